Background: an optimization exercise with open tools, aiming at small area. Do not read the settings as production practice. At most, simulation tests tie the RTL to the original design; equivalence was not proved. The runs stand in the order in which they began. Some may have run side by side, so a run need not build on the results above it, and the first need not be the original design. Not every run is shown, and edits may drop behaviour that the tests do not exercise. For runs 4 to 6, 8 and 14 to 16, only the layout was checked, not whether the RTL still works. Power figures rest on the tool's default switching activity, not on a simulated workload.

==> design.v <==
`timescale 1ns / 1ps
package ptpc_pkg;
    localparam int SENSOR_BITS_DEF = 16;
    localparam int US_PER_MS_DEF   = 1000;
    typedef struct packed {
        logic clear;
        logic restart;
        logic track;
    } peak_ctl_t;
endpackage
`timescale 1ns / 1ps
module ptpc_peak
#(
    parameter int SENSOR_BITS = ptpc_pkg::SENSOR_BITS_DEF
)
(
    input  ptpc_pkg::peak_ctl_t                ctl,
    input  logic [SENSOR_BITS-1:0]   reading,
    input  logic [SENSOR_BITS-1:0]   base,
    input  logic [SENSOR_BITS-1:0]   peak_mv,
    input  logic signed [SENSOR_BITS:0] delta,
    output logic [SENSOR_BITS-1:0]   peak_mv_next,
    output logic signed [SENSOR_BITS:0] delta_next
);
    logic signed [SENSOR_BITS:0] dev;
    logic [SENSOR_BITS:0]        mag_dev;
    logic [SENSOR_BITS:0]        mag_old;
    assign dev     = $signed({1'b0, reading}) - $signed({1'b0, base});
    assign mag_dev = dev[SENSOR_BITS] ? (~dev + 1'b1) : dev;
    assign mag_old = delta[SENSOR_BITS] ? (~delta + 1'b1) : delta;
    always_comb
    begin
        peak_mv_next = peak_mv;
        delta_next   = delta;
        if (ctl.restart)
        begin
            peak_mv_next = reading;
            delta_next   = dev;
        end
        else if (ctl.clear)
        begin
            peak_mv_next = '0;
            delta_next   = '0;
        end
        else if (ctl.track && (mag_dev >= mag_old))
        begin
            peak_mv_next = reading;
            delta_next   = dev;
        end
    end
endmodule
`timescale 1ns / 1ps
module pulse_train_peak_capture
#(
    parameter int SENSOR_BITS = ptpc_pkg::SENSOR_BITS_DEF,
    parameter int US_PER_MS   = ptpc_pkg::US_PER_MS_DEF
)
(
    input  logic                        clk,
    input  logic                        rst_n,
    input  logic                        in_valid,
    output logic                        in_stall,
    input  logic [1:0]                  cmd,
    input  logic [31:0]                 now_us,
    input  logic [SENSOR_BITS-1:0]      hall_low_mv,
    input  logic [SENSOR_BITS-1:0]      hall_high_mv,
    output logic                        out_valid,
    input  logic                        out_stall,
    output logic                        run_active,
    output logic                        run_finished,
    output logic [7:0]                  pwm_level,
    output logic [2:0]                  phase_code,
    output logic [7:0]                  pulse_number,
    output logic [SENSOR_BITS-1:0]      peak_low_mv,
    output logic [SENSOR_BITS-1:0]      peak_high_mv,
    output logic signed [SENSOR_BITS:0] peak_low_delta,
    output logic signed [SENSOR_BITS:0] peak_high_delta,
    input  logic                        cfg_valid,
    output logic                        cfg_ready,
    input  logic [2:0]                  cfg_index,
    input  logic [15:0]                 cfg_data
);
    localparam int THR_W = 16 + $clog2(US_PER_MS + 1);
    localparam int CMP_W = (THR_W > 32) ? THR_W : 32;
    localparam logic [2:0] REG_PULSE_COUNT = 3'd0;
    localparam logic [2:0] REG_PULSE_LEVEL = 3'd1;
    localparam logic [2:0] REG_PULSE_TIME  = 3'd2;
    localparam logic [2:0] REG_GAP_TIME    = 3'd3;
    localparam logic [2:0] REG_PRE_DELAY   = 3'd4;
    localparam logic [7:0]       PULSE_COUNT_RST = 8'd10;
    localparam logic [7:0]       PULSE_LEVEL_RST = 8'd200;
    localparam logic [THR_W-1:0] PULSE_THR_RST   = THR_W'(30 * US_PER_MS);
    localparam logic [THR_W-1:0] GAP_THR_RST     = THR_W'(1000 * US_PER_MS);
    localparam logic [1:0] CMD_UPDATE = 2'd0;
    localparam logic [1:0] CMD_START  = 2'd1;
    localparam logic [1:0] CMD_STOP   = 2'd2;
    localparam logic [2:0] PH_STOP  = 3'd0;
    localparam logic [2:0] PH_PRE   = 3'd1;
    localparam logic [2:0] PH_PULSE = 3'd2;
    localparam logic [2:0] PH_GAP   = 3'd3;
    localparam logic [2:0] PH_DONE  = 3'd4;
    logic [7:0]       count_reg;       
    logic [7:0]       level_reg;
    logic [THR_W-1:0] pulse_thr_reg;   
    logic [THR_W-1:0] gap_thr_reg;
    logic [THR_W-1:0] pre_thr_reg;
    logic [15:0]      cfg_ms;
    logic [THR_W-1:0] cfg_thr;
    assign cfg_ready = 1'b1;
    assign cfg_ms  = ((cfg_index == REG_PULSE_TIME) && (cfg_data == 16'd0)) ?
                     16'd1 : cfg_data;
    assign cfg_thr = THR_W'(cfg_ms) * THR_W'(US_PER_MS);
    always_ff @(posedge clk or negedge rst_n)
    begin
        if (!rst_n)
        begin
            count_reg     <= PULSE_COUNT_RST;
            level_reg     <= PULSE_LEVEL_RST;
            pulse_thr_reg <= PULSE_THR_RST;
            gap_thr_reg   <= GAP_THR_RST;
            pre_thr_reg   <= '0;
        end
        else if (cfg_valid && cfg_ready)
        begin
            unique case (cfg_index)
                REG_PULSE_COUNT: count_reg     <= (cfg_data[7:0] == 8'd0) ?
                                                  8'd1 : cfg_data[7:0];
                REG_PULSE_LEVEL: level_reg     <= cfg_data[7:0];
                REG_PULSE_TIME:  pulse_thr_reg <= cfg_thr;
                REG_GAP_TIME:    gap_thr_reg   <= cfg_thr;
                REG_PRE_DELAY:   pre_thr_reg   <= cfg_thr;
                default:         ;   
            endcase
        end
    end
    logic                   s1_valid_reg;
    logic [1:0]             s1_cmd_reg;
    logic [31:0]            s1_now_reg;
    logic [SENSOR_BITS-1:0] s1_lo_reg;
    logic [SENSOR_BITS-1:0] s1_hi_reg;
    logic                   out_valid_reg;
    logic                   advance;
    logic                   in_accept;
    assign advance   = !out_valid_reg || !out_stall;
    assign in_stall  = s1_valid_reg && !advance;
    assign in_accept = in_valid && !in_stall;
    always_ff @(posedge clk or negedge rst_n)
    begin
        if (!rst_n)
        begin
            s1_valid_reg  <= 1'b0;
            out_valid_reg <= 1'b0;
        end
        else
        begin
            if (in_accept)
                s1_valid_reg <= 1'b1;
            else if (advance)
                s1_valid_reg <= 1'b0;
            if (advance)
                out_valid_reg <= s1_valid_reg;
        end
    end
    always_ff @(posedge clk)
    begin
        if (in_accept)
        begin
            s1_cmd_reg <= cmd;
            s1_now_reg <= now_us;
            s1_lo_reg  <= hall_low_mv;
            s1_hi_reg  <= hall_high_mv;
        end
    end
    logic [2:0]                  phase_reg,   phase_next;
    logic                        active_reg,  active_next;
    logic                        finished_reg, finished_next;
    logic [7:0]                  pwm_reg,     pwm_next;
    logic [7:0]                  count_cur_reg, count_cur_next;
    logic [31:0]                 stamp_reg,   stamp_next;
    logic [SENSOR_BITS-1:0]      base_lo_reg, base_lo_next;
    logic [SENSOR_BITS-1:0]      base_hi_reg, base_hi_next;
    logic [SENSOR_BITS-1:0]      peak_lo_reg, peak_lo_next;
    logic [SENSOR_BITS-1:0]      peak_hi_reg, peak_hi_next;
    logic signed [SENSOR_BITS:0] delta_lo_reg, delta_lo_next;
    logic signed [SENSOR_BITS:0] delta_hi_reg, delta_hi_next;
    ptpc_pkg::peak_ctl_t         peak_ctl;
    logic [THR_W-1:0] thr_sel;
    logic [31:0]      elapsed_us;
    logic             time_up;
    always_comb
    begin
        case (phase_reg)
            PH_PRE:   thr_sel = pre_thr_reg;
            PH_PULSE: thr_sel = pulse_thr_reg;
            default:  thr_sel = gap_thr_reg;
        endcase
    end
    assign elapsed_us = s1_now_reg - stamp_reg;
    assign time_up = (stamp_reg == 32'd0) ? (thr_sel == '0) :
                     (CMP_W'(elapsed_us) >= CMP_W'(thr_sel));
    always_comb
    begin
        phase_next     = phase_reg;
        active_next    = active_reg;
        finished_next  = finished_reg;
        pwm_next       = pwm_reg;
        count_cur_next = count_cur_reg;
        stamp_next     = stamp_reg;
        base_lo_next   = base_lo_reg;
        base_hi_next   = base_hi_reg;
        peak_ctl       = '0;
        unique case (s1_cmd_reg)
            CMD_START:
            begin
                finished_next = 1'b0;
                active_next   = 1'b1;
                base_lo_next  = s1_lo_reg;
                base_hi_next  = s1_hi_reg;
                stamp_next    = s1_now_reg;
                peak_ctl.clear = 1'b1;
                if (pre_thr_reg != '0)
                begin
                    phase_next     = PH_PRE;
                    pwm_next       = 8'd0;
                    count_cur_next = 8'd0;
                end
                else
                begin
                    phase_next       = PH_PULSE;
                    pwm_next         = level_reg;
                    count_cur_next   = 8'd1;
                    peak_ctl.restart = 1'b1;
                end
            end
            CMD_STOP:
            begin
                phase_next     = PH_STOP;
                active_next    = 1'b0;
                finished_next  = 1'b0;
                pwm_next       = 8'd0;
                count_cur_next = 8'd0;
                stamp_next     = 32'd0;
                base_lo_next   = '0;
                base_hi_next   = '0;
                peak_ctl.clear = 1'b1;
            end
            CMD_UPDATE:
            begin
                if (active_reg)
                begin
                    unique case (phase_reg)
                        PH_PRE:
                        begin
                            pwm_next = 8'd0;
                            if (time_up)
                            begin
                                phase_next       = PH_PULSE;
                                stamp_next       = s1_now_reg;
                                pwm_next         = level_reg;
                                peak_ctl.restart = 1'b1;
                                if (count_cur_reg < count_reg)
                                    count_cur_next = count_cur_reg + 8'd1;
                            end
                        end
                        PH_PULSE:
                        begin
                            pwm_next       = level_reg;
                            peak_ctl.track = 1'b1;
                            if (time_up)
                            begin
                                pwm_next   = 8'd0;
                                phase_next = PH_GAP;
                                stamp_next = s1_now_reg;
                            end
                        end
                        PH_GAP:
                        begin
                            pwm_next       = 8'd0;
                            peak_ctl.track = 1'b1;
                            if (time_up)
                            begin
                                stamp_next = s1_now_reg;
                                if (count_cur_reg >= count_reg)
                                begin
                                    active_next   = 1'b0;
                                    finished_next = 1'b1;
                                    phase_next    = PH_DONE;
                                end
                                else
                                begin
                                    phase_next       = PH_PULSE;
                                    pwm_next         = level_reg;
                                    peak_ctl.restart = 1'b1;
                                    count_cur_next   = count_cur_reg + 8'd1;
                                end
                            end
                        end
                        default: ;   
                    endcase
                end
            end
            default: ;   
        endcase
    end
    ptpc_peak #(
        .SENSOR_BITS (SENSOR_BITS)
    ) u_peak_lo (
        .ctl          (peak_ctl),
        .reading      (s1_lo_reg),
        .base         (base_lo_next),
        .peak_mv      (peak_lo_reg),
        .delta        (delta_lo_reg),
        .peak_mv_next (peak_lo_next),
        .delta_next   (delta_lo_next)
    );
    ptpc_peak #(
        .SENSOR_BITS (SENSOR_BITS)
    ) u_peak_hi (
        .ctl          (peak_ctl),
        .reading      (s1_hi_reg),
        .base         (base_hi_next),
        .peak_mv      (peak_hi_reg),
        .delta        (delta_hi_reg),
        .peak_mv_next (peak_hi_next),
        .delta_next   (delta_hi_next)
    );
    always_ff @(posedge clk or negedge rst_n)
    begin
        if (!rst_n)
        begin
            phase_reg     <= PH_STOP;
            active_reg    <= 1'b0;
            finished_reg  <= 1'b0;
            pwm_reg       <= 8'd0;
            count_cur_reg <= 8'd0;
            stamp_reg     <= 32'd0;
            base_lo_reg   <= '0;
            base_hi_reg   <= '0;
            peak_lo_reg   <= '0;
            peak_hi_reg   <= '0;
            delta_lo_reg  <= '0;
            delta_hi_reg  <= '0;
        end
        else if (advance && s1_valid_reg)
        begin
            phase_reg     <= phase_next;
            active_reg    <= active_next;
            finished_reg  <= finished_next;
            pwm_reg       <= pwm_next;
            count_cur_reg <= count_cur_next;
            stamp_reg     <= stamp_next;
            base_lo_reg   <= base_lo_next;
            base_hi_reg   <= base_hi_next;
            peak_lo_reg   <= peak_lo_next;
            peak_hi_reg   <= peak_hi_next;
            delta_lo_reg  <= delta_lo_next;
            delta_hi_reg  <= delta_hi_next;
        end
    end
    assign out_valid       = out_valid_reg;
    assign run_active      = active_reg;
    assign run_finished    = finished_reg;
    assign pwm_level       = pwm_reg;
    assign phase_code      = phase_reg;
    assign pulse_number    = count_cur_reg;
    assign peak_low_mv     = peak_lo_reg;
    assign peak_high_mv    = peak_hi_reg;
    assign peak_low_delta  = delta_lo_reg;
    assign peak_high_delta = delta_hi_reg;
endmodule
==> run.sh <==
#!/bin/bash
# synth_recipe.tcl (not shown) runs the flow's synth.tcl, then flattens the netlist and writes it again
# the make line also repeats each setting of config.mk as NAME=value (left out here)
make -C /OpenROAD-flow-scripts/flow DESIGN_CONFIG=/design/flow/config.mk WORK_HOME=/design/flow/orfs CLKGATE_MAP_FILE= SYNTH_SCRIPT=/design/flow/synth_recipe.tcl finish
==> config.mk <==
export PLATFORM = sky130hd
export DESIGN_NAME = pulse_train_peak_capture
export DESIGN_NICKNAME = pulse_train_peak_capture
export VERILOG_FILES = /design/flow/design.v
export SDC_FILE = /design/flow/constraint.sdc
export NUM_CORES = 4
export LEC_CHECK = 0
export CAP_MARGIN = 20
export CORE_MARGIN = 2
export CORE_UTILIZATION = 40
export SLEW_MARGIN = 20
==> constraint.sdc <==
create_clock -name core_clock -period 8.0 [get_ports {clk}]
set_input_delay 1.6000 -clock core_clock [delete_from_list [all_inputs] [get_ports {clk}]]
set_output_delay 1.6000 -clock core_clock [all_outputs]
set_load 0.01 [all_outputs]
==> results of run 1 <==
[logic make-up (layout without fill, tap and decap cells)]
logic type      after synthesis  in the layout  synth area share
compound gates              607            607             0.194
xor+xnor                    124            124            0.0530
fa+ha+maj                   247            247             0.172
buf+inv                     209            402            0.0397
flops                       304            304             0.389
mux                          20             20            0.0108
other cells                   1              1          0.000183
simple gates                595            595             0.142
[layer usage]
layer	wire length, µm	vias up	GRT usage	part of all wire
met5	13	-	0	0.00025
met4	1190	2	0.0546	0.023
met1	23800	7916	0.265	0.45
li1	-	7893	-	-
met2	25500	294	0.344	0.49
met3	1870	86	0.0247	0.036
[layout make-up]
type / instances / area [µm²]
clock inverter: 14 / 200
inverter: 120 / 450
clock buffer: 50 / 1000
timing repair buffer: 218 / 2100
tap: 672 / 841
fill: 4685 / 26100
multi-input combinational: 1594 / 11700
sequential: 304 / 7960
[worst max-delay path by stage]
stage / startpoint / end / cells past startpoint
after CTS: cfg_data[4] / pulse_thr_reg[24]$_DFFE_PN0P_ / 23
after detailed placement: cfg_data[4] / gap_thr_reg[24]$_DFFE_PN0P_ / 23
after floorplan: cfg_data[4] / pre_thr_reg[24]$_DFFE_PN0P_ / 19
after global routing: cfg_data[4] / pulse_thr_reg[24]$_DFFE_PN0P_ / 24
after global placement: cfg_data[4] / pulse_thr_reg[24]$_DFFE_PN0P_ / 20
final: cfg_data[4] / pulse_thr_reg[24]$_DFFE_PN0P_ / 23
[worst register-to-register path, delay by kind of cell (launching register included)]
kind                     cells  cell delay, ns
adder cells (fa/ha/maj)      4            1.58
AO/OA/AOI/OAI               17            3.85
buffers and inverters        3            0.40
AND/OR/NAND/NOR              3            0.59
XOR/XNOR                     1            0.18
flip-flops                   1            0.38
[where the power goes]
group / switching (W) / total [W] / internal (W)
clock network: 0.000675 / 0.00169 / 0.00101
logic: 0.00212 / 0.00374 / 0.00162
registers: 0.000308 / 0.00228 / 0.00197
total: 0.00310 / 0.00771 / 0.00460
[cells in the final DEF (no fill, tap or decap), types with 58 or more instances in the layout]
| master | count |
|---|---|
| clkdlybuf4s50_1 | 177 |
| a21oi_1 | 127 |
| dfrtp_1 | 219 |
| nand2b_1 | 58 |
| edfxtp_1 | 66 |
| o21ai_0 | 185 |
| xor2_1 | 60 |
| xnor2_1 | 64 |
| nor2_1 | 94 |
| nand2_1 | 238 |
| a22o_1 | 82 |
| ha_1 | 189 |
| inv_1 | 119 |
[cell usage after synthesis, types with 58 or more instances]
| library cell | n | area share |
|---|---|---|
| nand2_1 | 239 | 0.044 |
| dfrtp_1 | 219 | 0.27 |
| ha_1 | 190 | 0.12 |
| o21ai_0 | 185 | 0.045 |
| a21oi_1 | 127 | 0.031 |
| inv_1 | 119 | 0.022 |
| nor2_1 | 94 | 0.017 |
| a22o_1 | 82 | 0.035 |
| clkbuf_1 | 74 | 0.014 |
| edfxtp_1 | 66 | 0.097 |
| xnor2_1 | 64 | 0.027 |
| xor2_1 | 60 | 0.026 |
| nand2b_1 | 58 | 0.018 |
[per-stage QoR]
stage | instance area (µm²) | instances
6_report | 24300 | 2972
5_1_grt | 24300 | 2972
4_1_cts | 24300 | 2972
3_5_place_dp | 23100 | 2908
3_3_place_gp | 23100 | 2908
2_1_floorplan | 20500 | 2107
==> impl_metrics.toml, run 1 <==
[clock_network]
cts_resized = 0
postCtsSetupBuffers = 0
cts_tree = "built"
clk_path_buf_depth = 3
cts_buffers = 35
ctsHtreeMaxLevel = 2
clock-root-buffer = "clkbuf_16"
clk_pin_slew_ns = 0.06
clock_latency_ns = 0.56
clock_sinks = 304
cts_hold_buffers = 0

[yosys]
synthArstFlopShare = 0.783
postSynthAreaPerCell_um2 = 9.72
netlist_instances = 2107
synthesis.nets = 2444
ys_seq_area_frac = 0.389
ys_warn_count = 2
ys_seq_elements = 304
synth_cell_types = 77
ys.flop_type = "dfrtp_1"
synth-edff-count = 66
netlist_area_mm2 = 0.0205

[worst_setup_path]
r2r_slack_ns = 0.93
critPathTopFamily = "adder cells"
path_max_fanout = 4
crit_path_start_kind = "input port"
r2r_start = "s1_cmd_reg[1]$_DFFE_PP_"
crit_chain = "clkdlybuf4s50_1 > or4_1 > nor2_1 > a41oi_1 > buf_4 > inv_1 > ha_1 > inv_1 > fa_1 > fa_1 > inv_1 > fa_1 > ha_1 > a21oi_1 > nand2b_1 > a211oi_1 > o311a_1 > o21a_1 > o21ai_0 > a21oi_1 > a21oi_1 > xor2_1 > o21ai_0"
crit_arrival_ns = 7.56
cp_slowest_stage_delay_ns = 0.53
r2r_cells = 28
critPathBufInv = 5
worstSetupEndpointType = "flip-flop"
r2r-end = "delta_hi_reg[15]$_DFFE_PN0P_"
required_ns = 8.38
critPathKind = "in2reg"
worst_path_max_delay_cell = "fa_1"

[worst_hold_path]
hold_path.class = "reg2reg"
hp-start = "base_hi_reg[5]$_DFFE_PN0P_"
holdPathStages = 2
worstHoldEndpoint = "base_hi_reg[5]$_DFFE_PN0P_"

[sta]
min_period_ns = 7.17
finalCritPeriodShare = 0.897
rsz0062_at_grt = "false"
tns_ns = 0
setup_ws_ns = 0.826
tightest_slew_ns = 1.08
timing.final.max_slew_violations = 0
finalSetupViolations = 0
fmax_ghz = 0.139
skew_ns = 0.0251
hold_viol = 0
maxSlewHeadroom = 0.281
hold_slack_ns = 0.474

[global_route]
grt_antenna_before_repair = 1
grt_pass1_vias = 16100
gr-total-overflow = 0
track_usage = 0.200
grt_pass1_wl_mm = 86.1
grt_max_degree = 102

[power]
vdd_drop_max_mv = 0.195
p_leak_nw = 10.4
pwr_density_cell_mw_per_mm2 = 317
total_power_w = 0.00771

[cells_and_area]
final_nets = 2610
n_antenna_cell = 0
drive_gt1_frac = 0.0674
utilization = 0.483
area_growth_pct = 18.7

[run_status]
outcome = "finished clean"

[place]
dpl.hpwl_mm = 39.6
gp_congestion = 0.866
post-place-ws_ns = 0.229
port_buffers = 178

[die]
dieHeight_um = 230
dieWidth_um = 230
start_util = 0.407
boundaryPins = 180
fp.dieArea_mm2 = 0.0530
fp.coreArea_mm2 = 0.0504
num_rows = 82

[routing]
ant_nets = 0
dr.pass1.iters = 5
drtIter0Drc = 847
drt-total-wl_mm = 52.3
vias = 16200
wl_per_cell_um = 17.6
drc_errors = 0
viasPerCell = 5.45

[flow_run]
maxCapViolCount = 0
==> run 2, diff against run 1 <==
==> design.v (replaced) <==
`timescale 1ns / 1ps
package ptpc_pkg;
    localparam int SENSOR_BITS_DEF = 16;
    localparam int US_PER_MS_DEF   = 1000;
    typedef struct packed {
        logic clear;
        logic restart;
        logic track;
    } peak_ctl_t;
endpackage
`timescale 1ns / 1ps
module ptpc_add
#(
    parameter int W = 8,
    parameter int B = 8
)
(
    input  logic [W-1:0] a,
    input  logic [W-1:0] b,
    input  logic         ci,
    output logic [W-1:0] s,
    output logic         co
);
    logic [W-1:0] s0;
    logic         c, k, t;   
    always_comb
    begin
        c = ci;
        for (int lo = 0; lo < W; lo += B)
        begin
            k = (lo == 0) ? ci : 1'b0;
            for (int i = lo; i < lo + B && i < W; i++)
            begin
                s0[i] = a[i] ^ b[i] ^ k;
                k     = (a[i] & b[i]) | (k & (a[i] ^ b[i]));
            end
            if (lo == 0)
            begin
                for (int i = lo; i < lo + B && i < W; i++)
                    s[i] = s0[i];
                c = k;
            end
            else
            begin
                t = 1'b1;
                for (int i = lo; i < lo + B && i < W; i++)
                begin
                    s[i] = s0[i] ^ (c & t);
                    t    = t & s0[i];
                end
                c = k | (c & t);
            end
        end
        co = c;
    end
endmodule
module ptpc_carry
#(
    parameter int W = 8
)
(
    input  logic [W-1:0] a,
    input  logic [W-1:0] b,
    input  logic         ci,
    output logic         co
);
    logic [W:0] c;
    always_comb
    begin
        c[0] = ci;
        for (int i = 0; i < W; i++)
            c[i+1] = (a[i] & b[i]) | (c[i] & (a[i] | b[i]));
    end
    assign co = c[W];
endmodule
module ptpc_peak
#(
    parameter int SENSOR_BITS = ptpc_pkg::SENSOR_BITS_DEF
)
(
    input  logic                        clk,
    input  logic                        load_base,   
    input  logic                        load_peak,   
    input  logic                        track,       
    input  logic                        held,        
    input  logic [SENSOR_BITS-1:0]      reading,
    output logic [SENSOR_BITS-1:0]      peak_out,
    output logic signed [SENSOR_BITS:0] delta_out
);
    localparam int N = SENSOR_BITS;
    logic [N-1:0] base_n_reg;    
    logic [N-1:0] peak_reg;
    logic [N:0]   delta_reg;
    logic [N-1:0] dev;
    logic         dev_c;
    ptpc_add #(.W(N), .B(6)) u_dev (.a(reading), .b(base_n_reg), .ci(1'b1),
                                    .s(dev), .co(dev_c));
    logic [N-1:0] dev_x;
    assign dev_x = dev ^ {N{!dev_c}};
    logic [N-1:0] dm1;
    logic         dm1_b;         
    logic [N-1:0] mag_m1;
    ptpc_add #(.W(N), .B(N)) u_dm1 (.a(delta_reg[N-1:0]), .b('1), .ci(1'b0),
                                    .s(dm1), .co(dm1_b));
    assign mag_m1 = delta_reg[N] ? ~delta_reg[N-1:0] : dm1;
    logic ge;
    ptpc_carry #(.W(N)) u_ge (.a(dev_x), .b(~mag_m1), .ci(!dev_c), .co(ge));
    logic take;
    assign take = load_peak || (track && (ge || (!delta_reg[N] && !dm1_b)));
    always_ff @(posedge clk)
    begin
        if (load_base)
            base_n_reg <= ~reading;
        if (take)
        begin
            peak_reg  <= reading;
            delta_reg <= load_base ? '0 : {!dev_c, dev};
        end
    end
    assign peak_out  = held ? peak_reg : '0;
    assign delta_out = held ? delta_reg : '0;
endmodule
`timescale 1ns / 1ps
module pulse_train_peak_capture
#(
    parameter int SENSOR_BITS = ptpc_pkg::SENSOR_BITS_DEF,
    parameter int US_PER_MS   = ptpc_pkg::US_PER_MS_DEF
)
(
    input  logic                        clk,
    input  logic                        rst_n,
    input  logic                        in_valid,
    output logic                        in_stall,
    input  logic [1:0]                  cmd,
    input  logic [31:0]                 now_us,
    input  logic [SENSOR_BITS-1:0]      hall_low_mv,
    input  logic [SENSOR_BITS-1:0]      hall_high_mv,
    output logic                        out_valid,
    input  logic                        out_stall,
    output logic                        run_active,
    output logic                        run_finished,
    output logic [7:0]                  pwm_level,
    output logic [2:0]                  phase_code,
    output logic [7:0]                  pulse_number,
    output logic [SENSOR_BITS-1:0]      peak_low_mv,
    output logic [SENSOR_BITS-1:0]      peak_high_mv,
    output logic signed [SENSOR_BITS:0] peak_low_delta,
    output logic signed [SENSOR_BITS:0] peak_high_delta,
    input  logic                        cfg_valid,
    output logic                        cfg_ready,
    input  logic [2:0]                  cfg_index,
    input  logic [15:0]                 cfg_data
);
    localparam logic [1:0] CMD_UPDATE = 2'd0;
    localparam logic [1:0] CMD_START  = 2'd1;
    localparam logic [1:0] CMD_STOP   = 2'd2;
    localparam logic [2:0] PH_STOP  = 3'd0;
    localparam logic [2:0] PH_PRE   = 3'd1;
    localparam logic [2:0] PH_PULSE = 3'd2;
    localparam logic [2:0] PH_GAP   = 3'd3;
    localparam logic [2:0] PH_DONE  = 3'd4;
    logic [7:0]  count_reg;      
    logic [7:0]  level_reg;
    logic [15:0] pulse_ms_reg;   
    logic [15:0] gap_ms_reg;
    logic [15:0] pre_ms_reg;
    assign cfg_ready = 1'b1;
    always_ff @(posedge clk or negedge rst_n)
    begin
        if (!rst_n)
        begin
            count_reg    <= 8'd10;
            level_reg    <= 8'd200;
            pulse_ms_reg <= 16'd30;
            gap_ms_reg   <= 16'd1000;
            pre_ms_reg   <= 16'd0;
        end
        else if (cfg_valid)
        begin
            case (cfg_index)
                3'd0: count_reg    <= (cfg_data[7:0] == 8'd0) ? 8'd1 : cfg_data[7:0];
                3'd1: level_reg    <= cfg_data[7:0];
                3'd2: pulse_ms_reg <= (cfg_data == 16'd0) ? 16'd1 : cfg_data;
                3'd3: gap_ms_reg   <= cfg_data;
                3'd4: pre_ms_reg   <= cfg_data;
                default: ;
            endcase
        end
    end
    logic                   s1_valid_reg;
    logic [1:0]             s1_cmd_reg;
    logic [31:0]            s1_now_reg;
    logic [SENSOR_BITS-1:0] s1_lo_reg;
    logic [SENSOR_BITS-1:0] s1_hi_reg;
    logic                   out_valid_reg;
    logic                   advance;
    logic                   in_accept;
    assign advance   = !out_valid_reg || !out_stall;
    assign in_stall  = s1_valid_reg && !advance;
    assign in_accept = in_valid && !in_stall;
    always_ff @(posedge clk or negedge rst_n)
    begin
        if (!rst_n)
        begin
            s1_valid_reg  <= 1'b0;
            out_valid_reg <= 1'b0;
        end
        else
        begin
            if (in_accept)
                s1_valid_reg <= 1'b1;
            else if (advance)
                s1_valid_reg <= 1'b0;
            if (advance)
                out_valid_reg <= s1_valid_reg;
        end
    end
    always_ff @(posedge clk)
    begin
        if (in_accept)
        begin
            s1_cmd_reg <= cmd;
            s1_now_reg <= now_us;
            s1_lo_reg  <= hall_low_mv;
            s1_hi_reg  <= hall_high_mv;
        end
    end
    logic [2:0]  phase_reg, phase_next;
    logic [7:0]  pwm_reg;
    logic [7:0]  cnt_reg, cnt_next;
    logic [31:0] stamp_n_reg;
    logic        en;
    logic        is_start, is_stop, is_upd;
    logic        pre_nz;
    logic        time_up;
    logic        load_stamp;
    logic        load_peak;
    logic        track;
    assign en       = advance && s1_valid_reg;
    assign is_start = (s1_cmd_reg == CMD_START);
    assign is_stop  = (s1_cmd_reg == CMD_STOP);
    assign is_upd   = (s1_cmd_reg == CMD_UPDATE);
    assign pre_nz   = (pre_ms_reg != 16'd0);
    logic [15:0] ms_sel;
    logic [31:0] elapsed_us;
    logic        stamp_zero;
    logic        ge_lo;
    always_comb
    begin
        case (phase_reg)
            PH_PRE:   ms_sel = pre_ms_reg;
            PH_PULSE: ms_sel = pulse_ms_reg;
            default:  ms_sel = gap_ms_reg;
        endcase
    end
    ptpc_add #(.W(32), .B(5)) u_el (.a(s1_now_reg), .b(stamp_n_reg), .ci(1'b1),
                                    .s(elapsed_us), .co());
    logic [23:0] op_a, op_b, op_c, op_d;
    logic [23:0] cs1_s, cs1_c, cs2_s, cs2_c;
    assign op_a = {1'b0, elapsed_us[25:3]};
    assign op_b = {8'd0, ms_sel};
    assign op_c = {7'd0, ms_sel, 1'b0};
    assign op_d = ~{1'b0, ms_sel, 7'd0};
    assign cs1_s = op_a ^ op_b ^ op_c;
    assign cs1_c = {(op_a[22:0] & op_b[22:0]) | (op_a[22:0] & op_c[22:0]) |
                    (op_b[22:0] & op_c[22:0]), 1'b0};
    assign cs2_s = cs1_s ^ cs1_c ^ op_d;
    assign cs2_c = {(cs1_s[22:0] & cs1_c[22:0]) | (cs1_s[22:0] & op_d[22:0]) |
                    (cs1_c[22:0] & op_d[22:0]), 1'b1};
    ptpc_carry #(.W(24)) u_cmp (.a(cs2_s), .b(cs2_c), .ci(1'b0), .co(ge_lo));
    assign stamp_zero = &stamp_n_reg;
    assign time_up    = (ms_sel == 16'd0) ||
                        (!stamp_zero && ((|elapsed_us[31:26]) || ge_lo));
    always_comb
    begin
        phase_next = phase_reg;
        cnt_next   = cnt_reg;
        load_stamp = 1'b0;
        load_peak  = 1'b0;
        track      = 1'b0;
        if (is_start)
        begin
            load_stamp = 1'b1;
            if (pre_nz)
            begin
                phase_next = PH_PRE;
                cnt_next   = 8'd0;
            end
            else
            begin
                phase_next = PH_PULSE;
                cnt_next   = 8'd1;
                load_peak  = 1'b1;
            end
        end
        else if (is_stop)
        begin
            phase_next = PH_STOP;
            cnt_next   = 8'd0;
        end
        else if (is_upd)
        begin
            case (phase_reg)
                PH_PRE:
                    if (time_up)
                    begin
                        phase_next = PH_PULSE;
                        load_stamp = 1'b1;
                        load_peak  = 1'b1;
                        cnt_next   = 8'd1;
                    end
                PH_PULSE:
                begin
                    track = 1'b1;
                    if (time_up)
                    begin
                        phase_next = PH_GAP;
                        load_stamp = 1'b1;
                    end
                end
                PH_GAP:
                begin
                    track = 1'b1;
                    if (time_up)
                    begin
                        load_stamp = 1'b1;
                        if (cnt_reg >= count_reg)
                            phase_next = PH_DONE;
                        else
                        begin
                            phase_next = PH_PULSE;
                            load_peak  = 1'b1;
                            cnt_next   = cnt_reg + 8'd1;
                        end
                    end
                end
                default: ;
            endcase
        end
    end
    always_ff @(posedge clk or negedge rst_n)
    begin
        if (!rst_n)
        begin
            phase_reg <= PH_STOP;
            pwm_reg   <= 8'd0;
            cnt_reg   <= 8'd0;
        end
        else if (en && (s1_cmd_reg != 2'd3))
        begin
            phase_reg <= phase_next;
            pwm_reg   <= (phase_next == PH_PULSE) ? level_reg : 8'd0;
            cnt_reg   <= cnt_next;
        end
    end
    always_ff @(posedge clk)
    begin
        if (en && load_stamp)
            stamp_n_reg <= ~s1_now_reg;
    end
    logic held;
    assign held = phase_reg[1] || phase_reg[2];
    ptpc_peak #(
        .SENSOR_BITS (SENSOR_BITS)
    ) u_peak_lo (
        .clk       (clk),
        .load_base (en && is_start),
        .load_peak (en && load_peak),
        .track     (en && track),
        .held      (held),
        .reading   (s1_lo_reg),
        .peak_out  (peak_low_mv),
        .delta_out (peak_low_delta)
    );
    ptpc_peak #(
        .SENSOR_BITS (SENSOR_BITS)
    ) u_peak_hi (
        .clk       (clk),
        .load_base (en && is_start),
        .load_peak (en && load_peak),
        .track     (en && track),
        .held      (held),
        .reading   (s1_hi_reg),
        .peak_out  (peak_high_mv),
        .delta_out (peak_high_delta)
    );
    assign out_valid    = out_valid_reg;
    assign run_active   = phase_reg[0] || phase_reg[1];
    assign run_finished = phase_reg[2];
    assign pwm_level    = pwm_reg;
    assign phase_code   = phase_reg;
    assign pulse_number = cnt_reg;
endmodule
==> run 2 against run 1 <==
Net effect:
- sequential power is 21% lower
- area after synthesis down 19%
- register-to-register slack improved by 0.16 ns
- sequential share of layout area is 7.1 points higher
==> impl_metrics.toml, run 2 <==
[sta]
min_period_ns = 6.91
timing.final.max_slew_violations = 0
setup_ws_ns = 1.09
fmax_ghz = 0.145
hold_slack_ns = 0.447
maxSlewHeadroom = 0.259
hold_viol = 0
tns_ns = 0
tightest_slew_ns = 1.10
finalSetupViolations = 0
finalCritPeriodShare = 0.864
skew_ns = 0.0350
rsz0062_at_grt = "false"

[clock_network]
postCtsSetupBuffers = 0
cts_resized = 0
cts_hold_buffers = 0
ctsHtreeMaxLevel = 2
clock_sinks = 281
clock_latency_ns = 0.56
cts_tree = "built"
cts_buffers = 35
clk_path_buf_depth = 3
clk_pin_slew_ns = 0.06
clock-root-buffer = "clkbuf_16"

[power]
p_sw_w = 0.00184
vdd_drop_max_mv = 0.159
p_leak_nw = 8.20
p_int_w = 0.00368
comb_power_share = 0.374
total_power_w = 0.00552
pwr_density_cell_mw_per_mm2 = 274
netSwitchingFraction = 0.334
clkPwrFrac = 0.299
p_seq_frac = 0.328

[flow_run]
maxCapViolCount = 0

[die]
boundaryPins = 180
start_util = 0.405
dieHeight_um = 207
fp.coreArea_mm2 = 0.0408
dieWidth_um = 207
fp.dieArea_mm2 = 0.0429
num_rows = 74

[cells_and_area]
drive_gt1_frac = 0.110
final_common_cell = "inv_1"
n_antenna_cell = 0
utilization = 0.494
area_growth_pct = 22.1
final_nets = 1883
final_cell_mix = "inv_1 (210), edfxtp_1 (196), clkdlybuf4s50_1 (177)"

[run_status]
outcome = "finished clean"

[yosys]
yosys.area.top_type = "edfxtp_1"
synth_commonest_cells = "inv_1 (211), edfxtp_1 (196), nor2_1 (108)"
synthXorXnorAreaFrac = 0.0255
synth-compound-area-share = 0.104
ys_seq_elements = 281
ys.flop_type = "edfxtp_1"
synthTopCellsByArea = "edfxtp_1 (36%), dfrtp_1 (11%), fa_1 (9.0%)"
synth_cell_types = 78
synth_comb_area_leader = "adder cells"
synth-edff-count = 196
synth_top_area_frac = 0.356
postSynthAreaPerCell_um2 = 11.4
ys_warn_count = 7
synthesis.nets = 1694
synth.area.mux_share = 0.0629
post-synth-top-count-cell = "inv_1"
synthArstFlopShare = 0.302
netlist_instances = 1450
ys_seq_area_frac = 0.486
synthAdderAreaFrac = 0.152
netlist_area_mm2 = 0.0165
synthSimpleGateAreaFrac = 0.110

[place]
port_buffers = 178
gp_congestion = 0.824
dpl.hpwl_mm = 26.6
post-place-ws_ns = 1.14

[worst_setup_path]
crit_path_start_kind = "flip-flop"
critPathKind = "reg2reg"
crit_arrival_ns = 7.38
required_ns = 8.47
path_max_fanout = 8
worst_path_max_delay_cell = "nor4b_2"
worstSetupEndpointType = "flip-flop"
cp_slowest_stage_delay_ns = 0.73
cpMostUsedCell = "fa_1"

[routing]
vias = 11300
dr_wl_met2_mm = 17.3
wl_per_cell_um = 16.7
wl_met3_mm = 1.87
top_layer_used = "met4"
wl_met1_mm = 16.5
drtIter0Drc = 509
viasPerCell = 5.14
drc_errors = 0
dr.pass1.iters = 6
ant_nets = 0
drt-total-wl_mm = 36.8

[global_route]
grt_max_degree = 74
grt_pass1_vias = 11500
grt_pass1_wl_mm = 60.1
track_usage = 0.174
gr-total-overflow = 0
grt_antenna_before_repair = 0

[worst_hold_path]
hold_path.class = "reg2reg"
-- run 2: changes by cell type after synthesis, sizes merged, moves of 35 or more --
cell	before	now
edfxtp	66	196
xor2	60	18
nand2	239	63
a22o	82	8
o21ai	189	86
mux2	17	70
ha	190	80
a21o	40	5
inv	120	211
dfrtp	219	70
clkbuf	74	34
a21oi	127	28
-- run 2: per-stage QoR --
| step | std cells | cell area, µm² |
|---|---|---|
| after floorplan | 1450 | 16500 |
| after global placement | 2129 | 18900 |
| after detailed placement | 2131 | 18900 |
| after CTS | 2195 | 20100 |
| after global routing | 2198 | 20200 |
| final | 2198 | 20200 |
-- run 2: cells by family after synthesis --
family,after synthesis
DFF,281
muxes,95
xor gates and xnor gates,48
buffers and inverters,258
other,1
and+or+nand+nor,358
adders and majority gates,157
AOI/OAI and AO/OA,252
-- run 2: area by class of cell --
type | instances | area, µm²
timing repair buffer | 199 | 1950
tap | 532 | 666
multi-input combinational | 911 | 7530
clock buffer | 41 | 920
sequential | 281 | 8030
inverter | 211 | 792
clock inverter | 23 | 280
fill | 3640 | 20700
-- run 2: power by group through the flow --
stage / Clock [W] / Sequential, W / Combinational, W
CTS: 0.00170 / 0.00181 / 0.00207
finish: 0.00165 / 0.00181 / 0.00206
global route: 0.00175 / 0.00183 / 0.00233
global placement: 0 / 0.00183 / 0.00199
floorplan: 0 / 0.00181 / 0.00145
detailed placement: 0 / 0.00184 / 0.00206
-- run 2: worst max-delay path, delay by kind of cell (launching register included) --
family | cells | cell delay (ns)
xor+xnor | 1 | 0.11
fa+ha+maj | 5 | 2.15
compound gates | 13 | 2.49
flops | 1 | 0.40
simple gates | 5 | 1.62
buf+inv | 1 | 0.06
-- run 2: metal layers --
layer,track usage,vias to the layer above
li1,-,5470
met4,0.0594,0
met3,0.0334,69
met5,0,-
met2,0.284,272
met1,0.233,5483
-- run 2: path summary, 6_finish.rpt --
kind / start / end / slack [ns] / cells after the start
max: stamp_n_reg[1]$_DFFE_PP_ / pwm_reg[0]$_DFFE_PN0P_ / 1.09 / 25
min: s1_lo_reg[7]$_DFFE_PP_ / u_peak_lo.peak_reg[7]$_DFFE_PP_ / 0.45 / 0
max reg2reg: stamp_n_reg[1]$_DFFE_PP_ / pwm_reg[0]$_DFFE_PN0P_ / 1.09 / 25
min reg2reg: s1_lo_reg[7]$_DFFE_PP_ / u_peak_lo.peak_reg[7]$_DFFE_PP_ / 0.45 / 0
max in group asynchronous: rst_n / s1_valid_reg$_DFFE_PN0P_ / 5.96 / 2
min in group asynchronous: rst_n / pre_ms_reg[14]$_DFFE_PN0P_ / 0.88 / 1
==> run 3, diff against run 2 <==
==> flow/run.sh (new file) <==
#!/bin/bash
# Standard layout, with the smallest buffer on the ports and a lighter clock tree
# (clkbuf_4 buffers, no dummy clock loads). Each tool's output goes to its own
# log under orfs/logs; make's own output goes to flow_make.log here.
set -euo pipefail
export BUFFER_PORTS_ARGS="-buffer_cell sky130_fd_sc_hd__buf_1"
export CTS_ARGS="-sink_clustering_enable -repair_clock_nets -buf_list sky130_fd_sc_hd__clkbuf_4 -dont_use_dummy_load"
bash standard.sh finish > flow_make.log 2>&1
==> standard.sh (new file) <==
#!/bin/bash
# synth_recipe.tcl (not shown) runs the flow's synth.tcl, then flattens the netlist and writes it again
# the make line also repeats each setting of config.mk as NAME=value (left out here)
make -C /OpenROAD-flow-scripts/flow DESIGN_CONFIG=/design/flow/config.mk WORK_HOME=/design/flow/orfs CLKGATE_MAP_FILE= SYNTH_SCRIPT=/design/flow/synth_recipe.tcl "${@:-finish}"
--- a/config.mk
+++ b/config.mk
@@ -5,6 +5,7 @@
 export SDC_FILE = /design/flow/constraint.sdc
 export NUM_CORES = 4
 export LEC_CHECK = 0
+export ABC_AREA = 1
 export CAP_MARGIN = 20
 export CORE_MARGIN = 2
 export CORE_UTILIZATION = 40
removed: run.sh
==> run 3 against run 2 <==
Net effect:
- clock power is about 40% lower
- critical endpoint is now u_peak_lo.peak_reg[2]$_DFFE_PP_
- critical path depth is 14 higher
- sequential cell count stayed put
==> impl_metrics.toml, run 3 <==
[run_status]
outcome = "finished clean"

[sta]
maxSlewHeadroom = 0.350
skew_ns = 0.0910
finalSetupViolations = 0
rsz0062_at_grt = "false"
tightest_slew_ns = 0.965
hold_viol = 0
timing.final.max_slew_violations = 0
tns_ns = 0
min_period_ns = 6.47
fmax_ghz = 0.155
finalCritPeriodShare = 0.808

[worst_setup_path]
r2r_cells = 39
r2r-end = "u_peak_lo.peak_reg[2]$_DFFE_PP_"
worst_path_max_delay_cell = "fa_1"
cpMostUsedCell = "nand2_1"
critPathLaunch = "s1_now_reg[5]$_DFFE_PP_"
critPathTopFamily = "adder cells"
cp_slowest_stage_delay_ns = 0.52
required_ns = 8.33
critPathKind = "reg2reg"
crit_path_start_kind = "flip-flop"
path_depth = 39
r2r_slack_ns = 1.53
critPathBufInv = 5
path_max_fanout = 33
cp-endpoint = "u_peak_lo.peak_reg[2]$_DFFE_PP_"
crit_arrival_ns = 6.80
worstSetupEndpointType = "flip-flop"
r2r_start = "s1_now_reg[5]$_DFFE_PP_"

[yosys]
ys.flop_type = "edfxtp_1"
ys_seq_elements = 281
synth_cell_types = 58
synthesis.nets = 1926
synth_top_area_frac = 0.362
yosys.area.top_type = "edfxtp_1"
synth_commonest_cells = "inv_1 (399), nand2_1 (311), edfxtp_1 (196)"
ys_warn_count = 7
synth-edff-count = 196
post-synth-top-count-cell = "inv_1"
synthTopCellsByArea = "edfxtp_1 (36%), dfrtp_1 (11%), inv_1 (9.2%)"
postSynthAreaPerCell_um2 = 9.65
synthArstFlopShare = 0.302
netlist_instances = 1682
netlist_area_mm2 = 0.0162
ys_seq_area_frac = 0.495

[clock_network]
cts_hold_buffers = 0
clock_sinks = 281
clk_pin_slew_ns = 0.06
clock-root-buffer = "clkbuf_4"
cts_tree = "built"
cts_buffers = 80
clk_path_buf_depth = 3
ctsHtreeMaxLevel = 3
postCtsSetupBuffers = 0
cts_resized = 0
clock_latency_ns = 0.73

[global_route]
track_usage = 0.167
gr-total-overflow = 0
grt_pass1_wl_mm = 55.4
grt_pass1_vias = 11300
grt_max_degree = 75
grt_antenna_before_repair = 2

[worst_hold_path]
holdPathStages = 0
hold_path.class = "reg2reg"

[die]
num_rows = 73
boundaryPins = 180
fp.coreArea_mm2 = 0.0399
dieWidth_um = 205
start_util = 0.407
dieHeight_um = 205
fp.dieArea_mm2 = 0.0422

[routing]
ant_nets = 0
drtIter0Drc = 583
viasPerCell = 4.63
dr.pass1.iters = 5
drt-total-wl_mm = 33.7
wl_per_cell_um = 13.8
vias = 11300
drc_errors = 0

[cells_and_area]
final_common_cell = "inv_1"
area_growth_pct = 11.9
final_cell_mix = "inv_1 (398), nand2_1 (311), edfxtp_1 (196)"
drive_gt1_frac = 0.0911
final_nets = 2166

[power]
total_power_w = 0.00474
p_leak_nw = 8.55
vdd_drop_max_mv = 0.133
pwr_density_cell_mw_per_mm2 = 261

[flow_run]
maxCapViolCount = 0

[place]
gp_congestion = 0.816
dpl.hpwl_mm = 25.1
port_buffers = 178
## run 3: changes by cell type in the layout (fill, tap and decap cells not counted), sizes merged, moves of 62 or more
| cell | before | now |
|---|---|---|
| mux2 | 70 | 0 |
| inv | 214 | 408 |
| clkdlybuf4s50 | 177 | 0 |
| o21ai | 86 | 148 |
| buf | 21 | 192 |
| nand2 | 63 | 318 |
## run 3: where the power goes
part / internal, W / total (W) / switching, W
clock: 0.000451 / 0.000983 / 0.000531
combinational: 0.000734 / 0.00192 / 0.00119
sequential: 0.00174 / 0.00183 / 0.0000948
total: 0.00292 / 0.00474 / 0.00181
## run 3: metal layers
metal  part of all wire  global-route usage  wire [µm]
met1               0.43               0.206      14500
met2               0.50               0.288      16700
met3              0.051              0.0374       1730
met4              0.022              0.0570        757
met5                  0                   0          0
## run 3: worst register-to-register path, delay by kind of cell, from the launching register on
family / cells / cell delay (ns)
and+or+nand+nor: 22 / 1.57
AOI/OAI and AO/OA: 3 / 0.51
buffers and inverters: 5 / 0.58
DFF: 1 / 0.36
adders and majority gates: 8 / 2.96
xor gates and xnor gates: 1 / 0.08
## run 3: area by class of cell
class	count	area, µm²
timing repair buffer	193	785
clock buffer	80	601
antenna	3	7.51
fill	3886	21700
inverter	409	1540
sequential	281	8030
multi-input combinational	957	6550
tap	525	657
## run 3: kinds of logic after synthesis
group	synth area share
adder cells (fa/ha/maj)	0.153
buffers and inverters	0.104
flip-flops	0.495
other	0.000231
AO/OA/AOI/OAI	0.0690
AND/OR/NAND/NOR	0.153
XOR/XNOR	0.0259
## run 3: worst min path at each step
stage / from / endpoint
after global placement: s1_lo_reg[9]$_DFFE_PP_ / u_peak_lo.peak_reg[9]$_DFFE_PP_
after global routing: s1_hi_reg[4]$_DFFE_PP_ / u_peak_hi.peak_reg[4]$_DFFE_PP_
final: s1_hi_reg[4]$_DFFE_PP_ / u_peak_hi.peak_reg[4]$_DFFE_PP_
after detailed placement: s1_lo_reg[0]$_DFFE_PP_ / u_peak_lo.peak_reg[0]$_DFFE_PP_
after floorplan: s1_hi_reg[0]$_DFFE_PP_ / u_peak_hi.peak_reg[0]$_DFFE_PP_
after CTS: s1_hi_reg[4]$_DFFE_PP_ / u_peak_hi.peak_reg[4]$_DFFE_PP_
## run 3: through the flow
step	setup slack, ns	std cells	utilization	instance area (µm²)	hold slack [ns]
2_1_floorplan	0.130	1682	-	16200	0.426
3_3_place_gp	1.58	2365	0.440	17600	0.433
3_5_place_dp	1.50	2365	0.440	17600	0.432
4_1_cts	1.48	2445	0.455	18200	0.440
5_1_grt	1.03	2448	0.455	18200	0.444
6_report	1.53	2448	0.455	18200	0.441
==> run 4, diff against run 3 <==
--- a/design.v
+++ b/design.v
@@ -245,16 +245,18 @@
     logic [31:0] elapsed_us;
     logic        stamp_zero;
     logic        ge_lo;
-    always_comb
-    begin
-        case (phase_reg)
-            PH_PRE:   ms_sel = pre_ms_reg;
-            PH_PULSE: ms_sel = pulse_ms_reg;
-            default:  ms_sel = gap_ms_reg;
-        endcase
-    end
-    ptpc_add #(.W(32), .B(5)) u_el (.a(s1_now_reg), .b(stamp_n_reg), .ci(1'b1),
-                                    .s(elapsed_us), .co());
+    assign ms_sel = !phase_reg[1] ? pre_ms_reg :
+                    (phase_reg[0] ? gap_ms_reg : pulse_ms_reg);
+    logic        c26;
+    logic [5:0]  hx, hy;
+    logic        hi_zero;
+    ptpc_add #(.W(26), .B(5)) u_el (.a(s1_now_reg[25:0]), .b(stamp_n_reg[25:0]), .ci(1'b1),
+                                    .s(elapsed_us[25:0]), .co(c26));
+    assign elapsed_us[31:26] = '0;   
+    assign hx      = s1_now_reg[31:26];
+    assign hy      = stamp_n_reg[31:26];
+    assign hi_zero = ((hx[0] ^ hy[0]) == c26) &&
+                     ((hx[5:1] ^ hy[5:1]) == (hx[4:0] | hy[4:0]));
     logic [23:0] op_a, op_b, op_c, op_d;
     logic [23:0] cs1_s, cs1_c, cs2_s, cs2_c;
     assign op_a = {1'b0, elapsed_us[25:3]};
@@ -270,7 +272,7 @@
     ptpc_carry #(.W(24)) u_cmp (.a(cs2_s), .b(cs2_c), .ci(1'b0), .co(ge_lo));
     assign stamp_zero = &stamp_n_reg;
     assign time_up    = (ms_sel == 16'd0) ||
-                        (!stamp_zero && ((|elapsed_us[31:26]) || ge_lo));
+                        (!stamp_zero && (!hi_zero || ge_lo));
     always_comb
     begin
         phase_next = phase_reg;
==> flow/run.sh (replaced) <==
#!/bin/bash
# Standard layout, with the smallest buffer on the ports and a lighter clock tree
# (no dummy clock loads). Each tool's output goes to its own log under
# orfs/logs; make's own output goes to flow_make.log here.
set -euo pipefail
export BUFFER_PORTS_ARGS="-buffer_cell sky130_fd_sc_hd__buf_1"
export CTS_ARGS="-sink_clustering_enable -repair_clock_nets -buf_list sky130_fd_sc_hd__clkbuf_8 -sink_clustering_size 15 -sink_clustering_max_diameter 60 -dont_use_dummy_load"
bash standard.sh finish > flow_make.log 2>&1
==> run 4 against run 3 <==
Net effect:
- still clean
- worst setup slack lost 0.32 ns
- combinational power is 23% lower
- cell count down 2.8%
- core utilization fell by 0.64 points
- clock power down about 20%
- final area fell by 1.9%
- die area is 1.0% lower
- sequential power is essentially flat
==> impl_metrics.toml, run 4 <==
[run_status]
outcome = "finished clean"

[yosys]
ys_seq_elements = 281
synth_commonest_cells = "inv_1 (388), nand2_1 (313), edfxtp_1 (196)"
synthesis.nets = 1905
ys.flop_type = "edfxtp_1"
synthTopCellsByArea = "edfxtp_1 (37%), dfrtp_1 (11%), inv_1 (9.1%)"
ys_seq_area_frac = 0.500
ys_warn_count = 7
postSynthAreaPerCell_um2 = 9.66
synth_top_area_frac = 0.366
synth_cell_types = 54
netlist_instances = 1663
synth-edff-count = 196
post-synth-top-count-cell = "inv_1"
synthArstFlopShare = 0.302
netlist_area_mm2 = 0.0161
yosys.area.top_type = "edfxtp_1"

[routing]
viasPerCell = 4.58
drtIter0Drc = 537
dr.pass1.iters = 4
vias = 10900
wl_per_cell_um = 13.8
drc_errors = 0
drt-total-wl_mm = 32.7
ant_nets = 0

[sta]
maxSlewHeadroom = 0.278
timing.final.max_slew_violations = 0
tns_ns = 0
finalCritPeriodShare = 0.848
fmax_ghz = 0.147
min_period_ns = 6.79
skew_ns = 0.0443
hold_viol = 0
finalSetupViolations = 0
rsz0062_at_grt = "false"
tightest_slew_ns = 1.08

[cells_and_area]
drive_gt1_frac = 0.0674
n_antenna_cell = 0
num-fill-cells = 3887
final_common_cell = "inv_1"
layout.cells.non_filler = 2380
final_cell_mix = "inv_1 (387), nand2_1 (313), edfxtp_1 (196)"
final-seq-area_mm2 = 0.00803
final_nets = 2099
multi_input_area_mm2 = 0.00640
area_growth_pct = 11.0

[global_route]
grt_antenna_before_repair = 0
grt_max_degree = 68
gr-total-overflow = 0
grt_pass1_vias = 10800
grt_pass1_wl_mm = 53.3
track_usage = 0.159

[clock_network]
clk_path_buf_depth = 3
cts_tree = "built"
cts_hold_buffers = 0
cts_resized = 0
clock-root-buffer = "clkbuf_8"
postCtsSetupBuffers = 0
clk_pin_slew_ns = 0.09
ctsHtreeMaxLevel = 1
cts_buffers = 29
clock_latency_ns = 0.60
clock_sinks = 281

[worst_setup_path]
crit_path_start_kind = "flip-flop"
crit_arrival_ns = 7.32
cp_slowest_stage_delay_ns = 0.56
critPathBufInv = 7
worstSetupEndpointType = "flip-flop"
required_ns = 8.54
worst_path_max_delay_cell = "nor2_1"
cpMostUsedCell = "nand2_1"
critPathTopFamily = "simple AND/OR/NAND/NOR gates"
critPathKind = "reg2reg"
path_max_fanout = 8

[die]
fp.dieArea_mm2 = 0.0418
num_rows = 73
dieWidth_um = 204
dieHeight_um = 204
boundaryPins = 180
fp.coreArea_mm2 = 0.0397
start_util = 0.404

[power]
p_leak_nw = 8.33
vdd_drop_max_mv = 0.118
total_power_w = 0.00406
pwr_density_cell_mw_per_mm2 = 228

[place]
dpl.hpwl_mm = 24.8
place_inst = 2350
gp_congestion = 0.806
port_buffers = 178

[worst_hold_path]
hold_path.class = "reg2reg"

[flow_run]
maxCapViolCount = 0
run 4: final timing paths:
kind	cells past startpoint	slack, ns	end	startpoint
worst max-delay path	40	1.21	pwm_reg[2]$_DFFE_PN0P_	s1_now_reg[5]$_DFFE_PP_
worst min-delay path	0	0.45	u_peak_lo.peak_reg[10]$_DFFE_PP_	s1_lo_reg[10]$_DFFE_PP_
worst max register to register	40	1.21	pwm_reg[2]$_DFFE_PN0P_	s1_now_reg[5]$_DFFE_PP_
worst min register to register	0	0.45	u_peak_lo.peak_reg[10]$_DFFE_PP_	s1_lo_reg[10]$_DFFE_PP_
max in group asynchronous	2	5.89	count_reg[0]$_DFFE_PN0P_	rst_n
min in group asynchronous	1	0.91	cnt_reg[2]$_DFFE_PN0P_	rst_n
run 4: through the flow:
step	setup slack [ns]	hold slack, ns	area [µm²]	utilization
floorplan	0.877	0.426	16100	-
global placement	1.36	0.436	17400	0.438
detailed placement	1.20	0.435	17400	0.438
CTS	1.18	0.447	17800	0.448
global route	0.559	0.461	17800	0.449
finish	1.21	0.445	17800	0.449
run 4: layout make-up:
class                   count  area share
multi-input cells         945       0.359
well taps                 525      0.0368
clock buffers              29      0.0224
repair buffers            200      0.0472
flip-flops and latches    281       0.450
inverters                 400      0.0842
run 4: cells by family (layout without fill, tap and decap cells):
family	Yosys count	after routing	share of synthesized area
flops	281	281	0.500
buf+inv	437	629	0.104
simple gates	559	559	0.151
fa+ha+maj	152	152	0.152
xor+xnor	47	47	0.0261
compound gates	186	186	0.0678
other cells	1	1	0.000233
run 4: layer usage:
metal	global-route usage	vias up	wire length (µm)
li1	-	5569	-
met1	0.200	5102	14300
met2	0.282	186	16200
met3	0.0274	51	1460
met4	0.0417	0	782
met5	0	-	0
run 4: power breakdown:
group	switching (W)	internal, W	leakage [nW]
clock	0.000461	0.000321	0.209
sequential	0.0000826	0.00172	2.88
combinational	0.000900	0.000572	5.25
total	0.00144	0.00262	8.33
==> run 5, diff against run 4 <==
==> flow/run.sh (replaced) <==
#!/bin/bash
# Standard layout, with the smallest buffer on the ports and a lighter clock tree
# (no dummy clock loads). Each tool's output goes to its own log under
# orfs/logs; make's own output goes to flow_make.log here.
set -euo pipefail
export BUFFER_PORTS_ARGS="-buffer_cell sky130_fd_sc_hd__buf_1"
export CTS_ARGS="-sink_clustering_enable -repair_clock_nets -buf_list sky130_fd_sc_hd__clkbuf_4 -sink_clustering_size 9 -sink_clustering_max_diameter 50 -dont_use_dummy_load"
bash standard.sh finish > flow_make.log 2>&1
==> run 5 against run 4 <==
Net effect:
- still clean on timing, DRC and antenna
- clock power is 8.2% lower
- critical path type unchanged
- largest power group unchanged
- cell count is 0.59% higher
- register-to-register slack better by 0.06 ns
==> impl_metrics.toml, run 5 <==
[clock_network]
clk_path_buf_depth = 3
cts_hold_buffers = 0
clock_sinks = 281
ctsHtreeMaxLevel = 2
postCtsSetupBuffers = 0
clock-root-buffer = "clkbuf_4"
cts_resized = 0
clock_latency_ns = 0.72
clk_pin_slew_ns = 0.10
cts_buffers = 42
cts_tree = "built"

[power]
p_leak_nw = 8.32
vdd_drop_max_mv = 0.125
pwr_density_cell_mw_per_mm2 = 225

[yosys]
synth-compound-area-share = 0.0678
postSynthAreaPerCell_um2 = 9.66
synth-edff-count = 196
synth.area.mux_share = 0
synthTopCellsByArea = "edfxtp_1 (37%), dfrtp_1 (11%), inv_1 (9.1%)"
netlist_area_mm2 = 0.0161
yosys.area.top_type = "edfxtp_1"
synth_commonest_cells = "inv_1 (388), nand2_1 (313), edfxtp_1 (196)"
ys_seq_elements = 281
synth_comb_area_leader = "adder cells"
synth_top_area_frac = 0.366
synthSimpleGateAreaFrac = 0.151
post-synth-top-count-cell = "inv_1"
ys_warn_count = 7
synthesis.nets = 1905
synthXorXnorAreaFrac = 0.0261
synthAdderAreaFrac = 0.152
netlist_instances = 1663
synthArstFlopShare = 0.302
synth_cell_types = 54
ys_seq_area_frac = 0.500
ys.flop_type = "edfxtp_1"

[cells_and_area]
final-seq-area_mm2 = 0.00803
final_common_cell = "inv_1"
area_growth_pct = 10.5
drive_gt1_frac = 0.0739
utilization = 0.447
multi_input_area_mm2 = 0.00640
final_cell_mix = "inv_1 (387), nand2_1 (313), edfxtp_1 (196)"
final_nets = 2112
num-fill-cells = 3920

[sta]
maxSlewHeadroom = 0.284
fmax_ghz = 0.149
finalCritPeriodShare = 0.841
tightest_slew_ns = 1.07
rsz0062_at_grt = "false"
hold_viol = 0
hold_slack_ns = 0.449
setup_ws_ns = 1.27
timing.final.max_slew_violations = 0
min_period_ns = 6.73
skew_ns = 0.0651
finalSetupViolations = 0
tns_ns = 0

[routing]
drtIter0Drc = 539
viasPerCell = 4.58
vias = 11000
wl_per_cell_um = 13.9
drc_errors = 0
dr.pass1.iters = 5
ant_nets = 0
drt-total-wl_mm = 33.2

[worst_setup_path]
critPathBufInv = 7
required_ns = 8.66
worst_path_max_delay_cell = "nor2_1"
worstSetupEndpointType = "flip-flop"
crit_arrival_ns = 7.39
cpMostUsedCell = "nand2_1"
path_max_fanout = 8
critPathTopFamily = "simple AND/OR/NAND/NOR gates"
critPathKind = "reg2reg"
crit_path_start_kind = "flip-flop"
cp_slowest_stage_delay_ns = 0.57

[place]
port_buffers = 178
gp_congestion = 0.806
dpl.hpwl_mm = 24.8
post-place-ws_ns = 1.20

[die]
fp.coreArea_mm2 = 0.0397
start_util = 0.404
boundaryPins = 180
fp.dieArea_mm2 = 0.0418
dieWidth_um = 204
dieHeight_um = 204
num_rows = 73

[global_route]
grt_antenna_before_repair = 1
gr-total-overflow = 0
track_usage = 0.163
grt_pass1_vias = 10900
grt_pass1_wl_mm = 53.8
grt_max_degree = 68

[flow_run]
maxCapViolCount = 0

[worst_hold_path]
hold_path.class = "reg2reg"

[run_status]
outcome = "finished clean"
-- run 5: cell counts after synthesis --
Identical to the previous run, type by type.
-- run 5: power breakdown --
| part | internal [W] | total (W) | switching [W] |
|---|---|---|---|
| Combinational | 0.000572 | 0.00147 | 0.000901 |
| Clock | 0.000241 | 0.000718 | 0.000477 |
| Sequential | 0.00172 | 0.00181 | 0.0000826 |
| Total | 0.00254 | 0.00400 | 0.00146 |
-- run 5: area by class of cell --
class,count,share of cell area
clock buffer,42,0.0178
multi-input combinational,945,0.361
sequential,281,0.453
inverter,400,0.0846
timing repair buffer,200,0.0474
tap,525,0.0370
antenna,1,0.000141
-- run 5: stage by stage --
| step | cell area (µm²) | total power [W] | cells |
|---|---|---|---|
| floorplan | 16100 | 0.00292 | 1663 |
| global placement | 17400 | 0.00329 | 2350 |
| detailed placement | 17400 | 0.00333 | 2350 |
| CTS | 17700 | 0.00407 | 2392 |
| global route | 17700 | 0.00437 | 2394 |
| finish | 17700 | 0.00400 | 2394 |
-- run 5: layer usage --
metal  vias up  GRT usage  part of all wire
met3        64     0.0285             0.046
li1       5603          -                 -
met2       214      0.281              0.49
met4         0     0.0683             0.034
met5         -          0                 0
met1      5092      0.201              0.43
-- run 5: worst paths after layout --
check	cells after the start	start	slack (ns)	endpoint
hold / removal	0	s1_hi_reg[2]$_DFFE_PP_	0.45	u_peak_hi.peak_reg[2]$_DFFE_PP_
min in group asynchronous	1	rst_n	0.78	cnt_reg[3]$_DFFE_PN0P_
max in group asynchronous	2	rst_n	6.00	count_reg[4]$_DFFE_PN0P_
setup reg to reg	40	s1_now_reg[5]$_DFFE_PP_	1.27	pwm_reg[2]$_DFFE_PN0P_
hold reg to reg	0	s1_hi_reg[2]$_DFFE_PP_	0.45	u_peak_hi.peak_reg[2]$_DFFE_PP_
setup / recovery	40	s1_now_reg[5]$_DFFE_PP_	1.27	pwm_reg[2]$_DFFE_PN0P_
-- run 5: cells by family (layout without fill, tap and decap cells) --
group | after synthesis | count (layout)
xor gates and xnor gates | 47 | 47
DFF | 281 | 281
adders and majority gates | 152 | 152
AOI/OAI and AO/OA | 186 | 186
and+or+nand+nor | 559 | 559
other | 1 | 2
buffers and inverters | 437 | 642
-- run 5: worst register-to-register path: cells and delay by family (launching register included) --
family                     cells  cell delay, ns
adders and majority gates      7            2.44
DFF                            1            0.36
buffers and inverters          7            0.42
AOI/OAI and AO/OA              5            0.80
and+or+nand+nor               21            2.70
==> run 6, diff against run 5 <==
--- a/design.v
+++ b/design.v
@@ -88,12 +88,12 @@
     output logic signed [SENSOR_BITS:0] delta_out
 );
     localparam int N = SENSOR_BITS;
-    logic [N-1:0] base_n_reg;    
+    logic [N-1:0] base_reg;
     logic [N-1:0] peak_reg;
     logic [N:0]   delta_reg;
     logic [N-1:0] dev;
     logic         dev_c;
-    ptpc_add #(.W(N), .B(6)) u_dev (.a(reading), .b(base_n_reg), .ci(1'b1),
+    ptpc_add #(.W(N), .B(16)) u_dev (.a(reading), .b(~base_reg), .ci(1'b1),
                                     .s(dev), .co(dev_c));
     logic [N-1:0] dev_x;
     assign dev_x = dev ^ {N{!dev_c}};
@@ -110,7 +110,7 @@
     always_ff @(posedge clk)
     begin
         if (load_base)
-            base_n_reg <= ~reading;
+            base_reg <= reading;
         if (take)
         begin
             peak_reg  <= reading;
@@ -228,7 +228,7 @@
     logic [2:0]  phase_reg, phase_next;
     logic [7:0]  pwm_reg;
     logic [7:0]  cnt_reg, cnt_next;
-    logic [31:0] stamp_n_reg;
+    logic [31:0] stamp_reg;
     logic        en;
     logic        is_start, is_stop, is_upd;
     logic        pre_nz;
@@ -250,11 +250,11 @@
     logic        c26;
     logic [5:0]  hx, hy;
     logic        hi_zero;
-    ptpc_add #(.W(26), .B(5)) u_el (.a(s1_now_reg[25:0]), .b(stamp_n_reg[25:0]), .ci(1'b1),
+    ptpc_add #(.W(26), .B(13)) u_el (.a(s1_now_reg[25:0]), .b(~stamp_reg[25:0]), .ci(1'b1),
                                     .s(elapsed_us[25:0]), .co(c26));
     assign elapsed_us[31:26] = '0;   
     assign hx      = s1_now_reg[31:26];
-    assign hy      = stamp_n_reg[31:26];
+    assign hy      = ~stamp_reg[31:26];
     assign hi_zero = ((hx[0] ^ hy[0]) == c26) &&
                      ((hx[5:1] ^ hy[5:1]) == (hx[4:0] | hy[4:0]));
     logic [23:0] op_a, op_b, op_c, op_d;
@@ -270,7 +270,7 @@
     assign cs2_c = {(cs1_s[22:0] & cs1_c[22:0]) | (cs1_s[22:0] & op_d[22:0]) |
                     (cs1_c[22:0] & op_d[22:0]), 1'b1};
     ptpc_carry #(.W(24)) u_cmp (.a(cs2_s), .b(cs2_c), .ci(1'b0), .co(ge_lo));
-    assign stamp_zero = &stamp_n_reg;
+    assign stamp_zero = ~|stamp_reg;
     assign time_up    = (ms_sel == 16'd0) ||
                         (!stamp_zero && (!hi_zero || ge_lo));
     always_comb
@@ -358,7 +358,7 @@
     always_ff @(posedge clk)
     begin
         if (en && load_stamp)
-            stamp_n_reg <= ~s1_now_reg;
+            stamp_reg <= s1_now_reg;
     end
     logic held;
     assign held = phase_reg[1] || phase_reg[2];
==> flow/run.sh (replaced) <==
#!/bin/bash
# Standard layout (bash standard.sh), with two changes passed to ORFS:
#  - the port buffers are the smallest buffer, sky130_fd_sc_hd__buf_1;
#  - the clock tree uses clkbuf_4 buffers in clusters of at most 9 sinks,
#    without dummy loads.
# Each tool writes its full output to its own log under orfs/logs/; make's
# own output goes to flow_make.log in this folder.
set -euo pipefail
export BUFFER_PORTS_ARGS="-buffer_cell sky130_fd_sc_hd__buf_1"
export CTS_ARGS="-sink_clustering_enable -repair_clock_nets -buf_list sky130_fd_sc_hd__clkbuf_4 -sink_clustering_size 9 -sink_clustering_max_diameter 50 -dont_use_dummy_load"
bash standard.sh finish > flow_make.log 2>&1
==> run 6 against run 5 <==
Net effect:
- now fails the layout checks on setup timing
- clock power about the same
- largest cell class unchanged
- via count shrank 2.9%
- area after synthesis is 4.5% lower
- cell count decreased by 5.6%
==> impl_metrics.toml, run 6 <==
[clock_network]
clock-root-buffer = "clkbuf_4"
ctsHtreeMaxLevel = 2
cts_buffers = 43
cts_tree = "built"
clock_latency_ns = 0.75
clk_pin_slew_ns = 0.10
clock_sinks = 281
clk_path_buf_depth = 3

[worst_setup_path]
cp_slowest_stage_delay_ns = 0.39
critPathBufInv = 9
path_max_fanout = 8
crit_path_start_kind = "flip-flop"
critPathKind = "reg2reg"
crit_arrival_ns = 8.58
worst_path_max_delay_cell = "edfxtp_1"
required_ns = 8.45
worstSetupEndpointType = "flip-flop"
critPathTopFamily = "adder cells"
cpMostUsedCell = "fa_2"
r2r_slack_ns = -0.13

[power]
comb_power_share = 0.387
p_leak_nw = 7.89
p_seq_frac = 0.440
p_int_w = 0.00262
clkPwrFrac = 0.174
p_sw_w = 0.00152
netSwitchingFraction = 0.366
vdd_drop_max_mv = 0.112
pwr_density_cell_mw_per_mm2 = 232

[global_route]
gr-total-overflow = 0
track_usage = 0.171
grt_pass1_wl_mm = 53.5
grt_pass1_vias = 10700
grt_max_degree = 67
grt_antenna_before_repair = 1

[sta]
timing.final.max_slew_violations = 0
min_period_ns = 8.13
hold_viol = 0
fmax_ghz = 0.123
tns_ns = -3.79
skew_ns = 0.112
rsz0062_at_grt = "true"
maxSlewHeadroom = 0.322
hold_slack_ns = 0.442
tightest_slew_ns = 1.01
setup_ws_ns = -0.127
finalSetupViolations = 73
finalCritPeriodShare = 1.02

[place]
gp_congestion = 0.835
port_buffers = 178
dpl.hpwl_mm = 24.4
post-place-ws_ns = -0.515

[die]
dieHeight_um = 200
boundaryPins = 180
fp.dieArea_mm2 = 0.0399
dieWidth_um = 200
start_util = 0.406
fp.coreArea_mm2 = 0.0378
num_rows = 71

[yosys]
netlist_instances = 1498
synthTopCellsByArea = "edfxtp_1 (38%), dfrtp_1 (11%), fa_1 (10%)"
synthXorXnorAreaFrac = 0.0246
synth-edff-count = 196
synth-compound-area-share = 0.0718
synthAdderAreaFrac = 0.156
synth_comb_area_leader = "adder cells"
yosys.area.top_type = "edfxtp_1"
synth.area.mux_share = 0
ys_seq_area_frac = 0.524
synthesis.nets = 1733
synth_commonest_cells = "inv_1 (309), nand2_1 (272), edfxtp_1 (196)"
netlist_area_mm2 = 0.0153
synth_top_area_frac = 0.384
synth_cell_types = 50
postSynthAreaPerCell_um2 = 10.2
synthSimpleGateAreaFrac = 0.133
ys.flop_type = "edfxtp_1"
ys_seq_elements = 281
synthArstFlopShare = 0.302
ys_warn_count = 6
post-synth-top-count-cell = "inv_1"

[routing]
wl_met3_mm = 1.42
drtIter0Drc = 459
viasPerCell = 4.71
dr_wl_met2_mm = 16.9
wl_met1_mm = 14.9
drc_errors = 0
dr.pass1.iters = 4
top_layer_used = "met4"
vias = 10700
drt-total-wl_mm = 33.9
wl_per_cell_um = 15.0
ant_nets = 0

[cells_and_area]
utilization = 0.473
final_nets = 1986
area_growth_pct = 16.4
final_common_cell = "inv_1"
drive_gt1_frac = 0.136
final_cell_mix = "inv_1 (303), nand2_1 (264), edfxtp_1 (196)"

[flow_run]
maxCapViolCount = 0

[run_status]
so.violations = "setup timing"
outcome = "failed layout checks"

[worst_hold_path]
hold_path.class = "reg2reg"
-- run 6: cell types whose count changed after synthesis, sizes merged, moves of 14 or more --
cell,change
inv,-84
ha,-14
nor2,-20
o21ai,-15
xor2,-16
nand2,-41
-- run 6: final cells by class --
type	count	area [µm²]
multi-input cells	868	6310
fillers	3552	19900
diodes	1	2.50
flip-flops and latches	281	8030
repair buffers	241	1350
clock buffers	43	323
inverters	316	1190
well taps	511	639
-- run 6: through the flow --
step | instances | instance area (µm²) | power, W
floorplan | 1498 | 15500 | 0.00299
global placement | 2191 | 17000 | 0.00337
detailed placement | 2195 | 17000 | 0.00342
CTS | 2253 | 17700 | 0.00419
global route | 2261 | 17800 | 0.00451
finish | 2261 | 17800 | 0.00414
-- run 6: path summary, 6_finish.rpt --
kind                                          start                                     to  cells after the start
max                          s1_hi_reg[0]$_DFFE_PP_  u_peak_hi.delta_reg[11]$_SDFFCE_PP0P_                     45
min                        s1_now_reg[13]$_DFFE_PP_                stamp_reg[13]$_DFFE_PP_                      0
max reg2reg                  s1_hi_reg[0]$_DFFE_PP_  u_peak_hi.delta_reg[11]$_SDFFCE_PP0P_                     45
min reg2reg                s1_now_reg[13]$_DFFE_PP_                stamp_reg[13]$_DFFE_PP_                      0
max in group asynchronous                     rst_n               count_reg[1]$_DFFE_PN1P_                      3
min in group asynchronous                     rst_n               count_reg[2]$_DFFE_PN0P_                      2
-- run 6: logic make-up (layout without fill, tap and decap cells) --
group	count (synthesis)	count (layout)
and+or+nand+nor	488	492
buffers and inverters	353	600
DFF	281	281
AOI/OAI and AO/OA	187	187
adders and majority gates	145	145
xor gates and xnor gates	43	43
other	1	2
-- run 6: timing repair --
action | 4_1_cts | 5_1_grt
pin swaps | 47 | 8
endpoints found under the setup margin | 116 | 117
setup buffers | 10 | 5
resized for setup | 48 | 20
cloned | 5 | 4
hold buffers | 0 | 0
-- run 6: worst register-to-register path, delay by kind of cell, from the launching register on --
kind | cells | cell delay, ns
xor gates and xnor gates | 1 | 0.16
buffers and inverters | 9 | 0.74
adders and majority gates | 16 | 4.89
and+or+nand+nor | 10 | 0.72
AOI/OAI and AO/OA | 9 | 0.91
DFF | 1 | 0.39
-- run 6: power by group through the flow --
stage / combinational (W) / sequential [W] / clock, W
after global routing: 0.00186 / 0.00184 / 0.000817
final: 0.00160 / 0.00182 / 0.000720
after floorplan: 0.00117 / 0.00182 / 0
after CTS: 0.00161 / 0.00182 / 0.000765
after detailed placement: 0.00157 / 0.00185 / 0
after global placement: 0.00152 / 0.00184 / 0
-- run 6: metal layers --
layer,vias up,track usage
met4,0,0.0612
li1,5296,-
met5,-,0
met3,52,0.0284
met1,5095,0.212
met2,217,0.303
==> run 7, diff against run 6 <==
--- a/design.v
+++ b/design.v
@@ -93,7 +93,7 @@
     logic [N:0]   delta_reg;
     logic [N-1:0] dev;
     logic         dev_c;
-    ptpc_add #(.W(N), .B(16)) u_dev (.a(reading), .b(~base_reg), .ci(1'b1),
+    ptpc_add #(.W(N), .B(9)) u_dev (.a(reading), .b(~base_reg), .ci(1'b1),
                                     .s(dev), .co(dev_c));
     logic [N-1:0] dev_x;
     assign dev_x = dev ^ {N{!dev_c}};
@@ -250,7 +250,7 @@
     logic        c26;
     logic [5:0]  hx, hy;
     logic        hi_zero;
-    ptpc_add #(.W(26), .B(13)) u_el (.a(s1_now_reg[25:0]), .b(~stamp_reg[25:0]), .ci(1'b1),
+    ptpc_add #(.W(26), .B(9)) u_el (.a(s1_now_reg[25:0]), .b(~stamp_reg[25:0]), .ci(1'b1),
                                     .s(elapsed_us[25:0]), .co(c26));
     assign elapsed_us[31:26] = '0;   
     assign hx      = s1_now_reg[31:26];
==> run 7 against run 6 <==
Net effect:
- now clean on timing, DRC and antenna
- synthesized cell count is 5.3% higher
- cell count is 1.6% higher
- critical path type unchanged
- largest power group unchanged
- combinational power is 9% lower
- clock power is 2% lower
- global-route usage is 0.48 points lower
==> impl_metrics.toml, run 7 <==
[worst_setup_path]
crit_path_start_kind = "flip-flop"
r2r_cells = 42
path_max_fanout = 17
cp_slowest_stage_delay_ns = 0.55
required_ns = 8.39
critPathBufInv = 4
r2r-end = "u_peak_hi.peak_reg[13]$_DFFE_PP_"
critPathKind = "reg2reg"
r2r_slack_ns = 0.55
critPathTopFamily = "adder cells"
cpMostUsedCell = "nand2_1"
r2r_start = "s1_now_reg[1]$_DFFE_PP_"
worst_path_max_delay_cell = "fa_1"
crit_arrival_ns = 7.83
worstSetupEndpointType = "flip-flop"

[power]
netSwitchingFraction = 0.361
vdd_drop_max_mv = 0.114
pwr_density_cell_mw_per_mm2 = 229
total_power_w = 0.00398
comb_power_share = 0.366
p_seq_frac = 0.456
p_sw_w = 0.00144
p_int_w = 0.00254
p_leak_nw = 7.92
clkPwrFrac = 0.178

[worst_hold_path]
worstHoldEndpoint = "stamp_reg[9]$_DFFE_PP_"
hold_path.class = "reg2reg"
hp-start = "s1_now_reg[9]$_DFFE_PP_"
holdPathStages = 0

[yosys]
yosys.area.top_type = "edfxtp_1"
ys_warn_count = 7
synthTopCellsByArea = "edfxtp_1 (38%), dfrtp_1 (11%), fa_1 (9.6%)"
netlist_instances = 1577
synthesis.nets = 1815
ys.flop_type = "edfxtp_1"
synth_top_area_frac = 0.376
synthArstFlopShare = 0.302
post-synth-top-count-cell = "inv_1"
synth-edff-count = 196
netlist_area_mm2 = 0.0157
postSynthAreaPerCell_um2 = 9.94
synth_cell_types = 47
ys_seq_area_frac = 0.513
ys_seq_elements = 281
synth_commonest_cells = "inv_1 (348), nand2_1 (284), edfxtp_1 (196)"

[clock_network]
clock_sinks = 281
cts_resized = 0
postCtsSetupBuffers = 0
clock-root-buffer = "clkbuf_4"
cts_buffers = 42
clock_latency_ns = 0.74
cts_hold_buffers = 0
cts_tree = "built"
clk_path_buf_depth = 3
ctsHtreeMaxLevel = 2
clk_pin_slew_ns = 0.10

[die]
boundaryPins = 180
dieHeight_um = 202
fp.coreArea_mm2 = 0.0386
start_util = 0.405
fp.dieArea_mm2 = 0.0408
num_rows = 72
dieWidth_um = 202

[routing]
top_layer_used = "met4"
drtIter0Drc = 460
drt-total-wl_mm = 33.5
dr.pass1.iters = 5
viasPerCell = 4.66
wl_met1_mm = 14.4
vias = 10700
ant_nets = 0
drc_errors = 0
dr_wl_met2_mm = 16.6
wl_per_cell_um = 14.6
wl_met3_mm = 1.51

[place]
port_buffers = 178
dpl.hpwl_mm = 24.5
gp_congestion = 0.794
post-place-ws_ns = 0.509
place_inst = 2252

[sta]
hold_viol = 0
timing.final.max_slew_violations = 0
rsz0062_at_grt = "false"
maxSlewHeadroom = 0.339
fmax_ghz = 0.134
finalCritPeriodShare = 0.931
tightest_slew_ns = 0.992
min_period_ns = 7.45
finalSetupViolations = 0
tns_ns = 0
skew_ns = 0.0802
setup_ws_ns = 0.554

[global_route]
grt_max_degree = 75
grt_antenna_before_repair = 1
gr-total-overflow = 0
grt_pass1_vias = 10900
grt_pass1_wl_mm = 54.1
track_usage = 0.167

[cells_and_area]
utilization = 0.449
area_growth_pct = 10.8
final_common_cell = "inv_1"
final_nets = 2018
final-seq-area_mm2 = 0.00803
drive_gt1_frac = 0.0720
layout.cells.non_filler = 2297
num-fill-cells = 3716
final_cell_mix = "inv_1 (347), nand2_1 (282), edfxtp_1 (196)"
multi_input_area_mm2 = 0.00620

[run_status]
outcome = "finished clean"

[flow_run]
maxCapViolCount = 0
-- run 7: layer usage --
metal,global-route usage,up-vias
met4,0.0607,0
li1,-,5384
met5,0,-
met1,0.206,5035
met2,0.293,215
met3,0.0279,61
-- run 7: kinds of logic (layout without fill, tap and decap cells) --
logic type	after synthesis	count (layout)	share of synthesized area
other cells	1	2	0.000239
flops	281	281	0.513
xor+xnor	50	50	0.0279
fa+ha+maj	148	148	0.154
compound gates	183	183	0.0672
buf+inv	386	587	0.0936
simple gates	528	528	0.144
-- run 7: layout make-up --
type                            count  area share
Sequential cell                   281       0.463
Multi-Input combinational cell    910       0.357
Inverter                          349      0.0755
Timing Repair Buffer              196      0.0488
Tap cell                          518      0.0373
Clock buffer                       42      0.0182
Antenna cell                        1    0.000144
-- run 7: power groups by stage --
stage | Sequential, W | Clock [W] | Combinational (W)
floorplan | 0.00182 | 0 | 0.00110
global placement | 0.00184 | 0 | 0.00143
detailed placement | 0.00185 | 0 | 0.00147
CTS | 0.00181 | 0.000760 | 0.00148
global route | 0.00183 | 0.000809 | 0.00171
finish | 0.00181 | 0.000709 | 0.00146
-- run 7: worst max path at each step --
stage / start / to / depth (start not counted)
final: s1_now_reg[1]$_DFFE_PP_ / u_peak_hi.peak_reg[13]$_DFFE_PP_ / 42
after global routing: stamp_reg[1]$_DFFE_PP_ / u_peak_hi.peak_reg[13]$_DFFE_PP_ / 43
after CTS: s1_now_reg[1]$_DFFE_PP_ / u_peak_hi.peak_reg[15]$_DFFE_PP_ / 42
after detailed placement: s1_now_reg[1]$_DFFE_PP_ / u_peak_hi.peak_reg[2]$_DFFE_PP_ / 42
after global placement: s1_now_reg[1]$_DFFE_PP_ / u_peak_hi.peak_reg[2]$_DFFE_PP_ / 42
after floorplan: s1_now_reg[9]$_DFFE_PP_ / u_peak_hi.delta_reg[0]$_SDFFCE_PP0P_ / 34
-- run 7: per-stage QoR --
step / instance area (µm²) / hold WS, ns
2_1_floorplan: 15700 / 0.426
3_5_place_dp: 17000 / 0.437
3_3_place_gp: 17000 / 0.438
6_report: 17400 / 0.438
5_1_grt: 17400 / 0.450
4_1_cts: 17300 / 0.429
==> run 8, diff against run 7 <==
--- a/design.v
+++ b/design.v
@@ -83,6 +83,7 @@
     input  logic                        load_peak,   
     input  logic                        track,       
     input  logic                        held,        
+    input  logic                        dvalid,      
     input  logic [SENSOR_BITS-1:0]      reading,
     output logic [SENSOR_BITS-1:0]      peak_out,
     output logic signed [SENSOR_BITS:0] delta_out
@@ -106,7 +107,7 @@
     logic ge;
     ptpc_carry #(.W(N)) u_ge (.a(dev_x), .b(~mag_m1), .ci(!dev_c), .co(ge));
     logic take;
-    assign take = load_peak || (track && (ge || (!delta_reg[N] && !dm1_b)));
+    assign take = load_peak || (track && (ge || !dvalid || (!delta_reg[N] && !dm1_b)));
     always_ff @(posedge clk)
     begin
         if (load_base)
@@ -114,11 +115,11 @@
         if (take)
         begin
             peak_reg  <= reading;
-            delta_reg <= load_base ? '0 : {!dev_c, dev};
+            delta_reg <= {!dev_c, dev};
         end
     end
     assign peak_out  = held ? peak_reg : '0;
-    assign delta_out = held ? delta_reg : '0;
+    assign delta_out = (held && dvalid) ? delta_reg : '0;
 endmodule
 `timescale 1ns / 1ps
 module pulse_train_peak_capture
@@ -361,6 +362,14 @@
             stamp_reg <= s1_now_reg;
     end
     logic held;
+    logic dvalid_reg;    
+    always_ff @(posedge clk)
+    begin
+        if (en && is_start)
+            dvalid_reg <= 1'b0;
+        else if (en && (track || load_peak))
+            dvalid_reg <= 1'b1;
+    end
     assign held = phase_reg[1] || phase_reg[2];
     ptpc_peak #(
         .SENSOR_BITS (SENSOR_BITS)
@@ -370,6 +379,7 @@
         .load_peak (en && load_peak),
         .track     (en && track),
         .held      (held),
+        .dvalid    (dvalid_reg),
         .reading   (s1_lo_reg),
         .peak_out  (peak_low_mv),
         .delta_out (peak_low_delta)
@@ -382,6 +392,7 @@
         .load_peak (en && load_peak),
         .track     (en && track),
         .held      (held),
+        .dvalid    (dvalid_reg),
         .reading   (s1_hi_reg),
         .peak_out  (peak_high_mv),
         .delta_out (peak_high_delta)
==> run 8 against run 7 <==
Net effect:
- wire length decreased by 0.46%
- core utilization decreased by 0.13 points
- worst hold slack improved by 0.026 ns
- final area decreased by 0.51%
- clock skew increased by 0.0048 ns
- still clean on timing, DRC and antenna
- register-to-register slack improved by 0.04 ns
- clock power about the same
- largest power group unchanged
- power increased by 1.7%
- die area decreased by 0.62%
- area after synthesis decreased by 0.63%
- first-iteration DRC count increased by 2.4%
==> impl_metrics.toml, run 8 <==
[global_route]
grt_pass1_vias = 10700
grt_pass1_wl_mm = 54.3
grt_antenna_before_repair = 2
gr-total-overflow = 0
track_usage = 0.169
grt_max_degree = 56

[sta]
hold_viol = 0
fmax_ghz = 0.135
maxSlewHeadroom = 0.283
skew_ns = 0.0850
rsz0062_at_grt = "false"
min_period_ns = 7.41
tns_ns = 0
timing.final.max_slew_violations = 0
finalSetupViolations = 0
tightest_slew_ns = 1.07
finalCritPeriodShare = 0.926

[clock_network]
cts_hold_buffers = 0
postCtsSetupBuffers = 0
cts_tree = "built"
cts_buffers = 41
clk_path_buf_depth = 3
clock_sinks = 282
ctsHtreeMaxLevel = 2
clock_latency_ns = 0.75
clock-root-buffer = "clkbuf_4"
cts_resized = 0
clk_pin_slew_ns = 0.09

[routing]
drt-total-wl_mm = 33.3
dr.pass1.iters = 5
drc_errors = 0
drtIter0Drc = 471
vias = 10700
wl_per_cell_um = 14.7
viasPerCell = 4.71
ant_nets = 0

[yosys]
ys_seq_elements = 282
synthesis.nets = 1772
synth_top_area_frac = 0.378
netlist_area_mm2 = 0.0156
post-synth-top-count-cell = "inv_1"
synth-edff-count = 196
ys_seq_area_frac = 0.517
synth_cell_types = 54
synth_commonest_cells = "inv_1 (263), nand2_1 (262), edfxtp_1 (196)"
yosys.area.top_type = "edfxtp_1"
ys_warn_count = 7
ys.flop_type = "edfxtp_1"
synthArstFlopShare = 0.301
postSynthAreaPerCell_um2 = 10.2
synthTopCellsByArea = "edfxtp_1 (38%), dfrtp_1 (11%), fa_1 (9.6%)"
netlist_instances = 1534

[place]
port_buffers = 178
gp_congestion = 0.851
dpl.hpwl_mm = 24.8
place_inst = 2217

[worst_setup_path]
cp_slowest_stage_delay_ns = 0.53
crit_path_start_kind = "flip-flop"
worst_path_max_delay_cell = "fa_1"
crit_arrival_ns = 7.81
path_max_fanout = 33
cpMostUsedCell = "nand2_1"
r2r_slack_ns = 0.59
worstSetupEndpointType = "flip-flop"
critPathKind = "reg2reg"
required_ns = 8.40

[die]
fp.coreArea_mm2 = 0.0386
num_rows = 72
dieHeight_um = 201
boundaryPins = 180
fp.dieArea_mm2 = 0.0405
dieWidth_um = 201
start_util = 0.404

[cells_and_area]
final_nets = 1981
area_growth_pct = 10.9
multi_input_area_mm2 = 0.00617
layout.cells.non_filler = 2262
final_cell_mix = "inv_1 (262), nand2_1 (262), edfxtp_1 (196)"
final-seq-area_mm2 = 0.00805
num-fill-cells = 3809
drive_gt1_frac = 0.110

[run_status]
outcome = "finished clean"

[power]
p_sw_w = 0.00149
p_leak_nw = 7.66
p_int_w = 0.00256
comb_power_share = 0.375
total_power_w = 0.00405
pwr_density_cell_mw_per_mm2 = 234
p_seq_frac = 0.450
vdd_drop_max_mv = 0.135
netSwitchingFraction = 0.368
clkPwrFrac = 0.175

[flow_run]
maxCapViolCount = 0

[worst_hold_path]
hold_path.class = "reg2reg"
[run 8: cell types whose count changed after synthesis, sizes merged, moves of 3 or more]
cell    before  now
a21oi       19   14
clkbuf      31   25
clkinv       1    5
inv        348  325
nand2      296  273
nand4       14   30
nor2       140  128
nor4        12    9
or2         19   29
xnor2       27   23
[run 8: cell type report]
| class | count | area share |
|---|---|---|
| Tap cell | 518 | 0.0375 |
| Antenna cell | 3 | 0.000435 |
| Timing Repair Buffer | 198 | 0.0486 |
| Sequential cell | 282 | 0.466 |
| Clock buffer | 41 | 0.0178 |
| Multi-Input combinational cell | 890 | 0.357 |
| Inverter | 330 | 0.0721 |
[run 8: critical path, delay by kind of cell (launching register included)]
family | cells | cell delay (ns)
flops | 1 | 0.40
simple gates | 16 | 1.21
compound gates | 2 | 0.32
fa+ha+maj | 12 | 4.70
buf+inv | 5 | 0.41
[run 8: through the flow]
stage | util | worst slack [ns] | instance area, µm² | hold WS, ns
finish | 0.448 | 0.593 | 17300 | 0.464
global route | 0.448 | 0.171 | 17300 | 0.485
CTS | 0.447 | 0.566 | 17200 | 0.466
detailed placement | 0.439 | 0.603 | 16900 | 0.441
global placement | 0.439 | 0.677 | 16900 | 0.442
floorplan | - | 0.501 | 15600 | 0.426
[run 8: kinds of logic (layout without fill, tap and decap cells)]
| logic type | count (synthesis) | after routing | share of synthesized area |
|---|---|---|---|
| other cells | 1 | 4 | 0.000241 |
| flops | 282 | 282 | 0.517 |
| compound gates | 178 | 178 | 0.0665 |
| buf+inv | 362 | 569 | 0.0884 |
| xor+xnor | 44 | 44 | 0.0247 |
| fa+ha+maj | 148 | 148 | 0.155 |
| simple gates | 519 | 519 | 0.148 |
[run 8: worst paths after layout]
kind | start | to | depth (start not counted)
worst max-delay path | s1_now_reg[9]$_DFFE_PP_ | u_peak_hi.delta_reg[7]$_DFFE_PP_ | 35
worst min-delay path | s1_now_reg[29]$_DFFE_PP_ | stamp_reg[29]$_DFFE_PP_ | 0
worst max register to register | s1_now_reg[9]$_DFFE_PP_ | u_peak_hi.delta_reg[7]$_DFFE_PP_ | 35
worst min register to register | s1_now_reg[29]$_DFFE_PP_ | stamp_reg[29]$_DFFE_PP_ | 0
max in group asynchronous | rst_n | pulse_ms_reg[9]$_DFFE_PN0P_ | 2
min in group asynchronous | rst_n | pwm_reg[6]$_DFFE_PN0P_ | 1
[run 8: routing by layer]
metal  GRT usage  up-vias  wire (µm)  part of all wire
met2       0.295      254      16500              0.50
li1            -     5323          -                 -
met4      0.0546        0        726             0.022
met3      0.0348       53       1980             0.059
met1       0.211     5021      14100              0.42
met5           0        -          0                 0
[run 8: power groups by stage]
stage / Clock [W] / Combinational (W) / Sequential [W]
after floorplan: 0 / 0.00113 / 0.00183
after global placement: 0 / 0.00149 / 0.00185
after detailed placement: 0 / 0.00153 / 0.00186
after CTS: 0.000758 / 0.00154 / 0.00182
after global routing: 0.000810 / 0.00178 / 0.00184
final: 0.000706 / 0.00152 / 0.00182
==> run 9, diff against run 8 <==
--- a/design.v
+++ b/design.v
@@ -94,18 +94,18 @@
     logic [N:0]   delta_reg;
     logic [N-1:0] dev;
     logic         dev_c;
-    ptpc_add #(.W(N), .B(9)) u_dev (.a(reading), .b(~base_reg), .ci(1'b1),
+    ptpc_add #(.W(N), .B(16)) u_dev (.a(reading), .b(~base_reg), .ci(1'b1),
                                     .s(dev), .co(dev_c));
-    logic [N-1:0] dev_x;
-    assign dev_x = dev ^ {N{!dev_c}};
     logic [N-1:0] dm1;
     logic         dm1_b;         
     logic [N-1:0] mag_m1;
     ptpc_add #(.W(N), .B(N)) u_dm1 (.a(delta_reg[N-1:0]), .b('1), .ci(1'b0),
                                     .s(dm1), .co(dm1_b));
     assign mag_m1 = delta_reg[N] ? ~delta_reg[N-1:0] : dm1;
-    logic ge;
-    ptpc_carry #(.W(N)) u_ge (.a(dev_x), .b(~mag_m1), .ci(!dev_c), .co(ge));
+    logic ge_pos, ge_neg, ge;
+    ptpc_carry #(.W(N)) u_gep (.a(dev),  .b(~mag_m1), .ci(1'b0), .co(ge_pos));
+    ptpc_carry #(.W(N)) u_gen (.a(~dev), .b(~mag_m1), .ci(1'b1), .co(ge_neg));
+    assign ge = dev_c ? ge_pos : ge_neg;
     logic take;
     assign take = load_peak || (track && (ge || !dvalid || (!delta_reg[N] && !dm1_b)));
     always_ff @(posedge clk)
==> run 9 against run 8 <==
Net effect:
- cell count is 0.13% lower
- clock skew is 0.0065 ns higher
- final area is 1.1% lower
- power is 2.9% lower
- maximum frequency is 2.1% lower
- sequential share of layout area is 0.51 points higher
- sequential power hardly changed
- core utilization is 0.46 points higher
- die area is 1.2% lower
- clock power is 1% lower
- wire length is 2.6% lower
- worst setup slack worse by 0.16 ns
- largest power group unchanged
==> impl_metrics.toml, run 9 <==
[die]
dieHeight_um = 200
fp.dieArea_mm2 = 0.0400
start_util = 0.407
boundaryPins = 180
dieWidth_um = 200
fp.coreArea_mm2 = 0.0378
num_rows = 71

[global_route]
gr-total-overflow = 0
grt_pass1_wl_mm = 51.8
grt_antenna_before_repair = 2
grt_max_degree = 86
grt_pass1_vias = 10600
track_usage = 0.166

[yosys]
netlist_area_mm2 = 0.0154
post-synth-top-count-cell = "inv_1"
netlist_instances = 1539
synth-edff-count = 196
synth-compound-area-share = 0.0713
synth_cell_types = 45
ys_seq_area_frac = 0.524
synthSimpleGateAreaFrac = 0.148
synth_commonest_cells = "inv_1 (324), nand2_1 (292), edfxtp_1 (196)"
synthArstFlopShare = 0.301
synth_comb_area_leader = "adder cells"
synthAdderAreaFrac = 0.156
ys.flop_type = "edfxtp_1"
synth.area.mux_share = 0
yosys.area.top_type = "edfxtp_1"
ys_warn_count = 6
postSynthAreaPerCell_um2 = 9.99
synthesis.nets = 1775
synthXorXnorAreaFrac = 0.0108
ys_seq_elements = 282
synth_top_area_frac = 0.383
synthTopCellsByArea = "edfxtp_1 (38%), dfrtp_1 (11%), fa_1 (10%)"

[worst_setup_path]
r2r_start = "s1_hi_reg[0]$_DFFE_PP_"
path_max_fanout = 33
worstSetupEndpointType = "flip-flop"
r2r_slack_ns = 0.43
required_ns = 8.40
r2r_cells = 27
critPathKind = "reg2reg"
crit_arrival_ns = 7.97
r2r-end = "u_peak_hi.delta_reg[7]$_DFFE_PP_"
crit_path_start_kind = "flip-flop"

[routing]
viasPerCell = 4.71
ant_nets = 0
wl_per_cell_um = 14.4
drt-total-wl_mm = 32.4
drc_errors = 0
dr.pass1.iters = 6
vias = 10600
drtIter0Drc = 492

[cells_and_area]
final_nets = 1984
utilization = 0.452
final_common_cell = "inv_1"
drive_gt1_frac = 0.0670
final_cell_mix = "inv_1 (323), nand2_1 (291), edfxtp_1 (196)"
area_growth_pct = 11.1
fin_area_mm2 = 0.0171

[sta]
tightest_slew_ns = 1.02
finalSetupViolations = 0
rsz0062_at_grt = "false"
maxSlewHeadroom = 0.321
hold_viol = 0
min_period_ns = 7.57
hold_slack_ns = 0.460
finalCritPeriodShare = 0.946
fmax_ghz = 0.132
timing.final.max_slew_violations = 0
skew_ns = 0.0915
tns_ns = 0

[power]
vdd_drop_max_mv = 0.120
pwr_density_cell_mw_per_mm2 = 230
p_leak_nw = 7.69
total_power_w = 0.00393

[worst_hold_path]
holdPathStages = 0
hold_path.class = "reg2reg"
hp-start = "s1_now_reg[0]$_DFFE_PP_"
worstHoldEndpoint = "stamp_reg[0]$_DFFE_PP_"

[clock_network]
cts_buffers = 40
clock_sinks = 282
clk_pin_slew_ns = 0.10
cts_tree = "built"
clock-root-buffer = "clkbuf_4"
cts_hold_buffers = 0
clk_path_buf_depth = 3
clock_latency_ns = 0.75
ctsHtreeMaxLevel = 2

[flow_run]
maxCapViolCount = 0

[place]
gp_congestion = 0.834
dpl.hpwl_mm = 24.1
port_buffers = 178
placed_area_mm2 = 0.0167

[run_status]
outcome = "finished clean"
==> run 9: changes by cell type in the layout (fill, tap and decap cells not counted), sizes merged, moves of 8 or more <==
cell,delta
nand3,+21
xor2,-11
inv,+8
nor2,+12
a21oi,+11
or2,-28
nand4,-19
nand2,+30
xnor2,-14
==> run 9: how the worst max path moves through the flow <==
stage	from	endpoint	depth (start not counted)
global route	s1_lo_reg[0]$_DFFE_PP_	u_peak_lo.delta_reg[0]$_DFFE_PP_	27
finish	s1_hi_reg[0]$_DFFE_PP_	u_peak_hi.delta_reg[7]$_DFFE_PP_	27
floorplan	s1_hi_reg[0]$_DFFE_PP_	u_peak_hi.delta_reg[0]$_DFFE_PP_	25
CTS	s1_hi_reg[0]$_DFFE_PP_	u_peak_hi.delta_reg[7]$_DFFE_PP_	27
global placement	s1_lo_reg[0]$_DFFE_PP_	u_peak_lo.peak_reg[2]$_DFFE_PP_	27
detailed placement	s1_lo_reg[0]$_DFFE_PP_	u_peak_lo.peak_reg[0]$_DFFE_PP_	27
==> run 9: cell type report <==
type	count	area (µm²)
multi-input combinational	893	5980
tap	511	639
timing repair buffer	196	846
antenna	2	5.00
sequential	282	8050
fill	3631	20700
clock buffer	40	300
inverter	335	1260
==> run 9: cell families after synthesis <==
family	after synthesis
buffers and inverters	364
flip-flops	282
AND/OR/NAND/NOR	536
AO/OA/AOI/OAI	191
adder cells (fa/ha/maj)	146
XOR/XNOR	19
other	1
==> run 9: stage by stage <==
step,cells,worst slack (ns)
after CTS,2255,0.366
after floorplan,1539,0.266
final,2259,0.432
after global placement,2213,0.481
after detailed placement,2215,0.402
after global routing,2258,0.00824
==> run 9: critical path: stages, from the launching register on <==
cell and delay (ns):
edfxtp_1 0.42, inv_1 0.08, ha_1 0.16, fa_1 0.17, inv_1 0.05, fa_1 0.41
fa_1 0.43, fa_1 0.44, fa_1 0.43, fa_1 0.43, fa_1 0.42, fa_1 0.42
fa_1 0.42, fa_1 0.42, fa_1 0.42, fa_1 0.39, inv_1 0.08, fa_1 0.19
fa_1 0.20, fa_1 0.46, inv_1 0.11, nand2_1 0.06, nand3_1 0.09, nand2_1 0.05
nand2_1 0.05, nand2_1 0.04, nand2_1 0.12, buf_12 0.22
==> run 9: repair_timing <==
| action | CTS | global route |
|---|---|---|
| setup buffers | 0 | 0 |
| resized for setup | 0 | 2 |
| setup endpoints to repair | 0 | 27 |
==> run 9: power by group <==
part	switching, W	leakage (nW)	internal (W)	total, W
Combinational	0.000881	4.62	0.000536	0.00142
Sequential	0.0000869	2.88	0.00173	0.00182
Clock	0.000467	0.184	0.000230	0.000697
Total	0.00144	7.69	0.00249	0.00393
==> run 9: metal layers <==
metal,share of wire,wire length [µm],track usage,vias to the layer above
met3,0.053,1730,0.0286,65
met4,0.029,929,0.0658,0
met2,0.47,15300,0.281,247
li1,-,-,-,5347
met1,0.45,14500,0.214,4976
met5,0,0,0,-
==> run 10, diff against run 9 <==
--- a/config.mk
+++ b/config.mk
@@ -6,7 +6,7 @@
 export NUM_CORES = 4
 export LEC_CHECK = 0
 export ABC_AREA = 1
-export CAP_MARGIN = 20
+export CAP_MARGIN = 0
 export CORE_MARGIN = 2
 export CORE_UTILIZATION = 40
-export SLEW_MARGIN = 20
+export SLEW_MARGIN = 0
==> run 10 against run 9 <==
Net effect:
- still clean on timing, DRC and antenna
- sequential share of layout area is 0.059 points higher
- wire length hardly changed
- area after synthesis stayed put
- power is 0.11% lower
- worst hold slack worse by 0.0014 ns
- critical endpoint unchanged
- core utilization is 0.056 points lower
- register-to-register slack better by 0.07 ns
- cell count is 0.13% lower
==> impl_metrics.toml, run 10 <==
[worst_setup_path]
required_ns = 8.39
crit_arrival_ns = 7.89
worstSetupEndpointType = "flip-flop"
crit_path_start_kind = "flip-flop"
cp_slowest_stage_delay_ns = 0.45
critPathBufInv = 5
path_max_fanout = 33
r2r_slack_ns = 0.50
critPathKind = "reg2reg"
cpMostUsedCell = "fa_1"
worst_path_max_delay_cell = "fa_1"
critPathTopFamily = "adder cells"

[global_route]
met3_usage = 0.0289
gr-total-overflow = 0
grt_pass1_vias = 10700
track_usage = 0.167
grt_max_degree = 86
grt_use_met1 = 0.216
grt.met2_usage = 0.283
grt_antenna_before_repair = 1
grt_pass1_wl_mm = 52.2
top_usage_layer = "met2"

[clock_network]
ctsHtreeMaxLevel = 2
clk_path_buf_depth = 3
clock-root-buffer = "clkbuf_4"
cts_tree = "built"
clock_latency_ns = 0.72
clock_sinks = 282
clk_pin_slew_ns = 0.10
cts_buffers = 41

[place]
gp_congestion = 0.834
dpl.hpwl_mm = 24.0
port_buffers = 178

[die]
fp.dieArea_mm2 = 0.0400
start_util = 0.407
fp.coreArea_mm2 = 0.0378
dieWidth_um = 200
boundaryPins = 180
dieHeight_um = 200
num_rows = 71

[yosys]
postSynthAreaPerCell_um2 = 9.99
ys.flop_type = "edfxtp_1"
synthTopCellsByArea = "edfxtp_1 (38%), dfrtp_1 (11%), fa_1 (10%)"
synth_commonest_cells = "inv_1 (324), nand2_1 (292), edfxtp_1 (196)"
netlist_area_mm2 = 0.0154
ys_seq_elements = 282
ys_seq_area_frac = 0.524
synth-edff-count = 196
synthArstFlopShare = 0.301
synthesis.nets = 1775
synth_top_area_frac = 0.383
ys_warn_count = 6
netlist_instances = 1539
synth_cell_types = 45
post-synth-top-count-cell = "inv_1"
yosys.area.top_type = "edfxtp_1"

[worst_hold_path]
hold_path.class = "reg2reg"

[routing]
drc_errors = 0
viasPerCell = 4.69
vias = 10600
drt-total-wl_mm = 32.4
dr.pass1.iters = 5
drtIter0Drc = 451
wl_per_cell_um = 14.4
ant_nets = 0

[sta]
tns_ns = 0
skew_ns = 0.0683
maxSlewHeadroom = 0.228
min_period_ns = 7.50
fmax_ghz = 0.133
hold_viol = 0
finalSetupViolations = 0
tightest_slew_ns = 1.16
rsz0062_at_grt = "false"
timing.final.max_slew_violations = 0
finalCritPeriodShare = 0.938

[power]
p_leak_nw = 7.68
vdd_drop_max_mv = 0.118
total_power_w = 0.00393
pwr_density_cell_mw_per_mm2 = 230

[cells_and_area]
final_nets = 1982
drive_gt1_frac = 0.0654
final_cell_mix = "inv_1 (323), nand2_1 (291), edfxtp_1 (196)"
area_growth_pct = 11.0
final_common_cell = "inv_1"

[flow_run]
maxCapViolCount = 0

[run_status]
outcome = "finished clean"
run 10: layer usage:
metal / vias to the layer above / part of all wire
met2: 232 / 0.47
li1: 5324 / -
met4: 0 / 0.027
met1: 4965 / 0.45
met3: 65 / 0.053
met5: - / 0
run 10: worst reg2reg max path, stage by stage (launching register included):
cell and delay, ns:
edfxtp_1 0.42, inv_1 0.08, ha_1 0.16, fa_1 0.17
inv_1 0.05, fa_1 0.41, fa_1 0.43, fa_2 0.38
fa_1 0.42, fa_1 0.43, fa_1 0.43, fa_1 0.42
fa_1 0.42, fa_1 0.43, fa_1 0.42, fa_1 0.40
inv_1 0.08, fa_1 0.19, fa_1 0.20, fa_1 0.45
inv_1 0.12, nand2_1 0.07, nand3_1 0.09, nand2_1 0.05
nand2_1 0.05, nand2_1 0.04, nand2_1 0.12, buf_12 0.22
run 10: stage by stage:
step                      cells  instance area [µm²]  utilization  hold slack (ns)  worst slack (ns)
after global placement     2213                16700        0.443            0.440             0.481
after CTS                  2254                17000        0.451            0.460             0.349
after floorplan            1539                15400            -            0.426             0.266
final                      2256                17100        0.452            0.459             0.497
after global routing       2256                17100        0.452            0.470            0.0128
after detailed placement   2213                16700        0.443            0.441             0.405
run 10: cell families after synthesis:
family | count (synthesis) | share of synthesized area
AND/OR/NAND/NOR | 536 | 0.148
buffers and inverters | 364 | 0.0897
flip-flops | 282 | 0.524
AO/OA/AOI/OAI | 191 | 0.0713
adder cells (fa/ha/maj) | 146 | 0.156
XOR/XNOR | 19 | 0.0108
other | 1 | 0.000244
run 10: repair_timing:
action                     in CTS  in global routing
hold buffers                    0                  0
setup buffers                   0                  0
resized for setup               0                  3
setup endpoints to repair       0                 66
run 10: worst paths after layout:
path / cells past startpoint / endpoint / from
setup / recovery: 27 / u_peak_hi.delta_reg[7]$_DFFE_PP_ / s1_hi_reg[0]$_DFFE_PP_
hold / removal: 0 / stamp_reg[25]$_DFFE_PP_ / s1_now_reg[25]$_DFFE_PP_
setup reg to reg: 27 / u_peak_hi.delta_reg[7]$_DFFE_PP_ / s1_hi_reg[0]$_DFFE_PP_
hold reg to reg: 0 / stamp_reg[25]$_DFFE_PP_ / s1_now_reg[25]$_DFFE_PP_
max in group asynchronous: 2 / pulse_ms_reg[11]$_DFFE_PN0P_ / rst_n
min in group asynchronous: 2 / pwm_reg[1]$_DFFE_PN0P_ / rst_n
run 10: cell type report:
class,instances,area (µm²)
well taps,511,639
multi-input cells,893,5970
clock buffers,41,308
flip-flops and latches,282,8050
inverters,335,1260
fillers,3673,20700
repair buffers,193,827
diodes,1,2.50
run 10: report_power, final:
group	leakage (nW)	total, W	switching, W	internal [W]
sequential	2.88	0.00182	0.0000869	0.00173
clock	0.189	0.000704	0.000468	0.000235
combinational	4.61	0.00141	0.000874	0.000532
==> run 11, diff against run 10 <==
==> flow/run.sh (replaced) <==
#!/bin/bash
# Standard layout (bash standard.sh) with three changes passed to ORFS:
#  - synthesis maps with flow/abc_area.script in place of ORFS's ABC area
#    script (a copy of ORFS's scripts folder, scripts_abc/, differs from it
#    in that one file; the registers, and every other step, are unchanged);
#  - the port buffers are the smallest buffer, sky130_fd_sc_hd__buf_1;
#  - the clock tree uses clkbuf_4 buffers in clusters of at most 9 sinks,
#    without dummy loads.
# Each tool writes its full output to its own log under orfs/logs/; make's
# own output goes to flow_make.log in this folder.
set -euo pipefail
rm -rf scripts_abc
cp -r "$FLOW_HOME/scripts" scripts_abc
cp flow/abc_area.script scripts_abc/abc_area.script
export BUFFER_PORTS_ARGS="-buffer_cell sky130_fd_sc_hd__buf_1"
export CTS_ARGS="-sink_clustering_enable -repair_clock_nets -buf_list sky130_fd_sc_hd__clkbuf_4 -sink_clustering_size 9 -sink_clustering_max_diameter 50 -dont_use_dummy_load"
bash standard.sh SCRIPTS_DIR="$PWD/scripts_abc" finish > flow_make.log 2>&1
==> flow/abc_area.script (new file) <==
strash
dc2
dch -f
map
topo
stime -c
==> run 11 against run 10 <==
Net effect:
- non-clock buffer count is 10 higher
- die area decreased by 3.1%
- area after synthesis fell by 3.2%
- power is 4.1% lower
- still clean
- combinational power is 13% lower
==> impl_metrics.toml, run 11 <==
[worst_setup_path]
critPathKind = "reg2reg"
worstSetupEndpointType = "flip-flop"
crit_path_start_kind = "flip-flop"
crit_arrival_ns = 8.09
required_ns = 8.45
path_max_fanout = 8

[global_route]
grt_pass1_wl_mm = 53.0
grt_max_degree = 76
gr-total-overflow = 0
grt_pass1_vias = 10400
track_usage = 0.174
grt_antenna_before_repair = 2

[die]
num_rows = 70
boundaryPins = 180
fp.coreArea_mm2 = 0.0366
start_util = 0.407
fp.dieArea_mm2 = 0.0388
dieWidth_um = 197
dieHeight_um = 197

[routing]
drtIter0Drc = 524
drt-total-wl_mm = 33.4
vias = 10400
viasPerCell = 5.01
dr.pass1.iters = 7
wl_per_cell_um = 16.0
ant_nets = 0
drc_errors = 0

[yosys]
synthArstFlopShare = 0.301
post-synth-top-count-cell = "clkinv_1"
netlist_area_mm2 = 0.0149
ys_seq_elements = 282
ys_warn_count = 6
ys.flop_type = "edfxtp_1"
synthesis.nets = 1603
synth-edff-count = 196
synthTopCellsByArea = "edfxtp_1 (40%), dfrtp_1 (12%), fa_1 (10%)"
netlist_instances = 1367
synth_commonest_cells = "clkinv_1 (302), edfxtp_1 (196), nor2_1 (145)"
postSynthAreaPerCell_um2 = 10.9
yosys.area.top_type = "edfxtp_1"
synth_cell_types = 39
synth_top_area_frac = 0.395
ys_seq_area_frac = 0.541

[sta]
tightest_slew_ns = 1.01
min_period_ns = 7.64
finalCritPeriodShare = 0.955
hold_slack_ns = 0.437
finalSetupViolations = 0
maxSlewHeadroom = 0.327
fmax_ghz = 0.131
skew_ns = 0.0845
hold_viol = 0
timing.final.max_slew_violations = 0

[cells_and_area]
multi_input_area_mm2 = 0.00578
area_growth_pct = 13.4
final_cell_mix = "clkinv_1 (302), edfxtp_1 (196), buf_1 (177)"
num-fill-cells = 3421
final_nets = 1850
final_common_cell = "clkinv_1"
final-seq-area_mm2 = 0.00805
utilization = 0.461
fin_area_mm2 = 0.0169
drive_gt1_frac = 0.0726

[power]
p_leak_nw = 6.14
vdd_drop_max_mv = 0.145
total_power_w = 0.00376
pwr_density_cell_mw_per_mm2 = 223

[clock_network]
clock_sinks = 282
clock-root-buffer = "clkbuf_4"
ctsHtreeMaxLevel = 2
cts_tree = "built"
clk_pin_slew_ns = 0.10
cts_hold_buffers = 0
clk_path_buf_depth = 3
cts_buffers = 44
clock_latency_ns = 0.74

[place]
dpl.hpwl_mm = 24.6
placed_area_mm2 = 0.0163
gp_congestion = 0.858
port_buffers = 178

[worst_hold_path]
hold_path.class = "reg2reg"

[flow_run]
maxCapViolCount = 0

[run_status]
outcome = "finished clean"
[run 11: changes by cell type in the layout (fill, tap and decap cells not counted), sizes merged, moves of 13 or more]
cell and change:
a21oi +44, a221oi -15, o21ai -42, o22ai +17, o221ai +22, inv -333, nand4 +13, nand3 -47
clkinv +300, nand2 -163, a22oi +18
[run 11: repair_timing]
item                       4_1_cts  5_1_grt
resized for setup                0       16
setup endpoints to repair        0       82
setup buffers                    0        2
[run 11: path summary, 6_finish.rpt]
check                                   startpoint                               end  slack (ns)  cells past startpoint
max                         s1_lo_reg[0]$_DFFE_PP_  u_peak_lo.delta_reg[0]$_DFFE_PP_        0.36                     26
max reg2reg                 s1_lo_reg[0]$_DFFE_PP_  u_peak_lo.delta_reg[0]$_DFFE_PP_        0.36                     26
min in group asynchronous                    rst_n      pulse_ms_reg[15]$_DFFE_PN0P_        0.72                      1
min                        s1_now_reg[0]$_DFFE_PP_            stamp_reg[0]$_DFFE_PP_        0.44                      0
max in group asynchronous                    rst_n            cnt_reg[3]$_DFFE_PN0P_        6.06                      2
min reg2reg                s1_now_reg[0]$_DFFE_PP_            stamp_reg[0]$_DFFE_PP_        0.44                      0
[run 11: layer usage]
layer	routed length [µm]	global-route usage	vias up
li1	-	-	5135
met1	14500	0.225	4967
met2	16100	0.292	279
met3	1770	0.0347	65
met4	1000	0.0613	0
met5	0	0	-
[run 11: through the flow]
step	setup TNS, ns	setup slack [ns]	cells
floorplan	0	0.00843	1367
global placement	0	0.321	2028
detailed placement	0	0.193	2028
CTS	0	0.157	2072
global route	-0.000604	-0.000604	2083
finish	0	0.361	2083
[run 11: area by class of cell]
type | count | share of cell area
tap | 468 | 0.0347
sequential | 282 | 0.477
multi-input combinational | 781 | 0.342
timing repair buffer | 203 | 0.0586
antenna | 3 | 0.000445
inverter | 302 | 0.0672
clock buffer | 44 | 0.0196
[run 11: kinds of logic (layout without fill, tap and decap cells)]
logic type / after synthesis / after routing / synth area share
simple gates: 351 / 351 / 0.0981
buf+inv: 304 / 549 / 0.0771
flops: 282 / 282 / 0.541
compound gates: 260 / 260 / 0.107
fa+ha+maj: 147 / 147 / 0.162
xor+xnor: 11 / 11 / 0.00647
mux: 11 / 11 / 0.00832
other cells: 1 / 4 / 0.000252
[run 11: critical path: stages (launching register included)]
cell       delay, ns
edfxtp_1        0.42
clkinv_1        0.07
ha_1            0.16
fa_1            0.17
clkinv_1        0.08
fa_1            0.42
fa_2            0.37
fa_1            0.43
fa_2            0.39
fa_1            0.42
fa_1            0.43
fa_1            0.43
fa_2            0.38
fa_1            0.42
fa_2            0.38
fa_1            0.41
clkinv_1        0.07
fa_1            0.19
fa_1            0.45
clkinv_1        0.11
o22ai_1         0.08
a31oi_1         0.21
a221oi_1        0.09
o31ai_1         0.24
o21ai_1         0.15
nand2_4         0.21
clkbuf_16       0.19
[run 11: power by group]
part / total (W) / internal, W / switching [W]
Clock: 0.000736 / 0.000252 / 0.000484
Sequential: 0.00180 / 0.00171 / 0.0000874
Combinational: 0.00123 / 0.000503 / 0.000723
==> run 12, diff against run 11 <==
==> flow/abc_area.script (replaced) <==
strash
dc2
dch -f
map -a
topo
stime -c
==> run 12 against run 11 <==
Net effect:
- still clean
- synthesized cell count fell by 3.9%
- maximum frequency about the same
- combinational power down 3%
- die area shrank 0.91%
- largest cell class unchanged
==> impl_metrics.toml, run 12 <==
[cells_and_area]
drive_gt1_frac = 0.0948
final_common_cell = "clkinv_1"
layout.cells.non_filler = 2032
final_cell_mix = "clkinv_1 (286), edfxtp_1 (196), buf_1 (177)"
final_nets = 1800
area_growth_pct = 14.1
num-fill-cells = 3423

[yosys]
postSynthAreaPerCell_um2 = 11.2
synthTopCellsByArea = "edfxtp_1 (40%), dfrtp_1 (12%), fa_1 (10%)"
ys_warn_count = 6
synth-edff-count = 196
ys_seq_elements = 282
yosys.area.top_type = "edfxtp_1"
netlist_area_mm2 = 0.0148
ys.flop_type = "edfxtp_1"
post-synth-top-count-cell = "clkinv_1"
synthesis.nets = 1550
synth_cell_types = 37
netlist_instances = 1314
synth_top_area_frac = 0.399
synth_commonest_cells = "clkinv_1 (288), edfxtp_1 (196), nor2_1 (143)"
ys_seq_area_frac = 0.546
synthArstFlopShare = 0.301

[global_route]
top_usage_layer = "met2"
grt_antenna_before_repair = 2
met3_usage = 0.0366
gr-total-overflow = 0
grt_pass1_vias = 9988
grt_pass1_wl_mm = 51.5
track_usage = 0.171
grt_max_degree = 86
grt.met2_usage = 0.286
grt_use_met1 = 0.223

[worst_setup_path]
r2r_cells = 35
r2r_start = "s1_now_reg[1]$_DFFE_PP_"
crit_arrival_ns = 8.21
worst_path_max_delay_cell = "fa_1"
r2r-end = "cnt_reg[2]$_DFFE_PN0P_"
r2r_slack_ns = 0.36
critPathKind = "reg2reg"
path_max_fanout = 3
cp_slowest_stage_delay_ns = 0.56
worstSetupEndpointType = "flip-flop"
crit_path_start_kind = "flip-flop"
cpMostUsedCell = "fa_2"
required_ns = 8.57

[sta]
hold_viol = 0
finalSetupViolations = 0
tightest_slew_ns = 1.13
fmax_ghz = 0.131
finalCritPeriodShare = 0.955
timing.final.max_slew_violations = 0
maxSlewHeadroom = 0.238
skew_ns = 0.0829
rsz0062_at_grt = "true"
min_period_ns = 7.64
hold_slack_ns = 0.466

[clock_network]
clock-root-buffer = "clkbuf_4"
clock_latency_ns = 0.74
cts_buffers = 42
cts_hold_buffers = 0
clock_sinks = 282
cts_tree = "built"
clk_pin_slew_ns = 0.09
ctsHtreeMaxLevel = 2
clk_path_buf_depth = 3

[flow_run]
maxCapViolCount = 0

[die]
num_rows = 70
boundaryPins = 180
dieWidth_um = 196
dieHeight_um = 196
fp.coreArea_mm2 = 0.0364
start_util = 0.405
fp.dieArea_mm2 = 0.0384

[routing]
drt-total-wl_mm = 32.6
wl_per_cell_um = 16.0
viasPerCell = 4.93
drc_errors = 0
drtIter0Drc = 454
vias = 10000
ant_nets = 0
dr.pass1.iters = 5

[place]
place_inst = 1974
gp_congestion = 0.864
dpl.hpwl_mm = 23.6
port_buffers = 178

[power]
vdd_drop_max_mv = 0.135
pwr_density_cell_mw_per_mm2 = 219
p_leak_nw = 6.01

[run_status]
outcome = "finished clean"

[worst_hold_path]
hold_path.class = "reg2reg"
hp-start = "s1_now_reg[27]$_DFFE_PP_"
holdPathStages = 0
worstHoldEndpoint = "stamp_reg[27]$_DFFE_PP_"
run 12: changes by cell type in the layout (fill, tap and decap cells not counted), moves of 8 or more:
cell	before	now
nand2_1	137	102
clkinv_1	302	286
nand4_1	24	16
o21ai_0	78	87
maj3_1	1	28
o221ai_1	26	8
a21oi_1	69	55
o21ai_1	1	9
fa_2	6	15
fa_1	71	62
run 12: how the worst max path moves through the flow:
stage / slack [ns] / to / cells after the start / from
after CTS: -0.02 / pwm_reg[1]$_DFFE_PN0P_ / 31 / stamp_reg[9]$_DFFE_PP_
after global placement: 0.18 / pwm_reg[2]$_DFFE_PN0P_ / 35 / stamp_reg[1]$_DFFE_PP_
after floorplan: 0.12 / u_peak_hi.delta_reg[0]$_DFFE_PP_ / 28 / s1_now_reg[9]$_DFFE_PP_
after global routing: -0.06 / cnt_reg[6]$_DFFE_PN0P_ / 36 / s1_now_reg[1]$_DFFE_PP_
after detailed placement: -0.11 / pwm_reg[0]$_DFFE_PN0P_ / 34 / s1_now_reg[1]$_DFFE_PP_
final: 0.36 / cnt_reg[2]$_DFFE_PN0P_ / 35 / s1_now_reg[1]$_DFFE_PP_
run 12: cell type report:
| type | instances | area, µm² | share of cell area |
|---|---|---|---|
| Tap cell | 468 | 586 | 0.0348 |
| Clock buffer | 42 | 315 | 0.0187 |
| Sequential cell | 282 | 8050 | 0.478 |
| Inverter | 288 | 1080 | 0.0642 |
| Antenna cell | 2 | 5.00 | 0.000297 |
| Multi-Input combinational cell | 742 | 5780 | 0.343 |
| Timing Repair Buffer | 208 | 1010 | 0.0602 |
run 12: metrics by stage:
stage	util	setup WS (ns)	TNS [ns]	total power, W	cell area [µm²]
6_report	0.462	0.363	0	0.00368	16800
3_3_place_gp	0.444	0.182	0	0.00291	16200
5_1_grt	0.462	-0.0625	-0.186	0.00397	16800
4_1_cts	0.454	-0.0188	-0.0188	0.00368	16500
2_1_floorplan	-	0.124	0	0.00262	14800
3_5_place_dp	0.444	-0.114	-0.829	0.00295	16200
run 12: logic make-up after synthesis:
logic type | share of synthesized area
adder cells (fa/ha/maj) | 0.182
other | 0.000254
multiplexers | 0.00992
AND/OR/NAND/NOR | 0.0823
AO/OA/AOI/OAI | 0.0964
XOR/XNOR | 0.00891
buffers and inverters | 0.0743
flip-flops | 0.546
run 12: layer usage:
metal / routed length (µm) / share of wire
met2: 15800 / 0.49
met5: 0 / 0
met1: 14200 / 0.44
met4: 804 / 0.025
met3: 1750 / 0.054
run 12: critical path: cells and delay by family, from the launching register on:
family                   cells  cell delay, ns
adder cells (fa/ha/maj)     10            3.62
AO/OA/AOI/OAI               16            2.28
XOR/XNOR                     1            0.13
AND/OR/NAND/NOR              6            0.74
buffers and inverters        2            0.30
flip-flops                   1            0.40
run 12: timing repair:
item                                    in CTS  in global routing
cloned                                       0                  7
setup buffers                                3                  4
endpoints found under the setup margin      79                118
resized for setup                            5                 49
pin swaps                                    2                 17
run 12: report_power, final:
part           total, W  leakage (nW)  switching (W)  internal [W]
registers       0.00178          2.84      0.0000775       0.00171
logic           0.00119          2.98       0.000693      0.000494
clock network  0.000713         0.193       0.000472      0.000241
==> run 13, diff against run 12 <==
==> flow/abc_area.script (replaced) <==
strash
dc2
dch -f
amap
topo
stime -c
==> run 13 against run 12 <==
Net effect:
- die area is 0.99% lower
- critical path type unchanged
- non-clock buffer count is 45 higher
- wire length is 0.36% higher
- register-to-register slack worse by 1.3 ns
- via count is 2.4% higher
- final area is 2.2% higher
- sequential cell count stayed put
- first-iteration DRC count is 0.22% higher
- combinational power is 18% higher
- clock skew is 0.011 ns lower
- largest power group unchanged
- power is 5.9% higher
- now fails the layout checks on setup timing
- highest routed layer unchanged
==> impl_metrics.toml, run 13 <==
[flow_run]
maxCapViolCount = 0

[sta]
fmax_ghz = 0.111
finalCritPeriodShare = 1.12
tightest_slew_ns = 1.15
timing.final.max_slew_violations = 0
maxSlewHeadroom = 0.232
setup_ws_ns = -0.981
rsz0062_at_grt = "true"
hold_slack_ns = 0.439
skew_ns = 0.0717
min_period_ns = 8.98
hold_viol = 0
finalSetupViolations = 118

[global_route]
grt_antenna_before_repair = 1
grt_pass1_wl_mm = 53.0
grt_max_degree = 86
gr-total-overflow = 0
grt_pass1_vias = 10400
track_usage = 0.175

[place]
dpl.hpwl_mm = 23.3
place_inst = 1976
gp_congestion = 0.821
port_buffers = 178
post-place-ws_ns = -1.07

[routing]
ant_nets = 0
viasPerCell = 5.06
drt-total-wl_mm = 32.7
drc_errors = 0
dr.pass1.iters = 5
vias = 10300
wl_per_cell_um = 16.1
drtIter0Drc = 455

[cells_and_area]
num-fill-cells = 3303
final-seq-area_mm2 = 0.00805
final_cell_mix = "clkinv_1 (223), edfxtp_1 (196), buf_1 (177)"
final_nets = 1806
drive_gt1_frac = 0.129
final_common_cell = "clkinv_1"
multi_input_area_mm2 = 0.00597
layout.cells.non_filler = 2030
area_growth_pct = 17.8

[run_status]
outcome = "failed layout checks"
so.violations = "setup timing"

[worst_setup_path]
cpMostUsedCell = "fa_2"
cp_slowest_stage_delay_ns = 0.50
crit_path_start_kind = "flip-flop"
r2r-end = "pwm_reg[4]$_DFFE_PN0P_"
worst_path_max_delay_cell = "or3b_4"
r2r_cells = 51
worstSetupEndpointType = "flip-flop"
required_ns = 8.56
r2r_slack_ns = -0.98
r2r_start = "s1_now_reg[1]$_DFFE_PP_"
critPathKind = "reg2reg"
crit_arrival_ns = 9.54
path_max_fanout = 8

[yosys]
synthArstFlopShare = 0.301
synthXorXnorAreaFrac = 0
synth-edff-count = 196
postSynthAreaPerCell_um2 = 11.5
ys_warn_count = 6
synth_comb_area_leader = "adder cells"
ys.flop_type = "edfxtp_1"
ys_seq_area_frac = 0.551
synthSimpleGateAreaFrac = 0.0993
ys_seq_elements = 282
netlist_area_mm2 = 0.0146
netlist_instances = 1274
synthAdderAreaFrac = 0.165
synth_commonest_cells = "clkinv_1 (234), edfxtp_1 (196), nor2_1 (159)"
synth.area.mux_share = 0
post-synth-top-count-cell = "clkinv_1"
synthTopCellsByArea = "edfxtp_1 (40%), dfrtp_1 (12%), fa_1 (11%)"
synth_cell_types = 46
synthesis.nets = 1510
synth_top_area_frac = 0.403
yosys.area.top_type = "edfxtp_1"
synth-compound-area-share = 0.123

[die]
boundaryPins = 180
num_rows = 69
dieHeight_um = 195
fp.coreArea_mm2 = 0.0357
start_util = 0.409
fp.dieArea_mm2 = 0.0380
dieWidth_um = 195

[worst_hold_path]
holdPathStages = 0
worstHoldEndpoint = "stamp_reg[30]$_DFFE_PP_"
hp-start = "s1_now_reg[30]$_DFFE_PP_"
hold_path.class = "reg2reg"

[clock_network]
cts_tree = "built"
cts_hold_buffers = 0
clock-root-buffer = "clkbuf_4"
clk_path_buf_depth = 3
clock_sinks = 282
ctsHtreeMaxLevel = 2
cts_buffers = 43
clock_latency_ns = 0.70
clk_pin_slew_ns = 0.09

[power]
p_leak_nw = 6.41
vdd_drop_max_mv = 0.139
pwr_density_cell_mw_per_mm2 = 227
==> run 13: cell types whose count changed in the layout (fill, tap and decap cells not counted), moves of 14 or more <==
cell      previous run  this run
a222oi_1             0        18
a22oi_1             20         2
buf_4               19        55
clkinv_1           286       223
maj3_1              28         0
nand2_1            102        72
nor2_1             138       152
nor2b_1              0        35
o21ai_0             87        55
==> run 13: repair_timing <==
item	CTS	global route
setup buffers	9	3
cloned	2	0
endpoints found under the setup margin	118	118
pin swaps	16	15
gates resized for setup	37	28
==> run 13: cell type report <==
| cell class | instances | area share |
|---|---|---|
| clock buffer | 43 | 0.0188 |
| inverter | 234 | 0.0521 |
| tap | 461 | 0.0335 |
| timing repair buffer | 253 | 0.0804 |
| sequential | 282 | 0.468 |
| multi-input combinational | 756 | 0.347 |
| antenna | 1 | 0.000145 |
==> run 13: stage by stage <==
stage          setup TNS, ns  utilization  area (µm²)  power [W]
2_1_floorplan         -15.43            -       14700    0.00273
3_3_place_gp          -78.00        0.463       16600    0.00310
3_5_place_dp          -91.98        0.463       16600    0.00314
4_1_cts               -96.43        0.479       17100    0.00391
5_1_grt              -143.01        0.481       17200    0.00421
6_report              -91.12        0.481       17200    0.00390
==> run 13: worst max-delay path: cells and delay by family (launching register included) <==
family	cells	cell delay (ns)
adders and majority gates	10	3.68
AOI/OAI and AO/OA	19	2.57
and+or+nand+nor	15	1.85
DFF	1	0.40
buffers and inverters	7	0.40
==> run 13: how the worst max path moves through the flow <==
| stage | end | cells after the start | startpoint | slack [ns] |
|---|---|---|---|---|
| after floorplan | pwm_reg[0]$_DFFE_PN0P_ | 51 | s1_now_reg[1]$_DFFE_PP_ | -0.42 |
| after CTS | pwm_reg[4]$_DFFE_PN0P_ | 51 | s1_now_reg[1]$_DFFE_PP_ | -1.06 |
| after global routing | pwm_reg[4]$_DFFE_PN0P_ | 51 | s1_now_reg[1]$_DFFE_PP_ | -1.45 |
| after global placement | pwm_reg[4]$_DFFE_PN0P_ | 48 | s1_now_reg[1]$_DFFE_PP_ | -0.86 |
| final | pwm_reg[4]$_DFFE_PN0P_ | 51 | s1_now_reg[1]$_DFFE_PP_ | -0.98 |
| after detailed placement | pwm_reg[7]$_DFFE_PN0P_ | 51 | s1_now_reg[1]$_DFFE_PP_ | -1.07 |
==> run 13: report_power, final <==
group          leakage (nW)  internal [W]  switching [W]
registers              2.84       0.00171      0.0000761
clock network         0.198      0.000247       0.000471
logic                  3.38      0.000635       0.000765
total                  6.41       0.00259        0.00131
==> run 13: logic make-up (layout without fill, tap and decap cells) <==
| kind of cell | count (synthesis) | after routing |
|---|---|---|
| AND/OR/NAND/NOR | 329 | 329 |
| other | 1 | 2 |
| flip-flops | 282 | 282 |
| buffers and inverters | 236 | 530 |
| adder cells (fa/ha/maj) | 146 | 146 |
| AO/OA/AOI/OAI | 280 | 280 |
==> run 13: per-layer routing <==
layer	up-vias	part of all wire	global-route usage
met5	-	0	0
met4	0	0.020	0.0483
met3	54	0.046	0.0290
met2	213	0.49	0.301
met1	4965	0.44	0.229
li1	5035	-	-
==> run 14, diff against run 13 <==
--- a/design.v
+++ b/design.v
@@ -251,7 +251,7 @@
     logic        c26;
     logic [5:0]  hx, hy;
     logic        hi_zero;
-    ptpc_add #(.W(26), .B(9)) u_el (.a(s1_now_reg[25:0]), .b(~stamp_reg[25:0]), .ci(1'b1),
+    ptpc_add #(.W(26), .B(5)) u_el (.a(s1_now_reg[25:0]), .b(~stamp_reg[25:0]), .ci(1'b1),
                                     .s(elapsed_us[25:0]), .co(c26));
     assign elapsed_us[31:26] = '0;   
     assign hx      = s1_now_reg[31:26];
==> run 14 against run 13 <==
Net effect:
- the run now finishes clean
- power fell by 0.49%
- largest power group unchanged
- critical path depth fell by 22
- die area barely moved
- non-clock buffer count fell by 21
- worst setup slack improved by 1.1 ns
- core utilization fell by 0.45 points
- first-iteration DRC count rose by 19%
- cell count fell by 1.1%
- via count fell by 0.70%
- register-to-register slack improved by 1.1 ns
- synthesized cell count fell by 0.16%
- combinational power barely moved
==> impl_metrics.toml, run 14 <==
[run_status]
outcome = "finished clean"

[global_route]
gr-total-overflow = 0
grt_pass1_vias = 10200
grt_pass1_wl_mm = 51.6
grt_max_degree = 86
track_usage = 0.170
grt_antenna_before_repair = 2

[die]
dieHeight_um = 195
boundaryPins = 180
dieWidth_um = 195
fp.dieArea_mm2 = 0.0381
fp.coreArea_mm2 = 0.0357
num_rows = 69
start_util = 0.409

[cells_and_area]
num-fill-cells = 3306
drive_gt1_frac = 0.120
area_growth_pct = 16.6
final_nets = 1784
final_cell_mix = "clkinv_1 (221), edfxtp_1 (196), buf_1 (177)"
final-seq-area_mm2 = 0.00805
utilization = 0.477
multi_input_area_mm2 = 0.00599
fin_area_mm2 = 0.0170
final_common_cell = "clkinv_1"

[sta]
finalSetupViolations = 0
hold_viol = 0
tightest_slew_ns = 1.13
fmax_ghz = 0.127
timing.final.max_slew_violations = 0
skew_ns = 0.0894
min_period_ns = 7.85
tns_ns = 0
hold_slack_ns = 0.451
rsz0062_at_grt = "true"
setup_ws_ns = 0.152
finalCritPeriodShare = 0.981
maxSlewHeadroom = 0.249

[worst_setup_path]
crit_path_start_kind = "flip-flop"
cpMostUsedCell = "fa_1"
critPathKind = "reg2reg"
cp_slowest_stage_delay_ns = 0.44
critPathLaunch = "s1_lo_reg[0]$_DFFE_PP_"
r2r_start = "s1_lo_reg[0]$_DFFE_PP_"
crit_arrival_ns = 8.30
required_ns = 8.45
path_max_fanout = 8
worstSetupEndpointType = "flip-flop"
worst_path_max_delay_cell = "fa_1"

[routing]
drt-total-wl_mm = 32.9
viasPerCell = 5.08
dr.pass1.iters = 5
wl_per_cell_um = 16.4
drtIter0Drc = 543
drc_errors = 0
vias = 10200
ant_nets = 0

[place]
dpl.hpwl_mm = 23.4
gp_congestion = 0.816
placed_area_mm2 = 0.0162
post-place-ws_ns = -0.325
port_buffers = 178

[yosys]
synthArstFlopShare = 0.301
ys_warn_count = 6
synthesis.nets = 1510
synth_top_area_frac = 0.403
yosys.area.top_type = "edfxtp_1"
post-synth-top-count-cell = "clkinv_1"
synth_cell_types = 48
netlist_area_mm2 = 0.0146
netlist_instances = 1272
postSynthAreaPerCell_um2 = 11.5
ys_seq_area_frac = 0.551
synth_commonest_cells = "clkinv_1 (233), edfxtp_1 (196), nor2_1 (158)"
ys.flop_type = "edfxtp_1"
synth-edff-count = 196
synthTopCellsByArea = "edfxtp_1 (40%), dfrtp_1 (12%), fa_1 (10%)"
ys_seq_elements = 282

[clock_network]
clk_path_buf_depth = 3
clk_pin_slew_ns = 0.09
ctsHtreeMaxLevel = 2
cts_buffers = 42
clock_latency_ns = 0.74
clock-root-buffer = "clkbuf_4"
cts_tree = "built"
clock_sinks = 282

[power]
pwr_density_cell_mw_per_mm2 = 228
p_leak_nw = 6.32
vdd_drop_max_mv = 0.122

[worst_hold_path]
hold_path.class = "reg2reg"
hp-start = "s1_now_reg[25]$_DFFE_PP_"

[flow_run]
maxCapViolCount = 0
run 14: cell count changes after synthesis, sizes merged, moves of 3 or more:
cell / delta
a21oi: -9
o21ai: -11
a31oi: -3
a32oi: -3
ha: +4
nand2b: +3
o221ai: +3
o22ai: +11
run 14: power by group:
group / total [W] / switching [W] / internal [W]
combinational: 0.00137 / 0.000758 / 0.000609
sequential: 0.00180 / 0.0000789 / 0.00172
clock: 0.000718 / 0.000477 / 0.000241
total: 0.00388 / 0.00131 / 0.00257
run 14: area by class of cell:
| type | instances | share of cell area |
|---|---|---|
| Antenna cell | 2 | 0.000294 |
| Multi-Input combinational cell | 755 | 0.351 |
| Clock buffer | 42 | 0.0185 |
| Tap cell | 461 | 0.0338 |
| Sequential cell | 282 | 0.473 |
| Inverter | 233 | 0.0515 |
| Timing Repair Buffer | 232 | 0.0719 |
run 14: cell families (layout without fill, tap and decap cells):
logic type / count (synthesis) / in the layout / share of synthesized area
other: 1 / 3 / 0.000257
flip-flops: 282 / 282 / 0.551
AO/OA/AOI/OAI: 269 / 269 / 0.120
AND/OR/NAND/NOR: 337 / 337 / 0.102
adder cells (fa/ha/maj): 148 / 148 / 0.165
buffers and inverters: 235 / 507 / 0.0609
run 14: routing by layer:
| metal | wire, µm | vias up | GRT usage |
|---|---|---|---|
| li1 | - | 4999 | - |
| met1 | 14400 | 4899 | 0.219 |
| met2 | 16100 | 230 | 0.287 |
| met3 | 1540 | 65 | 0.0321 |
| met4 | 916 | 2 | 0.0639 |
| met5 | 12 | - | 0 |
run 14: repair_timing:
| action | 4_1_cts | 5_1_grt |
|---|---|---|
| setup buffers | 3 | 3 |
| pin swaps | 2 | 44 |
| gates cloned | 0 | 6 |
| gates resized for setup | 23 | 78 |
| setup endpoints to repair | 78 | 118 |
| hold buffers | 0 | 0 |
run 14: through the flow:
stage,std cells,total power [W]
2_1_floorplan,1272,0.00270
3_3_place_gp,1952,0.00303
3_5_place_dp,1952,0.00307
4_1_cts,1997,0.00382
5_1_grt,2007,0.00418
6_report,2007,0.00388
run 14: critical path, delay by kind of cell, from the launching register on:
family	cells	cell delay, ns
flip-flops	1	0.41
adder cells (fa/ha/maj)	15	5.45
buffers and inverters	5	0.50
AND/OR/NAND/NOR	4	0.46
AO/OA/AOI/OAI	5	0.79
run 14: path summary, 6_finish.rpt:
check,depth (start not counted),to,slack (ns)
max,29,u_peak_lo.delta_reg[4]$_DFFE_PP_,0.15
min,0,stamp_reg[25]$_DFFE_PP_,0.45
max reg2reg,29,u_peak_lo.delta_reg[4]$_DFFE_PP_,0.15
max in group asynchronous,2,gap_ms_reg[14]$_DFFE_PN0P_,6.10
min reg2reg,0,stamp_reg[25]$_DFFE_PP_,0.45
min in group asynchronous,2,pwm_reg[6]$_DFFE_PN0P_,1.14
==> run 15, diff against run 14 <==
--- a/design.v
+++ b/design.v
@@ -94,7 +94,7 @@
     logic [N:0]   delta_reg;
     logic [N-1:0] dev;
     logic         dev_c;
-    ptpc_add #(.W(N), .B(16)) u_dev (.a(reading), .b(~base_reg), .ci(1'b1),
+    ptpc_add #(.W(N), .B(12)) u_dev (.a(reading), .b(~base_reg), .ci(1'b1),
                                     .s(dev), .co(dev_c));
     logic [N-1:0] dm1;
     logic         dm1_b;         
==> flow/abc_area.script (replaced) <==
strash
dc2
dch -f
map -a
topo
stime -c
==> run 15 against run 14 <==
Net effect:
- still clean on timing, DRC and antenna
- clock skew down 0.024 ns
- synthesized cell count up 6.2%
- worst setup slack better by 0.30 ns
- sequential cell count unchanged
- power down 4.7%
- global-route usage down 0.076 points
- register-to-register slack better by 0.30 ns
- die area up 1.9%
- worst hold slack worse by 0.0055 ns
- clock-buffer cell count up 1
- critical path type unchanged
- critical endpoint is now u_peak_lo.peak_reg[12]$_DFFE_PP_
==> impl_metrics.toml, run 15 <==
[worst_setup_path]
r2r-end = "u_peak_lo.peak_reg[12]$_DFFE_PP_"
critPathKind = "reg2reg"
r2r_start = "stamp_reg[5]$_DFFE_PP_"
r2r_cells = 39
required_ns = 8.33
path_max_fanout = 17
cpMostUsedCell = "o21ai_0"
cp_slowest_stage_delay_ns = 0.54
crit_path_start_kind = "flip-flop"
worst_path_max_delay_cell = "fa_1"
worstSetupEndpointType = "flip-flop"
crit_arrival_ns = 7.87
r2r_slack_ns = 0.46

[yosys]
synth-edff-count = 196
synthTopCellsByArea = "edfxtp_1 (40%), dfrtp_1 (12%), fa_1 (9.8%)"
synthesis.nets = 1591
synth_comb_area_leader = "adder cells"
synth_commonest_cells = "clkinv_1 (291), edfxtp_1 (196), nor2_1 (145)"
post-synth-top-count-cell = "clkinv_1"
postSynthAreaPerCell_um2 = 11.0
netlist_instances = 1351
synth.area.mux_share = 0.00681
ys_seq_elements = 282
ys.flop_type = "edfxtp_1"
synth-compound-area-share = 0.0944
synthArstFlopShare = 0.301
yosys.area.top_type = "edfxtp_1"
synthAdderAreaFrac = 0.183
ys_seq_area_frac = 0.541
synth_cell_types = 40
synthSimpleGateAreaFrac = 0.0886
ys_warn_count = 7
synth_top_area_frac = 0.395
synthXorXnorAreaFrac = 0.0118
netlist_area_mm2 = 0.0149

[routing]
wl_per_cell_um = 15.7
dr.pass1.iters = 5
drtIter0Drc = 385
ant_nets = 0
viasPerCell = 4.93
drc_errors = 0
drt-total-wl_mm = 32.4
vias = 10200

[global_route]
grt_pass1_vias = 10300
grt_max_degree = 86
track_usage = 0.170
grt_antenna_before_repair = 4
gr-total-overflow = 0
grt_pass1_wl_mm = 51.8

[power]
vdd_drop_max_mv = 0.113
p_leak_nw = 6.08
pwr_density_cell_mw_per_mm2 = 220

[place]
port_buffers = 178
gp_congestion = 0.837
dpl.hpwl_mm = 24.0
place_inst = 2011

[clock_network]
clock_latency_ns = 0.72
cts_hold_buffers = 0
cts_tree = "built"
clock-root-buffer = "clkbuf_4"
clk_path_buf_depth = 3
clock_sinks = 282
clk_pin_slew_ns = 0.09
cts_buffers = 43
ctsHtreeMaxLevel = 2

[sta]
finalSetupViolations = 0
min_period_ns = 7.54
hold_slack_ns = 0.446
fmax_ghz = 0.133
skew_ns = 0.0652
tightest_slew_ns = 1.16
hold_viol = 0
finalCritPeriodShare = 0.943
maxSlewHeadroom = 0.218
timing.final.max_slew_violations = 0

[cells_and_area]
num-fill-cells = 3502
final_common_cell = "clkinv_1"
final_cell_mix = "clkinv_1 (290), edfxtp_1 (196), buf_1 (177)"
area_growth_pct = 12.8
layout.cells.non_filler = 2068
final_nets = 1836
drive_gt1_frac = 0.0747

[worst_hold_path]
worstHoldEndpoint = "stamp_reg[5]$_DFFE_PP_"
hp-start = "s1_now_reg[5]$_DFFE_PP_"
holdPathStages = 0
hold_path.class = "reg2reg"

[die]
boundaryPins = 180
fp.dieArea_mm2 = 0.0388
num_rows = 70
dieHeight_um = 197
start_util = 0.407
fp.coreArea_mm2 = 0.0366
dieWidth_um = 197

[flow_run]
maxCapViolCount = 0

[run_status]
outcome = "finished clean"
[run 15: changes by cell type after synthesis, moves of 9 or more]
cell | previous run | this run
maj3_1 | 0 | 30
nor2_1 | 158 | 145
o21ai_0 | 62 | 102
nor2b_1 | 37 | 0
xnor2_1 | 0 | 9
mux2_2 | 0 | 9
o22ai_1 | 47 | 28
a222oi_1 | 17 | 0
xor2_1 | 0 | 11
o21a_1 | 19 | 9
clkinv_1 | 233 | 291
nand2_1 | 79 | 125
[run 15: worst max path at each step]
stage	cells past startpoint	from	endpoint	slack, ns
after global placement	40	s1_now_reg[5]$_DFFE_PP_	cnt_reg[6]$_DFFE_PN0P_	0.11
after detailed placement	40	s1_now_reg[5]$_DFFE_PP_	cnt_reg[6]$_DFFE_PN0P_	-0.07
after CTS	41	stamp_reg[5]$_DFFE_PP_	pwm_reg[2]$_DFFE_PN0P_	0.14
after global routing	41	stamp_reg[5]$_DFFE_PP_	cnt_reg[6]$_DFFE_PN0P_	-0.04
after floorplan	34	s1_now_reg[5]$_DFFE_PP_	stamp_reg[0]$_DFFE_PP_	0.51
final	39	stamp_reg[5]$_DFFE_PP_	u_peak_lo.peak_reg[12]$_DFFE_PP_	0.46
[run 15: cell families after synthesis]
family	Yosys count
AOI/OAI and AO/OA	245
DFF	282
and+or+nand+nor	321
xor gates and xnor gates	20
muxes	9
adders and majority gates	180
buffers and inverters	293
other	1
[run 15: through the flow]
stage	total power, W	instance area, µm²	utilization	setup TNS, ns	worst slack, ns
after global routing	0.00399	16800	0.459	-0.103	-0.0440
after global placement	0.00294	16300	0.446	0	0.107
after detailed placement	0.00297	16300	0.446	-0.218	-0.0704
after floorplan	0.00265	14900	-	0	0.515
final	0.00370	16800	0.459	0	0.455
after CTS	0.00371	16600	0.455	0	0.139
[run 15: report_power, final]
group | switching (W) | leakage [nW] | internal, W | total [W]
clock network | 0.000468 | 0.198 | 0.000247 | 0.000715
registers | 0.0000779 | 2.85 | 0.00172 | 0.00180
logic | 0.000701 | 3.03 | 0.000487 | 0.00119
[run 15: critical path: cells and delay by family (launching register included)]
kind	cells	cell delay [ns]
adder cells (fa/ha/maj)	8	3.14
AO/OA/AOI/OAI	18	2.09
AND/OR/NAND/NOR	6	0.96
buffers and inverters	7	0.60
flip-flops	1	0.36
[run 15: area by class of cell]
| class | count | area [µm²] | area share |
|---|---|---|---|
| Tap cell | 468 | 586 | 0.0349 |
| Sequential cell | 282 | 8050 | 0.479 |
| Antenna cell | 6 | 15.0 | 0.000894 |
| Timing Repair Buffer | 200 | 837 | 0.0498 |
| Inverter | 291 | 1090 | 0.0650 |
| Clock buffer | 43 | 323 | 0.0192 |
| Multi-Input combinational cell | 778 | 5890 | 0.351 |
[run 15: timing repair]
action,CTS,global route
gates cloned,0,2
pin swaps,0,5
gates resized for setup,1,16
setup endpoints to repair,5,102
setup buffers,0,6
[run 15: routing by layer]
metal | vias to the layer above | wire [µm] | track usage
met3 | 61 | 1800 | 0.0342
met5 | - | 0 | 0
li1 | 5038 | - | -
met4 | 0 | 900 | 0.0657
met1 | 4841 | 14000 | 0.217
met2 | 245 | 15700 | 0.284
==> run 16, diff against run 15 <==
==> flow/abc_area.script (replaced) <==
strash
dc2
dch -f
amap
topo
stime -c
==> run 16 against run 15 <==
Net effect:
- final area grew 1.3%
- clock power is essentially flat
- critical path depth grew 14
- maximum frequency shrank 2.0%
- area after synthesis shrank 1.1%
- sequential cell count is the same
- critical endpoint is now pwm_reg[3]$_DFFE_PN0P_
- largest cell class unchanged
==> impl_metrics.toml, run 16 <==
[worst_hold_path]
hold_path.class = "reg2reg"

[yosys]
synthArstFlopShare = 0.301
yosys.area.top_type = "edfxtp_1"
ys_seq_elements = 282
synth_cell_types = 49
netlist_area_mm2 = 0.0147
post-synth-top-count-cell = "clkinv_1"
netlist_instances = 1304
ys_seq_area_frac = 0.546
synth-edff-count = 196
ys_warn_count = 7
synthesis.nets = 1544
synth_commonest_cells = "clkinv_1 (244), edfxtp_1 (196), nor2_1 (165)"
postSynthAreaPerCell_um2 = 11.3
synth_top_area_frac = 0.399
ys.flop_type = "edfxtp_1"
synthTopCellsByArea = "edfxtp_1 (40%), dfrtp_1 (12%), fa_1 (9.9%)"

[global_route]
grt_max_degree = 73
grt_pass1_wl_mm = 52.2
gr-total-overflow = 0
grt_pass1_vias = 10400
track_usage = 0.172
grt_antenna_before_repair = 2

[die]
fp.coreArea_mm2 = 0.0364
start_util = 0.404
boundaryPins = 180
dieWidth_um = 196
fp.dieArea_mm2 = 0.0384
num_rows = 70
dieHeight_um = 196

[worst_setup_path]
crit_arrival_ns = 8.35
worstSetupEndpointType = "flip-flop"
crit_path_start_kind = "flip-flop"
cp_slowest_stage_delay_ns = 0.55
required_ns = 8.65
worst_path_max_delay_cell = "fa_1"
path_max_fanout = 8
critPathKind = "reg2reg"

[clock_network]
cts_buffers = 42
cts_tree = "built"
clk_pin_slew_ns = 0.10
clock-root-buffer = "clkbuf_4"
clock_latency_ns = 0.75
ctsHtreeMaxLevel = 2
cts_hold_buffers = 0
clock_sinks = 282
clk_path_buf_depth = 3

[sta]
finalSetupViolations = 0
maxSlewHeadroom = 0.250
setup_ws_ns = 0.303
skew_ns = 0.0688
rsz0062_at_grt = "true"
timing.final.max_slew_violations = 0
min_period_ns = 7.70
tightest_slew_ns = 1.12
hold_viol = 0
finalCritPeriodShare = 0.962
fmax_ghz = 0.130

[power]
p_leak_nw = 6.31
total_power_w = 0.00386
vdd_drop_max_mv = 0.118
pwr_density_cell_mw_per_mm2 = 227

[cells_and_area]
area_growth_pct = 15.5
drive_gt1_frac = 0.103
final_cell_mix = "clkinv_1 (232), edfxtp_1 (196), buf_1 (177)"
layout.cells.non_filler = 2035
final_nets = 1807
final_common_cell = "clkinv_1"
num-fill-cells = 3401

[routing]
wl_per_cell_um = 16.2
vias = 10300
viasPerCell = 5.07
drtIter0Drc = 412
drt-total-wl_mm = 33.0
ant_nets = 0
dr.pass1.iters = 5
drc_errors = 0

[flow_run]
maxCapViolCount = 0

[place]
place_inst = 1982
port_buffers = 178
post-place-ws_ns = -0.139
gp_congestion = 0.796
dpl.hpwl_mm = 23.4

[run_status]
outcome = "finished clean"
run 16: routing by layer:
layer  GRT usage  share of wire  up-vias
met5           0              0        -
met4      0.0544          0.025        0
li1            -              -     5063
met3      0.0385          0.050       53
met2       0.302           0.50      238
met1       0.211           0.43     4961
run 16: power breakdown:
group          leakage, nW  internal [W]  switching [W]
clock                0.193      0.000241       0.000476
combinational         3.27      0.000573       0.000767
sequential            2.84       0.00172      0.0000792
run 16: critical path: cells and delay by family (launching register included):
family | cells | cell delay [ns]
AO/OA/AOI/OAI | 21 | 2.42
flip-flops | 1 | 0.42
adder cells (fa/ha/maj) | 6 | 2.28
buffers and inverters | 8 | 0.48
AND/OR/NAND/NOR | 18 | 1.99
run 16: logic make-up after synthesis:
logic type / Yosys count / synth area share
AOI/OAI and AO/OA: 274 / 0.119
xor gates and xnor gates: 2 / 0.00119
adders and majority gates: 150 / 0.165
buffers and inverters: 246 / 0.0632
DFF: 282 / 0.546
other: 1 / 0.000255
and+or+nand+nor: 349 / 0.105
run 16: layout make-up:
class	instances	area, µm²	area share
Inverter	244	920	0.0540
Multi-Input combinational cell	776	6020	0.354
Sequential cell	282	8050	0.473
Timing Repair Buffer	221	1120	0.0657
Clock buffer	42	315	0.0185
Antenna cell	2	5.00	0.000294
Tap cell	468	586	0.0344
run 16: worst paths after layout:
| check | startpoint | to | slack, ns | cells past startpoint |
|---|---|---|---|---|
| setup / recovery | stamp_reg[1]$_DFFE_PP_ | pwm_reg[3]$_DFFE_PN0P_ | 0.30 | 53 |
| hold / removal | s1_now_reg[0]$_DFFE_PP_ | stamp_reg[0]$_DFFE_PP_ | 0.44 | 0 |
| setup reg to reg | stamp_reg[1]$_DFFE_PP_ | pwm_reg[3]$_DFFE_PN0P_ | 0.30 | 53 |
| hold reg to reg | s1_now_reg[0]$_DFFE_PP_ | stamp_reg[0]$_DFFE_PP_ | 0.44 | 0 |
| max in group asynchronous | rst_n | gap_ms_reg[14]$_DFFE_PN0P_ | 6.07 | 2 |
| min in group asynchronous | rst_n | s1_valid_reg$_DFFE_PN0P_ | 0.73 | 1 |
run 16: what timing repair did:
item                       in CTS  in global routing
gates cloned                    0                  6
setup buffers                   2                  1
resized for setup               9                 75
setup endpoints to repair      12                117
pin swaps                       2                 37
run 16: stage by stage:
step	setup TNS, ns	util	hold slack [ns]	cell area [µm²]
final	0	0.467	0.435	17000
after CTS	0	0.457	0.409	16700
after global placement	0	0.447	0.440	16300
after detailed placement	-0.858	0.447	0.442	16300
after floorplan	0	-	0.428	14700
after global routing	-0.723	0.467	0.439	17000
==> run 17, diff against run 16 <==
--- a/design.v
+++ b/design.v
@@ -99,7 +99,7 @@
     logic [N-1:0] dm1;
     logic         dm1_b;         
     logic [N-1:0] mag_m1;
-    ptpc_add #(.W(N), .B(N)) u_dm1 (.a(delta_reg[N-1:0]), .b('1), .ci(1'b0),
+    ptpc_add #(.W(N), .B(N)) u_dm1 (.a(delta_reg[N-1:0]), .b({N{1'b1}}), .ci(1'b0),
                                     .s(dm1), .co(dm1_b));
     assign mag_m1 = delta_reg[N] ? ~delta_reg[N-1:0] : dm1;
     logic ge_pos, ge_neg, ge;
==> flow/abc_area.script (replaced) <==
strash
dc2
dch -f
map -a
topo
stime -c
==> run 17 against run 16 <==
Net effect:
- clock-buffer cell count up 2
- critical path depth down 21
- global-route usage down 0.55 points
- critical endpoint is now u_peak_hi.peak_reg[9]$_DFFE_PP_
- largest cell class unchanged
==> impl_metrics.toml, run 17 <==
[power]
p_leak_nw = 6.00
pwr_density_cell_mw_per_mm2 = 223
netSwitchingFraction = 0.338
p_seq_frac = 0.478
p_int_w = 0.00246
vdd_drop_max_mv = 0.111
p_sw_w = 0.00126
comb_power_share = 0.323
clkPwrFrac = 0.198

[global_route]
grt_pass1_wl_mm = 50.4
track_usage = 0.166
grt_pass1_vias = 9962
gr-total-overflow = 0
grt_max_degree = 86
grt_antenna_before_repair = 3

[routing]
drt-total-wl_mm = 31.3
wl_per_cell_um = 15.3
drc_errors = 0
dr.pass1.iters = 5
drtIter0Drc = 444
ant_nets = 0
viasPerCell = 4.89
vias = 9989

[yosys]
synthesis.nets = 1578
synthTopCellsByArea = "edfxtp_1 (40%), dfrtp_1 (12%), fa_1 (9.8%)"
ys_warn_count = 7
ys.flop_type = "edfxtp_1"
netlist_instances = 1338
postSynthAreaPerCell_um2 = 11.1
synth_cell_types = 39
ys_seq_area_frac = 0.542
synth-edff-count = 196
yosys.area.top_type = "edfxtp_1"
netlist_area_mm2 = 0.0149
post-synth-top-count-cell = "clkinv_1"
synth_top_area_frac = 0.396
synthArstFlopShare = 0.301
synth_commonest_cells = "clkinv_1 (289), edfxtp_1 (196), nor2_1 (142)"
ys_seq_elements = 282

[worst_setup_path]
r2r_cells = 32
r2r_slack_ns = 0.47
crit_arrival_ns = 7.87
cpMostUsedCell = "fa_1"
worstSetupEndpointType = "flip-flop"
r2r_start = "stamp_reg[5]$_DFFE_PP_"
required_ns = 8.35
r2r-end = "u_peak_hi.peak_reg[9]$_DFFE_PP_"
crit_path_start_kind = "flip-flop"
cp_slowest_stage_delay_ns = 0.56
critPathKind = "reg2reg"
critPathLaunch = "stamp_reg[5]$_DFFE_PP_"
cp-endpoint = "u_peak_hi.peak_reg[9]$_DFFE_PP_"
worst_path_max_delay_cell = "fa_1"
path_max_fanout = 33

[sta]
finalSetupViolations = 0
tns_ns = 0
finalCritPeriodShare = 0.941
rsz0062_at_grt = "false"
timing.final.max_slew_violations = 0
maxSlewHeadroom = 0.270
tightest_slew_ns = 1.09
fmax_ghz = 0.133
skew_ns = 0.0827
setup_ws_ns = 0.474
hold_viol = 0
min_period_ns = 7.53

[die]
boundaryPins = 180
num_rows = 70
start_util = 0.406
dieWidth_um = 197
fp.dieArea_mm2 = 0.0387
fp.coreArea_mm2 = 0.0366
dieHeight_um = 197

[clock_network]
clock_latency_ns = 0.76
clk_path_buf_depth = 3
clock_sinks = 282
clock-root-buffer = "clkbuf_4"
cts_resized = 0
cts_hold_buffers = 0
postCtsSetupBuffers = 0
cts_buffers = 44
ctsHtreeMaxLevel = 2
cts_tree = "built"
clk_pin_slew_ns = 0.10

[run_status]
outcome = "finished clean"

[place]
port_buffers = 178
place_inst = 1998
dpl.hpwl_mm = 22.9
gp_congestion = 0.840
post-place-ws_ns = 0.494

[cells_and_area]
layout.cells.non_filler = 2044
drive_gt1_frac = 0.0654
final_common_cell = "clkinv_1"
area_growth_pct = 11.9
final_nets = 1816
final_cell_mix = "clkinv_1 (289), edfxtp_1 (196), buf_1 (177)"

[worst_hold_path]
hp-start = "s1_now_reg[28]$_DFFE_PP_"
hold_path.class = "reg2reg"

[flow_run]
maxCapViolCount = 0
run 17: changes by cell type in the layout (fill, tap and decap cells not counted), moves of 16 or more:
| cell | delta |
|---|---|
| nand2_1 | +35 |
| clkinv_1 | +57 |
| nor2b_1 | -36 |
| a222oi_1 | -16 |
| o22ai_1 | -18 |
| nor2_1 | -19 |
| maj3_1 | +32 |
| buf_4 | -17 |
| o21ai_0 | +46 |
run 17: worst max-delay path, delay by kind of cell (launching register included):
family | cells | cell delay (ns)
buffers and inverters | 7 | 1.08
flip-flops | 1 | 0.36
AO/OA/AOI/OAI | 13 | 2.11
adder cells (fa/ha/maj) | 8 | 3.13
AND/OR/NAND/NOR | 4 | 0.46
run 17: routing by layer:
metal	wire [µm]	track usage
met1	14000	0.212
met5	9	0
met4	735	0.0590
met3	1560	0.0306
met2	15100	0.284
run 17: layout make-up:
type	instances	area, µm²
antenna	2	5.00
fill	3435	20000
tap	468	586
multi-input combinational	765	5770
inverter	289	1080
clock buffer	44	330
sequential	282	8050
timing repair buffer	194	805
run 17: how the worst min path moves through the flow:
stage	to	cells past startpoint
global placement	stamp_reg[5]$_DFFE_PP_	0
floorplan	stamp_reg[10]$_DFFE_PP_	0
detailed placement	stamp_reg[29]$_DFFE_PP_	0
global route	stamp_reg[31]$_DFFE_PP_	0
finish	stamp_reg[28]$_DFFE_PP_	0
CTS	stamp_reg[28]$_DFFE_PP_	0
run 17: logic make-up (layout without fill, tap and decap cells):
logic type	count (synthesis)	count (layout)	share of synthesized area
AOI/OAI and AO/OA	243	243	0.0948
xor gates and xnor gates	22	22	0.0130
adders and majority gates	182	182	0.185
buffers and inverters	291	527	0.0740
DFF	282	282	0.542
muxes	8	8	0.00606
other	1	3	0.000252
and+or+nand+nor	309	309	0.0858
run 17: power by group through the flow:
stage	Combinational (W)	Clock (W)	Sequential (W)
6_report	0.00120	0.000738	0.00178
4_1_cts	0.00122	0.000782	0.00178
5_1_grt	0.00139	0.000837	0.00179
3_5_place_dp	0.00120	0	0.00181
2_1_floorplan	0.000886	0	0.00180
3_3_place_gp	0.00118	0	0.00181
run 17: metrics by stage:
stage / cell area [µm²] / utilization / power (W) / hold slack [ns]
after floorplan: 14900 / - / 0.00268 / 0.433
after global placement: 16300 / 0.445 / 0.00298 / 0.442
after detailed placement: 16300 / 0.445 / 0.00302 / 0.451
after CTS: 16600 / 0.454 / 0.00378 / 0.434
after global routing: 16600 / 0.454 / 0.00402 / 0.435
final: 16600 / 0.454 / 0.00372 / 0.421
==> run 18, diff against run 17 <==
--- a/config.mk
+++ b/config.mk
@@ -8,5 +8,5 @@
 export ABC_AREA = 1
 export CAP_MARGIN = 0
 export CORE_MARGIN = 2
-export CORE_UTILIZATION = 40
+export CORE_UTILIZATION = 75
 export SLEW_MARGIN = 0
==> run 18 against run 17 <==
Net effect:
- cell count down 10%
- worst setup slack worse by 0.079 ns
- wire length down 1.8%
- synthesized cell count unchanged
- sequential power about the same
- global-route usage up 13 points
- critical path type unchanged
==> impl_metrics.toml, run 18 <==
[power]
netSwitchingFraction = 0.337
p_sw_w = 0.00124
vdd_drop_max_mv = 0.188
p_seq_frac = 0.486
clkPwrFrac = 0.177
pwr_density_cell_mw_per_mm2 = 225
comb_power_share = 0.337
p_leak_nw = 5.96
p_int_w = 0.00243

[yosys]
yosys.area.top_type = "edfxtp_1"
synth_cell_types = 39
ys.flop_type = "edfxtp_1"
post-synth-top-count-cell = "clkinv_1"
postSynthAreaPerCell_um2 = 11.1
synth_commonest_cells = "clkinv_1 (289), edfxtp_1 (196), nor2_1 (142)"
ys_warn_count = 7
synthArstFlopShare = 0.301
synth-edff-count = 196
ys_seq_area_frac = 0.542
synthTopCellsByArea = "edfxtp_1 (40%), dfrtp_1 (12%), fa_1 (9.8%)"
ys_seq_elements = 282
netlist_instances = 1338
synth_top_area_frac = 0.396
netlist_area_mm2 = 0.0149
synthesis.nets = 1578

[worst_setup_path]
critPathKind = "reg2reg"
cp-endpoint = "u_peak_hi.peak_reg[14]$_DFFE_PP_"
worstSetupEndpointType = "flip-flop"
cp_slowest_stage_delay_ns = 0.58
path_max_fanout = 29
worst_path_max_delay_cell = "fa_1"
r2r_slack_ns = 0.40
r2r-end = "u_peak_hi.peak_reg[14]$_DFFE_PP_"
crit_chain = "clkinv_1 > ha_1 > fa_1 > clkinv_1 > fa_1 > fa_1 > fa_1 > fa_1 > fa_1 > fa_1 > fa_1 > fa_1 > fa_1 > fa_1 > clkinv_1 > maj3_1 > maj3_1 > o221ai_1 > o221ai_1 > a221oi_2 > o21ai_2 > buf_4"
required_ns = 8.34
r2r_cells = 22
r2r_start = "s1_hi_reg[0]$_DFFE_PP_"
crit_arrival_ns = 7.95
crit_path_start_kind = "flip-flop"
cpMostUsedCell = "fa_1"
critPathLaunch = "s1_hi_reg[0]$_DFFE_PP_"

[place]
gp_congestion = 0.862
port_buffers = 178
place_inst = 1794
dpl.hpwl_mm = 23.3

[routing]
wl_per_cell_um = 16.8
vias = 10400
ant_nets = 0
drc_errors = 0
drtIter0Drc = 603
viasPerCell = 5.69
drt-total-wl_mm = 30.7
dr.pass1.iters = 5

[die]
fp.coreArea_mm2 = 0.0195
dieWidth_um = 145
start_util = 0.764
num_rows = 51
fp.dieArea_mm2 = 0.0210
boundaryPins = 180
dieHeight_um = 145

[cells_and_area]
final_nets = 1808
num-fill-cells = 1166
layout.cells.non_filler = 1832
utilization = 0.839
final_cell_mix = "clkinv_1 (289), edfxtp_1 (196), buf_1 (177)"
drive_gt1_frac = 0.0626
area_growth_pct = 9.78
final_common_cell = "clkinv_1"

[clock_network]
postCtsSetupBuffers = 0
clock_latency_ns = 0.65
cts_resized = 0
clk_path_buf_depth = 3
cts_hold_buffers = 0
clock_sinks = 282
cts_buffers = 37
clock-root-buffer = "clkbuf_4"
ctsHtreeMaxLevel = 2
clk_pin_slew_ns = 0.10
cts_tree = "built"

[global_route]
grt_pass1_vias = 10300
grt_max_degree = 86
gr-total-overflow = 0
track_usage = 0.301
grt_antenna_before_repair = 1
grt_pass1_wl_mm = 48.6

[sta]
finalSetupViolations = 0
hold_viol = 0
finalCritPeriodShare = 0.951
skew_ns = 0.0633
maxSlewHeadroom = 0.245
tns_ns = 0
tightest_slew_ns = 1.12
fmax_ghz = 0.131
min_period_ns = 7.60
rsz0062_at_grt = "false"
timing.final.max_slew_violations = 0

[worst_hold_path]
hold_path.class = "reg2reg"

[flow_run]
maxCapViolCount = 0

[run_status]
outcome = "finished clean"
run 18: worst max-delay path, delay by kind of cell, from the launching register on:
kind                     cells  cell delay, ns
AO/OA/AOI/OAI                4            0.92
flip-flops                   1            0.43
buffers and inverters        4            0.51
adder cells (fa/ha/maj)     14            5.47
run 18: logic make-up (layout without fill, tap and decap cells):
kind of cell | Yosys count | after routing | share of synthesized area
multiplexers | 8 | 8 | 0.00606
adder cells (fa/ha/maj) | 182 | 182 | 0.185
AND/OR/NAND/NOR | 309 | 309 | 0.0858
XOR/XNOR | 22 | 22 | 0.0130
flip-flops | 282 | 282 | 0.542
AO/OA/AOI/OAI | 243 | 243 | 0.0948
buffers and inverters | 291 | 519 | 0.0740
other | 1 | 2 | 0.000252
run 18: layer usage:
| metal | GRT usage | share of wire | vias to the layer above |
|---|---|---|---|
| met5 | 0 | 0 | - |
| met4 | 0.125 | 0.040 | 0 |
| met3 | 0.0500 | 0.067 | 96 |
| met2 | 0.519 | 0.51 | 452 |
| met1 | 0.382 | 0.39 | 4914 |
| li1 | - | - | 4954 |
run 18: worst min-delay path by stage:
stage | startpoint | endpoint | cells past startpoint
floorplan | s1_now_reg[10]$_DFFE_PP_ | stamp_reg[10]$_DFFE_PP_ | 0
global placement | s1_now_reg[29]$_DFFE_PP_ | stamp_reg[29]$_DFFE_PP_ | 0
detailed placement | s1_now_reg[30]$_DFFE_PP_ | stamp_reg[30]$_DFFE_PP_ | 0
CTS | s1_now_reg[30]$_DFFE_PP_ | stamp_reg[30]$_DFFE_PP_ | 0
global route | s1_now_reg[28]$_DFFE_PP_ | stamp_reg[28]$_DFFE_PP_ | 0
finish | s1_now_reg[29]$_DFFE_PP_ | stamp_reg[29]$_DFFE_PP_ | 0
run 18: area by class of cell:
class / instances / area [µm²] / area share
tap: 265 / 332 / 0.0203
inverter: 289 / 1080 / 0.0665
sequential: 282 / 8050 / 0.493
multi-input combinational: 765 / 5790 / 0.355
timing repair buffer: 193 / 785 / 0.0481
clock buffer: 37 / 278 / 0.0170
antenna: 1 / 2.50 / 0.000153
run 18: power groups by stage:
stage | registers, W | logic, W | clock network (W)
floorplan | 0.00180 | 0.000886 | 0
CTS | 0.00178 | 0.00123 | 0.000661
global placement | 0.00180 | 0.00114 | 0
detailed placement | 0.00181 | 0.00122 | 0
global route | 0.00179 | 0.00141 | 0.000712
finish | 0.00178 | 0.00124 | 0.000650
run 18: stage by stage:
stage                     hold slack [ns]  power (W)  area (µm²)  setup WS, ns
after floorplan                     0.433    0.00268       14900        0.0335
final                               0.461    0.00367       16300         0.395
after global placement              0.440    0.00295       16000         0.450
after global routing                0.478    0.00391       16300        0.0323
after CTS                           0.463    0.00367       16300         0.182
after detailed placement            0.442    0.00303       16000         0.194
==> run 19, diff against run 18 <==
--- a/config.mk
+++ b/config.mk
@@ -8,5 +8,6 @@
 export ABC_AREA = 1
 export CAP_MARGIN = 0
 export CORE_MARGIN = 2
-export CORE_UTILIZATION = 75
+export CORE_UTILIZATION = 65
+export PLACE_DENSITY = 0.75
 export SLEW_MARGIN = 0
==> run 19 against run 18 <==
Net effect:
- register-to-register slack improved by 0.25 ns
- sequential cell count did not move
- via count fell by 1.9%
- combinational power barely moved
- maximum frequency rose by 3.4%
- largest power group unchanged
==> impl_metrics.toml, run 19 <==
[global_route]
track_usage = 0.253
grt_pass1_wl_mm = 48.3
grt_pass1_vias = 10100
grt_max_degree = 86
gr-total-overflow = 0
grt_antenna_before_repair = 1

[routing]
vias = 10200
drt-total-wl_mm = 29.5
ant_nets = 0
viasPerCell = 5.51
dr.pass1.iters = 5
wl_per_cell_um = 15.9
drc_errors = 0
drtIter0Drc = 651

[die]
start_util = 0.659
boundaryPins = 180
fp.coreArea_mm2 = 0.0226
num_rows = 55
dieHeight_um = 155
fp.dieArea_mm2 = 0.0241
dieWidth_um = 155

[worst_setup_path]
critPathTopFamily = "adder cells"
r2r_slack_ns = 0.64
worst_path_max_delay_cell = "fa_1"
r2r_cells = 25
cp_slowest_stage_delay_ns = 0.43
critPathLaunch = "s1_lo_reg[0]$_DFFE_PP_"
path_max_fanout = 33
required_ns = 8.26
worstSetupEndpointType = "flip-flop"
crit_arrival_ns = 7.61
r2r_start = "s1_lo_reg[0]$_DFFE_PP_"
cpMostUsedCell = "fa_1"
cp-endpoint = "u_peak_lo.peak_reg[0]$_DFFE_PP_"
crit_path_start_kind = "flip-flop"
critPathBufInv = 4
r2r-end = "u_peak_lo.peak_reg[0]$_DFFE_PP_"
critPathKind = "reg2reg"
path_depth = 25

[power]
pwr_density_cell_mw_per_mm2 = 224
p_leak_nw = 5.97
vdd_drop_max_mv = 0.167

[yosys]
ys_seq_area_frac = 0.542
postSynthAreaPerCell_um2 = 11.1
synth_top_area_frac = 0.396
synth_comb_area_leader = "adder cells"
ys_seq_elements = 282
synth_commonest_cells = "clkinv_1 (289), edfxtp_1 (196), nor2_1 (142)"
synthAdderAreaFrac = 0.185
post-synth-top-count-cell = "clkinv_1"
ys_warn_count = 7
synth-edff-count = 196
ys.flop_type = "edfxtp_1"
synthesis.nets = 1578
synth-compound-area-share = 0.0948
synthSimpleGateAreaFrac = 0.0858
netlist_instances = 1338
synth_cell_types = 39
synthXorXnorAreaFrac = 0.0130
synthTopCellsByArea = "edfxtp_1 (40%), dfrtp_1 (12%), fa_1 (9.8%)"
netlist_area_mm2 = 0.0149
synth.area.mux_share = 0.00606
synthArstFlopShare = 0.301
yosys.area.top_type = "edfxtp_1"

[sta]
maxSlewHeadroom = 0.288
fmax_ghz = 0.136
hold_viol = 0
tns_ns = 0
skew_ns = 0.0332
finalCritPeriodShare = 0.919
min_period_ns = 7.36
timing.final.max_slew_violations = 0
setup_ws_ns = 0.645
tightest_slew_ns = 1.06
hold_slack_ns = 0.467
rsz0062_at_grt = "false"
finalSetupViolations = 0

[clock_network]
cts_hold_buffers = 0
clk_pin_slew_ns = 0.09
postCtsSetupBuffers = 0
clock_sinks = 282
clk_path_buf_depth = 3
cts_buffers = 39
clock-root-buffer = "clkbuf_4"
ctsHtreeMaxLevel = 2
clock_latency_ns = 0.63
cts_resized = 0
cts_tree = "built"

[cells_and_area]
drive_gt1_frac = 0.0625
area_growth_pct = 9.88
final_nets = 1809
layout.cells.non_filler = 1855
final_common_cell = "clkinv_1"
final_cell_mix = "clkinv_1 (289), edfxtp_1 (196), buf_1 (177)"

[place]
dpl.hpwl_mm = 22.4
gp_congestion = 0.882
post-place-ws_ns = 0.405
place_inst = 1813
port_buffers = 178

[run_status]
outcome = "finished clean"

[flow_run]
maxCapViolCount = 0

[worst_hold_path]
hold_path.class = "reg2reg"
-- run 19: cell counts after synthesis --
No cell type changed its count.
-- run 19: layer usage --
layer  track usage  share of wire  vias to the layer above
met5             0              0                        -
met4        0.0865          0.027                        0
met3        0.0437          0.053                       59
met2         0.438           0.51                      285
met1         0.327           0.41                     4907
li1              -              -                     4969
-- run 19: cells by family after synthesis --
group,count (synthesis)
and+or+nand+nor,309
buffers and inverters,291
DFF,282
AOI/OAI and AO/OA,243
adders and majority gates,182
xor gates and xnor gates,22
muxes,8
other,1
-- run 19: cell type report --
cell class              count  area (µm²)
flip-flops and latches    282        8050
fillers                  1719        6240
multi-input cells         765        5770
inverters                 289        1080
repair buffers            192         777
well taps                 285         357
clock buffers              39         293
diodes                      3        7.51
-- run 19: worst min-delay path by stage --
stage	start	end	slack [ns]	cells after the start
3_3_place_gp	s1_now_reg[30]$_DFFE_PP_	stamp_reg[30]$_DFFE_PP_	0.44	0
2_1_floorplan	s1_now_reg[10]$_DFFE_PP_	stamp_reg[10]$_DFFE_PP_	0.43	0
5_1_grt	s1_now_reg[28]$_DFFE_PP_	stamp_reg[28]$_DFFE_PP_	0.48	0
3_5_place_dp	s1_now_reg[28]$_DFFE_PP_	stamp_reg[28]$_DFFE_PP_	0.45	0
4_1_cts	s1_now_reg[28]$_DFFE_PP_	stamp_reg[28]$_DFFE_PP_	0.47	0
6_report	s1_now_reg[0]$_DFFE_PP_	stamp_reg[0]$_DFFE_PP_	0.47	0
-- run 19: per-stage QoR --
| stage | instance area (µm²) | utilization | total power (W) |
|---|---|---|---|
| after floorplan | 14900 | - | 0.00268 |
| after global placement | 16000 | 0.710 | 0.00296 |
| after detailed placement | 16000 | 0.710 | 0.00302 |
| after CTS | 16300 | 0.723 | 0.00369 |
| after global routing | 16300 | 0.724 | 0.00392 |
| final | 16300 | 0.724 | 0.00366 |
-- run 19: report_power, final --
part           internal [W]  switching [W]
Sequential          0.00171      0.0000699
Combinational      0.000503       0.000722
Clock              0.000226       0.000433
Total               0.00244        0.00123
==> run 20, diff against run 19 <==
--- a/config.mk
+++ b/config.mk
@@ -9,5 +9,4 @@
 export CAP_MARGIN = 0
 export CORE_MARGIN = 2
 export CORE_UTILIZATION = 65
-export PLACE_DENSITY = 0.75
 export SLEW_MARGIN = 0
==> run 20 against run 19 <==
Net effect:
- register-to-register slack got worse by 0.16 ns
- wire length rose by 0.98%
- largest cell class unchanged
- worst hold slack got worse by 0.0043 ns
- sequential power barely moved
- combinational power barely moved
- critical path type unchanged
- clock-buffer cell count fell by 2
- cell count fell by 0.16%
- final area fell by 0.11%
- non-clock buffer count rose by 1
- maximum frequency fell by 2.1%
==> impl_metrics.toml, run 20 <==
[run_status]
outcome = "finished clean"

[die]
num_rows = 55
fp.dieArea_mm2 = 0.0241
dieWidth_um = 155
fp.coreArea_mm2 = 0.0226
dieHeight_um = 155
boundaryPins = 180
start_util = 0.659

[clock_network]
clock_sinks = 282
clk_pin_slew_ns = 0.10
cts_tree = "built"
clk_path_buf_depth = 3
clock-root-buffer = "clkbuf_4"
cts_hold_buffers = 0
ctsHtreeMaxLevel = 2
clock_latency_ns = 0.65
cts_buffers = 37

[sta]
tns_ns = 0
fmax_ghz = 0.133
tightest_slew_ns = 1.13
skew_ns = 0.0698
timing.final.max_slew_violations = 0
hold_slack_ns = 0.463
maxSlewHeadroom = 0.242
hold_viol = 0
min_period_ns = 7.51
rsz0062_at_grt = "false"
finalCritPeriodShare = 0.939
finalSetupViolations = 0

[worst_setup_path]
crit_arrival_ns = 7.79
r2r_start = "stamp_reg[5]$_DFFE_PP_"
r2r_slack_ns = 0.49
worst_path_max_delay_cell = "a2111oi_1"
r2r-end = "u_peak_hi.peak_reg[1]$_DFFE_PP_"
path_max_fanout = 33
r2r_cells = 32
worstSetupEndpointType = "flip-flop"
crit_path_start_kind = "flip-flop"
required_ns = 8.28
critPathLaunch = "stamp_reg[5]$_DFFE_PP_"
cp_slowest_stage_delay_ns = 0.58
cp-endpoint = "u_peak_hi.peak_reg[1]$_DFFE_PP_"
critPathKind = "reg2reg"

[cells_and_area]
num-fill-cells = 1734
final_common_cell = "clkinv_1"
final_cell_mix = "clkinv_1 (289), edfxtp_1 (196), buf_1 (177)"
final_nets = 1808
drive_gt1_frac = 0.0613
area_growth_pct = 9.76

[flow_run]
maxCapViolCount = 0

[routing]
drc_errors = 0
drt-total-wl_mm = 29.8
vias = 10100
drtIter0Drc = 598
viasPerCell = 5.45
ant_nets = 0
wl_per_cell_um = 16.1
dr.pass1.iters = 5

[place]
gp_congestion = 0.858
dpl.hpwl_mm = 22.3
port_buffers = 178

[yosys]
ys_seq_area_frac = 0.542
synthSimpleGateAreaFrac = 0.0858
ys_warn_count = 7
synthAdderAreaFrac = 0.185
synth_comb_area_leader = "adder cells"
ys_seq_elements = 282
synth.area.mux_share = 0.00606
yosys.area.top_type = "edfxtp_1"
synth_cell_types = 39
synth_top_area_frac = 0.396
netlist_instances = 1338
synth-edff-count = 196
synthesis.nets = 1578
netlist_area_mm2 = 0.0149
postSynthAreaPerCell_um2 = 11.1
post-synth-top-count-cell = "clkinv_1"
synth_commonest_cells = "clkinv_1 (289), edfxtp_1 (196), nor2_1 (142)"
synthArstFlopShare = 0.301
synth-compound-area-share = 0.0948
ys.flop_type = "edfxtp_1"
synthTopCellsByArea = "edfxtp_1 (40%), dfrtp_1 (12%), fa_1 (9.8%)"
synthXorXnorAreaFrac = 0.0130

[global_route]
gr-total-overflow = 0
grt_pass1_wl_mm = 48.4
grt_max_degree = 86
grt_pass1_vias = 10200
track_usage = 0.254
grt_antenna_before_repair = 1

[power]
vdd_drop_max_mv = 0.144
p_leak_nw = 5.96
pwr_density_cell_mw_per_mm2 = 223

[worst_hold_path]
hold_path.class = "reg2reg"
run 20: how the worst min path moves through the flow:
stage                                    endpoint  depth (start not counted)                     start
after global placement     stamp_reg[5]$_DFFE_PP_                          0   s1_now_reg[5]$_DFFE_PP_
after global routing       stamp_reg[0]$_DFFE_PP_                          0   s1_now_reg[0]$_DFFE_PP_
after floorplan           stamp_reg[10]$_DFFE_PP_                          0  s1_now_reg[10]$_DFFE_PP_
final                      stamp_reg[4]$_DFFE_PP_                          0   s1_now_reg[4]$_DFFE_PP_
after detailed placement  stamp_reg[10]$_DFFE_PP_                          0  s1_now_reg[10]$_DFFE_PP_
after CTS                  stamp_reg[0]$_DFFE_PP_                          0   s1_now_reg[0]$_DFFE_PP_
run 20: final cells by class:
type / instances / area, µm² / share of cell area
antenna: 1 / 2.50 / 0.000153
clock buffer: 37 / 278 / 0.0170
inverter: 289 / 1080 / 0.0665
multi-input combinational: 765 / 5760 / 0.353
sequential: 282 / 8050 / 0.493
tap: 285 / 357 / 0.0219
timing repair buffer: 193 / 785 / 0.0481
run 20: worst max-delay path: cells and delay by family, from the launching register on:
kind	cells	cell delay, ns
adder cells (fa/ha/maj)	8	3.14
AO/OA/AOI/OAI	15	2.48
buffers and inverters	7	0.95
flip-flops	1	0.37
AND/OR/NAND/NOR	2	0.20
run 20: per-layer routing:
layer  vias up  routed length (µm)  track usage
met5         -                   0            0
met4         0                 749       0.0878
met3        68                1580       0.0384
met2       279               15000        0.440
met1      4772               12500        0.331
li1       4978                   -            -
run 20: logic make-up after synthesis:
family,after synthesis
compound gates,243
xor+xnor,22
fa+ha+maj,182
buf+inv,291
flops,282
mux,8
other cells,1
simple gates,309
run 20: through the flow:
step                area [µm²]  instances  power [W]  setup slack, ns   util
global route             16300       1852    0.00390           0.0168  0.723
detailed placement       16000       1814    0.00302            0.425  0.710
finish                   16300       1852    0.00364            0.489  0.723
CTS                      16300       1851    0.00368            0.379  0.723
global placement         16000       1814    0.00297            0.537  0.710
floorplan                14900       1338    0.00268           0.0335      -
run 20: what timing repair did:
item / 4_1_cts / 5_1_grt
setup buffers: 0 / 0
setup endpoints to repair: 0 / 62
resized for setup: 0 / 1
run 20: where the power goes:
group	internal [W]	switching (W)	total, W	leakage (nW)
sequential	0.00171	0.0000668	0.00177	2.85
combinational	0.000503	0.000714	0.00122	2.94
clock	0.000214	0.000439	0.000653	0.170
==> run 21, diff against run 20 <==
==> flow/run.sh (replaced) <==
#!/bin/bash
# Standard layout (bash standard.sh), with two changes passed to ORFS:
#  - the port buffers are the smallest buffer, sky130_fd_sc_hd__buf_1;
#  - the clock tree uses clkbuf_4 buffers in clusters of at most 9 sinks,
#    without dummy loads.
# Each tool writes its full output to its own log under orfs/logs/; make's
# own output goes to flow_make.log in this folder.
set -euo pipefail
export BUFFER_PORTS_ARGS="-buffer_cell sky130_fd_sc_hd__buf_1"
export CTS_ARGS="-sink_clustering_enable -repair_clock_nets -buf_list sky130_fd_sc_hd__clkbuf_4 -sink_clustering_size 9 -sink_clustering_max_diameter 50 -dont_use_dummy_load"
bash standard.sh finish > flow_make.log 2>&1
removed: flow/abc_area.script
==> run 21 against run 20 <==
Net effect:
- combinational power is 33% higher
- wire length is 1.3% higher
- cell count is 12% higher
==> impl_metrics.toml, run 21 <==
[sta]
rsz0062_at_grt = "false"
tns_ns = 0
fmax_ghz = 0.143
maxSlewHeadroom = 0.190
finalSetupViolations = 0
tightest_slew_ns = 1.21
skew_ns = 0.0601
min_period_ns = 6.99
timing.final.max_slew_violations = 0
hold_viol = 0
finalCritPeriodShare = 0.874

[clock_network]
cts_hold_buffers = 0
ctsHtreeMaxLevel = 2
clk_pin_slew_ns = 0.10
clock_latency_ns = 0.66
clock_sinks = 282
clk_path_buf_depth = 3
cts_resized = 0
cts_buffers = 40
cts_tree = "built"
postCtsSetupBuffers = 0
clock-root-buffer = "clkbuf_4"

[cells_and_area]
num-fill-cells = 1775
drive_gt1_frac = 0.0527
final_cell_mix = "inv_1 (328), nand2_1 (283), edfxtp_1 (196)"
final_nets = 1988
area_growth_pct = 8.50
layout.cells.non_filler = 2067
final_common_cell = "inv_1"

[die]
num_rows = 56
fp.dieArea_mm2 = 0.0251
dieHeight_um = 158
fp.coreArea_mm2 = 0.0234
start_util = 0.662
dieWidth_um = 158
boundaryPins = 180

[yosys]
ys_seq_area_frac = 0.520
synth_cell_types = 53
yosys.area.top_type = "edfxtp_1"
netlist_area_mm2 = 0.0155
synthArstFlopShare = 0.301
synthTopCellsByArea = "edfxtp_1 (38%), dfrtp_1 (11%), fa_1 (9.4%)"
synth-edff-count = 196
postSynthAreaPerCell_um2 = 10.0
ys_warn_count = 7
synth_top_area_frac = 0.380
synth_commonest_cells = "inv_1 (329), nand2_1 (283), edfxtp_1 (196)"
ys.flop_type = "edfxtp_1"
netlist_instances = 1549
post-synth-top-count-cell = "inv_1"
synthesis.nets = 1789
ys_seq_elements = 282

[global_route]
grt_pass1_wl_mm = 48.7
grt_use_met1 = 0.322
grt_max_degree = 86
gr-total-overflow = 0
grt.met2_usage = 0.439
met3_usage = 0.0362
grt_antenna_before_repair = 3
track_usage = 0.248
top_usage_layer = "met2"
grt_pass1_vias = 10300

[routing]
ant_nets = 0
drc_errors = 0
dr.pass1.iters = 5
drt-total-wl_mm = 30.2
viasPerCell = 5.23
drtIter0Drc = 715
vias = 10800
wl_per_cell_um = 14.6

[worst_setup_path]
cpMostUsedCell = "fa_1"
crit_path_start_kind = "flip-flop"
r2r_slack_ns = 1.01
cp_slowest_stage_delay_ns = 0.44
required_ns = 8.28
path_max_fanout = 33
r2r-end = "u_peak_hi.delta_reg[4]$_DFFE_PP_"
r2r_start = "s1_hi_reg[0]$_DFFE_PP_"
crit_arrival_ns = 7.27
worst_path_max_delay_cell = "fa_1"
worstSetupEndpointType = "flip-flop"
r2r_cells = 25
critPathKind = "reg2reg"

[worst_hold_path]
worstHoldEndpoint = "stamp_reg[5]$_DFFE_PP_"
hp-start = "s1_now_reg[5]$_DFFE_PP_"
hold_path.class = "reg2reg"
holdPathStages = 0

[flow_run]
maxCapViolCount = 0

[place]
port_buffers = 178
gp_congestion = 0.885
dpl.hpwl_mm = 22.1
place_inst = 2025

[run_status]
outcome = "finished clean"

[power]
p_leak_nw = 7.67
vdd_drop_max_mv = 0.154
pwr_density_cell_mw_per_mm2 = 248
[run 21: changes by cell type after synthesis, sizes merged, moves of 16 or more]
cell	before	now
inv	0	331
clkinv	289	0
nand2	112	286
nand3	13	46
maj3	32	0
a21oi	63	36
clkbuf	0	24
o21ai	101	118
o22ai	28	12
[run 21: area by class of cell]
type	instances	area [µm²]	share of cell area
flip-flops and latches	282	8050	0.479
multi-input cells	904	6050	0.360
inverters	331	1240	0.0739
repair buffers	189	754	0.0449
well taps	319	399	0.0238
clock buffers	40	300	0.0179
diodes	2	5.00	0.000298
[run 21: cell families (layout without fill, tap and decap cells)]
group	Yosys count	in the layout	synth area share
AND/OR/NAND/NOR	523	523	0.142
buffers and inverters	363	560	0.0907
flip-flops	282	282	0.520
AO/OA/AOI/OAI	204	204	0.0761
adder cells (fa/ha/maj)	150	150	0.157
XOR/XNOR	26	26	0.0147
other	1	3	0.000242
[run 21: per-stage QoR]
step	worst slack, ns	hold slack [ns]	util	instance area, µm²	total power (W)
after detailed placement	0.999	0.445	0.705	16500	0.00351
after global routing	0.614	0.453	0.718	16800	0.00455
final	1.01	0.451	0.718	16800	0.00416
after global placement	1.16	0.433	0.705	16500	0.00346
after floorplan	0.840	0.426	-	15500	0.00309
after CTS	0.964	0.450	0.718	16800	0.00420
[run 21: worst max-delay path by stage]
stage	from	to	depth (start not counted)
2_1_floorplan	s1_now_reg[5]$_DFFE_PP_	stamp_reg[0]$_DFFE_PP_	34
3_3_place_gp	s1_lo_reg[0]$_DFFE_PP_	u_peak_lo.peak_reg[7]$_DFFE_PP_	27
3_5_place_dp	s1_hi_reg[0]$_DFFE_PP_	u_peak_hi.delta_reg[1]$_DFFE_PP_	27
4_1_cts	s1_hi_reg[0]$_DFFE_PP_	u_peak_hi.delta_reg[2]$_DFFE_PP_	25
5_1_grt	s1_hi_reg[0]$_DFFE_PP_	u_peak_hi.delta_reg[2]$_DFFE_PP_	27
6_report	s1_hi_reg[0]$_DFFE_PP_	u_peak_hi.delta_reg[4]$_DFFE_PP_	25
[run 21: report_power, final]
group | internal [W] | switching [W]
Sequential | 0.00174 | 0.000112
Combinational | 0.000611 | 0.00101
Clock | 0.000231 | 0.000456
[run 21: per-layer routing]
layer	vias to the layer above	wire (µm)
met5	-	13
met4	2	575
met3	45	1620
met1	5092	13100
met2	280	14900
li1	5396	-
[run 21: critical path: cells and delay by family, from the launching register on]
family	cells	cell delay, ns
compound gates	2	0.20
xor+xnor	1	0.27
fa+ha+maj	13	4.80
buf+inv	4	0.59
flops	1	0.42
simple gates	5	0.28

## separate check: timing with driven ports
Ports are ideal in the flow. The routed layouts listed here were re-timed in OpenROAD. Step 1: set_driving_cell puts a clkbuf_16 on clk and a buf_2 on each other input, an assumption about the parent block. Step 2 adds t to the input delays and takes it off the output delays; t is the mean of the earliest and latest rising clock arrival at the registers after step 1. Input paths then give back, and output paths get back, about the clock's delay inside the block. Slacks: ideal ports / drivers / drivers and shift; pairs: ideal ports / drivers.
run	t, ns	slack for setup (ns)	hold slack, ns	clock arrival spread, ns	worst register clock-pin slew, ns
run 1	0.603	0.826 / 0.862 / 0.258	0.474 / 0.474 / 0.474	0.025 / 0.025	0.06 / 0.06
run 2	0.593	1.091 / 1.091 / 1.091	0.447 / 0.447 / 0.447	0.035 / 0.035	0.06 / 0.06
run 3	0.726	1.532 / 1.532 / 1.532	0.441 / 0.441 / 0.441	0.091 / 0.091	0.07 / 0.07
run 4	0.628	1.214 / 1.214 / 1.214	0.445 / 0.445 / 0.445	0.045 / 0.044	0.10 / 0.10
run 5	0.734	1.269 / 1.269 / 1.269	0.449 / 0.449 / 0.449	0.065 / 0.065	0.11 / 0.11
run 6	0.739	-0.127 / -0.127 / -0.127	0.442 / 0.442 / 0.442	0.113 / 0.112	0.11 / 0.11
run 7	0.744	0.554 / 0.554 / 0.554	0.438 / 0.438 / 0.438	0.080 / 0.080	0.10 / 0.10
run 8	0.756	0.593 / 0.593 / 0.593	0.464 / 0.464 / 0.464	0.085 / 0.085	0.11 / 0.11
run 9	0.750	0.432 / 0.432 / 0.432	0.460 / 0.460 / 0.460	0.091 / 0.092	0.11 / 0.11
run 10	0.740	0.497 / 0.497 / 0.497	0.459 / 0.459 / 0.459	0.076 / 0.076	0.11 / 0.11
run 11	0.745	0.361 / 0.361 / 0.361	0.437 / 0.437 / 0.437	0.085 / 0.084	0.10 / 0.10
run 12	0.745	0.363 / 0.363 / 0.363	0.466 / 0.466 / 0.466	0.084 / 0.084	0.10 / 0.10
run 13	0.703	-0.981 / -0.981 / -0.981	0.439 / 0.439 / 0.439	0.072 / 0.072	0.10 / 0.10
run 14	0.740	0.152 / 0.152 / 0.152	0.451 / 0.451 / 0.451	0.090 / 0.089	0.10 / 0.10
run 15	0.730	0.455 / 0.455 / 0.455	0.446 / 0.446 / 0.446	0.065 / 0.066	0.11 / 0.11
run 16	0.764	0.303 / 0.303 / 0.303	0.435 / 0.435 / 0.435	0.069 / 0.069	0.11 / 0.11
run 17	0.768	0.474 / 0.474 / 0.474	0.421 / 0.421 / 0.421	0.083 / 0.083	0.10 / 0.10
run 18	0.664	0.395 / 0.395 / 0.395	0.461 / 0.461 / 0.461	0.063 / 0.063	0.10 / 0.10
run 19	0.651	0.645 / 0.645 / 0.645	0.467 / 0.467 / 0.467	0.033 / 0.033	0.10 / 0.10
run 20	0.656	0.489 / 0.489 / 0.489	0.463 / 0.463 / 0.463	0.070 / 0.070	0.11 / 0.11
run 21	0.670	1.010 / 1.010 / 1.010	0.451 / 0.451 / 0.451	0.060 / 0.060	0.10 / 0.10
For run 1, which loses most, drivers alone change the setup slack by +0.036 ns; drivers and shift together by -0.568 ns.
